This design comes from an exercise in tuning for a short achievable clock period and few clock cycles on the open sky130 flow, not from production work.
The RTL was checked by simulation tests, not by an equivalence proof against the original design.
Runs are listed by start time; runs that overlapped did not see each other's results, and the first one shown may already differ from the original design.
Not every run is shown, and edits may drop behaviour that the tests do not exercise.

--- flow/design.v ---
`default_nettype none
module muldiv_sequencer #(
  parameter int XLEN = 32
) (
  input  logic            clk,
  input  logic            rst,
  input  logic            start,
  input  logic [2:0]      funct3,
  input  logic [XLEN-1:0] rs1_val,
  input  logic [XLEN-1:0] rs2_val,
  input  logic            flush,
  output logic            stall,
  output logic            busy,
  output logic            done,
  output logic [XLEN-1:0] result
);
  localparam int              CNT_W    = $clog2(XLEN);
  localparam logic [XLEN-1:0] MIN_INT  = {1'b1, {(XLEN-1){1'b0}}};
  localparam logic [XLEN-1:0] ALL_ONES = '1;
  localparam logic [CNT_W-1:0] LAST_IT = CNT_W'(XLEN - 1);
  typedef enum logic [2:0] {
    ST_IDLE = 3'd0,
    ST_MUL  = 3'd1,
    ST_DIV  = 3'd2,
    ST_FIX  = 3'd3,
    ST_DONE = 3'd4
  } state_t;
  state_t           state, next_state;
  logic             accept;
  logic [1:0]       op;
  logic [XLEN-1:0]  mul_a, mul_b;
  logic [XLEN-1:0]  quot, rem, divisor;
  logic [CNT_W-1:0] cnt;
  logic             q_neg, r_neg;
  logic             signed_div, div_by_zero, div_ovf, div_special;
  logic [XLEN-1:0]  special_result, rs1_mag, rs2_mag;
  assign signed_div     = ~funct3[0];
  assign div_by_zero    = (rs2_val == '0);
  assign div_ovf        = signed_div & (rs1_val == MIN_INT) & (rs2_val == ALL_ONES);
  assign div_special    = div_by_zero | div_ovf;
  assign special_result = div_by_zero ? (funct3[1] ? rs1_val : ALL_ONES)
                                      : (funct3[1] ? '0      : MIN_INT);
  assign rs1_mag        = (signed_div & rs1_val[XLEN-1]) ? -rs1_val : rs1_val;
  assign rs2_mag        = (signed_div & rs2_val[XLEN-1]) ? -rs2_val : rs2_val;
  logic              a_signed, b_signed;
  logic [2*XLEN-1:0] a_wide, b_wide, product;
  logic [XLEN-1:0]   mul_result;
  assign a_signed   = op[0] ^ op[1];           
  assign b_signed   = (op == 2'b01);           
  assign a_wide     = {{XLEN{a_signed & mul_a[XLEN-1]}}, mul_a};
  assign b_wide     = {{XLEN{b_signed & mul_b[XLEN-1]}}, mul_b};
  assign product    = a_wide * b_wide;
  assign mul_result = (op == 2'b00) ? product[XLEN-1:0] : product[2*XLEN-1:XLEN];
  logic [XLEN:0]   shifted;
  logic            fits;
  logic [XLEN-1:0] trial, rem_next, quot_next, q_fixed, r_fixed;
  assign shifted   = {rem, quot[XLEN-1]};
  assign fits      = (shifted >= {1'b0, divisor});
  assign trial     = shifted[XLEN-1:0] - divisor;
  assign rem_next  = fits ? trial : shifted[XLEN-1:0];
  assign quot_next = {quot[XLEN-2:0], fits};
  assign q_fixed   = q_neg ? -quot : quot;
  assign r_fixed   = r_neg ? -rem  : rem;
  always_comb begin
    next_state = state;
    accept     = 1'b0;
    stall      = 1'b0;
    if (flush) begin
      next_state = ST_IDLE;
    end else begin
      case (state)
        ST_IDLE, ST_DONE: begin
          if (start) begin
            accept = 1'b1;
            stall  = 1'b1;
            if (!funct3[2])      next_state = ST_MUL;
            else if (div_special) next_state = ST_DONE;
            else                  next_state = ST_DIV;
          end else begin
            next_state = ST_IDLE;
          end
        end
        ST_MUL:  next_state = ST_DONE;
        ST_DIV:  next_state = (cnt == LAST_IT) ? ST_FIX : ST_DIV;
        ST_FIX:  next_state = ST_DONE;
        default: next_state = ST_IDLE;
      endcase
    end
    if (state == ST_MUL || state == ST_DIV || state == ST_FIX) stall = 1'b1;
  end
  always_ff @(posedge clk) begin
    if (rst) begin
      state <= ST_IDLE;
      busy  <= 1'b0;
      done  <= 1'b0;
    end else begin
      state <= next_state;
      busy  <= (next_state == ST_MUL) || (next_state == ST_DIV) || (next_state == ST_FIX);
      done  <= (next_state == ST_DONE);
    end
  end
  always_ff @(posedge clk) begin
    if (rst) begin
      op      <= '0;
      mul_a   <= '0;
      mul_b   <= '0;
      quot    <= '0;
      rem     <= '0;
      divisor <= '0;
      cnt     <= '0;
      q_neg   <= 1'b0;
      r_neg   <= 1'b0;
      result  <= '0;
    end else if (accept) begin
      op      <= funct3[1:0];
      mul_a   <= rs1_val;
      mul_b   <= rs2_val;
      quot    <= rs1_mag;
      rem     <= '0;
      divisor <= rs2_mag;
      cnt     <= '0;
      q_neg   <= signed_div & (rs1_val[XLEN-1] ^ rs2_val[XLEN-1]);
      r_neg   <= signed_div & rs1_val[XLEN-1];
      if (funct3[2] && div_special) result <= special_result;
    end else if (!flush) begin
      case (state)
        ST_MUL: result <= mul_result;
        ST_DIV: begin
          rem  <= rem_next;
          quot <= quot_next;
          cnt  <= cnt + CNT_W'(1);
        end
        ST_FIX: result <= op[1] ? r_fixed : q_fixed;
        default: ;
      endcase
    end
  end
endmodule
`default_nettype wire
--- flow/run.sh ---
#!/bin/bash
# synth_recipe.tcl (not shown) runs the flow's synth.tcl, then flattens the netlist and writes it again
# the make line also repeats each setting of config.mk as NAME=value (left out here)
make -C /OpenROAD-flow-scripts/flow DESIGN_CONFIG=/design/flow/config.mk WORK_HOME=/design/flow/orfs CLKGATE_MAP_FILE= SYNTH_SCRIPT=/design/flow/synth_recipe.tcl finish
--- flow/config.mk ---
export PLATFORM = sky130hd
export DESIGN_NAME = muldiv_sequencer
export DESIGN_NICKNAME = muldiv_sequencer
export VERILOG_FILES = /design/flow/design.v
export SDC_FILE = /design/flow/constraint.sdc
export NUM_CORES = 4
export LEC_CHECK = 0
export CAP_MARGIN = 20
export CORE_MARGIN = 2
export CORE_UTILIZATION = 40
export SLEW_MARGIN = 20
--- flow/constraint.sdc ---
create_clock -name core_clock -period 10.0 [get_ports {clk}]
set_input_delay 2.0000 -clock core_clock [delete_from_list [all_inputs] [get_ports {clk}]]
set_output_delay 2.0000 -clock core_clock [all_outputs]
set_load 0.01 [all_outputs]
==> results.py, run 1 <==
metrics = {
    "floorplan": {
        "die_w_um": 363.1,
        "core_area_sq_um": 127700,
        "start_util_pct": 40.39,
        "dieHeight_um": 363.1,
        "die_area_sq_um": 131800,
        "ios": 106,
        "placement_rows": 131,
    },
    "yosys": {
        "syn_area_per_cell_sq_um": 8.395,
        "syn_inst": 6144,
        "seq_area_frac_synth_pct": 7.957,
        "synth-edff-count": 0,
        "synth_seq_cells": 205,
        "ys_warn_count": 1,
        "ys.flop_type": "dfxtp_1",
        "ys_types": 87,
        "yosysTopAreaCell": "fa_1",
        "ys_top_cells_by_count": "inv_1 (1241), fa_1 (1126), nand2_1 (1084), clkbuf_1 (352), and2_1 (280)",
        "synth_top_area_share_pct": 43.70,
        "post_synth_instance_area_sq_um": 51580,
        "yosysMostFrequentCell": "inv_1",
        "synthArstFlopShare_pct": 0,
        "yosys-top-cells-area": "fa_1 (44%), inv_1 (9.0%), dfxtp_1 (8.0%)",
    },
    "cts": {
        "post_cts_buffers": 0,
        "clockBufferDepth": 3,
        "cts_resized": 0,
        "insertion_delay_ps": 570,
        "cts_root_buffer": "clkbuf_16",
        "path_clk_slew_ps": 60,
        "clock_sinks": 205,
        "cts_tree": "done",
        "htree_levels": 1,
        "postCtsHoldBufs": 0,
        "cts-buffers-inserted": 26,
    },
    "drt": {
        "num_vias": 41260,
        "avgRoutedWirePerCell_um": 20.79,
        "wirelength_mm": 160.1,
        "vias_per_cell": 5.356,
        "final_antenna_net_count": 0,
        "drt_first_pass_iters": 6,
        "drcViolationCount": 0,
        "drt_iter0_markers": 3195,
    },
    "sta": {
        "finalHoldViolations": 0,
        "slew-limit-headroom_pct": 21.68,
        "timing.hold.ws_ps": 452.8,
        "finClkSkew_ps": 22.10,
        "tns_ps": 0,
        "max_freq_ghz": 0.1067,
        "fin_crit_sh_pct": 93.72,
        "maxSlewViolCount": 0,
        "rsz0062_at_grt": "false",
        "tightest_slew_ps": 1173,
        "setup_viol": 0,
        "post-route-min-period_ps": 9372,
    },
    "critical_path": {
        "max_stage_delay_ps": 1090,
        "cpMostUsedCell": "fa_1",
        "reg2reg_from": "mul_b[7]",
        "required_ps": 10490,
        "end_kind": "flop",
        "r2r-end": "result[30]",
        "start_kind": "flop",
        "cpMaxStageDelayCell": "dfxtp_1",
        "critPathKind": "flop to flop",
        "arrival_ps": 9870,
        "critPathMaxFanout": 18,
        "ff2ff_path_depth": 28,
        "reg2reg_slack_ps": 630,
    },
    "cells_and_area": {
        "area_delta_synth_final_pct": 6.994,
        "drive_gt1_share_pct": 3.709,
        "multi_input_area_sq_um": 41410,
        "nFillCells": 12740,
        "layout.nets": 7469,
        "utilization_pct": 43.22,
        "register_area_sq_um": 4115,
    },
    "grt": {
        "grt_pass1_vias": 43450,
        "grt_max_degree": 92,
        "met3_usage_pct": 1.873,
        "grt_pass1_wl_mm": 252.8,
        "grt_overflow_total": 0,
        "grt_util_all_layers_pct": 24.70,
        "antenna_found_initial": 4,
        "grt_busiest_layer": "met2",
        "grtUsageMet1_pct": 33.81,
        "grtUsageMet2_pct": 41.58,
    },
    "run": {
        "max_cap_viol_count": 0,
    },
    "placed_design": {
        "place_hpwl_mm": 129.7,
        "place.port_buffers": 105,
        "gp_congestion": 0.9388,
    },
    "min_path": {
        "hold_start": "mul_a[6]",
        "whs_endpoint": "mul_a[6]",
        "min_path_cells": 2,
        "hold_path.class": "flop to flop",
    },
    "outcome": {
        "status": "complete, no violations",
    },
}
## stage by stage
step	worst slack (ps)	instance area, sq um	std cells
6_report	627.7	55180	7702
4_1_cts	415.8	55170	7701
5_1_grt	174.6	55180	7701
3_5_place_dp	477.1	54230	7653
2_1_floorplan	1264	51580	6144
3_3_place_gp	659.1	54230	7653
## worst max-delay path: cells and delay by family, from the launching register on
family	cells	cell delay, ps
adders and majority gates	9	4450
and+or+nand+nor	5	1040
AOI/OAI and AO/OA	5	1580
DFF	1	1090
xor gates and xnor gates	1	290
buffers and inverters	8	780
## routing by layer
metal | wire length [um] | share of wire [%]
met1 | 68160 | 43
met2 | 76850 | 48
met3 | 8790 | 5.5
met4 | 6284 | 3.9
met5 | 0 | 0
## registers in the layout (all words and copies together) (netlist names)
register,count
busy,1
rem,32
mul_a,32
done,1
state,3
q_neg,1
result,32
mul_b,31
quot,32
r_neg,1
cnt,5
op,2
divisor,32
## final cells by class
type	count	share of cell area (%)
flip-flops and latches	205	7.457
repair buffers	224	3.594
clock inverters	10	0.2857
diodes	1	0.004535
clock buffers	38	1.408
inverters	1241	8.441
well taps	1662	3.768
multi-input cells	4321	75.04
## logic make-up (layout without fill, tap and decap cells)
group,count (synthesis),in the layout,synth area share [%]
adders and majority gates,1379,1379,49.84
and+or+nand+nor,1975,1975,17.37
other,0,1,0
buffers and inverters,1618,1513,11.82
muxes,22,22,0.4391
DFF,205,205,7.957
xor gates and xnor gates,191,191,3.243
AOI/OAI and AO/OA,754,754,9.325
## worst max-delay path by stage
stage                     slack, ps  depth (start not counted)     start         end
final                           630                         28  mul_b[7]  result[30]
after global routing            170                         30     op[1]  result[24]
after CTS                       420                         29     op[1]  result[24]
after detailed placement        480                         29     op[1]  result[24]
after global placement          660                         29     op[1]  result[24]
after floorplan                1260                         31     op[1]  result[24]
## cell usage in the layout, fill, tap and decap left out, types with 20 or more instances in the layout
| master | instances |
|---|---|
| o21ai_0 | 169 |
| fa_1 | 1125 |
| nor3_1 | 68 |
| nand2_1 | 1083 |
| ha_1 | 252 |
| nor4_1 | 21 |
| buf_4 | 116 |
| a21oi_1 | 238 |
| a311oi_1 | 44 |
| nand2b_1 | 29 |
| and3_1 | 33 |
| o31ai_1 | 28 |
| dfxtp_1 | 196 |
| and2_1 | 280 |
| nand4_1 | 30 |
| clkdlybuf4s50_1 | 104 |
| a31oi_1 | 20 |
| xnor2_1 | 108 |
| nand3_1 | 40 |
| inv_1 | 1241 |
| nor2b_1 | 24 |
| or3_1 | 27 |
| clkbuf_16 | 27 |
| a211oi_1 | 59 |
| a21o_1 | 36 |
| nor2_1 | 273 |
| xor2_1 | 83 |
| o211ai_1 | 26 |
Testbench counts, summed over its fixed seeds: cycles 83,385.
Power of run 1 is not shown: the default activity estimate is doubtful for this run.
--- run 2: outline of the changes from run 1 ---
flow/design.v: 139 -> 3399 lines; modules unchanged: 0
  muldiv_sequencer: edited, 137 -> 3397 lines, shown in part
==> module muldiv_sequencer as of run 2, first 72 of 3397 lines <==
module muldiv_sequencer #(
  parameter int XLEN = 32
) (
  input  logic            clk,
  input  logic            rst,
  input  logic            start,
  input  logic [2:0]      funct3,
  input  logic [XLEN-1:0] rs1_val,
  input  logic [XLEN-1:0] rs2_val,
  input  logic            flush,
  output logic            stall,
  output logic            busy,
  output logic            done,
  output logic [XLEN-1:0] result
);
  logic       busy_r, done_r, first_r;
  logic [1:0] cnt_r;
  logic       quick;
  assign stall = busy_r | (start & ~flush);
  assign busy  = busy_r;
  assign done  = done_r;
  logic xs, ys;
  assign xs = (funct3[1:0] == 2'b01 || funct3[1:0] == 2'b10) & rs1_val[31];  
  assign ys = (funct3[1:0] == 2'b01) & rs2_val[31];                          
  logic bo0, bt0, bn0;
  logic [33:0] pp0;
  logic bo1, bt1, bn1;
  logic [33:0] pp1;
  logic bo2, bt2, bn2;
  logic [33:0] pp2;
  logic bo3, bt3, bn3;
  logic [33:0] pp3;
  logic bo4, bt4, bn4;
  logic [33:0] pp4;
  logic bo5, bt5, bn5;
  logic [33:0] pp5;
  logic bo6, bt6, bn6;
  logic [33:0] pp6;
  logic bo7, bt7, bn7;
  logic [33:0] pp7;
  logic bo8, bt8, bn8;
  logic [33:0] pp8;
  logic bo9, bt9, bn9;
  logic [33:0] pp9;
  logic bo10, bt10, bn10;
  logic [33:0] pp10;
  logic bo11, bt11, bn11;
  logic [33:0] pp11;
  logic bo12, bt12, bn12;
  logic [33:0] pp12;
  logic bo13, bt13, bn13;
  logic [33:0] pp13;
  logic bo14, bt14, bn14;
  logic [33:0] pp14;
  logic bo15, bt15, bn15;
  logic [33:0] pp15;
  logic bo16, bt16, bn16;
  logic [33:0] pp16;
  logic hs1, hc2;
  logic hs3, hc4;
  logic fs5, fc6;
  logic hs7, hc8;
  logic fs9, fc10;
  logic hs11, hc12;
  logic fs13, fc14;
  logic fs15, fc16;
  logic hs17, hc18;
  logic fs19, fc20;
  logic fs21, fc22;
  logic hs23, hc24;
  logic fs25, fc26;
  logic fs27, fc28;
--- a/flow/config.mk
+++ b/flow/config.mk
@@ -10,2 +10,4 @@
 export CORE_UTILIZATION = 40
+export SETUP_SLACK_MARGIN = 5
 export SLEW_MARGIN = 20
+export TNS_END_PERCENT = 100
==> results.py, run 2 <==
metrics = {
    "placed_design": {
        "place.port_buffers": 105,
        "place_inst": 18240,
        "gp_congestion": 1.123,
        "place_hpwl_mm": 474.1,
        "post-place-ws_ps": -385.6,
    },
    "yosys": {
        "synthArstFlopShare_pct": 0,
        "ys_warn_count": 6,
        "post_synth_instance_area_sq_um": 111900,
        "yosysTopAreaCell": "ha_1",
        "syn_area_per_cell_sq_um": 8.302,
        "yosysMostFrequentCell": "ha_1",
        "yosys-top-cells-area": "ha_1 (16%), edfxtp_1 (11%), xnor2_1 (9.9%)",
        "ys_types": 109,
        "ys_top_cells_by_count": "ha_1 (1435), xnor2_1 (1262), a21oi_1 (1032), inv_1 (944), nor2_1 (835)",
        "synth_top_area_share_pct": 16.05,
        "synth_seq_cells": 649,
        "syn_inst": 13480,
        "seq_area_frac_synth_pct": 15.21,
        "ys.flop_type": "edfxtp_1",
        "synth-edff-count": 402,
    },
    "min_path": {
        "hold_path.class": "flop to flop",
        "hold_start": "done_r",
    },
    "cells_and_area": {
        "layout_common_cells": "buf_4 (1790), ha_1 (1259), xnor2_1 (1206)",
        "multi_input_area_sq_um": 98590,
        "drive_gt1_share_pct": 24.78,
        "utilization_pct": 52.94,
        "fin_cells": 19150,
        "top_regs": "m15 (36), m13 (35)",
        "area_delta_synth_final_pct": 31.95,
        "nFillCells": 25750,
        "final_common_cell": "buf_4",
        "register_area_sq_um": 17030,
        "largest_reg_flops": 36,
        "layout.nets": 17370,
        "top_register": "m15",
    },
    "sta": {
        "setup_viol": 0,
        "tightest_slew_ps": 1170,
        "slew-limit-headroom_pct": 21.55,
        "tns_ps": 0,
        "finalHoldViolations": 0,
        "maxSlewViolCount": 0,
        "max_freq_ghz": 0.1029,
        "fin_crit_sh_pct": 97.15,
        "finClkSkew_ps": 55.09,
        "finalWorstSetupSlack_ps": 285.0,
        "rsz0062_at_grt": "true",
        "post-route-min-period_ps": 9715,
    },
    "critical_path": {
        "critPathKind": "flop to flop",
        "max_stage_delay_ps": 690,
        "cpMostUsedCell": "buf_6",
        "start_kind": "flop",
        "critPathMaxFanout": 8,
        "required_ps": 10540,
        "reg2reg_from": "sel_r[1]",
        "ff2ff_path_depth": 44,
        "crit_end": "rem_r[19]",
        "r2r-end": "rem_r[19]",
        "reg2reg_slack_ps": 290,
        "cpMaxStageDelayCell": "a222oi_1",
        "arrival_ps": 10250,
        "end_kind": "flop",
        "crit_start": "sel_r[1]",
    },
    "grt": {
        "grt_overflow_total": 0,
        "grt_pass1_wl_mm": 821.3,
        "antenna_found_initial": 57,
        "grt_pass1_vias": 116100,
        "grt_max_degree": 161,
        "grt_util_all_layers_pct": 39.91,
    },
    "cts": {
        "path_clk_slew_ps": 80,
        "cts-buffers-inserted": 78,
        "clock_sinks": 649,
        "clockBufferDepth": 3,
        "cts_root_buffer": "clkbuf_16",
        "htree_levels": 3,
        "postCtsHoldBufs": 0,
        "insertion_delay_ps": 730,
        "cts_tree": "done",
    },
    "drt": {
        "avgRoutedWirePerCell_um": 32.39,
        "vias_per_cell": 6.519,
        "drt_iter0_markers": 15220,
        "drt_first_pass_iters": 9,
        "final_antenna_net_count": 0,
        "num_vias": 124800,
        "drcViolationCount": 0,
        "wirelength_mm": 620.3,
    },
    "floorplan": {
        "dieHeight_um": 532.9,
        "start_util_pct": 40.12,
        "die_w_um": 532.9,
        "placement_rows": 194,
        "ios": 106,
        "core_area_sq_um": 278900,
        "die_area_sq_um": 284000,
    },
    "outcome": {
        "status": "complete, no violations",
    },
    "run": {
        "max_cap_viol_count": 0,
    },
}
## run 2: area by class of cell
type                    instances  share of cell area, %
diodes                         27                0.04576
clock buffers                  98                  1.430
clock inverters                48                 0.3305
inverters                     957                  2.546
multi-input cells           11340                  66.77
flip-flops and latches        649                  11.53
well taps                    3724                  3.156
repair buffers               2305                  14.19
## run 2: worst min path at each step
stage | endpoint | cells past startpoint | slack, ps
detailed placement | done_r | 2 | 480
global placement | done_r | 2 | 480
floorplan | cnt_r[0] | 2 | 480
global route | done_r | 2 | 520
CTS | done_r | 2 | 490
finish | done_r | 2 | 500
## run 2: through the flow
stage / hold WS [ps] / instance area, sq um
floorplan: 478.5 / 113600
global placement: 482.1 / 128600
detailed placement: 476.5 / 128700
CTS: 489.4 / 134200
global route: 518.5 / 147600
finish: 504.2 / 147700
## run 2: kinds of logic after synthesis
| logic type | synth area share (%) |
|---|---|
| muxes | 0.2404 |
| xor gates and xnor gates | 12.65 |
| AOI/OAI and AO/OA | 26.97 |
| buffers and inverters | 5.038 |
| adders and majority gates | 25.63 |
| DFF | 15.21 |
| and+or+nand+nor | 14.27 |
## run 2: what timing repair did
action	CTS	global route
setup endpoints to repair	445	458
resized for setup	346	1926
hold endpoints to repair	0	0
pin swaps	149	643
setup buffers	133	564
gates cloned	5	35
## run 2: layer usage
metal	wire [um]	track usage (%)
met4	59620	28.20
met5	458	0
met2	262600	61.58
met3	73450	9.792
met1	224100	48.65
## run 2: critical path, delay by kind of cell, from the launching register on
family / cells / cell delay, ps
DFF: 1 / 430
and+or+nand+nor: 9 / 1320
AOI/OAI and AO/OA: 20 / 5200
buffers and inverters: 13 / 1970
adders and majority gates: 2 / 550
Testbench counts for the RTL of run 2, summed over its fixed seeds: cycles 6,675.
Power of run 2 is not shown: the default activity estimate is doubtful for this run.
--- run 3: outline of the changes from run 2 ---
flow/design.v: 3399 -> 4313 lines; modules unchanged: 0
  muldiv_sequencer: edited, 3397 -> 4311 lines, shown in part
==> module muldiv_sequencer, changes in run 3, first 79 of 6517 lines <==
@@ -16,3 +16,3 @@
   logic       busy_r, done_r, first_r;
-  logic [1:0] cnt_r;
+  logic [2:0] cnt_r;
   logic       quick;
@@ -24,40 +24,6 @@
   assign ys = (funct3[1:0] == 2'b01) & rs2_val[31];                          
-  logic bo0, bt0, bn0;
-  logic [33:0] pp0;
-  logic bo1, bt1, bn1;
-  logic [33:0] pp1;
-  logic bo2, bt2, bn2;
-  logic [33:0] pp2;
-  logic bo3, bt3, bn3;
-  logic [33:0] pp3;
-  logic bo4, bt4, bn4;
-  logic [33:0] pp4;
-  logic bo5, bt5, bn5;
-  logic [33:0] pp5;
-  logic bo6, bt6, bn6;
-  logic [33:0] pp6;
-  logic bo7, bt7, bn7;
-  logic [33:0] pp7;
-  logic bo8, bt8, bn8;
-  logic [33:0] pp8;
-  logic bo9, bt9, bn9;
-  logic [33:0] pp9;
-  logic bo10, bt10, bn10;
-  logic [33:0] pp10;
-  logic bo11, bt11, bn11;
-  logic [33:0] pp11;
-  logic bo12, bt12, bn12;
-  logic [33:0] pp12;
-  logic bo13, bt13, bn13;
-  logic [33:0] pp13;
-  logic bo14, bt14, bn14;
-  logic [33:0] pp14;
-  logic bo15, bt15, bn15;
-  logic [33:0] pp15;
-  logic bo16, bt16, bn16;
-  logic [33:0] pp16;
   logic hs1, hc2;
-  logic hs3, hc4;
-  logic fs5, fc6;
-  logic hs7, hc8;
+  logic fs3, fc4;
+  logic hs5, hc6;
+  logic fs7, fc8;
   logic fs9, fc10;
@@ -66,10 +32,10 @@
   logic fs15, fc16;
-  logic hs17, hc18;
-  logic fs19, fc20;
+  logic fs17, fc18;
+  logic hs19, hc20;
   logic fs21, fc22;
-  logic hs23, hc24;
+  logic fs23, fc24;
   logic fs25, fc26;
   logic fs27, fc28;
-  logic fs29, fc30;
-  logic hs31, hc32;
+  logic hs29, hc30;
+  logic fs31, fc32;
   logic fs33, fc34;
@@ -77,3 +43,3 @@
   logic fs37, fc38;
-  logic hs39, hc40;
+  logic fs39, fc40;
   logic fs41, fc42;
@@ -82,3 +48,3 @@
   logic fs47, fc48;
-  logic hs49, hc50;
+  logic fs49, fc50;
   logic fs51, fc52;
@@ -88,8 +54,8 @@
   logic fs59, fc60;
-  logic fs61, fc62;
+  logic hs61, hc62;
--- a/flow/config.mk
+++ b/flow/config.mk
@@ -10,3 +10,3 @@
 export CORE_UTILIZATION = 40
-export SETUP_SLACK_MARGIN = 5
+export SETUP_SLACK_MARGIN = 2.5
 export SLEW_MARGIN = 20
==> results.py, run 3 <==
metrics = {
    "cells_and_area": {
        "finalInstanceArea_sq_um": 318300,
        "top_register": "mo63",
        "largest_reg_flops": 38,
        "layout.nets": 39960,
        "register_area_sq_um": 40240,
        "final_common_cell": "ha_1",
        "drive_gt1_share_pct": 12.75,
        "area_delta_synth_final_pct": 18.21,
        "multi_input_area_sq_um": 221000,
        "nFillCells": 65910,
        "layout_common_cells": "ha_1 (4226), inv_1 (3569), a21oi_1 (2483)",
        "utilization_pct": 47.43,
    },
    "placed_design": {
        "place_hpwl_mm": 1503,
        "dpl_cell_area_sq_um": 299200,
        "gp_congestion": 1.131,
        "place.port_buffers": 105,
    },
    "min_path": {
        "whs_endpoint": "cnt_r[0]",
        "hold_start": "cnt_r[0]",
        "hold_path.class": "flop to flop",
        "min_path_cells": 1,
    },
    "yosys": {
        "synth_simple_gate_area_share_pct": 14.37,
        "synth_seq_cells": 1384,
        "ys_warn_count": 3,
        "synthArstFlopShare_pct": 0,
        "synthMuxAreaShare_pct": 0.5404,
        "yosys-top-cells-area": "ha_1 (20%), edfxtp_1 (14%), fa_1 (12%)",
        "synth_comb_area_leader": "adder cells",
        "synth-edff-count": 1251,
        "syn_inst": 31910,
        "syn_area_per_cell_sq_um": 8.437,
        "synth_top_area_share_pct": 20.05,
        "synth-compound-area-share_pct": 22.67,
        "post_synth_instance_area_sq_um": 269200,
        "yosysTopAreaCell": "ha_1",
        "ys_top_cells_by_count": "ha_1 (4314), inv_1 (3612), a21oi_1 (2654), nor2_1 (2045), xnor2_1 (1850)",
        "synth_fa_ha_area_share_pct": 32.20,
        "seq_area_frac_synth_pct": 14.94,
        "ys.flop_type": "edfxtp_1",
        "yosysMostFrequentCell": "ha_1",
        "synth_xor_area_share_pct": 9.015,
        "ys_types": 106,
    },
    "drt": {
        "route.met3.wl_mm": 252.7,
        "wl_met2_mm": 717.8,
        "avgRoutedWirePerCell_um": 42.17,
        "wirelength_mm": 1823,
        "num_vias": 286600,
        "drcViolationCount": 0,
        "highest_layer": "met5",
        "final_antenna_net_count": 0,
        "drt_iter0_markers": 40460,
        "wl_met1_mm": 659.9,
        "drt_first_pass_iters": 9,
        "vias_per_cell": 6.630,
    },
    "floorplan": {
        "die_area_sq_um": 679700,
        "dieHeight_um": 824.4,
        "start_util_pct": 40.12,
        "ios": 106,
        "core_area_sq_um": 671100,
        "die_w_um": 824.4,
        "placement_rows": 301,
    },
    "sta": {
        "maxSlewViolCount": 0,
        "timing.hold.ws_ps": 475.8,
        "post-route-min-period_ps": 7834,
        "setup_viol": 0,
        "finClkSkew_ps": 121.1,
        "max_freq_ghz": 0.1277,
        "rsz0062_at_grt": "true",
        "tns_ps": 0,
        "slew-limit-headroom_pct": 5.218,
        "fin_crit_sh_pct": 78.34,
        "finalHoldViolations": 0,
        "tightest_slew_ps": 1412,
    },
    "critical_path": {
        "reg2reg_slack_ps": 2170,
        "ff2ff_path_depth": 27,
        "critPathMaxFanout": 24,
        "r2r-end": "rem_r[6]",
        "end_kind": "flop",
        "reg2reg_from": "sel_r[1]",
        "required_ps": 10880,
        "critPathKind": "flop to flop",
        "arrival_ps": 8710,
        "start_kind": "flop",
    },
    "grt": {
        "grt_overflow_total": 0,
        "grt_max_degree": 126,
        "antenna_found_initial": 309,
        "grt_util_all_layers_pct": 51.22,
        "grt_pass1_vias": 271800,
        "grt_pass1_wl_mm": 2362,
    },
    "cts": {
        "cts_tree": "done",
        "path_clk_slew_ps": 60,
        "htree_levels": 4,
        "insertion_delay_ps": 1090,
        "clock_sinks": 1384,
        "postCtsHoldBufs": 0,
        "cts-buffers-inserted": 207,
        "cts_root_buffer": "clkbuf_16",
        "clockBufferDepth": 4,
    },
    "run": {
        "max_cap_viol_count": 0,
    },
    "outcome": {
        "status": "complete, no violations",
    },
}
-- run 3: critical path: stages, from the launching register on --
cell,delay (ps)
edfxtp_1,510
buf_6,190
buf_4,130
a222oi_1,700
a31oi_4,270
buf_12,230
bufbuf_16,330
ha_1,330
o21a_1,140
o21a_1,340
o311a_4,340
a211oi_2,60
buf_4,200
o41ai_4,270
buf_12,200
a21boi_2,90
o21ai_4,280
a31o_2,370
a221oi_4,110
buf_12,190
buf_12,170
buf_4,230
o211ai_1,130
o21ai_1,230
o211ai_1,610
o31ai_2,250
nor4_4,370
buf_12,230
-- run 3: layout make-up --
cell class | count | share of cell area, %
antenna | 167 | 0.1313
clock inverter | 131 | 0.4820
sequential | 1384 | 12.64
timing repair inverter | 1 | 0.003538
tap | 8938 | 3.514
timing repair buffer | 2628 | 7.712
inverter | 3636 | 4.331
multi-input combinational | 26090 | 69.45
clock buffer | 254 | 1.738
-- run 3: worst max path at each step --
| stage | slack (ps) | end | startpoint |
|---|---|---|---|
| after floorplan | -10670 | stall | busy_r |
| after global placement | -920 | mo37[36] | funct3[0] |
| after detailed placement | -960 | mo37[36] | funct3[0] |
| after CTS | 2390 | rem_r[20] | sel_r[0] |
| after global routing | 2380 | result[8] | mq_16_0 |
| final | 2170 | rem_r[6] | sel_r[1] |
-- run 3: timing repair --
item,4_1_cts,5_1_grt
setup buffers,208,190
pin swaps,205,271
endpoints found under the setup margin,475,190
resized for setup,934,610
gates cloned,12,12
-- run 3: cells by family after synthesis --
group | count (synthesis)
adders and majority gates | 5952
xor gates and xnor gates | 2768
and+or+nand+nor | 7864
AOI/OAI and AO/OA | 9358
muxes | 144
buffers and inverters | 4444
DFF | 1384
-- run 3: per-layer routing --
layer / track usage (%) / up-vias
met2: 72.22 / 20810
li1: - / 117800
met1: 60.85 / 141800
met4: 41.84 / 176
met5: 0.1059 / -
met3: 20.88 / 6085
-- run 3: metrics by stage --
stage | std cells | setup slack (ps)
floorplan | 31910 | -10670
global placement | 42240 | -921.1
detailed placement | 42250 | -960.2
CTS | 42850 | 2386
global route | 43100 | 2377
finish | 43230 | 2166
Testbench counts for the RTL of run 3, summed over its fixed seeds: cycles 7,026.
Power of run 3 is not shown: the default activity estimate is doubtful for this run.
--- run 4: outline of the changes from run 3 ---
flow/design.v: 4313 -> 3980 lines; modules unchanged: 0
  muldiv_sequencer: edited, 4311 -> 3978 lines, shown in part
==> module muldiv_sequencer as of run 4, first 73 of 3978 lines <==
module muldiv_sequencer #(
  parameter int XLEN = 32
) (
  input  logic            clk,
  input  logic            rst,
  input  logic            start,
  input  logic [2:0]      funct3,
  input  logic [XLEN-1:0] rs1_val,
  input  logic [XLEN-1:0] rs2_val,
  input  logic            flush,
  output logic            stall,
  output logic            busy,
  output logic            done,
  output logic [XLEN-1:0] result
);
  localparam int K = 5, NPOS = 7, QW = 35, MW = 37, NM = 32;
  logic       busy_r, done_r, first_r;
  logic [2:0] cnt_r;
  logic       quick;
  assign stall = busy_r | (start & ~flush);
  assign busy  = busy_r;
  assign done  = done_r;
  logic xs, ys;
  assign xs = (funct3[1:0] == 2'b01 || funct3[1:0] == 2'b10) & rs1_val[31];  
  assign ys = (funct3[1:0] == 2'b01) & rs2_val[31];                          
  logic hs1, hc2;
  logic fs3, fc4;
  logic hs5, hc6;
  logic fs7, fc8;
  logic fs9, fc10;
  logic hs11, hc12;
  logic fs13, fc14;
  logic fs15, fc16;
  logic fs17, fc18;
  logic hs19, hc20;
  logic fs21, fc22;
  logic fs23, fc24;
  logic fs25, fc26;
  logic fs27, fc28;
  logic hs29, hc30;
  logic fs31, fc32;
  logic fs33, fc34;
  logic fs35, fc36;
  logic fs37, fc38;
  logic fs39, fc40;
  logic fs41, fc42;
  logic fs43, fc44;
  logic fs45, fc46;
  logic fs47, fc48;
  logic fs49, fc50;
  logic fs51, fc52;
  logic fs53, fc54;
  logic fs55, fc56;
  logic fs57, fc58;
  logic fs59, fc60;
  logic hs61, hc62;
  logic fs63, fc64;
  logic hs65, hc66;
  logic fs67, fc68;
  logic fs69, fc70;
  logic hs71, hc72;
  logic fs73, fc74;
  logic fs75, fc76;
  logic fs77, fc78;
  logic hs79, hc80;
  logic fs81, fc82;
  logic fs83, fc84;
  logic fs85, fc86;
  logic fs87, fc88;
  logic hs89, hc90;
  logic fs91, fc92;
  logic fs93, fc94;
  logic fs95, fc96;
==> results.py, run 4 <==
metrics = {
    "cts": {
        "cts-buffers-inserted": 118,
        "post_cts_buffers": 69,
        "cts_root_buffer": "clkbuf_16",
        "clockBufferDepth": 4,
        "postCtsHoldBufs": 0,
        "htree_levels": 3,
        "clock_sinks": 825,
        "cts_resized": 158,
    },
    "yosys": {
        "yosysTopAreaCell": "ha_1",
        "synth-compound-area-share_pct": 21.20,
        "post_synth_instance_area_sq_um": 159600,
        "syn_area_per_cell_sq_um": 8.430,
        "synth_fa_ha_area_share_pct": 32.83,
        "ys_top_cells_by_count": "inv_1 (2376), ha_1 (2232), a21oi_1 (1340), fa_1 (1218), nand2_1 (1203)",
        "synth-edff-count": 692,
        "synth_comb_area_leader": "adder cells",
        "syn_inst": 18930,
        "yosys-top-cells-area": "ha_1 (18%), fa_1 (15%), edfxtp_1 (13%)",
        "yosysMostFrequentCell": "inv_1",
        "ys_warn_count": 3,
        "ys_types": 113,
        "synthMuxAreaShare_pct": 0.6069,
        "seq_area_frac_synth_pct": 14.69,
        "synth_seq_cells": 825,
        "synth_xor_area_share_pct": 8.177,
        "synth_simple_gate_area_share_pct": 15.37,
        "ys.flop_type": "edfxtp_1",
        "synth_top_area_share_pct": 17.50,
        "synthArstFlopShare_pct": 0,
    },
    "outcome": {
        "error": "[ERROR DRT-1231] Pin _36028_/A does not have access point",
        "stop_stage": "detailed routing (5_2_route)",
        "status": "did not finish",
    },
    "sta": {
        "grt-worst-endpoint": "rem_r[30]$_DFFE_PP_/D",
        "worst-ep-kind": "sequential cell input",
    },
    "placed_design": {
        "gp_congestion": 1.083,
        "place_hpwl_mm": 633.1,
        "place.port_buffers": 105,
        "place_inst": 24220,
    },
    "floorplan": {
        "dieHeight_um": 635.6,
        "start_util_pct": 40.24,
        "placement_rows": 231,
        "ios": 106,
        "die_w_um": 635.6,
    },
    "grt": {
        "grt_max_degree": 143,
    },
}
run 4: cell types whose count changed after synthesis, sizes merged, moves of 597 or more:
cell   before   now
nand2    1801  1204
inv      3617  2381
xnor2    1852   993
o21ai    1672   936
ha       4314  2232
a21o     1372   686
nor2     2045  1196
a21oi    2657  1347
run 4: kinds of logic after synthesis:
logic type                 after synthesis
buffers and inverters                 2993
xor gates and xnor gates              1489
adders and majority gates             3457
muxes                                   95
and+or+nand+nor                       4953
AOI/OAI and AO/OA                     5117
DFF                                    825
run 4: how the worst min path moves through the flow:
| stage | from | endpoint | slack, ps | cells after the start |
|---|---|---|---|---|
| after floorplan | cnt_r[0] | cnt_r[0] | 520 | 3 |
| after CTS | cnt_r[0] | cnt_r[0] | 590 | 3 |
| after global placement | cnt_r[0] | cnt_r[0] | 550 | 3 |
| after detailed placement | cnt_r[0] | cnt_r[0] | 570 | 3 |
| after global routing | cnt_r[2] | cnt_r[2] | 640 | 2 |
run 4: through the flow:
stage / worst slack (ps) / area (sq um) / utilization (%)
after global placement: 222.1 / 170800 / 43.08
after floorplan: -2520 / 160700 / -
after detailed placement: 249.2 / 170800 / 43.08
after CTS: 2337 / 176200 / 44.43
Testbench counts for the RTL of run 4, summed over its fixed seeds: cycles 7,298.
==> inputs of run 5 (changes only) <==
--- a/flow/design.v
+++ b/flow/design.v
@@ -1,24 +1,8 @@
 `default_nettype none
-module muldiv_sequencer #(
-  parameter int XLEN = 32
-) (
-  input  logic            clk,
-  input  logic            rst,
-  input  logic            start,
-  input  logic [2:0]      funct3,
-  input  logic [XLEN-1:0] rs1_val,
-  input  logic [XLEN-1:0] rs2_val,
-  input  logic            flush,
-  output logic            stall,
-  output logic            busy,
-  output logic            done,
-  output logic [XLEN-1:0] result
+module muldiv_mulfront (
+  input  logic [31:0] rs1_val,
+  input  logic [31:0] rs2_val,
+  input  logic [2:0]  funct3,
+  output logic [127-1:0] mqd
 );
-  localparam int K = 5, NPOS = 7, QW = 35, MW = 37, NM = 32;
-  logic       busy_r, done_r, first_r;
-  logic [2:0] cnt_r;
-  logic       quick;
-  assign stall = busy_r | (start & ~flush);
-  assign busy  = busy_r;
-  assign done  = done_r;
   logic xs, ys;
@@ -1018,257 +1002,129 @@
   logic fs1983, fc1984;
-  logic mq_0_0;
   logic mq_0_0_d;
-  logic mq_1_0;
   logic mq_1_0_d;
-  logic mq_1_1;
   logic mq_1_1_d;
-  logic mq_2_0;
   logic mq_2_0_d;
-  logic mq_2_1;
   logic mq_2_1_d;
-  logic mq_3_0;
   logic mq_3_0_d;
-  logic mq_3_1;
   logic mq_3_1_d;
-  logic mq_4_0;
   logic mq_4_0_d;
-  logic mq_4_1;
   logic mq_4_1_d;
-  logic mq_5_0;
   logic mq_5_0_d;
-  logic mq_5_1;
   logic mq_5_1_d;
-  logic mq_6_0;
   logic mq_6_0_d;
-  logic mq_6_1;
   logic mq_6_1_d;
-  logic mq_7_0;
   logic mq_7_0_d;
-  logic mq_7_1;
   logic mq_7_1_d;
-  logic mq_8_0;
   logic mq_8_0_d;
-  logic mq_8_1;
   logic mq_8_1_d;
-  logic mq_9_0;
   logic mq_9_0_d;
-  logic mq_9_1;
   logic mq_9_1_d;
-  logic mq_10_0;
   logic mq_10_0_d;
-  logic mq_10_1;
   logic mq_10_1_d;
-  logic mq_11_0;
   logic mq_11_0_d;
-  logic mq_11_1;
   logic mq_11_1_d;
-  logic mq_12_0;
   logic mq_12_0_d;
-  logic mq_12_1;
   logic mq_12_1_d;
-  logic mq_13_0;
   logic mq_13_0_d;
-  logic mq_13_1;
   logic mq_13_1_d;
-  logic mq_14_0;
   logic mq_14_0_d;
-  logic mq_14_1;
   logic mq_14_1_d;
-  logic mq_15_0;
   logic mq_15_0_d;
-  logic mq_15_1;
   logic mq_15_1_d;
-  logic mq_16_0;
   logic mq_16_0_d;
-  logic mq_16_1;
   logic mq_16_1_d;
-  logic mq_17_0;
   logic mq_17_0_d;
-  logic mq_17_1;
   logic mq_17_1_d;
-  logic mq_18_0;
   logic mq_18_0_d;
-  logic mq_18_1;
   logic mq_18_1_d;
-  logic mq_19_0;
   logic mq_19_0_d;
-  logic mq_19_1;
   logic mq_19_1_d;
-  logic mq_20_0;
   logic mq_20_0_d;
-  logic mq_20_1;
   logic mq_20_1_d;
-  logic mq_21_0;
   logic mq_21_0_d;
-  logic mq_21_1;
   logic mq_21_1_d;
-  logic mq_22_0;
   logic mq_22_0_d;
-  logic mq_22_1;
   logic mq_22_1_d;
-  logic mq_23_0;
   logic mq_23_0_d;
-  logic mq_23_1;
   logic mq_23_1_d;
-  logic mq_24_0;
   logic mq_24_0_d;
-  logic mq_24_1;
   logic mq_24_1_d;
-  logic mq_25_0;
   logic mq_25_0_d;
-  logic mq_25_1;
   logic mq_25_1_d;
-  logic mq_26_0;
   logic mq_26_0_d;
-  logic mq_26_1;
   logic mq_26_1_d;
-  logic mq_27_0;
   logic mq_27_0_d;
-  logic mq_27_1;
   logic mq_27_1_d;
-  logic mq_28_0;
   logic mq_28_0_d;
-  logic mq_28_1;
   logic mq_28_1_d;
-  logic mq_29_0;
   logic mq_29_0_d;
-  logic mq_29_1;
   logic mq_29_1_d;
-  logic mq_30_0;
   logic mq_30_0_d;
-  logic mq_30_1;
   logic mq_30_1_d;
-  logic mq_31_0;
   logic mq_31_0_d;
-  logic mq_31_1;
   logic mq_31_1_d;
-  logic mq_32_0;
   logic mq_32_0_d;
-  logic mq_32_1;
   logic mq_32_1_d;
-  logic mq_33_0;
   logic mq_33_0_d;
-  logic mq_33_1;
   logic mq_33_1_d;
-  logic mq_34_0;
   logic mq_34_0_d;
-  logic mq_34_1;
   logic mq_34_1_d;
-  logic mq_35_0;
   logic mq_35_0_d;
-  logic mq_35_1;
   logic mq_35_1_d;
-  logic mq_36_0;
   logic mq_36_0_d;
-  logic mq_36_1;
   logic mq_36_1_d;
-  logic mq_37_0;
   logic mq_37_0_d;
-  logic mq_37_1;
   logic mq_37_1_d;
-  logic mq_38_0;
   logic mq_38_0_d;
-  logic mq_38_1;
   logic mq_38_1_d;
-  logic mq_39_0;
   logic mq_39_0_d;
-  logic mq_39_1;
   logic mq_39_1_d;
-  logic mq_40_0;
   logic mq_40_0_d;
-  logic mq_40_1;
   logic mq_40_1_d;
-  logic mq_41_0;
   logic mq_41_0_d;
-  logic mq_41_1;
   logic mq_41_1_d;
-  logic mq_42_0;
   logic mq_42_0_d;
-  logic mq_42_1;
   logic mq_42_1_d;
-  logic mq_43_0;
   logic mq_43_0_d;
-  logic mq_43_1;
   logic mq_43_1_d;
-  logic mq_44_0;
   logic mq_44_0_d;
-  logic mq_44_1;
   logic mq_44_1_d;
-  logic mq_45_0;
   logic mq_45_0_d;
-  logic mq_45_1;
   logic mq_45_1_d;
-  logic mq_46_0;
   logic mq_46_0_d;
-  logic mq_46_1;
   logic mq_46_1_d;
-  logic mq_47_0;
   logic mq_47_0_d;
-  logic mq_47_1;
   logic mq_47_1_d;
-  logic mq_48_0;
   logic mq_48_0_d;
-  logic mq_48_1;
   logic mq_48_1_d;
-  logic mq_49_0;
   logic mq_49_0_d;
-  logic mq_49_1;
   logic mq_49_1_d;
-  logic mq_50_0;
   logic mq_50_0_d;
-  logic mq_50_1;
   logic mq_50_1_d;
-  logic mq_51_0;
   logic mq_51_0_d;
-  logic mq_51_1;
   logic mq_51_1_d;
-  logic mq_52_0;
   logic mq_52_0_d;
-  logic mq_52_1;
   logic mq_52_1_d;
-  logic mq_53_0;
   logic mq_53_0_d;
-  logic mq_53_1;
   logic mq_53_1_d;
-  logic mq_54_0;
   logic mq_54_0_d;
-  logic mq_54_1;
   logic mq_54_1_d;
-  logic mq_55_0;
   logic mq_55_0_d;
-  logic mq_55_1;
   logic mq_55_1_d;
-  logic mq_56_0;
   logic mq_56_0_d;
-  logic mq_56_1;
   logic mq_56_1_d;
-  logic mq_57_0;
   logic mq_57_0_d;
-  logic mq_57_1;
   logic mq_57_1_d;
-  logic mq_58_0;
   logic mq_58_0_d;
-  logic mq_58_1;
   logic mq_58_1_d;
-  logic mq_59_0;
   logic mq_59_0_d;
-  logic mq_59_1;
   logic mq_59_1_d;
-  logic mq_60_0;
   logic mq_60_0_d;
-  logic mq_60_1;
   logic mq_60_1_d;
-  logic mq_61_0;
   logic mq_61_0_d;
-  logic mq_61_1;
   logic mq_61_1_d;
-  logic mq_62_0;
   logic mq_62_0_d;
-  logic mq_62_1;
   logic mq_62_1_d;
-  logic mq_63_0;
   logic mq_63_0_d;
-  logic mq_63_1;
   logic mq_63_1_d;
-  logic [63:0] mrow_a, mrow_b, mprod;
   assign hs1 = (rs1_val[0] & rs2_val[28]) ^ (rs1_val[1] & rs2_val[27]);
@@ -3384,123 +3240,472 @@
   assign mq_63_1_d = fc1982;
-  logic        sgn, sa, sb;
-  logic [31:0] xa, xb, amag;
-  logic [NPOS-1:0] g;
-  logic        bz;
-  logic [31:0] rem_r, r0, r1;
-  logic [QW-1:0] quo_r, q0;
+  assign mqd = {mq_63_1_d, mq_63_0_d, mq_62_1_d, mq_62_0_d, mq_61_1_d, mq_61_0_d, mq_60_1_d, mq_60_0_d, mq_59_1_d, mq_59_0_d, mq_58_1_d, mq_58_0_d, mq_57_1_d, mq_57_0_d, mq_56_1_d, mq_56_0_d, mq_55_1_d, mq_55_0_d, mq_54_1_d, mq_54_0_d, mq_53_1_d, mq_53_0_d, mq_52_1_d, mq_52_0_d, mq_51_1_d, mq_51_0_d, mq_50_1_d, mq_50_0_d, mq_49_1_d, mq_49_0_d, mq_48_1_d, mq_48_0_d, mq_47_1_d, mq_47_0_d, mq_46_1_d, mq_46_0_d, mq_45_1_d, mq_45_0_d, mq_44_1_d, mq_44_0_d, mq_43_1_d, mq_43_0_d, mq_42_1_d, mq_42_0_d, mq_41_1_d, mq_41_0_d, mq_40_1_d, mq_40_0_d, mq_39_1_d, mq_39_0_d, mq_38_1_d, mq_38_0_d, mq_37_1_d, mq_37_0_d, mq_36_1_d, mq_36_0_d, mq_35_1_d, mq_35_0_d, mq_34_1_d, mq_34_0_d, mq_33_1_d, mq_33_0_d, mq_32_1_d, mq_32_0_d, mq_31_1_d, mq_31_0_d, mq_30_1_d, mq_30_0_d, mq_29_1_d, mq_29_0_d, mq_28_1_d, mq_28_0_d, mq_27_1_d, mq_27_0_d, mq_26_1_d, mq_26_0_d, mq_25_1_d, mq_25_0_d, mq_24_1_d, mq_24_0_d, mq_23_1_d, mq_23_0_d, mq_22_1_d, mq_22_0_d, mq_21_1_d, mq_21_0_d, mq_20_1_d, mq_20_0_d, mq_19_1_d, mq_19_0_d, mq_18_1_d, mq_18_0_d, mq_17_1_d, mq_17_0_d, mq_16_1_d, mq_16_0_d, mq_15_1_d, mq_15_0_d, mq_14_1_d, mq_14_0_d, mq_13_1_d, mq_13_0_d, mq_12_1_d, mq_12_0_d, mq_11_1_d, mq_11_0_d, mq_10_1_d, mq_10_0_d, mq_9_1_d, mq_9_0_d, mq_8_1_d, mq_8_0_d, mq_7_1_d, mq_7_0_d, mq_6_1_d, mq_6_0_d, mq_5_1_d, mq_5_0_d, mq_4_1_d, mq_4_0_d, mq_3_1_d, mq_3_0_d, mq_2_1_d, mq_2_0_d, mq_1_1_d, mq_1_0_d, mq_0_0_d};
+endmodule
+module muldiv_divmult (
+  input  logic [31:0] rs2_val,
+  input  logic [2:0]  funct3,
+  output logic [16*(32+5)-1:0] mo_d
+);
+  localparam int K = 5, NPOS = 7, QW = 35, MW = 37, NM = 32;
+  logic        sb;
+  assign sb = ~funct3[0] & rs2_val[31];
+  logic [MW-1:0] xbp, xbn;
+  assign xbp = {5'b0, rs2_val};
+  assign xbn = {5'b0, ~rs2_val};
+  logic [MW-1:0] mo1_p0;
+  assign mo1_p0 = 37'(xbp << 0) + 37'd0;
+  logic [MW-1:0] mo1_p1;
+  assign mo1_p1 = 37'(xbn << 0) + 37'd1;
+  logic [MW-1:0] mo1_d;
+  assign mo1_d = sb ? mo1_p1 : mo1_p0;
+  logic [36:0] mm3v0_s1, mm3v0_c1;
+  assign mm3v0_s1 = 37'(~(xbp << 0)) ^ 37'(xbp << 2) ^ 37'd1;
+  assign mm3v0_c1 = {((37'(~(xbp << 0))) & (37'(xbp << 2)) | (37'(~(xbp << 0))) & (37'd1) | (37'(xbp << 2)) & (37'd1)), 1'b0};
+  logic [MW-1:0] mo3_p0;
+  assign mo3_p0 = mm3v0_s1 + mm3v0_c1;
+  logic [36:0] mm3v1_s2, mm3v1_c2;
+  assign mm3v1_s2 = 37'(~(xbn << 0)) ^ 37'(xbn << 2) ^ 37'd4;
+  assign mm3v1_c2 = {((37'(~(xbn << 0))) & (37'(xbn << 2)) | (37'(~(xbn << 0))) & (37'd4) | (37'(xbn << 2)) & (37'd4)), 1'b0};
+  logic [MW-1:0] mo3_p1;
+  assign mo3_p1 = mm3v1_s2 + mm3v1_c2;
+  logic [MW-1:0] mo3_d;
+  assign mo3_d = sb ? mo3_p1 : mo3_p0;
+  logic [36:0] mm5v0_s3, mm5v0_c3;
+  assign mm5v0_s3 = 37'(xbp << 0) ^ 37'(xbp << 2) ^ 37'd0;
+  assign mm5v0_c3 = {((37'(xbp << 0)) & (37'(xbp << 2)) | (37'(xbp << 0)) & (37'd0) | (37'(xbp << 2)) & (37'd0)), 1'b0};
+  logic [MW-1:0] mo5_p0;
+  assign mo5_p0 = mm5v0_s3 + mm5v0_c3;
+  logic [36:0] mm5v1_s4, mm5v1_c4;
+  assign mm5v1_s4 = 37'(xbn << 0) ^ 37'(xbn << 2) ^ 37'd5;
+  assign mm5v1_c4 = {((37'(xbn << 0)) & (37'(xbn << 2)) | (37'(xbn << 0)) & (37'd5) | (37'(xbn << 2)) & (37'd5)), 1'b0};
+  logic [MW-1:0] mo5_p1;
+  assign mo5_p1 = mm5v1_s4 + mm5v1_c4;
+  logic [MW-1:0] mo5_d;
+  assign mo5_d = sb ? mo5_p1 : mo5_p0;
+  logic [36:0] mm7v0_s5, mm7v0_c5;
+  assign mm7v0_s5 = 37'(~(xbp << 0)) ^ 37'(xbp << 3) ^ 37'd1;
+  assign mm7v0_c5 = {((37'(~(xbp << 0))) & (37'(xbp << 3)) | (37'(~(xbp << 0))) & (37'd1) | (37'(xbp << 3)) & (37'd1)), 1'b0};
+  logic [MW-1:0] mo7_p0;
+  assign mo7_p0 = mm7v0_s5 + mm7v0_c5;
+  logic [36:0] mm7v1_s6, mm7v1_c6;
+  assign mm7v1_s6 = 37'(~(xbn << 0)) ^ 37'(xbn << 3) ^ 37'd8;
+  assign mm7v1_c6 = {((37'(~(xbn << 0))) & (37'(xbn << 3)) | (37'(~(xbn << 0))) & (37'd8) | (37'(xbn << 3)) & (37'd8)), 1'b0};
+  logic [MW-1:0] mo7_p1;
+  assign mo7_p1 = mm7v1_s6 + mm7v1_c6;
+  logic [MW-1:0] mo7_d;
+  assign mo7_d = sb ? mo7_p1 : mo7_p0;
+  logic [36:0] mm9v0_s7, mm9v0_c7;
+  assign mm9v0_s7 = 37'(xbp << 0) ^ 37'(xbp << 3) ^ 37'd0;
+  assign mm9v0_c7 = {((37'(xbp << 0)) & (37'(xbp << 3)) | (37'(xbp << 0)) & (37'd0) | (37'(xbp << 3)) & (37'd0)), 1'b0};
+  logic [MW-1:0] mo9_p0;
+  assign mo9_p0 = mm9v0_s7 + mm9v0_c7;
+  logic [36:0] mm9v1_s8, mm9v1_c8;
+  assign mm9v1_s8 = 37'(xbn << 0) ^ 37'(xbn << 3) ^ 37'd9;
+  assign mm9v1_c8 = {((37'(xbn << 0)) & (37'(xbn << 3)) | (37'(xbn << 0)) & (37'd9) | (37'(xbn << 3)) & (37'd9)), 1'b0};
+  logic [MW-1:0] mo9_p1;
+  assign mo9_p1 = mm9v1_s8 + mm9v1_c8;
+  logic [MW-1:0] mo9_d;
+  assign mo9_d = sb ? mo9_p1 : mo9_p0;
+  logic [36:0] mm11v0_s9, mm11v0_c9;
+  assign mm11v0_s9 = 37'(~(xbp << 0)) ^ 37'(~(xbp << 2)) ^ 37'(xbp << 4);
+  assign mm11v0_c9 = {((37'(~(xbp << 0))) & (37'(~(xbp << 2))) | (37'(~(xbp << 0))) & (37'(xbp << 4)) | (37'(~(xbp << 2))) & (37'(xbp << 4))), 1'b0};
+  logic [36:0] mm11v0_s10, mm11v0_c10;
+  assign mm11v0_s10 = mm11v0_s9 ^ mm11v0_c9 ^ 37'd2;
+  assign mm11v0_c10 = {((mm11v0_s9) & (mm11v0_c9) | (mm11v0_s9) & (37'd2) | (mm11v0_c9) & (37'd2)), 1'b0};
+  logic [MW-1:0] mo11_p0;
+  assign mo11_p0 = mm11v0_s10 + mm11v0_c10;
+  logic [36:0] mm11v1_s11, mm11v1_c11;
+  assign mm11v1_s11 = 37'(~(xbn << 0)) ^ 37'(~(xbn << 2)) ^ 37'(xbn << 4);
+  assign mm11v1_c11 = {((37'(~(xbn << 0))) & (37'(~(xbn << 2))) | (37'(~(xbn << 0))) & (37'(xbn << 4)) | (37'(~(xbn << 2))) & (37'(xbn << 4))), 1'b0};
+  logic [36:0] mm11v1_s12, mm11v1_c12;
+  assign mm11v1_s12 = mm11v1_s11 ^ mm11v1_c11 ^ 37'd13;
+  assign mm11v1_c12 = {((mm11v1_s11) & (mm11v1_c11) | (mm11v1_s11) & (37'd13) | (mm11v1_c11) & (37'd13)), 1'b0};
+  logic [MW-1:0] mo11_p1;
+  assign mo11_p1 = mm11v1_s12 + mm11v1_c12;
+  logic [MW-1:0] mo11_d;
+  assign mo11_d = sb ? mo11_p1 : mo11_p0;
+  logic [36:0] mm13v0_s13, mm13v0_c13;
+  assign mm13v0_s13 = 37'(xbp << 0) ^ 37'(~(xbp << 2)) ^ 37'(xbp << 4);
+  assign mm13v0_c13 = {((37'(xbp << 0)) & (37'(~(xbp << 2))) | (37'(xbp << 0)) & (37'(xbp << 4)) | (37'(~(xbp << 2))) & (37'(xbp << 4))), 1'b0};
+  logic [36:0] mm13v0_s14, mm13v0_c14;
+  assign mm13v0_s14 = mm13v0_s13 ^ mm13v0_c13 ^ 37'd1;
+  assign mm13v0_c14 = {((mm13v0_s13) & (mm13v0_c13) | (mm13v0_s13) & (37'd1) | (mm13v0_c13) & (37'd1)), 1'b0};
+  logic [MW-1:0] mo13_p0;
+  assign mo13_p0 = mm13v0_s14 + mm13v0_c14;
+  logic [36:0] mm13v1_s15, mm13v1_c15;
+  assign mm13v1_s15 = 37'(xbn << 0) ^ 37'(~(xbn << 2)) ^ 37'(xbn << 4);
+  assign mm13v1_c15 = {((37'(xbn << 0)) & (37'(~(xbn << 2))) | (37'(xbn << 0)) & (37'(xbn << 4)) | (37'(~(xbn << 2))) & (37'(xbn << 4))), 1'b0};
+  logic [36:0] mm13v1_s16, mm13v1_c16;
+  assign mm13v1_s16 = mm13v1_s15 ^ mm13v1_c15 ^ 37'd14;
+  assign mm13v1_c16 = {((mm13v1_s15) & (mm13v1_c15) | (mm13v1_s15) & (37'd14) | (mm13v1_c15) & (37'd14)), 1'b0};
+  logic [MW-1:0] mo13_p1;
+  assign mo13_p1 = mm13v1_s16 + mm13v1_c16;
+  logic [MW-1:0] mo13_d;
+  assign mo13_d = sb ? mo13_p1 : mo13_p0;
+  logic [36:0] mm15v0_s17, mm15v0_c17;
+  assign mm15v0_s17 = 37'(~(xbp << 0)) ^ 37'(xbp << 4) ^ 37'd1;
+  assign mm15v0_c17 = {((37'(~(xbp << 0))) & (37'(xbp << 4)) | (37'(~(xbp << 0))) & (37'd1) | (37'(xbp << 4)) & (37'd1)), 1'b0};
+  logic [MW-1:0] mo15_p0;
+  assign mo15_p0 = mm15v0_s17 + mm15v0_c17;
+  logic [36:0] mm15v1_s18, mm15v1_c18;
+  assign mm15v1_s18 = 37'(~(xbn << 0)) ^ 37'(xbn << 4) ^ 37'd16;
+  assign mm15v1_c18 = {((37'(~(xbn << 0))) & (37'(xbn << 4)) | (37'(~(xbn << 0))) & (37'd16) | (37'(xbn << 4)) & (37'd16)), 1'b0};
+  logic [MW-1:0] mo15_p1;
+  assign mo15_p1 = mm15v1_s18 + mm15v1_c18;
+  logic [MW-1:0] mo15_d;
+  assign mo15_d = sb ? mo15_p1 : mo15_p0;
+  logic [36:0] mm17v0_s19, mm17v0_c19;
+  assign mm17v0_s19 = 37'(xbp << 0) ^ 37'(xbp << 4) ^ 37'd0;
+  assign mm17v0_c19 = {((37'(xbp << 0)) & (37'(xbp << 4)) | (37'(xbp << 0)) & (37'd0) | (37'(xbp << 4)) & (37'd0)), 1'b0};
+  logic [MW-1:0] mo17_p0;
+  assign mo17_p0 = mm17v0_s19 + mm17v0_c19;
+  logic [36:0] mm17v1_s20, mm17v1_c20;
+  assign mm17v1_s20 = 37'(xbn << 0) ^ 37'(xbn << 4) ^ 37'd17;
+  assign mm17v1_c20 = {((37'(xbn << 0)) & (37'(xbn << 4)) | (37'(xbn << 0)) & (37'd17) | (37'(xbn << 4)) & (37'd17)), 1'b0};
+  logic [MW-1:0] mo17_p1;
+  assign mo17_p1 = mm17v1_s20 + mm17v1_c20;
+  logic [MW-1:0] mo17_d;
+  assign mo17_d = sb ? mo17_p1 : mo17_p0;
+  logic [36:0] mm19v0_s21, mm19v0_c21;
+  assign mm19v0_s21 = 37'(~(xbp << 0)) ^ 37'(xbp << 2) ^ 37'(xbp << 4);
+  assign mm19v0_c21 = {((37'(~(xbp << 0))) & (37'(xbp << 2)) | (37'(~(xbp << 0))) & (37'(xbp << 4)) | (37'(xbp << 2)) & (37'(xbp << 4))), 1'b0};
+  logic [36:0] mm19v0_s22, mm19v0_c22;
+  assign mm19v0_s22 = mm19v0_s21 ^ mm19v0_c21 ^ 37'd1;
+  assign mm19v0_c22 = {((mm19v0_s21) & (mm19v0_c21) | (mm19v0_s21) & (37'd1) | (mm19v0_c21) & (37'd1)), 1'b0};
+  logic [MW-1:0] mo19_p0;
+  assign mo19_p0 = mm19v0_s22 + mm19v0_c22;
+  logic [36:0] mm19v1_s23, mm19v1_c23;
+  assign mm19v1_s23 = 37'(~(xbn << 0)) ^ 37'(xbn << 2) ^ 37'(xbn << 4);
+  assign mm19v1_c23 = {((37'(~(xbn << 0))) & (37'(xbn << 2)) | (37'(~(xbn << 0))) & (37'(xbn << 4)) | (37'(xbn << 2)) & (37'(xbn << 4))), 1'b0};
+  logic [36:0] mm19v1_s24, mm19v1_c24;
+  assign mm19v1_s24 = mm19v1_s23 ^ mm19v1_c23 ^ 37'd20;
+  assign mm19v1_c24 = {((mm19v1_s23) & (mm19v1_c23) | (mm19v1_s23) & (37'd20) | (mm19v1_c23) & (37'd20)), 1'b0};
+  logic [MW-1:0] mo19_p1;
+  assign mo19_p1 = mm19v1_s24 + mm19v1_c24;
+  logic [MW-1:0] mo19_d;
+  assign mo19_d = sb ? mo19_p1 : mo19_p0;
+  logic [36:0] mm21v0_s25, mm21v0_c25;
+  assign mm21v0_s25 = 37'(xbp << 0) ^ 37'(xbp << 2) ^ 37'(xbp << 4);
+  assign mm21v0_c25 = {((37'(xbp << 0)) & (37'(xbp << 2)) | (37'(xbp << 0)) & (37'(xbp << 4)) | (37'(xbp << 2)) & (37'(xbp << 4))), 1'b0};
+  logic [36:0] mm21v0_s26, mm21v0_c26;
+  assign mm21v0_s26 = mm21v0_s25 ^ mm21v0_c25 ^ 37'd0;
+  assign mm21v0_c26 = {((mm21v0_s25) & (mm21v0_c25) | (mm21v0_s25) & (37'd0) | (mm21v0_c25) & (37'd0)), 1'b0};
+  logic [MW-1:0] mo21_p0;
+  assign mo21_p0 = mm21v0_s26 + mm21v0_c26;
+  logic [36:0] mm21v1_s27, mm21v1_c27;
+  assign mm21v1_s27 = 37'(xbn << 0) ^ 37'(xbn << 2) ^ 37'(xbn << 4);
+  assign mm21v1_c27 = {((37'(xbn << 0)) & (37'(xbn << 2)) | (37'(xbn << 0)) & (37'(xbn << 4)) | (37'(xbn << 2)) & (37'(xbn << 4))), 1'b0};
+  logic [36:0] mm21v1_s28, mm21v1_c28;
+  assign mm21v1_s28 = mm21v1_s27 ^ mm21v1_c27 ^ 37'd21;
+  assign mm21v1_c28 = {((mm21v1_s27) & (mm21v1_c27) | (mm21v1_s27) & (37'd21) | (mm21v1_c27) & (37'd21)), 1'b0};
+  logic [MW-1:0] mo21_p1;
+  assign mo21_p1 = mm21v1_s28 + mm21v1_c28;
+  logic [MW-1:0] mo21_d;
+  assign mo21_d = sb ? mo21_p1 : mo21_p0;
+  logic [36:0] mm23v0_s29, mm23v0_c29;
+  assign mm23v0_s29 = 37'(~(xbp << 0)) ^ 37'(~(xbp << 3)) ^ 37'(xbp << 5);
+  assign mm23v0_c29 = {((37'(~(xbp << 0))) & (37'(~(xbp << 3))) | (37'(~(xbp << 0))) & (37'(xbp << 5)) | (37'(~(xbp << 3))) & (37'(xbp << 5))), 1'b0};
+  logic [36:0] mm23v0_s30, mm23v0_c30;
+  assign mm23v0_s30 = mm23v0_s29 ^ mm23v0_c29 ^ 37'd2;
+  assign mm23v0_c30 = {((mm23v0_s29) & (mm23v0_c29) | (mm23v0_s29) & (37'd2) | (mm23v0_c29) & (37'd2)), 1'b0};
+  logic [MW-1:0] mo23_p0;
+  assign mo23_p0 = mm23v0_s30 + mm23v0_c30;
+  logic [36:0] mm23v1_s31, mm23v1_c31;
+  assign mm23v1_s31 = 37'(~(xbn << 0)) ^ 37'(~(xbn << 3)) ^ 37'(xbn << 5);
+  assign mm23v1_c31 = {((37'(~(xbn << 0))) & (37'(~(xbn << 3))) | (37'(~(xbn << 0))) & (37'(xbn << 5)) | (37'(~(xbn << 3))) & (37'(xbn << 5))), 1'b0};
+  logic [36:0] mm23v1_s32, mm23v1_c32;
+  assign mm23v1_s32 = mm23v1_s31 ^ mm23v1_c31 ^ 37'd25;
+  assign mm23v1_c32 = {((mm23v1_s31) & (mm23v1_c31) | (mm23v1_s31) & (37'd25) | (mm23v1_c31) & (37'd25)), 1'b0};
+  logic [MW-1:0] mo23_p1;
+  assign mo23_p1 = mm23v1_s32 + mm23v1_c32;
+  logic [MW-1:0] mo23_d;
+  assign mo23_d = sb ? mo23_p1 : mo23_p0;
+  logic [36:0] mm25v0_s33, mm25v0_c33;
+  assign mm25v0_s33 = 37'(xbp << 0) ^ 37'(~(xbp << 3)) ^ 37'(xbp << 5);
+  assign mm25v0_c33 = {((37'(xbp << 0)) & (37'(~(xbp << 3))) | (37'(xbp << 0)) & (37'(xbp << 5)) | (37'(~(xbp << 3))) & (37'(xbp << 5))), 1'b0};
+  logic [36:0] mm25v0_s34, mm25v0_c34;
+  assign mm25v0_s34 = mm25v0_s33 ^ mm25v0_c33 ^ 37'd1;
+  assign mm25v0_c34 = {((mm25v0_s33) & (mm25v0_c33) | (mm25v0_s33) & (37'd1) | (mm25v0_c33) & (37'd1)), 1'b0};
+  logic [MW-1:0] mo25_p0;
+  assign mo25_p0 = mm25v0_s34 + mm25v0_c34;
+  logic [36:0] mm25v1_s35, mm25v1_c35;
+  assign mm25v1_s35 = 37'(xbn << 0) ^ 37'(~(xbn << 3)) ^ 37'(xbn << 5);
+  assign mm25v1_c35 = {((37'(xbn << 0)) & (37'(~(xbn << 3))) | (37'(xbn << 0)) & (37'(xbn << 5)) | (37'(~(xbn << 3))) & (37'(xbn << 5))), 1'b0};
+  logic [36:0] mm25v1_s36, mm25v1_c36;
+  assign mm25v1_s36 = mm25v1_s35 ^ mm25v1_c35 ^ 37'd26;
+  assign mm25v1_c36 = {((mm25v1_s35) & (mm25v1_c35) | (mm25v1_s35) & (37'd26) | (mm25v1_c35) & (37'd26)), 1'b0};
+  logic [MW-1:0] mo25_p1;
+  assign mo25_p1 = mm25v1_s36 + mm25v1_c36;
+  logic [MW-1:0] mo25_d;
+  assign mo25_d = sb ? mo25_p1 : mo25_p0;
+  logic [36:0] mm27v0_s37, mm27v0_c37;
+  assign mm27v0_s37 = 37'(~(xbp << 0)) ^ 37'(~(xbp << 2)) ^ 37'(xbp << 5);
+  assign mm27v0_c37 = {((37'(~(xbp << 0))) & (37'(~(xbp << 2))) | (37'(~(xbp << 0))) & (37'(xbp << 5)) | (37'(~(xbp << 2))) & (37'(xbp << 5))), 1'b0};
+  logic [36:0] mm27v0_s38, mm27v0_c38;
+  assign mm27v0_s38 = mm27v0_s37 ^ mm27v0_c37 ^ 37'd2;
+  assign mm27v0_c38 = {((mm27v0_s37) & (mm27v0_c37) | (mm27v0_s37) & (37'd2) | (mm27v0_c37) & (37'd2)), 1'b0};
+  logic [MW-1:0] mo27_p0;
+  assign mo27_p0 = mm27v0_s38 + mm27v0_c38;
+  logic [36:0] mm27v1_s39, mm27v1_c39;
+  assign mm27v1_s39 = 37'(~(xbn << 0)) ^ 37'(~(xbn << 2)) ^ 37'(xbn << 5);
+  assign mm27v1_c39 = {((37'(~(xbn << 0))) & (37'(~(xbn << 2))) | (37'(~(xbn << 0))) & (37'(xbn << 5)) | (37'(~(xbn << 2))) & (37'(xbn << 5))), 1'b0};
+  logic [36:0] mm27v1_s40, mm27v1_c40;
+  assign mm27v1_s40 = mm27v1_s39 ^ mm27v1_c39 ^ 37'd29;
+  assign mm27v1_c40 = {((mm27v1_s39) & (mm27v1_c39) | (mm27v1_s39) & (37'd29) | (mm27v1_c39) & (37'd29)), 1'b0};
+  logic [MW-1:0] mo27_p1;
+  assign mo27_p1 = mm27v1_s40 + mm27v1_c40;
+  logic [MW-1:0] mo27_d;
+  assign mo27_d = sb ? mo27_p1 : mo27_p0;
+  logic [36:0] mm29v0_s41, mm29v0_c41;
+  assign mm29v0_s41 = 37'(xbp << 0) ^ 37'(~(xbp << 2)) ^ 37'(xbp << 5);
+  assign mm29v0_c41 = {((37'(xbp << 0)) & (37'(~(xbp << 2))) | (37'(xbp << 0)) & (37'(xbp << 5)) | (37'(~(xbp << 2))) & (37'(xbp << 5))), 1'b0};
+  logic [36:0] mm29v0_s42, mm29v0_c42;
+  assign mm29v0_s42 = mm29v0_s41 ^ mm29v0_c41 ^ 37'd1;
+  assign mm29v0_c42 = {((mm29v0_s41) & (mm29v0_c41) | (mm29v0_s41) & (37'd1) | (mm29v0_c41) & (37'd1)), 1'b0};
+  logic [MW-1:0] mo29_p0;
+  assign mo29_p0 = mm29v0_s42 + mm29v0_c42;
+  logic [36:0] mm29v1_s43, mm29v1_c43;
+  assign mm29v1_s43 = 37'(xbn << 0) ^ 37'(~(xbn << 2)) ^ 37'(xbn << 5);
+  assign mm29v1_c43 = {((37'(xbn << 0)) & (37'(~(xbn << 2))) | (37'(xbn << 0)) & (37'(xbn << 5)) | (37'(~(xbn << 2))) & (37'(xbn << 5))), 1'b0};
+  logic [36:0] mm29v1_s44, mm29v1_c44;
+  assign mm29v1_s44 = mm29v1_s43 ^ mm29v1_c43 ^ 37'd30;
+  assign mm29v1_c44 = {((mm29v1_s43) & (mm29v1_c43) | (mm29v1_s43) & (37'd30) | (mm29v1_c43) & (37'd30)), 1'b0};
+  logic [MW-1:0] mo29_p1;
+  assign mo29_p1 = mm29v1_s44 + mm29v1_c44;
+  logic [MW-1:0] mo29_d;
+  assign mo29_d = sb ? mo29_p1 : mo29_p0;
+  logic [36:0] mm31v0_s45, mm31v0_c45;
+  assign mm31v0_s45 = 37'(~(xbp << 0)) ^ 37'(xbp << 5) ^ 37'd1;
+  assign mm31v0_c45 = {((37'(~(xbp << 0))) & (37'(xbp << 5)) | (37'(~(xbp << 0))) & (37'd1) | (37'(xbp << 5)) & (37'd1)), 1'b0};
+  logic [MW-1:0] mo31_p0;
+  assign mo31_p0 = mm31v0_s45 + mm31v0_c45;
+  logic [36:0] mm31v1_s46, mm31v1_c46;
+  assign mm31v1_s46 = 37'(~(xbn << 0)) ^ 37'(xbn << 5) ^ 37'd32;
+  assign mm31v1_c46 = {((37'(~(xbn << 0))) & (37'(xbn << 5)) | (37'(~(xbn << 0))) & (37'd32) | (37'(xbn << 5)) & (37'd32)), 1'b0};
+  logic [MW-1:0] mo31_p1;
+  assign mo31_p1 = mm31v1_s46 + mm31v1_c46;
+  logic [MW-1:0] mo31_d;
+  assign mo31_d = sb ? mo31_p1 : mo31_p0;
+  assign mo_d = {mo31_d, mo29_d, mo27_d, mo25_d, mo23_d, mo21_d, mo19_d, mo17_d, mo15_d, mo13_d, mo11_d, mo9_d, mo7_d, mo5_d, mo3_d, mo1_d};
+endmodule
+module muldiv_divcmp (
+  input  logic [31:0] rs1_val,
+  input  logic [31:0] rs2_val,
+  input  logic [2:0]  funct3,
+  output logic [7-1:0] g
+);
+  localparam int K = 5, NPOS = 7, QW = 35, MW = 37, NM = 32;
+  logic        sa, sb;
+  assign sa = ~funct3[0] & rs1_val[31];
+  assign sb = ~funct3[0] & rs2_val[31];
+  logic lz0;
+  assign lz0 = 1'b1;
+  logic [33:0] gc000_s47, gc000_c47;
+  assign gc000_s47 = {2'b0, 32'(rs1_val) >> 0} ^ {2'b11, ~rs2_val} ^ {32'b0, 1'b0, ~1'b0};
+  assign gc000_c47 = {(({2'b0, 32'(rs1_val) >> 0}) & ({2'b11, ~rs2_val}) | ({2'b0, 32'(rs1_val) >> 0}) & ({32'b0, 1'b0, ~1'b0}) | ({2'b11, ~rs2_val}) & ({32'b0, 1'b0, ~1'b0})), 1'b0};
+  logic [33:0] gv0_00;
+  assign gv0_00 = gc000_s47 + gc000_c47;
+  logic [33:0] gc001_s48, gc001_c48;
+  assign gc001_s48 = {2'b0, 32'(rs1_val) >> 0} ^ {2'b11, rs2_val} ^ {32'b0, 1'b0, 1'b0};
+  assign gc001_c48 = {(({2'b0, 32'(rs1_val) >> 0}) & ({2'b11, rs2_val}) | ({2'b0, 32'(rs1_val) >> 0}) & ({32'b0, 1'b0, 1'b0}) | ({2'b11, rs2_val}) & ({32'b0, 1'b0, 1'b0})), 1'b0};
+  logic [33:0] gv0_01;
+  assign gv0_01 = gc001_s48 + gc001_c48;
+  logic [33:0] gc010_s49, gc010_c49;
+  assign gc010_s49 = {2'b0, 32'(~rs1_val) >> 0} ^ {2'b11, ~rs2_val} ^ {32'b0, lz0, ~lz0};
+  assign gc010_c49 = {(({2'b0, 32'(~rs1_val) >> 0}) & ({2'b11, ~rs2_val}) | ({2'b0, 32'(~rs1_val) >> 0}) & ({32'b0, lz0, ~lz0}) | ({2'b11, ~rs2_val}) & ({32'b0, lz0, ~lz0})), 1'b0};
+  logic [33:0] gv0_10;
+  assign gv0_10 = gc010_s49 + gc010_c49;
+  logic [33:0] gc011_s50, gc011_c50;
+  assign gc011_s50 = {2'b0, 32'(~rs1_val) >> 0} ^ {2'b11, rs2_val} ^ {32'b0, 1'b0, lz0};
+  assign gc011_c50 = {(({2'b0, 32'(~rs1_val) >> 0}) & ({2'b11, rs2_val}) | ({2'b0, 32'(~rs1_val) >> 0}) & ({32'b0, 1'b0, lz0}) | ({2'b11, rs2_val}) & ({32'b0, 1'b0, lz0})), 1'b0};
+  logic [33:0] gv0_11;
+  assign gv0_11 = gc011_s50 + gc011_c50;
+  assign g[0] = sa ? (sb ? ~gv0_11[33] : ~gv0_10[33]) : (sb ? ~gv0_01[33] : ~gv0_00[33]);
+  logic lz1;
+  assign lz1 = (rs1_val[4:0] == '0);
+  logic [33:0] gc100_s51, gc100_c51;
+  assign gc100_s51 = {2'b0, 32'(rs1_val) >> 5} ^ {2'b11, ~rs2_val} ^ {32'b0, 1'b0, ~1'b0};
+  assign gc100_c51 = {(({2'b0, 32'(rs1_val) >> 5}) & ({2'b11, ~rs2_val}) | ({2'b0, 32'(rs1_val) >> 5}) & ({32'b0, 1'b0, ~1'b0}) | ({2'b11, ~rs2_val}) & ({32'b0, 1'b0, ~1'b0})), 1'b0};
+  logic [33:0] gv1_00;
+  assign gv1_00 = gc100_s51 + gc100_c51;
+  logic [33:0] gc101_s52, gc101_c52;
+  assign gc101_s52 = {2'b0, 32'(rs1_val) >> 5} ^ {2'b11, rs2_val} ^ {32'b0, 1'b0, 1'b0};
+  assign gc101_c52 = {(({2'b0, 32'(rs1_val) >> 5}) & ({2'b11, rs2_val}) | ({2'b0, 32'(rs1_val) >> 5}) & ({32'b0, 1'b0, 1'b0}) | ({2'b11, rs2_val}) & ({32'b0, 1'b0, 1'b0})), 1'b0};
+  logic [33:0] gv1_01;
+  assign gv1_01 = gc101_s52 + gc101_c52;
+  logic [33:0] gc110_s53, gc110_c53;
+  assign gc110_s53 = {2'b0, 32'(~rs1_val) >> 5} ^ {2'b11, ~rs2_val} ^ {32'b0, lz1, ~lz1};
+  assign gc110_c53 = {(({2'b0, 32'(~rs1_val) >> 5}) & ({2'b11, ~rs2_val}) | ({2'b0, 32'(~rs1_val) >> 5}) & ({32'b0, lz1, ~lz1}) | ({2'b11, ~rs2_val}) & ({32'b0, lz1, ~lz1})), 1'b0};
+  logic [33:0] gv1_10;
+  assign gv1_10 = gc110_s53 + gc110_c53;
+  logic [33:0] gc111_s54, gc111_c54;
+  assign gc111_s54 = {2'b0, 32'(~rs1_val) >> 5} ^ {2'b11, rs2_val} ^ {32'b0, 1'b0, lz1};
+  assign gc111_c54 = {(({2'b0, 32'(~rs1_val) >> 5}) & ({2'b11, rs2_val}) | ({2'b0, 32'(~rs1_val) >> 5}) & ({32'b0, 1'b0, lz1}) | ({2'b11, rs2_val}) & ({32'b0, 1'b0, lz1})), 1'b0};
+  logic [33:0] gv1_11;
+  assign gv1_11 = gc111_s54 + gc111_c54;
+  assign g[1] = sa ? (sb ? ~gv1_11[33] : ~gv1_10[33]) : (sb ? ~gv1_01[33] : ~gv1_00[33]);
+  logic lz2;
+  assign lz2 = (rs1_val[9:0] == '0);
+  logic [33:0] gc200_s55, gc200_c55;
+  assign gc200_s55 = {2'b0, 32'(rs1_val) >> 10} ^ {2'b11, ~rs2_val} ^ {32'b0, 1'b0, ~1'b0};
+  assign gc200_c55 = {(({2'b0, 32'(rs1_val) >> 10}) & ({2'b11, ~rs2_val}) | ({2'b0, 32'(rs1_val) >> 10}) & ({32'b0, 1'b0, ~1'b0}) | ({2'b11, ~rs2_val}) & ({32'b0, 1'b0, ~1'b0})), 1'b0};
+  logic [33:0] gv2_00;
+  assign gv2_00 = gc200_s55 + gc200_c55;
+  logic [33:0] gc201_s56, gc201_c56;
+  assign gc201_s56 = {2'b0, 32'(rs1_val) >> 10} ^ {2'b11, rs2_val} ^ {32'b0, 1'b0, 1'b0};
+  assign gc201_c56 = {(({2'b0, 32'(rs1_val) >> 10}) & ({2'b11, rs2_val}) | ({2'b0, 32'(rs1_val) >> 10}) & ({32'b0, 1'b0, 1'b0}) | ({2'b11, rs2_val}) & ({32'b0, 1'b0, 1'b0})), 1'b0};
+  logic [33:0] gv2_01;
+  assign gv2_01 = gc201_s56 + gc201_c56;
+  logic [33:0] gc210_s57, gc210_c57;
+  assign gc210_s57 = {2'b0, 32'(~rs1_val) >> 10} ^ {2'b11, ~rs2_val} ^ {32'b0, lz2, ~lz2};
+  assign gc210_c57 = {(({2'b0, 32'(~rs1_val) >> 10}) & ({2'b11, ~rs2_val}) | ({2'b0, 32'(~rs1_val) >> 10}) & ({32'b0, lz2, ~lz2}) | ({2'b11, ~rs2_val}) & ({32'b0, lz2, ~lz2})), 1'b0};
+  logic [33:0] gv2_10;
+  assign gv2_10 = gc210_s57 + gc210_c57;
+  logic [33:0] gc211_s58, gc211_c58;
+  assign gc211_s58 = {2'b0, 32'(~rs1_val) >> 10} ^ {2'b11, rs2_val} ^ {32'b0, 1'b0, lz2};
+  assign gc211_c58 = {(({2'b0, 32'(~rs1_val) >> 10}) & ({2'b11, rs2_val}) | ({2'b0, 32'(~rs1_val) >> 10}) & ({32'b0, 1'b0, lz2}) | ({2'b11, rs2_val}) & ({32'b0, 1'b0, lz2})), 1'b0};
+  logic [33:0] gv2_11;
+  assign gv2_11 = gc211_s58 + gc211_c58;
+  assign g[2] = sa ? (sb ? ~gv2_11[33] : ~gv2_10[33]) : (sb ? ~gv2_01[33] : ~gv2_00[33]);
+  logic lz3;
+  assign lz3 = (rs1_val[14:0] == '0);
+  logic [33:0] gc300_s59, gc300_c59;
+  assign gc300_s59 = {2'b0, 32'(rs1_val) >> 15} ^ {2'b11, ~rs2_val} ^ {32'b0, 1'b0, ~1'b0};
+  assign gc300_c59 = {(({2'b0, 32'(rs1_val) >> 15}) & ({2'b11, ~rs2_val}) | ({2'b0, 32'(rs1_val) >> 15}) & ({32'b0, 1'b0, ~1'b0}) | ({2'b11, ~rs2_val}) & ({32'b0, 1'b0, ~1'b0})), 1'b0};
+  logic [33:0] gv3_00;
+  assign gv3_00 = gc300_s59 + gc300_c59;
+  logic [33:0] gc301_s60, gc301_c60;
+  assign gc301_s60 = {2'b0, 32'(rs1_val) >> 15} ^ {2'b11, rs2_val} ^ {32'b0, 1'b0, 1'b0};
+  assign gc301_c60 = {(({2'b0, 32'(rs1_val) >> 15}) & ({2'b11, rs2_val}) | ({2'b0, 32'(rs1_val) >> 15}) & ({32'b0, 1'b0, 1'b0}) | ({2'b11, rs2_val}) & ({32'b0, 1'b0, 1'b0})), 1'b0};
+  logic [33:0] gv3_01;
+  assign gv3_01 = gc301_s60 + gc301_c60;
+  logic [33:0] gc310_s61, gc310_c61;
+  assign gc310_s61 = {2'b0, 32'(~rs1_val) >> 15} ^ {2'b11, ~rs2_val} ^ {32'b0, lz3, ~lz3};
+  assign gc310_c61 = {(({2'b0, 32'(~rs1_val) >> 15}) & ({2'b11, ~rs2_val}) | ({2'b0, 32'(~rs1_val) >> 15}) & ({32'b0, lz3, ~lz3}) | ({2'b11, ~rs2_val}) & ({32'b0, lz3, ~lz3})), 1'b0};
+  logic [33:0] gv3_10;
+  assign gv3_10 = gc310_s61 + gc310_c61;
+  logic [33:0] gc311_s62, gc311_c62;
+  assign gc311_s62 = {2'b0, 32'(~rs1_val) >> 15} ^ {2'b11, rs2_val} ^ {32'b0, 1'b0, lz3};
+  assign gc311_c62 = {(({2'b0, 32'(~rs1_val) >> 15}) & ({2'b11, rs2_val}) | ({2'b0, 32'(~rs1_val) >> 15}) & ({32'b0, 1'b0, lz3}) | ({2'b11, rs2_val}) & ({32'b0, 1'b0, lz3})), 1'b0};
+  logic [33:0] gv3_11;
+  assign gv3_11 = gc311_s62 + gc311_c62;
+  assign g[3] = sa ? (sb ? ~gv3_11[33] : ~gv3_10[33]) : (sb ? ~gv3_01[33] : ~gv3_00[33]);
+  logic lz4;
+  assign lz4 = (rs1_val[19:0] == '0);
+  logic [33:0] gc400_s63, gc400_c63;
+  assign gc400_s63 = {2'b0, 32'(rs1_val) >> 20} ^ {2'b11, ~rs2_val} ^ {32'b0, 1'b0, ~1'b0};
+  assign gc400_c63 = {(({2'b0, 32'(rs1_val) >> 20}) & ({2'b11, ~rs2_val}) | ({2'b0, 32'(rs1_val) >> 20}) & ({32'b0, 1'b0, ~1'b0}) | ({2'b11, ~rs2_val}) & ({32'b0, 1'b0, ~1'b0})), 1'b0};
+  logic [33:0] gv4_00;
+  assign gv4_00 = gc400_s63 + gc400_c63;
+  logic [33:0] gc401_s64, gc401_c64;
+  assign gc401_s64 = {2'b0, 32'(rs1_val) >> 20} ^ {2'b11, rs2_val} ^ {32'b0, 1'b0, 1'b0};
+  assign gc401_c64 = {(({2'b0, 32'(rs1_val) >> 20}) & ({2'b11, rs2_val}) | ({2'b0, 32'(rs1_val) >> 20}) & ({32'b0, 1'b0, 1'b0}) | ({2'b11, rs2_val}) & ({32'b0, 1'b0, 1'b0})), 1'b0};
+  logic [33:0] gv4_01;
+  assign gv4_01 = gc401_s64 + gc401_c64;
+  logic [33:0] gc410_s65, gc410_c65;
+  assign gc410_s65 = {2'b0, 32'(~rs1_val) >> 20} ^ {2'b11, ~rs2_val} ^ {32'b0, lz4, ~lz4};
+  assign gc410_c65 = {(({2'b0, 32'(~rs1_val) >> 20}) & ({2'b11, ~rs2_val}) | ({2'b0, 32'(~rs1_val) >> 20}) & ({32'b0, lz4, ~lz4}) | ({2'b11, ~rs2_val}) & ({32'b0, lz4, ~lz4})), 1'b0};
+  logic [33:0] gv4_10;
+  assign gv4_10 = gc410_s65 + gc410_c65;
+  logic [33:0] gc411_s66, gc411_c66;
+  assign gc411_s66 = {2'b0, 32'(~rs1_val) >> 20} ^ {2'b11, rs2_val} ^ {32'b0, 1'b0, lz4};
+  assign gc411_c66 = {(({2'b0, 32'(~rs1_val) >> 20}) & ({2'b11, rs2_val}) | ({2'b0, 32'(~rs1_val) >> 20}) & ({32'b0, 1'b0, lz4}) | ({2'b11, rs2_val}) & ({32'b0, 1'b0, lz4})), 1'b0};
+  logic [33:0] gv4_11;
+  assign gv4_11 = gc411_s66 + gc411_c66;
+  assign g[4] = sa ? (sb ? ~gv4_11[33] : ~gv4_10[33]) : (sb ? ~gv4_01[33] : ~gv4_00[33]);
+  logic lz5;
+  assign lz5 = (rs1_val[24:0] == '0);
+  logic [33:0] gc500_s67, gc500_c67;
+  assign gc500_s67 = {2'b0, 32'(rs1_val) >> 25} ^ {2'b11, ~rs2_val} ^ {32'b0, 1'b0, ~1'b0};
+  assign gc500_c67 = {(({2'b0, 32'(rs1_val) >> 25}) & ({2'b11, ~rs2_val}) | ({2'b0, 32'(rs1_val) >> 25}) & ({32'b0, 1'b0, ~1'b0}) | ({2'b11, ~rs2_val}) & ({32'b0, 1'b0, ~1'b0})), 1'b0};
+  logic [33:0] gv5_00;
+  assign gv5_00 = gc500_s67 + gc500_c67;
+  logic [33:0] gc501_s68, gc501_c68;
+  assign gc501_s68 = {2'b0, 32'(rs1_val) >> 25} ^ {2'b11, rs2_val} ^ {32'b0, 1'b0, 1'b0};
+  assign gc501_c68 = {(({2'b0, 32'(rs1_val) >> 25}) & ({2'b11, rs2_val}) | ({2'b0, 32'(rs1_val) >> 25}) & ({32'b0, 1'b0, 1'b0}) | ({2'b11, rs2_val}) & ({32'b0, 1'b0, 1'b0})), 1'b0};
+  logic [33:0] gv5_01;
+  assign gv5_01 = gc501_s68 + gc501_c68;
+  logic [33:0] gc510_s69, gc510_c69;
+  assign gc510_s69 = {2'b0, 32'(~rs1_val) >> 25} ^ {2'b11, ~rs2_val} ^ {32'b0, lz5, ~lz5};
+  assign gc510_c69 = {(({2'b0, 32'(~rs1_val) >> 25}) & ({2'b11, ~rs2_val}) | ({2'b0, 32'(~rs1_val) >> 25}) & ({32'b0, lz5, ~lz5}) | ({2'b11, ~rs2_val}) & ({32'b0, lz5, ~lz5})), 1'b0};
+  logic [33:0] gv5_10;
+  assign gv5_10 = gc510_s69 + gc510_c69;
+  logic [33:0] gc511_s70, gc511_c70;
+  assign gc511_s70 = {2'b0, 32'(~rs1_val) >> 25} ^ {2'b11, rs2_val} ^ {32'b0, 1'b0, lz5};
+  assign gc511_c70 = {(({2'b0, 32'(~rs1_val) >> 25}) & ({2'b11, rs2_val}) | ({2'b0, 32'(~rs1_val) >> 25}) & ({32'b0, 1'b0, lz5}) | ({2'b11, rs2_val}) & ({32'b0, 1'b0, lz5})), 1'b0};
+  logic [33:0] gv5_11;
+  assign gv5_11 = gc511_s70 + gc511_c70;
+  assign g[5] = sa ? (sb ? ~gv5_11[33] : ~gv5_10[33]) : (sb ? ~gv5_01[33] : ~gv5_00[33]);
+  logic lz6;
+  assign lz6 = (rs1_val[29:0] == '0);
+  logic [33:0] gc600_s71, gc600_c71;
+  assign gc600_s71 = {2'b0, 32'(rs1_val) >> 30} ^ {2'b11, ~rs2_val} ^ {32'b0, 1'b0, ~1'b0};
+  assign gc600_c71 = {(({2'b0, 32'(rs1_val) >> 30}) & ({2'b11, ~rs2_val}) | ({2'b0, 32'(rs1_val) >> 30}) & ({32'b0, 1'b0, ~1'b0}) | ({2'b11, ~rs2_val}) & ({32'b0, 1'b0, ~1'b0})), 1'b0};
+  logic [33:0] gv6_00;
+  assign gv6_00 = gc600_s71 + gc600_c71;
+  logic [33:0] gc601_s72, gc601_c72;
+  assign gc601_s72 = {2'b0, 32'(rs1_val) >> 30} ^ {2'b11, rs2_val} ^ {32'b0, 1'b0, 1'b0};
+  assign gc601_c72 = {(({2'b0, 32'(rs1_val) >> 30}) & ({2'b11, rs2_val}) | ({2'b0, 32'(rs1_val) >> 30}) & ({32'b0, 1'b0, 1'b0}) | ({2'b11, rs2_val}) & ({32'b0, 1'b0, 1'b0})), 1'b0};
+  logic [33:0] gv6_01;
+  assign gv6_01 = gc601_s72 + gc601_c72;
+  logic [33:0] gc610_s73, gc610_c73;
+  assign gc610_s73 = {2'b0, 32'(~rs1_val) >> 30} ^ {2'b11, ~rs2_val} ^ {32'b0, lz6, ~lz6};
+  assign gc610_c73 = {(({2'b0, 32'(~rs1_val) >> 30}) & ({2'b11, ~rs2_val}) | ({2'b0, 32'(~rs1_val) >> 30}) & ({32'b0, lz6, ~lz6}) | ({2'b11, ~rs2_val}) & ({32'b0, lz6, ~lz6})), 1'b0};
+  logic [33:0] gv6_10;
+  assign gv6_10 = gc610_s73 + gc610_c73;
+  logic [33:0] gc611_s74, gc611_c74;
+  assign gc611_s74 = {2'b0, 32'(~rs1_val) >> 30} ^ {2'b11, rs2_val} ^ {32'b0, 1'b0, lz6};
+  assign gc611_c74 = {(({2'b0, 32'(~rs1_val) >> 30}) & ({2'b11, rs2_val}) | ({2'b0, 32'(~rs1_val) >> 30}) & ({32'b0, 1'b0, lz6}) | ({2'b11, rs2_val}) & ({32'b0, 1'b0, lz6})), 1'b0};
+  logic [33:0] gv6_11;
+  assign gv6_11 = gc611_s74 + gc611_c74;
+  assign g[6] = sa ? (sb ? ~gv6_11[33] : ~gv6_10[33]) : (sb ? ~gv6_01[33] : ~gv6_00[33]);
+endmodule
+module muldiv_divstep (
+  input  logic             first_r,
+  input  logic [7-1:0] sel_r,
+  input  logic [31:0]      amag_r,
+  input  logic [31:0]      rem_r,
+  input  logic [35-1:0]   quo_r,
+  input  logic [16*(32+5)-1:0] mo,
+  output logic [31:0]      r1,
+  output logic [35-1:0]   qn
+);
+  localparam int K = 5, NPOS = 7, QW = 35, MW = 37, NM = 32;
+  logic [31:0]   r0;
+  logic [QW-1:0] q0;
   logic [MW-1:0] t1;
-  logic [MW:0] dif [NM];
+  logic [MW:0]   dif [NM];
   logic [NM-1:0] ge, oh;
   logic [K-1:0]  d1;
-  logic [NPOS-1:0] sel_r;
-  assign sgn  = ~funct3[0];
-  assign sa   = sgn & rs1_val[31];
-  assign sb   = sgn & rs2_val[31];
-  assign xa   = rs1_val ^ {32{sa}};
-  assign xb   = rs2_val ^ {32{sb}};
-  assign amag = xa + {31'b0, sa};
-  assign bz   = (rs2_val == 32'b0);
-  logic [MW-1:0] xbw;
-  assign xbw = {5'b0, xb};
-  logic [MW-1:0] mo1_d, mo1;
-  assign mo1_d = 37'(xbw << 0) + (sb ? 37'd1 : 37'd0);
-  logic [36:0] mm3_s1, mm3_c1;
-  assign mm3_s1 = 37'(~(xbw << 0)) ^ 37'(xbw << 2) ^ (sb ? 37'd4 : 37'd1);
-  assign mm3_c1 = {((37'(~(xbw << 0))) & (37'(xbw << 2)) | (37'(~(xbw << 0))) & ((sb ? 37'd4 : 37'd1)) | (37'(xbw << 2)) & ((sb ? 37'd4 : 37'd1))), 1'b0};
-  logic [MW-1:0] mo3_d, mo3;
-  assign mo3_d = mm3_s1 + mm3_c1;
-  logic [36:0] mm5_s2, mm5_c2;
-  assign mm5_s2 = 37'(xbw << 0) ^ 37'(xbw << 2) ^ (sb ? 37'd5 : 37'd0);
-  assign mm5_c2 = {((37'(xbw << 0)) & (37'(xbw << 2)) | (37'(xbw << 0)) & ((sb ? 37'd5 : 37'd0)) | (37'(xbw << 2)) & ((sb ? 37'd5 : 37'd0))), 1'b0};
-  logic [MW-1:0] mo5_d, mo5;
-  assign mo5_d = mm5_s2 + mm5_c2;
-  logic [36:0] mm7_s3, mm7_c3;
-  assign mm7_s3 = 37'(~(xbw << 0)) ^ 37'(xbw << 3) ^ (sb ? 37'd8 : 37'd1);
-  assign mm7_c3 = {((37'(~(xbw << 0))) & (37'(xbw << 3)) | (37'(~(xbw << 0))) & ((sb ? 37'd8 : 37'd1)) | (37'(xbw << 3)) & ((sb ? 37'd8 : 37'd1))), 1'b0};
-  logic [MW-1:0] mo7_d, mo7;
-  assign mo7_d = mm7_s3 + mm7_c3;
-  logic [36:0] mm9_s4, mm9_c4;
-  assign mm9_s4 = 37'(xbw << 0) ^ 37'(xbw << 3) ^ (sb ? 37'd9 : 37'd0);
-  assign mm9_c4 = {((37'(xbw << 0)) & (37'(xbw << 3)) | (37'(xbw << 0)) & ((sb ? 37'd9 : 37'd0)) | (37'(xbw << 3)) & ((sb ? 37'd9 : 37'd0))), 1'b0};
-  logic [MW-1:0] mo9_d, mo9;
-  assign mo9_d = mm9_s4 + mm9_c4;
-  logic [36:0] mm11_s5, mm11_c5;
-  assign mm11_s5 = 37'(~(xbw << 0)) ^ 37'(~(xbw << 2)) ^ 37'(xbw << 4);
-  assign mm11_c5 = {((37'(~(xbw << 0))) & (37'(~(xbw << 2))) | (37'(~(xbw << 0))) & (37'(xbw << 4)) | (37'(~(xbw << 2))) & (37'(xbw << 4))), 1'b0};
-  logic [36:0] mm11_s6, mm11_c6;
-  assign mm11_s6 = mm11_s5 ^ mm11_c5 ^ (sb ? 37'd13 : 37'd2);
-  assign mm11_c6 = {((mm11_s5) & (mm11_c5) | (mm11_s5) & ((sb ? 37'd13 : 37'd2)) | (mm11_c5) & ((sb ? 37'd13 : 37'd2))), 1'b0};
-  logic [MW-1:0] mo11_d, mo11;
-  assign mo11_d = mm11_s6 + mm11_c6;
-  logic [36:0] mm13_s7, mm13_c7;
-  assign mm13_s7 = 37'(xbw << 0) ^ 37'(~(xbw << 2)) ^ 37'(xbw << 4);
-  assign mm13_c7 = {((37'(xbw << 0)) & (37'(~(xbw << 2))) | (37'(xbw << 0)) & (37'(xbw << 4)) | (37'(~(xbw << 2))) & (37'(xbw << 4))), 1'b0};
-  logic [36:0] mm13_s8, mm13_c8;
-  assign mm13_s8 = mm13_s7 ^ mm13_c7 ^ (sb ? 37'd14 : 37'd1);
-  assign mm13_c8 = {((mm13_s7) & (mm13_c7) | (mm13_s7) & ((sb ? 37'd14 : 37'd1)) | (mm13_c7) & ((sb ? 37'd14 : 37'd1))), 1'b0};
-  logic [MW-1:0] mo13_d, mo13;
-  assign mo13_d = mm13_s8 + mm13_c8;
-  logic [36:0] mm15_s9, mm15_c9;
-  assign mm15_s9 = 37'(~(xbw << 0)) ^ 37'(xbw << 4) ^ (sb ? 37'd16 : 37'd1);
-  assign mm15_c9 = {((37'(~(xbw << 0))) & (37'(xbw << 4)) | (37'(~(xbw << 0))) & ((sb ? 37'd16 : 37'd1)) | (37'(xbw << 4)) & ((sb ? 37'd16 : 37'd1))), 1'b0};
-  logic [MW-1:0] mo15_d, mo15;
-  assign mo15_d = mm15_s9 + mm15_c9;
-  logic [36:0] mm17_s10, mm17_c10;
-  assign mm17_s10 = 37'(xbw << 0) ^ 37'(xbw << 4) ^ (sb ? 37'd17 : 37'd0);
-  assign mm17_c10 = {((37'(xbw << 0)) & (37'(xbw << 4)) | (37'(xbw << 0)) & ((sb ? 37'd17 : 37'd0)) | (37'(xbw << 4)) & ((sb ? 37'd17 : 37'd0))), 1'b0};
-  logic [MW-1:0] mo17_d, mo17;
-  assign mo17_d = mm17_s10 + mm17_c10;
-  logic [36:0] mm19_s11, mm19_c11;
-  assign mm19_s11 = 37'(~(xbw << 0)) ^ 37'(xbw << 2) ^ 37'(xbw << 4);
-  assign mm19_c11 = {((37'(~(xbw << 0))) & (37'(xbw << 2)) | (37'(~(xbw << 0))) & (37'(xbw << 4)) | (37'(xbw << 2)) & (37'(xbw << 4))), 1'b0};
-  logic [36:0] mm19_s12, mm19_c12;
-  assign mm19_s12 = mm19_s11 ^ mm19_c11 ^ (sb ? 37'd20 : 37'd1);
-  assign mm19_c12 = {((mm19_s11) & (mm19_c11) | (mm19_s11) & ((sb ? 37'd20 : 37'd1)) | (mm19_c11) & ((sb ? 37'd20 : 37'd1))), 1'b0};
-  logic [MW-1:0] mo19_d, mo19;
-  assign mo19_d = mm19_s12 + mm19_c12;
-  logic [36:0] mm21_s13, mm21_c13;
-  assign mm21_s13 = 37'(xbw << 0) ^ 37'(xbw << 2) ^ 37'(xbw << 4);
-  assign mm21_c13 = {((37'(xbw << 0)) & (37'(xbw << 2)) | (37'(xbw << 0)) & (37'(xbw << 4)) | (37'(xbw << 2)) & (37'(xbw << 4))), 1'b0};
-  logic [36:0] mm21_s14, mm21_c14;
-  assign mm21_s14 = mm21_s13 ^ mm21_c13 ^ (sb ? 37'd21 : 37'd0);
-  assign mm21_c14 = {((mm21_s13) & (mm21_c13) | (mm21_s13) & ((sb ? 37'd21 : 37'd0)) | (mm21_c13) & ((sb ? 37'd21 : 37'd0))), 1'b0};
-  logic [MW-1:0] mo21_d, mo21;
-  assign mo21_d = mm21_s14 + mm21_c14;
-  logic [36:0] mm23_s15, mm23_c15;
-  assign mm23_s15 = 37'(~(xbw << 0)) ^ 37'(~(xbw << 3)) ^ 37'(xbw << 5);
-  assign mm23_c15 = {((37'(~(xbw << 0))) & (37'(~(xbw << 3))) | (37'(~(xbw << 0))) & (37'(xbw << 5)) | (37'(~(xbw << 3))) & (37'(xbw << 5))), 1'b0};
-  logic [36:0] mm23_s16, mm23_c16;
-  assign mm23_s16 = mm23_s15 ^ mm23_c15 ^ (sb ? 37'd25 : 37'd2);
-  assign mm23_c16 = {((mm23_s15) & (mm23_c15) | (mm23_s15) & ((sb ? 37'd25 : 37'd2)) | (mm23_c15) & ((sb ? 37'd25 : 37'd2))), 1'b0};
-  logic [MW-1:0] mo23_d, mo23;
-  assign mo23_d = mm23_s16 + mm23_c16;
-  logic [36:0] mm25_s17, mm25_c17;
-  assign mm25_s17 = 37'(xbw << 0) ^ 37'(~(xbw << 3)) ^ 37'(xbw << 5);
-  assign mm25_c17 = {((37'(xbw << 0)) & (37'(~(xbw << 3))) | (37'(xbw << 0)) & (37'(xbw << 5)) | (37'(~(xbw << 3))) & (37'(xbw << 5))), 1'b0};
-  logic [36:0] mm25_s18, mm25_c18;
-  assign mm25_s18 = mm25_s17 ^ mm25_c17 ^ (sb ? 37'd26 : 37'd1);
-  assign mm25_c18 = {((mm25_s17) & (mm25_c17) | (mm25_s17) & ((sb ? 37'd26 : 37'd1)) | (mm25_c17) & ((sb ? 37'd26 : 37'd1))), 1'b0};
-  logic [MW-1:0] mo25_d, mo25;
-  assign mo25_d = mm25_s18 + mm25_c18;
-  logic [36:0] mm27_s19, mm27_c19;
-  assign mm27_s19 = 37'(~(xbw << 0)) ^ 37'(~(xbw << 2)) ^ 37'(xbw << 5);
-  assign mm27_c19 = {((37'(~(xbw << 0))) & (37'(~(xbw << 2))) | (37'(~(xbw << 0))) & (37'(xbw << 5)) | (37'(~(xbw << 2))) & (37'(xbw << 5))), 1'b0};
-  logic [36:0] mm27_s20, mm27_c20;
-  assign mm27_s20 = mm27_s19 ^ mm27_c19 ^ (sb ? 37'd29 : 37'd2);
-  assign mm27_c20 = {((mm27_s19) & (mm27_c19) | (mm27_s19) & ((sb ? 37'd29 : 37'd2)) | (mm27_c19) & ((sb ? 37'd29 : 37'd2))), 1'b0};
-  logic [MW-1:0] mo27_d, mo27;
-  assign mo27_d = mm27_s20 + mm27_c20;
-  logic [36:0] mm29_s21, mm29_c21;
-  assign mm29_s21 = 37'(xbw << 0) ^ 37'(~(xbw << 2)) ^ 37'(xbw << 5);
-  assign mm29_c21 = {((37'(xbw << 0)) & (37'(~(xbw << 2))) | (37'(xbw << 0)) & (37'(xbw << 5)) | (37'(~(xbw << 2))) & (37'(xbw << 5))), 1'b0};
-  logic [36:0] mm29_s22, mm29_c22;
-  assign mm29_s22 = mm29_s21 ^ mm29_c21 ^ (sb ? 37'd30 : 37'd1);
-  assign mm29_c22 = {((mm29_s21) & (mm29_c21) | (mm29_s21) & ((sb ? 37'd30 : 37'd1)) | (mm29_c21) & ((sb ? 37'd30 : 37'd1))), 1'b0};
-  logic [MW-1:0] mo29_d, mo29;
-  assign mo29_d = mm29_s22 + mm29_c22;
-  logic [36:0] mm31_s23, mm31_c23;
-  assign mm31_s23 = 37'(~(xbw << 0)) ^ 37'(xbw << 5) ^ (sb ? 37'd32 : 37'd1);
-  assign mm31_c23 = {((37'(~(xbw << 0))) & (37'(xbw << 5)) | (37'(~(xbw << 0))) & ((sb ? 37'd32 : 37'd1)) | (37'(xbw << 5)) & ((sb ? 37'd32 : 37'd1))), 1'b0};
-  logic [MW-1:0] mo31_d, mo31;
-  assign mo31_d = mm31_s23 + mm31_c23;
+  logic [MW-1:0] mo1;
+  assign mo1 = mo[0*MW +: MW];
+  logic [MW-1:0] mo3;
+  assign mo3 = mo[1*MW +: MW];
+  logic [MW-1:0] mo5;
+  assign mo5 = mo[2*MW +: MW];
+  logic [MW-1:0] mo7;
+  assign mo7 = mo[3*MW +: MW];
+  logic [MW-1:0] mo9;
+  assign mo9 = mo[4*MW +: MW];
+  logic [MW-1:0] mo11;
+  assign mo11 = mo[5*MW +: MW];
+  logic [MW-1:0] mo13;
+  assign mo13 = mo[6*MW +: MW];
+  logic [MW-1:0] mo15;
+  assign mo15 = mo[7*MW +: MW];
+  logic [MW-1:0] mo17;
+  assign mo17 = mo[8*MW +: MW];
+  logic [MW-1:0] mo19;
+  assign mo19 = mo[9*MW +: MW];
+  logic [MW-1:0] mo21;
+  assign mo21 = mo[10*MW +: MW];
+  logic [MW-1:0] mo23;
+  assign mo23 = mo[11*MW +: MW];
+  logic [MW-1:0] mo25;
+  assign mo25 = mo[12*MW +: MW];
+  logic [MW-1:0] mo27;
+  assign mo27 = mo[13*MW +: MW];
+  logic [MW-1:0] mo29;
+  assign mo29 = mo[14*MW +: MW];
+  logic [MW-1:0] mo31;
+  assign mo31 = mo[15*MW +: MW];
   logic [MW-1:0] mult [32];
@@ -3538,58 +3743,2 @@
   assign mult[31] = mo31;
-  logic cs0;
-  assign cs0 = sa;
-  logic [33:0] gc0_s24, gc0_c24;
-  assign gc0_s24 = {2'b0, xa >> 0} ^ {2'b11, ~xb} ^ {32'b0, cs0 & ~sb, ~(cs0 ^ sb)};
-  assign gc0_c24 = {(({2'b0, xa >> 0}) & ({2'b11, ~xb}) | ({2'b0, xa >> 0}) & ({32'b0, cs0 & ~sb, ~(cs0 ^ sb)}) | ({2'b11, ~xb}) & ({32'b0, cs0 & ~sb, ~(cs0 ^ sb)})), 1'b0};
-  logic [33:0] gv0;
-  assign gv0 = gc0_s24 + gc0_c24;
-  assign g[0] = ~gv0[33];
-  logic cs1;
-  assign cs1 = (sa & (rs1_val[4:0] == '0));
-  logic [33:0] gc1_s25, gc1_c25;
-  assign gc1_s25 = {2'b0, xa >> 5} ^ {2'b11, ~xb} ^ {32'b0, cs1 & ~sb, ~(cs1 ^ sb)};
-  assign gc1_c25 = {(({2'b0, xa >> 5}) & ({2'b11, ~xb}) | ({2'b0, xa >> 5}) & ({32'b0, cs1 & ~sb, ~(cs1 ^ sb)}) | ({2'b11, ~xb}) & ({32'b0, cs1 & ~sb, ~(cs1 ^ sb)})), 1'b0};
-  logic [33:0] gv1;
-  assign gv1 = gc1_s25 + gc1_c25;
-  assign g[1] = ~gv1[33];
-  logic cs2;
-  assign cs2 = (sa & (rs1_val[9:0] == '0));
-  logic [33:0] gc2_s26, gc2_c26;
-  assign gc2_s26 = {2'b0, xa >> 10} ^ {2'b11, ~xb} ^ {32'b0, cs2 & ~sb, ~(cs2 ^ sb)};
-  assign gc2_c26 = {(({2'b0, xa >> 10}) & ({2'b11, ~xb}) | ({2'b0, xa >> 10}) & ({32'b0, cs2 & ~sb, ~(cs2 ^ sb)}) | ({2'b11, ~xb}) & ({32'b0, cs2 & ~sb, ~(cs2 ^ sb)})), 1'b0};
-  logic [33:0] gv2;
-  assign gv2 = gc2_s26 + gc2_c26;
-  assign g[2] = ~gv2[33];
-  logic cs3;
-  assign cs3 = (sa & (rs1_val[14:0] == '0));
-  logic [33:0] gc3_s27, gc3_c27;
-  assign gc3_s27 = {2'b0, xa >> 15} ^ {2'b11, ~xb} ^ {32'b0, cs3 & ~sb, ~(cs3 ^ sb)};
-  assign gc3_c27 = {(({2'b0, xa >> 15}) & ({2'b11, ~xb}) | ({2'b0, xa >> 15}) & ({32'b0, cs3 & ~sb, ~(cs3 ^ sb)}) | ({2'b11, ~xb}) & ({32'b0, cs3 & ~sb, ~(cs3 ^ sb)})), 1'b0};
-  logic [33:0] gv3;
-  assign gv3 = gc3_s27 + gc3_c27;
-  assign g[3] = ~gv3[33];
-  logic cs4;
-  assign cs4 = (sa & (rs1_val[19:0] == '0));
-  logic [33:0] gc4_s28, gc4_c28;
-  assign gc4_s28 = {2'b0, xa >> 20} ^ {2'b11, ~xb} ^ {32'b0, cs4 & ~sb, ~(cs4 ^ sb)};
-  assign gc4_c28 = {(({2'b0, xa >> 20}) & ({2'b11, ~xb}) | ({2'b0, xa >> 20}) & ({32'b0, cs4 & ~sb, ~(cs4 ^ sb)}) | ({2'b11, ~xb}) & ({32'b0, cs4 & ~sb, ~(cs4 ^ sb)})), 1'b0};
-  logic [33:0] gv4;
-  assign gv4 = gc4_s28 + gc4_c28;
-  assign g[4] = ~gv4[33];
-  logic cs5;
-  assign cs5 = (sa & (rs1_val[24:0] == '0));
-  logic [33:0] gc5_s29, gc5_c29;
-  assign gc5_s29 = {2'b0, xa >> 25} ^ {2'b11, ~xb} ^ {32'b0, cs5 & ~sb, ~(cs5 ^ sb)};
-  assign gc5_c29 = {(({2'b0, xa >> 25}) & ({2'b11, ~xb}) | ({2'b0, xa >> 25}) & ({32'b0, cs5 & ~sb, ~(cs5 ^ sb)}) | ({2'b11, ~xb}) & ({32'b0, cs5 & ~sb, ~(cs5 ^ sb)})), 1'b0};
-  logic [33:0] gv5;
-  assign gv5 = gc5_s29 + gc5_c29;
-  assign g[5] = ~gv5[33];
-  logic cs6;
-  assign cs6 = (sa & (rs1_val[29:0] == '0));
-  logic [33:0] gc6_s30, gc6_c30;
-  assign gc6_s30 = {2'b0, xa >> 30} ^ {2'b11, ~xb} ^ {32'b0, cs6 & ~sb, ~(cs6 ^ sb)};
-  assign gc6_c30 = {(({2'b0, xa >> 30}) & ({2'b11, ~xb}) | ({2'b0, xa >> 30}) & ({32'b0, cs6 & ~sb, ~(cs6 ^ sb)}) | ({2'b11, ~xb}) & ({32'b0, cs6 & ~sb, ~(cs6 ^ sb)})), 1'b0};
-  logic [33:0] gv6;
-  assign gv6 = gc6_s30 + gc6_c30;
-  assign g[6] = ~gv6[33];
   assign r0 = first_r ? (({32{sel_r[0]}} & 32'(({3'b0, amag_r}) >> 5))
@@ -3773,2 +3922,315 @@
   assign d1[4] = oh[16] | oh[17] | oh[18] | oh[19] | oh[20] | oh[21] | oh[22] | oh[23] | oh[24] | oh[25] | oh[26] | oh[27] | oh[28] | oh[29] | oh[30] | oh[31];
+  assign qn = {q0[QW-K-1:0], d1};
+endmodule
+module muldiv_result (
+  input  logic [127-1:0] mq,
+  input  logic        ismul_r, mulhi_r, isrem_r, dz_r, qz_r, qneg_r, rneg_r,
+  input  logic [31:0] a_r,
+  input  logic [31:0] quo_r,
+  input  logic [31:0] rem_r,
+  output logic [31:0] result
+);
+  logic [63:0] mrow_a, mrow_b, mprod;
+  logic mq_0_0;
+  logic mq_1_0;
+  logic mq_1_1;
+  logic mq_2_0;
+  logic mq_2_1;
+  logic mq_3_0;
+  logic mq_3_1;
+  logic mq_4_0;
+  logic mq_4_1;
+  logic mq_5_0;
+  logic mq_5_1;
+  logic mq_6_0;
+  logic mq_6_1;
+  logic mq_7_0;
+  logic mq_7_1;
+  logic mq_8_0;
+  logic mq_8_1;
+  logic mq_9_0;
+  logic mq_9_1;
+  logic mq_10_0;
+  logic mq_10_1;
+  logic mq_11_0;
+  logic mq_11_1;
+  logic mq_12_0;
+  logic mq_12_1;
+  logic mq_13_0;
+  logic mq_13_1;
+  logic mq_14_0;
+  logic mq_14_1;
+  logic mq_15_0;
+  logic mq_15_1;
+  logic mq_16_0;
+  logic mq_16_1;
+  logic mq_17_0;
+  logic mq_17_1;
+  logic mq_18_0;
+  logic mq_18_1;
+  logic mq_19_0;
+  logic mq_19_1;
+  logic mq_20_0;
+  logic mq_20_1;
+  logic mq_21_0;
+  logic mq_21_1;
+  logic mq_22_0;
+  logic mq_22_1;
+  logic mq_23_0;
+  logic mq_23_1;
+  logic mq_24_0;
+  logic mq_24_1;
+  logic mq_25_0;
+  logic mq_25_1;
+  logic mq_26_0;
+  logic mq_26_1;
+  logic mq_27_0;
+  logic mq_27_1;
+  logic mq_28_0;
+  logic mq_28_1;
+  logic mq_29_0;
+  logic mq_29_1;
+  logic mq_30_0;
+  logic mq_30_1;
+  logic mq_31_0;
+  logic mq_31_1;
+  logic mq_32_0;
+  logic mq_32_1;
+  logic mq_33_0;
+  logic mq_33_1;
+  logic mq_34_0;
+  logic mq_34_1;
+  logic mq_35_0;
+  logic mq_35_1;
+  logic mq_36_0;
+  logic mq_36_1;
+  logic mq_37_0;
+  logic mq_37_1;
+  logic mq_38_0;
+  logic mq_38_1;
+  logic mq_39_0;
+  logic mq_39_1;
+  logic mq_40_0;
+  logic mq_40_1;
+  logic mq_41_0;
+  logic mq_41_1;
+  logic mq_42_0;
+  logic mq_42_1;
+  logic mq_43_0;
+  logic mq_43_1;
+  logic mq_44_0;
+  logic mq_44_1;
+  logic mq_45_0;
+  logic mq_45_1;
+  logic mq_46_0;
+  logic mq_46_1;
+  logic mq_47_0;
+  logic mq_47_1;
+  logic mq_48_0;
+  logic mq_48_1;
+  logic mq_49_0;
+  logic mq_49_1;
+  logic mq_50_0;
+  logic mq_50_1;
+  logic mq_51_0;
+  logic mq_51_1;
+  logic mq_52_0;
+  logic mq_52_1;
+  logic mq_53_0;
+  logic mq_53_1;
+  logic mq_54_0;
+  logic mq_54_1;
+  logic mq_55_0;
+  logic mq_55_1;
+  logic mq_56_0;
+  logic mq_56_1;
+  logic mq_57_0;
+  logic mq_57_1;
+  logic mq_58_0;
+  logic mq_58_1;
+  logic mq_59_0;
+  logic mq_59_1;
+  logic mq_60_0;
+  logic mq_60_1;
+  logic mq_61_0;
+  logic mq_61_1;
+  logic mq_62_0;
+  logic mq_62_1;
+  logic mq_63_0;
+  logic mq_63_1;
+  assign mq_0_0 = mq[0];
+  assign mq_1_0 = mq[1];
+  assign mq_1_1 = mq[2];
+  assign mq_2_0 = mq[3];
+  assign mq_2_1 = mq[4];
+  assign mq_3_0 = mq[5];
+  assign mq_3_1 = mq[6];
+  assign mq_4_0 = mq[7];
+  assign mq_4_1 = mq[8];
+  assign mq_5_0 = mq[9];
+  assign mq_5_1 = mq[10];
+  assign mq_6_0 = mq[11];
+  assign mq_6_1 = mq[12];
+  assign mq_7_0 = mq[13];
+  assign mq_7_1 = mq[14];
+  assign mq_8_0 = mq[15];
+  assign mq_8_1 = mq[16];
+  assign mq_9_0 = mq[17];
+  assign mq_9_1 = mq[18];
+  assign mq_10_0 = mq[19];
+  assign mq_10_1 = mq[20];
+  assign mq_11_0 = mq[21];
+  assign mq_11_1 = mq[22];
+  assign mq_12_0 = mq[23];
+  assign mq_12_1 = mq[24];
+  assign mq_13_0 = mq[25];
+  assign mq_13_1 = mq[26];
+  assign mq_14_0 = mq[27];
+  assign mq_14_1 = mq[28];
+  assign mq_15_0 = mq[29];
+  assign mq_15_1 = mq[30];
+  assign mq_16_0 = mq[31];
+  assign mq_16_1 = mq[32];
+  assign mq_17_0 = mq[33];
+  assign mq_17_1 = mq[34];
+  assign mq_18_0 = mq[35];
+  assign mq_18_1 = mq[36];
+  assign mq_19_0 = mq[37];
+  assign mq_19_1 = mq[38];
+  assign mq_20_0 = mq[39];
+  assign mq_20_1 = mq[40];
+  assign mq_21_0 = mq[41];
+  assign mq_21_1 = mq[42];
+  assign mq_22_0 = mq[43];
+  assign mq_22_1 = mq[44];
+  assign mq_23_0 = mq[45];
+  assign mq_23_1 = mq[46];
+  assign mq_24_0 = mq[47];
+  assign mq_24_1 = mq[48];
+  assign mq_25_0 = mq[49];
+  assign mq_25_1 = mq[50];
+  assign mq_26_0 = mq[51];
+  assign mq_26_1 = mq[52];
+  assign mq_27_0 = mq[53];
+  assign mq_27_1 = mq[54];
+  assign mq_28_0 = mq[55];
+  assign mq_28_1 = mq[56];
+  assign mq_29_0 = mq[57];
+  assign mq_29_1 = mq[58];
+  assign mq_30_0 = mq[59];
+  assign mq_30_1 = mq[60];
+  assign mq_31_0 = mq[61];
+  assign mq_31_1 = mq[62];
+  assign mq_32_0 = mq[63];
+  assign mq_32_1 = mq[64];
+  assign mq_33_0 = mq[65];
+  assign mq_33_1 = mq[66];
+  assign mq_34_0 = mq[67];
+  assign mq_34_1 = mq[68];
+  assign mq_35_0 = mq[69];
+  assign mq_35_1 = mq[70];
+  assign mq_36_0 = mq[71];
+  assign mq_36_1 = mq[72];
+  assign mq_37_0 = mq[73];
+  assign mq_37_1 = mq[74];
+  assign mq_38_0 = mq[75];
+  assign mq_38_1 = mq[76];
+  assign mq_39_0 = mq[77];
+  assign mq_39_1 = mq[78];
+  assign mq_40_0 = mq[79];
+  assign mq_40_1 = mq[80];
+  assign mq_41_0 = mq[81];
+  assign mq_41_1 = mq[82];
+  assign mq_42_0 = mq[83];
+  assign mq_42_1 = mq[84];
+  assign mq_43_0 = mq[85];
+  assign mq_43_1 = mq[86];
+  assign mq_44_0 = mq[87];
+  assign mq_44_1 = mq[88];
+  assign mq_45_0 = mq[89];
+  assign mq_45_1 = mq[90];
+  assign mq_46_0 = mq[91];
+  assign mq_46_1 = mq[92];
+  assign mq_47_0 = mq[93];
+  assign mq_47_1 = mq[94];
+  assign mq_48_0 = mq[95];
+  assign mq_48_1 = mq[96];
+  assign mq_49_0 = mq[97];
+  assign mq_49_1 = mq[98];
+  assign mq_50_0 = mq[99];
+  assign mq_50_1 = mq[100];
+  assign mq_51_0 = mq[101];
+  assign mq_51_1 = mq[102];
+  assign mq_52_0 = mq[103];
+  assign mq_52_1 = mq[104];
+  assign mq_53_0 = mq[105];
+  assign mq_53_1 = mq[106];
+  assign mq_54_0 = mq[107];
+  assign mq_54_1 = mq[108];
+  assign mq_55_0 = mq[109];
+  assign mq_55_1 = mq[110];
+  assign mq_56_0 = mq[111];
+  assign mq_56_1 = mq[112];
+  assign mq_57_0 = mq[113];
+  assign mq_57_1 = mq[114];
+  assign mq_58_0 = mq[115];
+  assign mq_58_1 = mq[116];
+  assign mq_59_0 = mq[117];
+  assign mq_59_1 = mq[118];
+  assign mq_60_0 = mq[119];
+  assign mq_60_1 = mq[120];
+  assign mq_61_0 = mq[121];
+  assign mq_61_1 = mq[122];
+  assign mq_62_0 = mq[123];
+  assign mq_62_1 = mq[124];
+  assign mq_63_0 = mq[125];
+  assign mq_63_1 = mq[126];
+  assign mrow_a = {mq_63_0, mq_62_0, mq_61_0, mq_60_0, mq_59_0, mq_58_0, mq_57_0, mq_56_0, mq_55_0, mq_54_0, mq_53_0, mq_52_0, mq_51_0, mq_50_0, mq_49_0, mq_48_0, mq_47_0, mq_46_0, mq_45_0, mq_44_0, mq_43_0, mq_42_0, mq_41_0, mq_40_0, mq_39_0, mq_38_0, mq_37_0, mq_36_0, mq_35_0, mq_34_0, mq_33_0, mq_32_0, mq_31_0, mq_30_0, mq_29_0, mq_28_0, mq_27_0, mq_26_0, mq_25_0, mq_24_0, mq_23_0, mq_22_0, mq_21_0, mq_20_0, mq_19_0, mq_18_0, mq_17_0, mq_16_0, mq_15_0, mq_14_0, mq_13_0, mq_12_0, mq_11_0, mq_10_0, mq_9_0, mq_8_0, mq_7_0, mq_6_0, mq_5_0, mq_4_0, mq_3_0, mq_2_0, mq_1_0, mq_0_0};
+  assign mrow_b = {mq_63_1, mq_62_1, mq_61_1, mq_60_1, mq_59_1, mq_58_1, mq_57_1, mq_56_1, mq_55_1, mq_54_1, mq_53_1, mq_52_1, mq_51_1, mq_50_1, mq_49_1, mq_48_1, mq_47_1, mq_46_1, mq_45_1, mq_44_1, mq_43_1, mq_42_1, mq_41_1, mq_40_1, mq_39_1, mq_38_1, mq_37_1, mq_36_1, mq_35_1, mq_34_1, mq_33_1, mq_32_1, mq_31_1, mq_30_1, mq_29_1, mq_28_1, mq_27_1, mq_26_1, mq_25_1, mq_24_1, mq_23_1, mq_22_1, mq_21_1, mq_20_1, mq_19_1, mq_18_1, mq_17_1, mq_16_1, mq_15_1, mq_14_1, mq_13_1, mq_12_1, mq_11_1, mq_10_1, mq_9_1, mq_8_1, mq_7_1, mq_6_1, mq_5_1, mq_4_1, mq_3_1, mq_2_1, mq_1_1, 1'b0};
+  assign mprod = mrow_a + mrow_b;
+  logic [31:0] qfix, rfix, divres;
+  assign qfix = qneg_r ? -quo_r : quo_r;
+  assign rfix = rneg_r ? -rem_r : rem_r;
+  always_comb begin
+    if (dz_r)      divres = isrem_r ? a_r : 32'hFFFF_FFFF;
+    else if (qz_r) divres = isrem_r ? a_r : 32'h0;
+    else           divres = isrem_r ? rfix : qfix;
+    if (ismul_r)   result = mulhi_r ? mprod[63:32] : mprod[31:0];
+    else           result = divres;
+  end
+endmodule
+module muldiv_sequencer #(
+  parameter int XLEN = 32
+) (
+  input  logic            clk,
+  input  logic            rst,
+  input  logic            start,
+  input  logic [2:0]      funct3,
+  input  logic [XLEN-1:0] rs1_val,
+  input  logic [XLEN-1:0] rs2_val,
+  input  logic            flush,
+  output logic            stall,
+  output logic            busy,
+  output logic            done,
+  output logic [XLEN-1:0] result
+);
+  localparam int K = 5, NPOS = 7, QW = 35, MW = 37, NM = 32;
+  localparam int NQ = 127, NODD = 16;
+  logic       busy_r, done_r, first_r;
+  logic [2:0] cnt_r;
+  logic       quick;
+  assign stall = busy_r | (start & ~flush);
+  assign busy  = busy_r;
+  assign done  = done_r;
+  logic [NQ-1:0]      mqd, mq_r;
+  logic [NODD*MW-1:0] mo_d, mo_r;
+  logic [NPOS-1:0]    g, sel_r;
+  logic               sa, bz;
+  logic [31:0]        amag;
+  muldiv_mulfront u_mulfront (.rs1_val(rs1_val), .rs2_val(rs2_val), .funct3(funct3), .mqd(mqd));
+  muldiv_divmult  u_divmult  (.rs2_val(rs2_val), .funct3(funct3), .mo_d(mo_d));
+  muldiv_divcmp   u_divcmp   (.rs1_val(rs1_val), .rs2_val(rs2_val), .funct3(funct3), .g(g));
+  assign sa    = ~funct3[0] & rs1_val[31];
+  assign amag  = sa ? -rs1_val : rs1_val;
+  assign bz    = (rs2_val == 32'b0);
   assign quick = ~funct3[2] | bz | ~g[0];
@@ -3783,3 +4245,3 @@
       qz_r    <= ~g[0];
-      qneg_r  <= sgn & (rs1_val[31] ^ rs2_val[31]);
+      qneg_r  <= ~funct3[0] & (rs1_val[31] ^ rs2_val[31]);
       rneg_r  <= sa;
@@ -3787,18 +4249,3 @@
       amag_r  <= amag;
-      mo1 <= mo1_d;
-      mo3 <= mo3_d;
-      mo5 <= mo5_d;
-      mo7 <= mo7_d;
-      mo9 <= mo9_d;
-      mo11 <= mo11_d;
-      mo13 <= mo13_d;
-      mo15 <= mo15_d;
-      mo17 <= mo17_d;
-      mo19 <= mo19_d;
-      mo21 <= mo21_d;
-      mo23 <= mo23_d;
-      mo25 <= mo25_d;
-      mo27 <= mo27_d;
-      mo29 <= mo29_d;
-      mo31 <= mo31_d;
+      mo_r    <= mo_d;
       sel_r   <= {g[6], g[5] & ~g[6], g[4] & ~g[5], g[3] & ~g[4], g[2] & ~g[3], g[1] & ~g[2], ~g[1]};
@@ -3807,133 +4254,8 @@
   always_ff @(posedge clk) begin
-    mq_0_0 <= mq_0_0_d;
-    mq_1_0 <= mq_1_0_d;
-    mq_1_1 <= mq_1_1_d;
-    mq_2_0 <= mq_2_0_d;
-    mq_2_1 <= mq_2_1_d;
-    mq_3_0 <= mq_3_0_d;
-    mq_3_1 <= mq_3_1_d;
-    mq_4_0 <= mq_4_0_d;
-    mq_4_1 <= mq_4_1_d;
-    mq_5_0 <= mq_5_0_d;
-    mq_5_1 <= mq_5_1_d;
-    mq_6_0 <= mq_6_0_d;
-    mq_6_1 <= mq_6_1_d;
-    mq_7_0 <= mq_7_0_d;
-    mq_7_1 <= mq_7_1_d;
-    mq_8_0 <= mq_8_0_d;
-    mq_8_1 <= mq_8_1_d;
-    mq_9_0 <= mq_9_0_d;
-    mq_9_1 <= mq_9_1_d;
-    mq_10_0 <= mq_10_0_d;
-    mq_10_1 <= mq_10_1_d;
-    mq_11_0 <= mq_11_0_d;
-    mq_11_1 <= mq_11_1_d;
-    mq_12_0 <= mq_12_0_d;
-    mq_12_1 <= mq_12_1_d;
-    mq_13_0 <= mq_13_0_d;
-    mq_13_1 <= mq_13_1_d;
-    mq_14_0 <= mq_14_0_d;
-    mq_14_1 <= mq_14_1_d;
-    mq_15_0 <= mq_15_0_d;
-    mq_15_1 <= mq_15_1_d;
-    mq_16_0 <= mq_16_0_d;
-    mq_16_1 <= mq_16_1_d;
-    mq_17_0 <= mq_17_0_d;
-    mq_17_1 <= mq_17_1_d;
-    mq_18_0 <= mq_18_0_d;
-    mq_18_1 <= mq_18_1_d;
-    mq_19_0 <= mq_19_0_d;
-    mq_19_1 <= mq_19_1_d;
-    mq_20_0 <= mq_20_0_d;
-    mq_20_1 <= mq_20_1_d;
-    mq_21_0 <= mq_21_0_d;
-    mq_21_1 <= mq_21_1_d;
-    mq_22_0 <= mq_22_0_d;
-    mq_22_1 <= mq_22_1_d;
-    mq_23_0 <= mq_23_0_d;
-    mq_23_1 <= mq_23_1_d;
-    mq_24_0 <= mq_24_0_d;
-    mq_24_1 <= mq_24_1_d;
-    mq_25_0 <= mq_25_0_d;
-    mq_25_1 <= mq_25_1_d;
-    mq_26_0 <= mq_26_0_d;
-    mq_26_1 <= mq_26_1_d;
-    mq_27_0 <= mq_27_0_d;
-    mq_27_1 <= mq_27_1_d;
-    mq_28_0 <= mq_28_0_d;
-    mq_28_1 <= mq_28_1_d;
-    mq_29_0 <= mq_29_0_d;
-    mq_29_1 <= mq_29_1_d;
-    mq_30_0 <= mq_30_0_d;
-    mq_30_1 <= mq_30_1_d;
-    mq_31_0 <= mq_31_0_d;
-    mq_31_1 <= mq_31_1_d;
-    mq_32_0 <= mq_32_0_d;
-    mq_32_1 <= mq_32_1_d;
-    mq_33_0 <= mq_33_0_d;
-    mq_33_1 <= mq_33_1_d;
-    mq_34_0 <= mq_34_0_d;
-    mq_34_1 <= mq_34_1_d;
-    mq_35_0 <= mq_35_0_d;
-    mq_35_1 <= mq_35_1_d;
-    mq_36_0 <= mq_36_0_d;
-    mq_36_1 <= mq_36_1_d;
-    mq_37_0 <= mq_37_0_d;
-    mq_37_1 <= mq_37_1_d;
-    mq_38_0 <= mq_38_0_d;
-    mq_38_1 <= mq_38_1_d;
-    mq_39_0 <= mq_39_0_d;
-    mq_39_1 <= mq_39_1_d;
-    mq_40_0 <= mq_40_0_d;
-    mq_40_1 <= mq_40_1_d;
-    mq_41_0 <= mq_41_0_d;
-    mq_41_1 <= mq_41_1_d;
-    mq_42_0 <= mq_42_0_d;
-    mq_42_1 <= mq_42_1_d;
-    mq_43_0 <= mq_43_0_d;
-    mq_43_1 <= mq_43_1_d;
-    mq_44_0 <= mq_44_0_d;
-    mq_44_1 <= mq_44_1_d;
-    mq_45_0 <= mq_45_0_d;
-    mq_45_1 <= mq_45_1_d;
-    mq_46_0 <= mq_46_0_d;
-    mq_46_1 <= mq_46_1_d;
-    mq_47_0 <= mq_47_0_d;
-    mq_47_1 <= mq_47_1_d;
-    mq_48_0 <= mq_48_0_d;
-    mq_48_1 <= mq_48_1_d;
-    mq_49_0 <= mq_49_0_d;
-    mq_49_1 <= mq_49_1_d;
-    mq_50_0 <= mq_50_0_d;
-    mq_50_1 <= mq_50_1_d;
-    mq_51_0 <= mq_51_0_d;
-    mq_51_1 <= mq_51_1_d;
-    mq_52_0 <= mq_52_0_d;
-    mq_52_1 <= mq_52_1_d;
-    mq_53_0 <= mq_53_0_d;
-    mq_53_1 <= mq_53_1_d;
-    mq_54_0 <= mq_54_0_d;
-    mq_54_1 <= mq_54_1_d;
-    mq_55_0 <= mq_55_0_d;
-    mq_55_1 <= mq_55_1_d;
-    mq_56_0 <= mq_56_0_d;
-    mq_56_1 <= mq_56_1_d;
-    mq_57_0 <= mq_57_0_d;
-    mq_57_1 <= mq_57_1_d;
-    mq_58_0 <= mq_58_0_d;
-    mq_58_1 <= mq_58_1_d;
-    mq_59_0 <= mq_59_0_d;
-    mq_59_1 <= mq_59_1_d;
-    mq_60_0 <= mq_60_0_d;
-    mq_60_1 <= mq_60_1_d;
-    mq_61_0 <= mq_61_0_d;
-    mq_61_1 <= mq_61_1_d;
-    mq_62_0 <= mq_62_0_d;
-    mq_62_1 <= mq_62_1_d;
-    mq_63_0 <= mq_63_0_d;
-    mq_63_1 <= mq_63_1_d;
+    mq_r <= mqd;
   end
-  assign mrow_a = {mq_63_0, mq_62_0, mq_61_0, mq_60_0, mq_59_0, mq_58_0, mq_57_0, mq_56_0, mq_55_0, mq_54_0, mq_53_0, mq_52_0, mq_51_0, mq_50_0, mq_49_0, mq_48_0, mq_47_0, mq_46_0, mq_45_0, mq_44_0, mq_43_0, mq_42_0, mq_41_0, mq_40_0, mq_39_0, mq_38_0, mq_37_0, mq_36_0, mq_35_0, mq_34_0, mq_33_0, mq_32_0, mq_31_0, mq_30_0, mq_29_0, mq_28_0, mq_27_0, mq_26_0, mq_25_0, mq_24_0, mq_23_0, mq_22_0, mq_21_0, mq_20_0, mq_19_0, mq_18_0, mq_17_0, mq_16_0, mq_15_0, mq_14_0, mq_13_0, mq_12_0, mq_11_0, mq_10_0, mq_9_0, mq_8_0, mq_7_0, mq_6_0, mq_5_0, mq_4_0, mq_3_0, mq_2_0, mq_1_0, mq_0_0};
-  assign mrow_b = {mq_63_1, mq_62_1, mq_61_1, mq_60_1, mq_59_1, mq_58_1, mq_57_1, mq_56_1, mq_55_1, mq_54_1, mq_53_1, mq_52_1, mq_51_1, mq_50_1, mq_49_1, mq_48_1, mq_47_1, mq_46_1, mq_45_1, mq_44_1, mq_43_1, mq_42_1, mq_41_1, mq_40_1, mq_39_1, mq_38_1, mq_37_1, mq_36_1, mq_35_1, mq_34_1, mq_33_1, mq_32_1, mq_31_1, mq_30_1, mq_29_1, mq_28_1, mq_27_1, mq_26_1, mq_25_1, mq_24_1, mq_23_1, mq_22_1, mq_21_1, mq_20_1, mq_19_1, mq_18_1, mq_17_1, mq_16_1, mq_15_1, mq_14_1, mq_13_1, mq_12_1, mq_11_1, mq_10_1, mq_9_1, mq_8_1, mq_7_1, mq_6_1, mq_5_1, mq_4_1, mq_3_1, mq_2_1, mq_1_1, 1'b0};
-  assign mprod = mrow_a + mrow_b;
+  logic [31:0]   rem_r, r1;
+  logic [QW-1:0] quo_r, qn;
+  muldiv_divstep u_divstep (.first_r(first_r), .sel_r(sel_r), .amag_r(amag_r), .rem_r(rem_r),
+                            .quo_r(quo_r), .mo(mo_r), .r1(r1), .qn(qn));
   always_ff @(posedge clk) begin
@@ -3941,3 +4263,3 @@
       rem_r <= r1;
-      quo_r <= {q0[QW-K-1:0], d1};
+      quo_r <= qn;
     end
@@ -3968,12 +4290,5 @@
   end
-  logic [31:0] qfix, rfix, divres;
-  assign qfix = qneg_r ? -quo_r[31:0] : quo_r[31:0];
-  assign rfix = rneg_r ? -rem_r : rem_r;
-  always_comb begin
-    if (dz_r)      divres = isrem_r ? a_r : 32'hFFFF_FFFF;
-    else if (qz_r) divres = isrem_r ? a_r : 32'h0;
-    else           divres = isrem_r ? rfix : qfix;
-    if (ismul_r)   result = mulhi_r ? mprod[63:32] : mprod[31:0];
-    else           result = divres;
-  end
+  muldiv_result u_result (.mq(mq_r), .ismul_r(ismul_r), .mulhi_r(mulhi_r), .isrem_r(isrem_r),
+                          .dz_r(dz_r), .qz_r(qz_r), .qneg_r(qneg_r), .rneg_r(rneg_r), .a_r(a_r),
+                          .quo_r(quo_r[31:0]), .rem_r(rem_r), .result(result));
 endmodule
--- a/flow/config.mk
+++ b/flow/config.mk
@@ -8,6 +8,8 @@
 export CAP_MARGIN = 20
+export CELL_PAD_IN_SITES_DETAIL_PLACEMENT = 1
 export CORE_MARGIN = 2
 export CORE_UTILIZATION = 40
-export SETUP_SLACK_MARGIN = 2.5
+export SETUP_SLACK_MARGIN = 3
 export SLEW_MARGIN = 20
+export SYNTH_HIERARCHICAL = 1
 export TNS_END_PERCENT = 100
==> results.py, run 5 <==
metrics = {
    "yosys": {
        "ys_types": 133,
        "syn_inst": 25720,
        "synth-edff-count": 736,
        "synth-compound-area-share_pct": 23.47,
        "synth_xor_area_share_pct": 7.524,
        "yosys-top-cells-area": "ha_1 (23%), fa_1 (12%), edfxtp_1 (10%)",
        "ys_warn_count": 11,
        "post_synth_instance_area_sq_um": 211900,
        "yosysTopAreaCell": "ha_1",
        "syn_area_per_cell_sq_um": 8.237,
        "yosysMostFrequentCell": "ha_1",
        "synth_seq_cells": 869,
        "synthArstFlopShare_pct": 0,
        "seq_area_frac_synth_pct": 11.69,
        "synth_top_area_share_pct": 22.97,
        "ys_top_cells_by_count": "ha_1 (3889), inv_1 (2667), a21oi_1 (2159), nand2_1 (1850), nor2_1 (1525)",
        "synthMuxAreaShare_pct": 0.5457,
        "ys.flop_type": "edfxtp_1",
        "synth_simple_gate_area_share_pct": 15.27,
        "synth_comb_area_leader": "adder cells",
        "synth_fa_ha_area_share_pct": 34.72,
    },
    "sta": {
        "post-route-min-period_ps": 7210,
        "setup_viol": 0,
        "slew-limit-headroom_pct": 7.840,
        "max_freq_ghz": 0.1387,
        "tightest_slew_ps": 1368,
        "maxSlewViolCount": 0,
        "finalHoldViolations": 0,
        "finClkSkew_ps": 105.8,
        "rsz0062_at_grt": "true",
        "fin_crit_sh_pct": 72.10,
    },
    "critical_path": {
        "end_kind": "flop",
        "required_ps": 10500,
        "r2r-end": "rem_r[26]",
        "arrival_ps": 7710,
        "reg2reg_from": "sel_r[0]",
        "critPathMaxFanout": 28,
        "ff2ff_path_depth": 20,
        "cp_cell_sequence": "buf_4 > a22oi_1 > a41oi_4 > buf_4 > ha_1 > nor2_1 > nor3_1 > o21a_1 > o21ai_0 > a31o_2 > nor3_1 > a21bo_2 > buf_12 > buf_12 > o21ai_1 > buf_4 > a31oi_1 > buf_4 > o32a_1 > nand4_1",
        "cpMaxStageDelayCell": "edfxtp_1",
        "critPathBufInv": 6,
        "start_kind": "flop",
        "reg2reg_slack_ps": 2790,
        "max_stage_delay_ps": 710,
        "cpMostUsedCell": "buf_4",
        "crit_start": "sel_r[0]",
        "critPathKind": "flop to flop",
        "crit_family": "compound AO/OA/AOI/OAI gates",
    },
    "cts": {
        "htree_levels": 4,
        "insertion_delay_ps": 980,
        "path_clk_slew_ps": 70,
        "clockBufferDepth": 4,
        "cts_root_buffer": "clkbuf_16",
        "cts-buffers-inserted": 147,
        "postCtsHoldBufs": 0,
        "clock_sinks": 869,
        "cts_tree": "done",
    },
    "min_path": {
        "whs_endpoint": "cnt_r[0]",
        "hold_path.class": "flop to flop",
        "min_path_cells": 1,
        "hold_start": "cnt_r[0]",
    },
    "placed_design": {
        "dpl_cell_area_sq_um": 223400,
        "place_inst": 32550,
        "place_hpwl_mm": 971.9,
        "gp_congestion": 1.153,
        "place.port_buffers": 105,
    },
    "drt": {
        "drcViolationCount": 0,
        "drt_iter0_markers": 26670,
        "drt_first_pass_iters": 8,
        "wirelength_mm": 1214,
        "num_vias": 217300,
        "avgRoutedWirePerCell_um": 36.72,
        "final_antenna_net_count": 0,
        "vias_per_cell": 6.574,
    },
    "cells_and_area": {
        "register_area_sq_um": 24770,
        "nFillCells": 63240,
        "largest_reg_flops": 592,
        "drive_gt1_share_pct": 6.101,
        "layout.nets": 30990,
        "top_regs": "mo_r (592), mq_r (127), quo_r (35)",
        "fin_cells": 33050,
        "multi_input_area_sq_um": 174700,
        "final_common_cell": "ha_1",
        "layout_common_cells": "ha_1 (3881), inv_1 (2629), a21oi_1 (2136)",
        "utilization_pct": 43.64,
        "area_delta_synth_final_pct": 8.792,
        "top_register": "mo_r",
        "finalInstanceArea_sq_um": 230500,
    },
    "outcome": {
        "status": "complete, no violations",
    },
    "floorplan": {
        "core_area_sq_um": 528200,
        "die_w_um": 731.8,
        "start_util_pct": 40.11,
        "die_area_sq_um": 535500,
        "placement_rows": 267,
        "dieHeight_um": 731.8,
        "ios": 106,
    },
    "run": {
        "max_cap_viol_count": 0,
    },
    "grt": {
        "antenna_found_initial": 235,
        "grt_max_degree": 143,
        "grt_overflow_total": 0,
        "grt_pass1_wl_mm": 1666,
        "grt_util_all_layers_pct": 43.55,
        "grt_pass1_vias": 215600,
    },
}
==> run 5: cell type report <==
type,count,area share [%]
sequential,869,10.75
clock inverter,82,0.3458
inverter,2671,4.360
tap,6994,3.797
multi-input combinational,21270,75.79
timing repair buffer,825,3.084
antenna,162,0.1759
clock buffer,179,1.698
==> run 5: timing repair <==
item,4_1_cts,5_1_grt
resized for setup,153,115
gates cloned,2,2
setup endpoints to repair,85,96
setup buffers,34,28
pin swaps,25,26
==> run 5: how the worst max path moves through the flow <==
stage                            end  depth (start not counted)  slack (ps)
after floorplan                stall                          3       -3130
after global placement     mo_r[405]                         18        1770
after detailed placement   mo_r[517]                         17        1690
after CTS                  result[8]                         12        2950
after global routing      result[22]                         10        2910
final                      rem_r[26]                         20        2790
==> run 5: metal layers <==
layer,track usage (%),wire length [um],vias to the layer above
met4,39.13,130200,90
met3,11.33,125900,3962
met1,52.39,455500,108600
met5,0,614,-
li1,-,-,91660
met2,63.79,501500,12940
==> run 5: per-module statistics from Yosys, one instance, submodules excluded <==
module            cells inside  copies in the design
muldiv_result              973                     1
muldiv_divstep            9285                     1
muldiv_divcmp             1855                     1
muldiv_divmult            9197                     1
muldiv_sequencer          1023                     1
muldiv_mulfront           3388                     1
==> run 5: worst reg2reg max path, delay by kind of cell, from the launching register on <==
family	cells	cell delay [ps]
flip-flops	1	710
AO/OA/AOI/OAI	9	2500
AND/OR/NAND/NOR	4	1240
buffers and inverters	6	1700
adder cells (fa/ha/maj)	1	590
==> run 5: cell families (layout without fill, tap and decap cells) <==
kind of cell,count (synthesis),in the layout
adders and majority gates,5134,5134
buffers and inverters,3591,3757
muxes,114,114
xor gates and xnor gates,1820,1820
and+or+nand+nor,6581,6582
DFF,869,869
other,1,169
AOI/OAI and AO/OA,7611,7614
==> run 5: through the flow <==
| step | hold slack, ps | worst slack (ps) | setup TNS [ps] |
|---|---|---|---|
| floorplan | 411.4 | -3126 | -1058170 |
| global placement | 432.9 | 1767 | 0 |
| detailed placement | 427.2 | 1693 | 0 |
| CTS | 441.4 | 2948 | 0 |
| global route | 457.6 | 2910 | 0 |
| finish | 450.0 | 2790 | 0 |
Testbench counts for the RTL of run 5, summed over its fixed seeds: cycles 7,298.
Power of run 5 is not shown: the default activity estimate is doubtful for this run.
==> inputs of run 6 (changes only) <==
==> flow/design.v: back to that of run 4 <==
--- a/flow/config.mk
+++ b/flow/config.mk
@@ -13,3 +13,2 @@
 export SLEW_MARGIN = 20
-export SYNTH_HIERARCHICAL = 1
 export TNS_END_PERCENT = 100
==> results.py, run 6 <==
metrics = {
    "critical_path": {
        "reg2reg_from": "first_r",
        "critPathKind": "flop to flop",
        "start_kind": "flop",
        "arrival_ps": 8140,
        "critPathMaxFanout": 34,
        "crit_start": "first_r",
        "end_kind": "flop",
        "required_ps": 10740,
        "reg2reg_slack_ps": 2600,
    },
    "drt": {
        "final_antenna_net_count": 0,
        "avgRoutedWirePerCell_um": 33.71,
        "wirelength_mm": 833.5,
        "drt_iter0_markers": 17500,
        "vias_per_cell": 6.472,
        "drcViolationCount": 0,
        "drt_first_pass_iters": 8,
        "num_vias": 160000,
    },
    "floorplan": {
        "ios": 106,
        "die_area_sq_um": 404000,
        "dieHeight_um": 635.6,
        "die_w_um": 635.6,
        "core_area_sq_um": 396500,
        "placement_rows": 231,
        "start_util_pct": 40.24,
    },
    "min_path": {
        "hold_path.class": "flop to flop",
        "hold_start": "cnt_r[2]",
    },
    "placed_design": {
        "place.port_buffers": 105,
        "gp_congestion": 1.081,
        "place_hpwl_mm": 661.6,
        "post-place-ws_ps": -212.1,
    },
    "yosys": {
        "synth-edff-count": 692,
        "yosysMostFrequentCell": "inv_1",
        "synth_xor_area_share_pct": 8.177,
        "ys_warn_count": 3,
        "ys.flop_type": "edfxtp_1",
        "syn_inst": 18930,
        "yosys-top-cells-area": "ha_1 (18%), fa_1 (15%), edfxtp_1 (13%)",
        "synth_top_area_share_pct": 17.50,
        "ys_types": 113,
        "synth_comb_area_leader": "adder cells",
        "synth_simple_gate_area_share_pct": 15.37,
        "synthMuxAreaShare_pct": 0.6069,
        "post_synth_instance_area_sq_um": 159600,
        "synth_seq_cells": 825,
        "ys_top_cells_by_count": "inv_1 (2376), ha_1 (2232), a21oi_1 (1340), fa_1 (1218), nand2_1 (1203)",
        "seq_area_frac_synth_pct": 14.69,
        "synth-compound-area-share_pct": 21.20,
        "syn_area_per_cell_sq_um": 8.430,
        "synthArstFlopShare_pct": 0,
        "synth_fa_ha_area_share_pct": 32.83,
        "yosysTopAreaCell": "ha_1",
    },
    "sta": {
        "slew-limit-headroom_pct": 10.95,
        "max_freq_ghz": 0.1352,
        "tightest_slew_ps": 1324,
        "rsz0062_at_grt": "true",
        "finalHoldViolations": 0,
        "tns_ps": 0,
        "fin_crit_sh_pct": 73.97,
        "setup_viol": 0,
        "finalWorstSetupSlack_ps": 2603,
        "post-route-min-period_ps": 7397,
        "maxSlewViolCount": 0,
        "finClkSkew_ps": 120.5,
    },
    "cells_and_area": {
        "nFillCells": 46880,
        "largest_reg_flops": 37,
        "layout.nets": 22850,
        "drive_gt1_share_pct": 9.180,
        "register_area_sq_um": 23450,
        "utilization_pct": 45.43,
        "top_register": "mo31",
        "final_common_cell": "inv_1",
        "layout_common_cells": "inv_1 (2347), ha_1 (2178), a21oi_1 (1255)",
        "multi_input_area_sq_um": 129300,
        "area_delta_synth_final_pct": 12.91,
    },
    "cts": {
        "cts_root_buffer": "clkbuf_16",
        "clockBufferDepth": 4,
        "htree_levels": 3,
        "cts_tree": "done",
        "clock_sinks": 825,
        "cts-buffers-inserted": 115,
        "postCtsHoldBufs": 0,
        "path_clk_slew_ps": 70,
        "insertion_delay_ps": 980,
    },
    "grt": {
        "antenna_found_initial": 116,
        "grt_pass1_vias": 164300,
        "grt_util_all_layers_pct": 39.74,
        "grt_pass1_wl_mm": 1166,
        "grt_overflow_total": 0,
        "grt_max_degree": 141,
    },
    "outcome": {
        "status": "complete, no violations",
    },
    "run": {
        "max_cap_viol_count": 0,
    },
}
## run 6: cell types whose count changed in the layout (fill, tap and decap cells not counted), sizes merged, moves of 159 or more
cell,delta
xor2,-271
nand2,-649
nor2,-337
ha,-1657
a21o,-291
a21oi,-826
inv,-299
a211oi,-159
o21ai,-500
## run 6: per-layer routing
layer	share of wire, %	track usage, %
met5	0.030	0
met3	11	10.07
met4	9.3	30.29
met1	37	47.47
met2	43	61.39
## run 6: kinds of logic (layout without fill, tap and decap cells)
family                   count (synthesis)  in the layout
AO/OA/AOI/OAI                         5117           5117
XOR/XNOR                              1489           1491
adder cells (fa/ha/maj)               3457           3457
buffers and inverters                 2993           3484
flip-flops                             825            825
multiplexers                            95             95
other                                    0             62
AND/OR/NAND/NOR                       4953           4953
## run 6: layout make-up
| class | count | share of cell area (%) |
|---|---|---|
| Antenna cell | 62 | 0.08611 |
| Clock buffer | 149 | 1.815 |
| Clock inverter | 61 | 0.3806 |
| Inverter | 2398 | 5.077 |
| Multi-Input combinational cell | 15110 | 71.79 |
| Sequential cell | 825 | 13.02 |
| Tap cell | 5242 | 3.640 |
| Timing Repair Buffer | 873 | 4.177 |
| Timing Repair inverter | 3 | 0.01389 |
## run 6: stage by stage
stage                     std cells  instance area, sq um  hold WS [ps]
after floorplan               18930                161100         522.2
after global placement        24210                171100         553.9
after detailed placement      24210                171100         598.4
after CTS                     24610                178700         610.9
after global routing          24680                180000         636.9
final                         24730                180200         610.3
## run 6: worst max-delay path, cell delays in order (launching register included)
cell and delay (ps):
dfxtp_4 640, buf_8 510, nor2_1 150, a21oi_4 700, buf_4 410, ha_1 330
nand3_1 110, nor3_1 860, nand2b_1 290, a21oi_1 840, o211a_1 280, o21a_1 150
o21ai_0 290, a31oi_1 340, xor2_1 170, a21oi_1 90, a221oi_1 420, nor4_2 170
nor4_1 310
## run 6: final timing paths
check	endpoint	depth (start not counted)
hold / removal	cnt_r[2]	2
setup reg to reg	rem_r[30]	18
setup / recovery	rem_r[30]	18
hold reg to reg	cnt_r[2]	2
## run 6: what timing repair did
action	in CTS	in global routing
resized for setup	397	182
setup buffers	186	51
pin swaps	111	78
setup endpoints to repair	317	115
cloned	8	2
Testbench counts for the RTL of run 6, summed over its fixed seeds: cycles 7,298.
Power of run 6 is not shown: the default activity estimate is doubtful for this run.
## Run 7: large edit since run 6, in outline
flow/design.v: 3980 -> 4795 lines; modules unchanged: 0
  muldiv_mulfront: new, 3241 lines, shown in part
  muldiv_divmult: new, 547 lines, not shown
  muldiv_divcmp: new, 149 lines, not shown
  muldiv_divstep: new, 486 lines, not shown
  muldiv_result: new, 277 lines
  muldiv_sequencer: edited, 3978 -> 93 lines
==> module muldiv_mulfront as of run 7, first 81 of 3241 lines <==
module muldiv_mulfront (
  input  logic [31:0] rs1_val,
  input  logic [31:0] rs2_val,
  input  logic [2:0]  funct3,
  output logic [127-1:0] mqd
);
  logic xs, ys;
  assign xs = (funct3[1:0] == 2'b01 || funct3[1:0] == 2'b10) & rs1_val[31];  
  assign ys = (funct3[1:0] == 2'b01) & rs2_val[31];                          
  logic hs1, hc2;
  logic fs3, fc4;
  logic hs5, hc6;
  logic fs7, fc8;
  logic fs9, fc10;
  logic hs11, hc12;
  logic fs13, fc14;
  logic fs15, fc16;
  logic fs17, fc18;
  logic hs19, hc20;
  logic fs21, fc22;
  logic fs23, fc24;
  logic fs25, fc26;
  logic fs27, fc28;
  logic hs29, hc30;
  logic fs31, fc32;
  logic fs33, fc34;
  logic fs35, fc36;
  logic fs37, fc38;
  logic fs39, fc40;
  logic fs41, fc42;
  logic fs43, fc44;
  logic fs45, fc46;
  logic fs47, fc48;
  logic fs49, fc50;
  logic fs51, fc52;
  logic fs53, fc54;
  logic fs55, fc56;
  logic fs57, fc58;
  logic fs59, fc60;
  logic hs61, hc62;
  logic fs63, fc64;
  logic hs65, hc66;
  logic fs67, fc68;
  logic fs69, fc70;
  logic hs71, hc72;
  logic fs73, fc74;
  logic fs75, fc76;
  logic fs77, fc78;
  logic hs79, hc80;
  logic fs81, fc82;
  logic fs83, fc84;
  logic fs85, fc86;
  logic fs87, fc88;
  logic hs89, hc90;
  logic fs91, fc92;
  logic fs93, fc94;
  logic fs95, fc96;
  logic fs97, fc98;
  logic fs99, fc100;
  logic hs101, hc102;
  logic fs103, fc104;
  logic fs105, fc106;
  logic fs107, fc108;
  logic fs109, fc110;
  logic fs111, fc112;
  logic fs113, fc114;
  logic hs115, hc116;
  logic fs117, fc118;
  logic fs119, fc120;
  logic fs121, fc122;
  logic fs123, fc124;
  logic fs125, fc126;
  logic fs127, fc128;
  logic fs129, fc130;
  logic hs131, hc132;
  logic fs133, fc134;
  logic fs135, fc136;
  logic fs137, fc138;
  logic fs139, fc140;
  logic fs141, fc142;
  logic fs143, fc144;
==> module muldiv_result as of run 7 <==
module muldiv_result (
  input  logic [127-1:0] mq,
  input  logic        ismul_r, mulhi_r, isrem_r, dz_r, qz_r, qneg_r, rneg_r,
  input  logic [31:0] a_r,
  input  logic [31:0] quo_r,
  input  logic [31:0] rem_r,
  output logic [31:0] result
);
  logic [63:0] mrow_a, mrow_b, mprod;
  logic mq_0_0;
  logic mq_1_0;
  logic mq_1_1;
  logic mq_2_0;
  logic mq_2_1;
  logic mq_3_0;
  logic mq_3_1;
  logic mq_4_0;
  logic mq_4_1;
  logic mq_5_0;
  logic mq_5_1;
  logic mq_6_0;
  logic mq_6_1;
  logic mq_7_0;
  logic mq_7_1;
  logic mq_8_0;
  logic mq_8_1;
  logic mq_9_0;
  logic mq_9_1;
  logic mq_10_0;
  logic mq_10_1;
  logic mq_11_0;
  logic mq_11_1;
  logic mq_12_0;
  logic mq_12_1;
  logic mq_13_0;
  logic mq_13_1;
  logic mq_14_0;
  logic mq_14_1;
  logic mq_15_0;
  logic mq_15_1;
  logic mq_16_0;
  logic mq_16_1;
  logic mq_17_0;
  logic mq_17_1;
  logic mq_18_0;
  logic mq_18_1;
  logic mq_19_0;
  logic mq_19_1;
  logic mq_20_0;
  logic mq_20_1;
  logic mq_21_0;
  logic mq_21_1;
  logic mq_22_0;
  logic mq_22_1;
  logic mq_23_0;
  logic mq_23_1;
  logic mq_24_0;
  logic mq_24_1;
  logic mq_25_0;
  logic mq_25_1;
  logic mq_26_0;
  logic mq_26_1;
  logic mq_27_0;
  logic mq_27_1;
  logic mq_28_0;
  logic mq_28_1;
  logic mq_29_0;
  logic mq_29_1;
  logic mq_30_0;
  logic mq_30_1;
  logic mq_31_0;
  logic mq_31_1;
  logic mq_32_0;
  logic mq_32_1;
  logic mq_33_0;
  logic mq_33_1;
  logic mq_34_0;
  logic mq_34_1;
  logic mq_35_0;
  logic mq_35_1;
  logic mq_36_0;
  logic mq_36_1;
  logic mq_37_0;
  logic mq_37_1;
  logic mq_38_0;
  logic mq_38_1;
  logic mq_39_0;
  logic mq_39_1;
  logic mq_40_0;
  logic mq_40_1;
  logic mq_41_0;
  logic mq_41_1;
  logic mq_42_0;
  logic mq_42_1;
  logic mq_43_0;
  logic mq_43_1;
  logic mq_44_0;
  logic mq_44_1;
  logic mq_45_0;
  logic mq_45_1;
  logic mq_46_0;
  logic mq_46_1;
  logic mq_47_0;
  logic mq_47_1;
  logic mq_48_0;
  logic mq_48_1;
  logic mq_49_0;
  logic mq_49_1;
  logic mq_50_0;
  logic mq_50_1;
  logic mq_51_0;
  logic mq_51_1;
  logic mq_52_0;
  logic mq_52_1;
  logic mq_53_0;
  logic mq_53_1;
  logic mq_54_0;
  logic mq_54_1;
  logic mq_55_0;
  logic mq_55_1;
  logic mq_56_0;
  logic mq_56_1;
  logic mq_57_0;
  logic mq_57_1;
  logic mq_58_0;
  logic mq_58_1;
  logic mq_59_0;
  logic mq_59_1;
  logic mq_60_0;
  logic mq_60_1;
  logic mq_61_0;
  logic mq_61_1;
  logic mq_62_0;
  logic mq_62_1;
  logic mq_63_0;
  logic mq_63_1;
  assign mq_0_0 = mq[0];
  assign mq_1_0 = mq[1];
  assign mq_1_1 = mq[2];
  assign mq_2_0 = mq[3];
  assign mq_2_1 = mq[4];
  assign mq_3_0 = mq[5];
  assign mq_3_1 = mq[6];
  assign mq_4_0 = mq[7];
  assign mq_4_1 = mq[8];
  assign mq_5_0 = mq[9];
  assign mq_5_1 = mq[10];
  assign mq_6_0 = mq[11];
  assign mq_6_1 = mq[12];
  assign mq_7_0 = mq[13];
  assign mq_7_1 = mq[14];
  assign mq_8_0 = mq[15];
  assign mq_8_1 = mq[16];
  assign mq_9_0 = mq[17];
  assign mq_9_1 = mq[18];
  assign mq_10_0 = mq[19];
  assign mq_10_1 = mq[20];
  assign mq_11_0 = mq[21];
  assign mq_11_1 = mq[22];
  assign mq_12_0 = mq[23];
  assign mq_12_1 = mq[24];
  assign mq_13_0 = mq[25];
  assign mq_13_1 = mq[26];
  assign mq_14_0 = mq[27];
  assign mq_14_1 = mq[28];
  assign mq_15_0 = mq[29];
  assign mq_15_1 = mq[30];
  assign mq_16_0 = mq[31];
  assign mq_16_1 = mq[32];
  assign mq_17_0 = mq[33];
  assign mq_17_1 = mq[34];
  assign mq_18_0 = mq[35];
  assign mq_18_1 = mq[36];
  assign mq_19_0 = mq[37];
  assign mq_19_1 = mq[38];
  assign mq_20_0 = mq[39];
  assign mq_20_1 = mq[40];
  assign mq_21_0 = mq[41];
  assign mq_21_1 = mq[42];
  assign mq_22_0 = mq[43];
  assign mq_22_1 = mq[44];
  assign mq_23_0 = mq[45];
  assign mq_23_1 = mq[46];
  assign mq_24_0 = mq[47];
  assign mq_24_1 = mq[48];
  assign mq_25_0 = mq[49];
  assign mq_25_1 = mq[50];
  assign mq_26_0 = mq[51];
  assign mq_26_1 = mq[52];
  assign mq_27_0 = mq[53];
  assign mq_27_1 = mq[54];
  assign mq_28_0 = mq[55];
  assign mq_28_1 = mq[56];
  assign mq_29_0 = mq[57];
  assign mq_29_1 = mq[58];
  assign mq_30_0 = mq[59];
  assign mq_30_1 = mq[60];
  assign mq_31_0 = mq[61];
  assign mq_31_1 = mq[62];
  assign mq_32_0 = mq[63];
  assign mq_32_1 = mq[64];
  assign mq_33_0 = mq[65];
  assign mq_33_1 = mq[66];
  assign mq_34_0 = mq[67];
  assign mq_34_1 = mq[68];
  assign mq_35_0 = mq[69];
  assign mq_35_1 = mq[70];
  assign mq_36_0 = mq[71];
  assign mq_36_1 = mq[72];
  assign mq_37_0 = mq[73];
  assign mq_37_1 = mq[74];
  assign mq_38_0 = mq[75];
  assign mq_38_1 = mq[76];
  assign mq_39_0 = mq[77];
  assign mq_39_1 = mq[78];
  assign mq_40_0 = mq[79];
  assign mq_40_1 = mq[80];
  assign mq_41_0 = mq[81];
  assign mq_41_1 = mq[82];
  assign mq_42_0 = mq[83];
  assign mq_42_1 = mq[84];
  assign mq_43_0 = mq[85];
  assign mq_43_1 = mq[86];
  assign mq_44_0 = mq[87];
  assign mq_44_1 = mq[88];
  assign mq_45_0 = mq[89];
  assign mq_45_1 = mq[90];
  assign mq_46_0 = mq[91];
  assign mq_46_1 = mq[92];
  assign mq_47_0 = mq[93];
  assign mq_47_1 = mq[94];
  assign mq_48_0 = mq[95];
  assign mq_48_1 = mq[96];
  assign mq_49_0 = mq[97];
  assign mq_49_1 = mq[98];
  assign mq_50_0 = mq[99];
  assign mq_50_1 = mq[100];
  assign mq_51_0 = mq[101];
  assign mq_51_1 = mq[102];
  assign mq_52_0 = mq[103];
  assign mq_52_1 = mq[104];
  assign mq_53_0 = mq[105];
  assign mq_53_1 = mq[106];
  assign mq_54_0 = mq[107];
  assign mq_54_1 = mq[108];
  assign mq_55_0 = mq[109];
  assign mq_55_1 = mq[110];
  assign mq_56_0 = mq[111];
  assign mq_56_1 = mq[112];
  assign mq_57_0 = mq[113];
  assign mq_57_1 = mq[114];
  assign mq_58_0 = mq[115];
  assign mq_58_1 = mq[116];
  assign mq_59_0 = mq[117];
  assign mq_59_1 = mq[118];
  assign mq_60_0 = mq[119];
  assign mq_60_1 = mq[120];
  assign mq_61_0 = mq[121];
  assign mq_61_1 = mq[122];
  assign mq_62_0 = mq[123];
  assign mq_62_1 = mq[124];
  assign mq_63_0 = mq[125];
  assign mq_63_1 = mq[126];
  assign mrow_a = {mq_63_0, mq_62_0, mq_61_0, mq_60_0, mq_59_0, mq_58_0, mq_57_0, mq_56_0, mq_55_0, mq_54_0, mq_53_0, mq_52_0, mq_51_0, mq_50_0, mq_49_0, mq_48_0, mq_47_0, mq_46_0, mq_45_0, mq_44_0, mq_43_0, mq_42_0, mq_41_0, mq_40_0, mq_39_0, mq_38_0, mq_37_0, mq_36_0, mq_35_0, mq_34_0, mq_33_0, mq_32_0, mq_31_0, mq_30_0, mq_29_0, mq_28_0, mq_27_0, mq_26_0, mq_25_0, mq_24_0, mq_23_0, mq_22_0, mq_21_0, mq_20_0, mq_19_0, mq_18_0, mq_17_0, mq_16_0, mq_15_0, mq_14_0, mq_13_0, mq_12_0, mq_11_0, mq_10_0, mq_9_0, mq_8_0, mq_7_0, mq_6_0, mq_5_0, mq_4_0, mq_3_0, mq_2_0, mq_1_0, mq_0_0};
  assign mrow_b = {mq_63_1, mq_62_1, mq_61_1, mq_60_1, mq_59_1, mq_58_1, mq_57_1, mq_56_1, mq_55_1, mq_54_1, mq_53_1, mq_52_1, mq_51_1, mq_50_1, mq_49_1, mq_48_1, mq_47_1, mq_46_1, mq_45_1, mq_44_1, mq_43_1, mq_42_1, mq_41_1, mq_40_1, mq_39_1, mq_38_1, mq_37_1, mq_36_1, mq_35_1, mq_34_1, mq_33_1, mq_32_1, mq_31_1, mq_30_1, mq_29_1, mq_28_1, mq_27_1, mq_26_1, mq_25_1, mq_24_1, mq_23_1, mq_22_1, mq_21_1, mq_20_1, mq_19_1, mq_18_1, mq_17_1, mq_16_1, mq_15_1, mq_14_1, mq_13_1, mq_12_1, mq_11_1, mq_10_1, mq_9_1, mq_8_1, mq_7_1, mq_6_1, mq_5_1, mq_4_1, mq_3_1, mq_2_1, mq_1_1, 1'b0};
  assign mprod = mrow_a + mrow_b;
  logic [31:0] qfix, rfix, divres;
  assign qfix = qneg_r ? -quo_r : quo_r;
  assign rfix = rneg_r ? -rem_r : rem_r;
  always_comb begin
    if (dz_r)      divres = isrem_r ? a_r : 32'hFFFF_FFFF;
    else if (qz_r) divres = isrem_r ? a_r : 32'h0;
    else           divres = isrem_r ? rfix : qfix;
    if (ismul_r)   result = mulhi_r ? mprod[63:32] : mprod[31:0];
    else           result = divres;
  end
endmodule
==> module muldiv_sequencer as of run 7 <==
module muldiv_sequencer #(
  parameter int XLEN = 32
) (
  input  logic            clk,
  input  logic            rst,
  input  logic            start,
  input  logic [2:0]      funct3,
  input  logic [XLEN-1:0] rs1_val,
  input  logic [XLEN-1:0] rs2_val,
  input  logic            flush,
  output logic            stall,
  output logic            busy,
  output logic            done,
  output logic [XLEN-1:0] result
);
  localparam int K = 6, NPOS = 6, QW = 36, MW = 38, NM = 64;
  localparam int NQ = 127, NODD = 32;
  logic       busy_r, done_r, first_r;
  logic [2:0] cnt_r;
  logic       quick;
  assign stall = busy_r | (start & ~flush);
  assign busy  = busy_r;
  assign done  = done_r;
  logic [NQ-1:0]      mqd, mq_r;
  logic [NODD*MW-1:0] mo_d, mo_r;
  logic [NPOS-1:0]    g, sel_r;
  logic               sa, bz;
  logic [31:0]        amag;
  muldiv_mulfront u_mulfront (.rs1_val(rs1_val), .rs2_val(rs2_val), .funct3(funct3), .mqd(mqd));
  muldiv_divmult  u_divmult  (.rs2_val(rs2_val), .funct3(funct3), .mo_d(mo_d));
  muldiv_divcmp   u_divcmp   (.rs1_val(rs1_val), .rs2_val(rs2_val), .funct3(funct3), .g(g));
  assign sa    = ~funct3[0] & rs1_val[31];
  assign amag  = sa ? -rs1_val : rs1_val;
  assign bz    = (rs2_val == 32'b0);
  assign quick = ~funct3[2] | bz | ~g[0];
  logic        ismul_r, mulhi_r, isrem_r, dz_r, qz_r, qneg_r, rneg_r;
  logic [31:0] a_r, amag_r;
  always_ff @(posedge clk) begin
    if (!busy_r) begin
      ismul_r <= ~funct3[2];
      mulhi_r <= funct3[1:0] != 2'b00;
      isrem_r <= funct3[1];
      dz_r    <= bz;
      qz_r    <= ~g[0];
      qneg_r  <= ~funct3[0] & (rs1_val[31] ^ rs2_val[31]);
      rneg_r  <= sa;
      a_r     <= rs1_val;
      amag_r  <= amag;
      mo_r    <= mo_d;
      sel_r   <= {g[5], g[4] & ~g[5], g[3] & ~g[4], g[2] & ~g[3], g[1] & ~g[2], ~g[1]};
    end
  end
  always_ff @(posedge clk) begin
    mq_r <= mqd;
  end
  logic [31:0]   rem_r, r1;
  logic [QW-1:0] quo_r, qn;
  muldiv_divstep u_divstep (.first_r(first_r), .sel_r(sel_r), .amag_r(amag_r), .rem_r(rem_r),
                            .quo_r(quo_r), .mo(mo_r), .r1(r1), .qn(qn));
  always_ff @(posedge clk) begin
    if (busy_r) begin
      rem_r <= r1;
      quo_r <= qn;
    end
  end
  always_ff @(posedge clk) begin
    if (rst) begin
      busy_r <= 1'b0;
      done_r <= 1'b0;
    end else if (flush) begin
      busy_r <= 1'b0;
      done_r <= 1'b0;
    end else if (!busy_r) begin
      busy_r <= start & ~quick;
      done_r <= start & quick;
    end else if (cnt_r == 3'd0) begin
      busy_r <= 1'b0;
      done_r <= 1'b1;
    end
  end
  always_ff @(posedge clk) begin
    if (!busy_r) begin
      first_r <= 1'b1;
      cnt_r   <= g[5] ? 3'd5 : g[4] ? 3'd4 : g[3] ? 3'd3 : g[2] ? 3'd2 : g[1] ? 3'd1 : 3'd0;
    end else begin
      first_r <= 1'b0;
      cnt_r   <= cnt_r - 3'd1;
    end
  end
  muldiv_result u_result (.mq(mq_r), .ismul_r(ismul_r), .mulhi_r(mulhi_r), .isrem_r(isrem_r),
                          .dz_r(dz_r), .qz_r(qz_r), .qneg_r(qneg_r), .rneg_r(rneg_r), .a_r(a_r),
                          .quo_r(quo_r[31:0]), .rem_r(rem_r), .result(result));
endmodule
--- a/flow/config.mk
+++ b/flow/config.mk
@@ -13,2 +13,3 @@
 export SLEW_MARGIN = 20
+export SYNTH_HIERARCHICAL = 1
 export TNS_END_PERCENT = 100
==> results.py, run 7 <==
metrics = {
    "yosys": {
        "ys_warn_count": 11,
        "ys.flop_type": "edfxtp_1",
        "post_synth_instance_area_sq_um": 367500,
        "synthArstFlopShare_pct": 0,
        "synth_seq_cells": 1493,
        "yosysTopAreaCell": "ha_1",
        "synth-edff-count": 1360,
        "ys_types": 147,
        "synth_top_area_share_pct": 23.99,
        "yosys-top-cells-area": "ha_1 (24%), edfxtp_1 (11%), fa_1 (9.8%)",
        "seq_area_frac_synth_pct": 11.84,
        "syn_area_per_cell_sq_um": 8.223,
        "ys_top_cells_by_count": "ha_1 (7047), inv_1 (4483), a21oi_1 (4040), nand2_1 (3081), nor2_1 (2665)",
        "syn_inst": 44690,
        "yosysMostFrequentCell": "ha_1",
    },
    "floorplan": {
        "start_util_pct": 40.07,
        "ios": 106,
        "die_w_um": 962.5,
        "placement_rows": 352,
        "dieHeight_um": 962.5,
    },
    "cts": {
        "htree_levels": 4,
        "cts_root_buffer": "clkbuf_16",
        "clock_sinks": 1493,
        "cts-buffers-inserted": 238,
        "clockBufferDepth": 4,
    },
    "placed_design": {
        "place_hpwl_mm": 2241,
        "place.port_buffers": 105,
        "gp_congestion": 1.169,
    },
    "outcome": {
        "status": "did not finish",
        "stop_stage": "global routing (5_1_grt)",
        "error": "[ERROR GRT-0232] Routing congestion too high. Check the congestion heatmap in the GUI.",
    },
    "grt": {
        "grt_max_degree": 134,
    },
}
[run 7: cell types whose count changed after synthesis, moves of 1508 or more]
cell,change
o21ai_0,+1694
inv_1,+2107
a21o_1,+1508
ha_1,+4815
nand2_1,+1878
a21oi_1,+2700
[run 7: modules after synthesis, one instance, submodules excluded]
module	cell area, sq um	flops+latches	cells inside
muldiv_divmult	149000	0	19240
muldiv_divstep	122500	0	17840
muldiv_divcmp	14210	0	1605
muldiv_sequencer	44470	1493	1643
muldiv_result	6296	0	973
muldiv_mulfront	30940	0	3388
[run 7: worst max-delay path by stage]
stage	startpoint	end	slack (ps)	depth (start not counted)
4_1_cts	rs2_val[3]	mo_r[265]	2850	25
3_5_place_dp	sel_r[4]	rem_r[13]	250	23
3_3_place_gp	sel_r[4]	rem_r[4]	-110	21
2_1_floorplan	busy_r	stall	-12270	2
[run 7: metrics by stage]
stage	hold slack [ps]	utilization [%]	cell area [sq um]	worst slack (ps)	cells
after floorplan	434.2	-	367500	-12270	44700
after global placement	538.7	43.20	396200	-114.7	57610
after detailed placement	572.9	43.26	396600	249.1	57620
after CTS	580.2	44.82	411000	2845	58300
[run 7: cells by family after synthesis]
family                     synth area share (%)
DFF                                       11.84
xor gates and xnor gates                  8.504
buffers and inverters                     6.323
adders and majority gates                 33.83
AOI/OAI and AO/OA                         24.87
and+or+nand+nor                           14.11
muxes                                    0.5322
other                                  0.001021
[run 7: timing repair]
item	CTS
gates resized for setup	736
endpoints found under the setup margin	395
setup buffers	215
pin swaps	112
cloned	16
hold buffers	0
endpoints found under the hold margin	0
Testbench counts for the RTL of run 7, summed over its fixed seeds: cycles 7,026.
==> inputs of run 8 (changes only) <==
==> flow/design.v: back to that of run 5 <==
--- a/flow/config.mk
+++ b/flow/config.mk
@@ -11,3 +11,4 @@
 export CORE_UTILIZATION = 40
-export SETUP_SLACK_MARGIN = 3
+export GPL_TIMING_DRIVEN = 1
+export SETUP_SLACK_MARGIN = 3.5
 export SLEW_MARGIN = 20
==> results.py, run 8 <==
metrics = {
    "drt": {
        "num_vias": 217600,
        "vias_per_cell": 6.521,
        "drcViolationCount": 0,
        "drt_first_pass_iters": 8,
        "avgRoutedWirePerCell_um": 37.88,
        "final_antenna_net_count": 0,
        "drt_iter0_markers": 22330,
        "wirelength_mm": 1264,
    },
    "yosys": {
        "ys_warn_count": 11,
        "post_synth_instance_area_sq_um": 211900,
        "synthArstFlopShare_pct": 0,
        "synth_top_area_share_pct": 22.97,
        "syn_inst": 25720,
        "synth-edff-count": 736,
        "syn_area_per_cell_sq_um": 8.237,
        "ys.flop_type": "edfxtp_1",
        "ys_top_cells_by_count": "ha_1 (3889), inv_1 (2667), a21oi_1 (2159), nand2_1 (1850), nor2_1 (1525)",
        "synth_seq_cells": 869,
        "yosysMostFrequentCell": "ha_1",
        "yosysTopAreaCell": "ha_1",
        "ys_types": 133,
        "seq_area_frac_synth_pct": 11.69,
        "yosys-top-cells-area": "ha_1 (23%), fa_1 (12%), edfxtp_1 (10%)",
    },
    "cells_and_area": {
        "nFillCells": 62700,
        "layout.nets": 31360,
        "final_common_cell": "ha_1",
        "top_register": "mo_r",
        "drive_gt1_share_pct": 9.099,
        "layout_common_cells": "ha_1 (3837), inv_1 (2631), a21oi_1 (2088)",
        "largest_reg_flops": 592,
        "area_delta_synth_final_pct": 12.04,
        "fin_cells": 33370,
        "top_regs": "mo_r (592), mq_r (127), quo_r (35)",
    },
    "floorplan": {
        "ios": 106,
        "dieHeight_um": 731.8,
        "core_area_sq_um": 528200,
        "die_area_sq_um": 535500,
        "start_util_pct": 40.11,
        "placement_rows": 267,
        "die_w_um": 731.8,
    },
    "grt": {
        "grt_pass1_wl_mm": 1713,
        "antenna_found_initial": 162,
        "grt_overflow_total": 0,
        "grt_max_degree": 137,
        "grt_pass1_vias": 222000,
        "grt_util_all_layers_pct": 44.97,
    },
    "critical_path": {
        "critPathKind": "flop to flop",
        "critPathMaxFanout": 13,
        "cpMaxStageDelayCell": "a222oi_1",
        "arrival_ps": 7400,
        "end_kind": "flop",
        "required_ps": 10640,
        "critPathBufInv": 6,
        "cp_cell_sequence": "buf_4 > buf_4 > a222oi_1 > a31oi_4 > buf_12 > buf_4 > buf_4 > ha_1 > and3_1 > nand3_1 > o31ai_1 > buf_4 > o21a_1 > o21a_2 > o21ai_4 > nand2_4 > nor2_1 > a21oi_1 > o21ai_0 > nor4_1 > nand2_1",
        "crit_family": "compound AO/OA/AOI/OAI gates",
        "cpMostUsedCell": "buf_4",
        "max_stage_delay_ps": 650,
        "start_kind": "flop",
    },
    "sta": {
        "fin_crit_sh_pct": 67.56,
        "slew-limit-headroom_pct": 10.03,
        "finClkSkew_ps": 118.6,
        "post-route-min-period_ps": 6756,
        "max_freq_ghz": 0.1480,
        "tightest_slew_ps": 1335,
        "timing.hold.ws_ps": 469.3,
        "setup_viol": 0,
        "tns_ps": 0,
        "maxSlewViolCount": 0,
        "rsz0062_at_grt": "true",
        "finalHoldViolations": 0,
    },
    "cts": {
        "cts_root_buffer": "clkbuf_16",
        "clock_sinks": 869,
        "cts-buffers-inserted": 145,
        "clockBufferDepth": 4,
        "cts_tree": "done",
        "htree_levels": 4,
        "postCtsHoldBufs": 0,
        "path_clk_slew_ps": 60,
        "insertion_delay_ps": 990,
    },
    "placed_design": {
        "place_inst": 32640,
        "place_hpwl_mm": 1012,
        "gp_congestion": 1.114,
        "place.port_buffers": 105,
    },
    "outcome": {
        "status": "complete, no violations",
    },
    "min_path": {
        "hold_path.class": "flop to flop",
    },
    "run": {
        "max_cap_viol_count": 0,
    },
}
==> run 8: per-stage QoR <==
| stage | setup slack, ps | utilization [%] | area, sq um |
|---|---|---|---|
| 3_3_place_gp | 1099 | 42.49 | 224400 |
| 4_1_cts | 3320 | 44.35 | 234200 |
| 3_5_place_dp | 1059 | 42.52 | 224600 |
| 6_report | 3244 | 44.94 | 237400 |
| 2_1_floorplan | -3126 | - | 212200 |
| 5_1_grt | 3226 | 44.91 | 237200 |
==> run 8: per-layer routing <==
metal	part of all wire, %	wire length (um)	GRT usage [%]	vias up
met5	0.039	497	0	-
met4	11	144200	40.81	72
met3	8.8	111000	9.546	4199
met2	44	550600	70.97	11660
met1	36	457900	51.13	109300
li1	-	-	-	92340
==> run 8: final cells by class <==
cell class	count	area, sq um	share of cell area, %
Antenna cell	108	270.3	0.1139
Tap cell	6994	8751	3.687
Sequential cell	869	24800	10.45
Inverter	2671	10130	4.266
Clock buffer	168	3815	1.607
Clock inverter	91	1072	0.4517
Timing Repair Buffer	1198	11100	4.674
Multi-Input combinational cell	21270	177400	74.75
==> run 8: repair_timing <==
item	CTS	global route
endpoints found under the setup margin	369	165
pin swaps	120	132
setup buffers	234	115
gates resized for setup	583	410
endpoints found under the hold margin	0	0
cloned	4	8
==> run 8: per-module statistics from Yosys (local to each module, per instance) <==
module / flip-flops and latches / area (sq um) / cells / times used
muldiv_sequencer: 869 / 25740 / 1023 / 1
muldiv_divstep: 0 / 63000 / 9285 / 1
muldiv_divcmp: 0 / 16600 / 1855 / 1
muldiv_mulfront: 0 / 30930 / 3388 / 1
muldiv_divmult: 0 / 69280 / 9197 / 1
muldiv_result: 0 / 6296 / 973 / 1
==> run 8: worst paths after layout <==
path,to,start,depth (start not counted),slack [ps]
worst max-delay path,quo_r[2],sel_r[3],21,3240
worst min-delay path,cnt_r[0],cnt_r[0],1,470
worst max register to register,quo_r[2],sel_r[3],21,3240
worst min register to register,cnt_r[0],cnt_r[0],1,470
==> run 8: cells by family after synthesis <==
logic type / count (synthesis) / synth area share, %
simple gates: 6581 / 15.27
compound gates: 7611 / 23.47
other cells: 1 / 0.001770
fa+ha+maj: 5134 / 34.72
buf+inv: 3591 / 6.782
flops: 869 / 11.69
mux: 114 / 0.5457
xor+xnor: 1820 / 7.524
Testbench counts for the RTL of run 8, summed over its fixed seeds: cycles 7,298.
Power of run 8 is not shown: the default activity estimate is doubtful for this run.
==> inputs of run 9 (changes only) <==
--- a/flow/config.mk
+++ b/flow/config.mk
@@ -12,3 +12,3 @@
 export GPL_TIMING_DRIVEN = 1
-export SETUP_SLACK_MARGIN = 3.5
+export SETUP_SLACK_MARGIN = 4
 export SLEW_MARGIN = 20
==> results.py, run 9 <==
metrics = {
    "sta": {
        "rsz0062_at_grt": "true",
        "tightest_slew_ps": 1362,
        "maxSlewViolCount": 0,
        "fin_crit_sh_pct": 68.75,
        "timing.hold.ws_ps": 497.1,
        "slew-limit-headroom_pct": 8.884,
        "finalHoldViolations": 0,
        "post-route-min-period_ps": 6875,
        "setup_viol": 0,
        "max_freq_ghz": 0.1455,
        "finClkSkew_ps": 93.55,
    },
    "critical_path": {
        "critPathKind": "flop to flop",
        "arrival_ps": 7590,
        "required_ps": 10710,
        "crit_family": "compound AO/OA/AOI/OAI gates",
        "cpMostUsedCell": "buf_6",
        "reg2reg_from": "sel_r[4]",
        "cpMaxStageDelayCell": "and2_2",
        "end_kind": "flop",
        "critPathBufInv": 9,
        "critPathMaxFanout": 5,
        "max_stage_delay_ps": 750,
        "start_kind": "flop",
        "crit_start": "sel_r[4]",
    },
    "min_path": {
        "hold_path.class": "flop to flop",
        "hold_start": "cnt_r[0]",
    },
    "yosys": {
        "syn_inst": 25720,
        "yosys-top-cells-area": "ha_1 (23%), fa_1 (12%), edfxtp_1 (10%)",
        "ys.flop_type": "edfxtp_1",
        "synthArstFlopShare_pct": 0,
        "seq_area_frac_synth_pct": 11.69,
        "syn_area_per_cell_sq_um": 8.237,
        "ys_types": 133,
        "ys_warn_count": 11,
        "yosysMostFrequentCell": "ha_1",
        "yosysTopAreaCell": "ha_1",
        "ys_top_cells_by_count": "ha_1 (3889), inv_1 (2667), a21oi_1 (2159), nand2_1 (1850), nor2_1 (1525)",
        "synth_seq_cells": 869,
        "synth-edff-count": 736,
        "post_synth_instance_area_sq_um": 211900,
        "synth_top_area_share_pct": 22.97,
    },
    "outcome": {
        "status": "complete, no violations",
    },
    "cells_and_area": {
        "top_regs": "mo_r (592), mq_r (127), quo_r (35)",
        "drive_gt1_share_pct": 13.17,
        "multi_input_area_sq_um": 182500,
        "nFillCells": 61730,
        "final_common_cell": "ha_1",
        "register_area_sq_um": 24800,
        "layout.nets": 31800,
        "area_delta_synth_final_pct": 17.48,
        "layout_common_cells": "ha_1 (3757), inv_1 (2597), a21oi_1 (2022)",
        "top_register": "mo_r",
        "largest_reg_flops": 592,
    },
    "floorplan": {
        "dieHeight_um": 731.8,
        "start_util_pct": 40.11,
        "ios": 106,
        "placement_rows": 267,
        "die_w_um": 731.8,
        "die_area_sq_um": 535500,
        "core_area_sq_um": 528200,
    },
    "drt": {
        "num_vias": 225500,
        "final_antenna_net_count": 0,
        "vias_per_cell": 6.676,
        "avgRoutedWirePerCell_um": 37.52,
        "wirelength_mm": 1267,
        "drt_first_pass_iters": 10,
        "drt_iter0_markers": 24880,
        "drcViolationCount": 0,
    },
    "grt": {
        "grt_overflow_total": 0,
        "grt_util_all_layers_pct": 44.03,
        "grt_pass1_vias": 225500,
        "antenna_found_initial": 171,
        "grt_max_degree": 111,
        "grt_pass1_wl_mm": 1692,
    },
    "cts": {
        "clockBufferDepth": 4,
        "cts_tree": "done",
        "insertion_delay_ps": 1000,
        "path_clk_slew_ps": 60,
        "cts_root_buffer": "clkbuf_16",
        "cts-buffers-inserted": 139,
        "clock_sinks": 869,
        "htree_levels": 4,
    },
    "run": {
        "max_cap_viol_count": 0,
    },
    "placed_design": {
        "place_hpwl_mm": 949.3,
        "gp_congestion": 1.126,
        "place.port_buffers": 105,
    },
}
==> run 9: cell types whose count changed in the layout (fill, tap and decap cells not counted), sizes merged, moves of 12 or more <==
cell      previous run  this run
clkinvlp            31        46
clkbuf             188       207
buf               1155      1577
diode              108        84
bufbuf               0        23
inv               2654      2642
==> run 9: path summary, 6_finish.rpt <==
kind | end | slack (ps) | cells after the start
max reg2reg | rem_r[31] | 3130 | 25
min | cnt_r[0] | 500 | 1
min reg2reg | cnt_r[0] | 500 | 1
max | rem_r[31] | 3130 | 25
==> run 9: through the flow <==
step                setup TNS [ps]  cell area (sq um)  util [%]  cells  worst slack [ps]
detailed placement               0             224000     42.41  32570              1179
floorplan                 -1058170             212500         -  25730             -3126
global placement                 0             223900     42.39  32560             908.2
global route                     0             248700     47.09  33710              3184
finish                           0             248900     47.12  33780              3125
CTS                              0             239500     45.34  33280              3410
==> run 9: layout make-up <==
cell class | instances | share of cell area (%)
Tap cell | 6994 | 3.516
Clock inverter | 76 | 0.3001
Inverter | 2671 | 4.089
Timing Repair Buffer | 1647 | 7.258
Sequential cell | 869 | 9.962
Clock buffer | 171 | 1.482
Antenna cell | 84 | 0.08446
Multi-Input combinational cell | 21270 | 73.31
==> run 9: Yosys stat by module (local to each module, per instance) <==
| module | cell area (sq um) | flops+latches |
|---|---|---|
| muldiv_divmult | 69280 | 0 |
| muldiv_divstep | 63000 | 0 |
| muldiv_mulfront | 30930 | 0 |
| muldiv_sequencer | 25740 | 869 |
| muldiv_divcmp | 16600 | 0 |
| muldiv_result | 6296 | 0 |
==> run 9: per-layer routing <==
metal,track usage [%],up-vias,routed length [um]
met5,0.008901,-,640
met4,44.44,84,164300
met3,13.32,5938,142200
met2,66.88,14550,531300
met1,48.02,111700,429000
li1,-,93240,-
==> run 9: timing repair <==
item                        CTS  global route
setup buffers               435           383
hold buffers                  0             0
setup endpoints to repair   518           273
resized for setup          1443          1128
pin swaps                   282           475
gates cloned                 33            29
==> run 9: kinds of logic (layout without fill, tap and decap cells) <==
family,count (synthesis),in the layout,share of synthesized area [%]
XOR/XNOR,1820,1820,7.524
flip-flops,869,869,11.69
AND/OR/NAND/NOR,6581,6582,15.27
AO/OA/AOI/OAI,7611,7613,23.47
buffers and inverters,3591,4565,6.782
other,1,91,0.001770
multiplexers,114,114,0.5457
adder cells (fa/ha/maj),5134,5134,34.72
Power of run 9 is not shown: the default activity estimate is doubtful for this run.

port drivers added, routing unchanged:
The results above use ideal ports. As a check the final layouts listed here were re-extracted and re-timed, cells and wires unchanged.
Step 1 sets driving cells, clkbuf_16 on the clock port and buf_2 on the other inputs (assumed; they add their load-dependent delay and slew).
Step 2 times the ports against the registers' clock, not the clock port: input delays grow and output delays shrink by t, the midpoint of the rising clock arrivals with the driver on.
Three values: no drivers, after step 1, after step 2; two values: the first two.
run | t, ns | slack for setup (ns) | worst hold slack (ns) | worst setup path after step 2 | pins driven straight from the clock port
run 1 | 0.603 | 0.628 / 0.628 / 0.628 | 0.453 / 0.453 / 0.453 | register to register | 1
run 2 | 0.790 | 0.285 / 0.285 / 0.285 | 0.504 / 0.504 / 0.504 | register to register | 1
run 3 | 1.202 | 2.166 / 2.166 / 1.225 | 0.476 / 0.476 / 0.476 | input to register | 1
run 5 | 1.034 | 2.790 / 2.790 / 1.932 | 0.450 / 0.450 / 0.450 | input to register | 1
run 6 | 1.025 | 2.603 / 2.603 / 2.023 | 0.610 / 0.610 / 0.610 | input to register | 1
run 8 | 1.073 | 3.244 / 3.105 / 2.397 | 0.469 / 0.469 / 0.469 | input to register | 1
run 9 | 1.089 | 3.125 / 3.125 / 2.480 | 0.497 / 0.497 / 0.497 | input to register | 1
After both steps setup and hold are still met in every run listed. The setup slack of run 3, which loses most, moves by 0.000 ns with the drivers and by -0.941 ns with both steps.
